This design comes from an exercise in tuning for small area on the open sky130 flow, not from production work.
RTL that was checked went through simulation tests only; none was proved equivalent to the original.
Runs are listed by start time; runs that overlapped did not see each other's results, and the first one shown may already differ from the original design.
Not every run is shown, and edits may drop behaviour that the tests do not exercise.
Only the layout flow was run in runs 3 to 8; the RTL was not checked for function there.
No activity file was given, so power comes from the tool's default toggle rates. The clock port is modelled as an ideal driver; clocking choices that lean on that would not hold on a real chip.

[flow/config.mk]
export PLATFORM = sky130hd
export DESIGN_NAME = sprite_display_top
export DESIGN_NICKNAME = sprite_display_top
export VERILOG_FILES = /design/flow/design.v
export SDC_FILE = /design/flow/constraint.sdc
export NUM_CORES = 4
export LEC_CHECK = 0
export CAP_MARGIN = 20
export CORE_MARGIN = 2
export CORE_UTILIZATION = 40
export PLACE_DENSITY = 0.6
export SLEW_MARGIN = 20
[flow/constraint.sdc]
create_clock -name core_clock -period 8.0 [get_ports {CLK}]
set_input_delay 1.6000 -clock core_clock [delete_from_list [all_inputs] [get_ports {CLK}]]
set_output_delay 1.6000 -clock core_clock [all_outputs]
set_load 0.01 [all_outputs]
[flow/design.v]
`default_nettype none
`timescale 1ns/1ps
module avalon_regs #(
	parameter int NUM_OBJECTS = 8,
	parameter int NUM_PALETTE = 8
) (
	input  wire                      CLK,
	input  wire                      RESET,
	input  wire                      avl_cs,
	input  wire                      avl_read,
	input  wire                      avl_write,
	input  wire [3:0]                avl_byte_en,
	input  wire [8:0]                avl_addr,
	input  wire [31:0]               avl_writedata,
	output logic [31:0]              readdata,
	output logic [NUM_OBJECTS*32-1:0] objects,
	output logic [NUM_PALETTE*32-1:0] palette
);
	localparam int OBJ_IDX_W = (NUM_OBJECTS > 1) ? $clog2(NUM_OBJECTS) : 1;
	localparam int ADDR_SEL_BIT = 8;
	logic                 wr_obj;
	logic                 wr_pal;
	logic                 rd_en;
	logic [OBJ_IDX_W-1:0] obj_idx;
	logic [2:0]           pal_idx;
	logic [31:0]          rd_word;
	function automatic logic [31:0] merge_lanes(
		input logic [31:0] old_word,
		input logic [31:0] new_word,
		input logic [3:0]  byte_en
	);
		logic [31:0] merged;
		merged = old_word;
		for (int b = 0; b < 4; b++) begin
			if (byte_en[b]) begin
				merged[b*8 +: 8] = new_word[b*8 +: 8];
			end
		end
		merge_lanes = merged;
	endfunction
	assign obj_idx = OBJ_IDX_W'(avl_addr % NUM_OBJECTS);
	assign pal_idx = avl_addr[2:0];
	assign wr_obj = avl_cs & avl_write & ~avl_addr[ADDR_SEL_BIT];
	assign wr_pal = avl_cs & avl_write & avl_addr[ADDR_SEL_BIT];
	assign rd_en  = avl_cs & avl_read;
	assign rd_word = avl_addr[ADDR_SEL_BIT] ? palette[pal_idx*32 +: 32] : objects[obj_idx*32 +: 32];
	always_ff @(posedge CLK) begin
		if (RESET) begin
			objects  <= '0;
			palette  <= '0;
			readdata <= '0;
		end else begin
			if (wr_obj) begin
				objects[obj_idx*32 +: 32] <= merge_lanes(objects[obj_idx*32 +: 32], avl_writedata, avl_byte_en);
			end
			if (wr_pal) begin
				palette[pal_idx*32 +: 32] <= merge_lanes(palette[pal_idx*32 +: 32], avl_writedata, avl_byte_en);
			end
			if (rd_en) begin
				readdata <= rd_word;
			end
		end
	end
endmodule
`default_nettype wire
`default_nettype none
`timescale 1ns/1ps
module vga_timing #(
	parameter int PIPE_DEPTH = 2
) (
	input  wire        CLK,
	input  wire        RESET,
	output logic       pix_en,
	output logic [9:0] draw_x,
	output logic [9:0] draw_y,
	output logic       blank_now,
	output logic       hs,
	output logic       vs,
	output logic       blank,
	output logic       pixel_clk
);
	localparam int H_VISIBLE = 640;
	localparam int H_FRONT   = 16;
	localparam int H_SYNC    = 96;
	localparam int H_TOTAL   = 800;
	localparam int V_VISIBLE = 480;
	localparam int V_FRONT   = 10;
	localparam int V_SYNC    = 2;
	localparam int V_TOTAL   = 525;
	logic       pix_phase;
	logic [2:0] sync_now;
	logic [2:0] sync_pipe [PIPE_DEPTH];
	assign pix_en    = pix_phase;
	assign pixel_clk = pix_phase;
	always_ff @(posedge CLK) begin
		if (RESET) begin
			pix_phase <= 1'b0;
			draw_x    <= '0;
			draw_y    <= '0;
		end else begin
			pix_phase <= ~pix_phase;
			if (pix_en) begin
				if (draw_x == 10'(H_TOTAL - 1)) begin
					draw_x <= '0;
					if (draw_y == 10'(V_TOTAL - 1)) begin
						draw_y <= '0;
					end else begin
						draw_y <= draw_y + 1'b1;
					end
				end else begin
					draw_x <= draw_x + 1'b1;
				end
			end
		end
	end
	assign sync_now[2] = !((draw_x >= H_VISIBLE + H_FRONT) &&
		(draw_x < H_VISIBLE + H_FRONT + H_SYNC));
	assign sync_now[1] = !((draw_y >= V_VISIBLE + V_FRONT) &&
		(draw_y < V_VISIBLE + V_FRONT + V_SYNC));
	assign sync_now[0] = (draw_x < H_VISIBLE) && (draw_y < V_VISIBLE);
	assign blank_now = sync_now[0];
	always_ff @(posedge CLK) begin
		if (RESET) begin
			for (int i = 0; i < PIPE_DEPTH; i++) begin
				sync_pipe[i] <= 3'b110;
			end
		end else if (pix_en) begin
			sync_pipe[0] <= sync_now;
			for (int i = 1; i < PIPE_DEPTH; i++) begin
				sync_pipe[i] <= sync_pipe[i-1];
			end
		end
	end
	assign hs    = sync_pipe[PIPE_DEPTH-1][2];
	assign vs    = sync_pipe[PIPE_DEPTH-1][1];
	assign blank = sync_pipe[PIPE_DEPTH-1][0];
endmodule
`default_nettype wire
`default_nettype none
`timescale 1ns/1ps
module object_scanner #(
	parameter int FIRST_INDEX = 0,
	parameter int GROUP_SIZE  = 4,
	parameter int NUM_OBJECTS = 8
) (
	input  wire                     CLK,
	input  wire                     RESET,
	input  wire                     pix_en,
	input  wire [9:0]               draw_x,
	input  wire [9:0]               draw_y,
	input  wire [NUM_OBJECTS*32-1:0] objects,
	output logic                    hit,
	output logic [3:0]              hit_color
);
	localparam int OBJ_SIZE_BASE = 8;
	localparam logic [3:0] COLOR_NONE = 4'd15;
	logic       hit_next;
	logic [3:0] color_next;
	function automatic logic obj_covers(
		input logic [31:0] obj,
		input logic [9:0]  px,
		input logic [9:0]  py
	);
		logic [5:0]  kind;
		logic [9:0]  ox;
		logic [9:0]  oy;
		logic [3:0]  color;
		logic [10:0] size;
		logic [10:0] x_end;
		logic [10:0] y_end;
		logic        in_x;
		logic        in_y;
		kind  = obj[31:26];
		ox    = obj[25:16];
		oy    = obj[15:6];
		color = obj[5:2];
		size  = 11'(OBJ_SIZE_BASE) << kind[1:0];
		x_end = {1'b0, ox} + size;
		y_end = {1'b0, oy} + size;
		in_x  = (px >= ox) && ({1'b0, px} < x_end);
		in_y  = (py >= oy) && ({1'b0, py} < y_end);
		obj_covers = (kind != '0) && (color != COLOR_NONE) && in_x && in_y;
	endfunction
	always_comb begin
		hit_next   = 1'b0;
		color_next = '0;
		for (int i = GROUP_SIZE - 1; i >= 0; i--) begin
			if (obj_covers(objects[(FIRST_INDEX + i)*32 +: 32], draw_x, draw_y)) begin
				hit_next   = 1'b1;
				color_next = objects[(FIRST_INDEX + i)*32 + 2 +: 4];
			end
		end
	end
	always_ff @(posedge CLK) begin
		if (RESET) begin
			hit       <= 1'b0;
			hit_color <= '0;
		end else if (pix_en) begin
			hit       <= hit_next;
			hit_color <= color_next;
		end
	end
endmodule
`default_nettype wire
`default_nettype none
`timescale 1ns/1ps
module layer_mixer #(
	parameter int NUM_PALETTE = 8
) (
	input  wire                      CLK,
	input  wire                      RESET,
	input  wire                      pix_en,
	input  wire                      blank_now,
	input  wire [9:0]                row,
	input  wire                      hit_a,
	input  wire [3:0]                hit_a_color,
	input  wire                      hit_b,
	input  wire [3:0]                hit_b_color,
	input  wire [NUM_PALETTE*32-1:0] palette,
	output logic [11:0]              rgb
);
	localparam int BG_SPLIT_ROW = 240;
	localparam logic [3:0] BG_TOP_IDX    = 4'd7;
	localparam logic [3:0] BG_BOTTOM_IDX = 4'd3;
	logic        blank_q;
	logic [9:0]  row_q;
	logic [3:0]  sel_idx;
	logic [31:0] sel_entry;
	logic [11:0] sel_rgb;
	always_comb begin
		if (hit_a) begin
			sel_idx = hit_a_color;
		end else if (hit_b) begin
			sel_idx = hit_b_color;
		end else if (row_q < BG_SPLIT_ROW) begin
			sel_idx = BG_TOP_IDX;
		end else begin
			sel_idx = BG_BOTTOM_IDX;
		end
	end
	assign sel_entry = palette[sel_idx[3:1]*32 +: 32];
	assign sel_rgb   = sel_idx[0] ? sel_entry[24:13] : sel_entry[12:1];
	always_ff @(posedge CLK) begin
		if (RESET) begin
			blank_q <= 1'b0;
			row_q   <= '0;
			rgb     <= '0;
		end else if (pix_en) begin
			blank_q <= blank_now;
			row_q   <= row;
			rgb     <= blank_q ? sel_rgb : '0;
		end
	end
endmodule
`default_nettype wire
`default_nettype none
`timescale 1ns/1ps
module sprite_display_top #(
	parameter int NUM_OBJECTS = 8,
	parameter int GROUP_SIZE  = 4,
	parameter int NUM_PALETTE = 8,
	parameter int PIPE_DEPTH  = 2
) (
	input  wire         CLK,
	input  wire         RESET,
	input  wire         avl_cs,
	input  wire         avl_read,
	input  wire         avl_write,
	input  wire [3:0]   avl_byte_en,
	input  wire [8:0]   avl_addr,
	input  wire [31:0]  avl_writedata,
	output logic [31:0] readdata,
	output logic [3:0]  red,
	output logic [3:0]  green,
	output logic [3:0]  blue,
	output logic        hs,
	output logic        vs,
	output logic        blank,
	output logic        pixel_clk
);
	logic [NUM_OBJECTS*32-1:0] objects;
	logic [NUM_PALETTE*32-1:0] palette;
	logic        pix_en;
	logic        blank_now;
	logic [9:0]  draw_x;
	logic [9:0]  draw_y;
	logic        hit_a;
	logic [3:0]  hit_a_color;
	logic        hit_b;
	logic [3:0]  hit_b_color;
	logic [11:0] rgb;
	avalon_regs #(
		.NUM_OBJECTS(NUM_OBJECTS),
		.NUM_PALETTE(NUM_PALETTE)
	) i_avalon_regs (
		.CLK          (CLK),
		.RESET        (RESET),
		.avl_cs       (avl_cs),
		.avl_read     (avl_read),
		.avl_write    (avl_write),
		.avl_byte_en  (avl_byte_en),
		.avl_addr     (avl_addr),
		.avl_writedata(avl_writedata),
		.readdata     (readdata),
		.objects      (objects),
		.palette      (palette)
	);
	vga_timing #(
		.PIPE_DEPTH(PIPE_DEPTH)
	) i_vga_timing (
		.CLK      (CLK),
		.RESET    (RESET),
		.pix_en   (pix_en),
		.draw_x   (draw_x),
		.draw_y   (draw_y),
		.blank_now(blank_now),
		.hs       (hs),
		.vs       (vs),
		.blank    (blank),
		.pixel_clk(pixel_clk)
	);
	object_scanner #(
		.FIRST_INDEX(0),
		.GROUP_SIZE (GROUP_SIZE),
		.NUM_OBJECTS(NUM_OBJECTS)
	) i_scanner_a (
		.CLK      (CLK),
		.RESET    (RESET),
		.pix_en   (pix_en),
		.draw_x   (draw_x),
		.draw_y   (draw_y),
		.objects  (objects),
		.hit      (hit_a),
		.hit_color(hit_a_color)
	);
	object_scanner #(
		.FIRST_INDEX(GROUP_SIZE),
		.GROUP_SIZE (GROUP_SIZE),
		.NUM_OBJECTS(NUM_OBJECTS)
	) i_scanner_b (
		.CLK      (CLK),
		.RESET    (RESET),
		.pix_en   (pix_en),
		.draw_x   (draw_x),
		.draw_y   (draw_y),
		.objects  (objects),
		.hit      (hit_b),
		.hit_color(hit_b_color)
	);
	layer_mixer #(
		.NUM_PALETTE(NUM_PALETTE)
	) i_layer_mixer (
		.CLK        (CLK),
		.RESET      (RESET),
		.pix_en     (pix_en),
		.blank_now  (blank_now),
		.row        (draw_y),
		.hit_a      (hit_a),
		.hit_a_color(hit_a_color),
		.hit_b      (hit_b),
		.hit_b_color(hit_b_color),
		.palette    (palette),
		.rgb        (rgb)
	);
	assign red   = rgb[11:8];
	assign green = rgb[7:4];
	assign blue  = rgb[3:0];
endmodule
`default_nettype wire
[flow/run.sh]
#!/bin/bash
# synth_recipe.tcl (not shown) runs the flow's synth.tcl, then flattens the netlist and writes it again
# the make line also repeats each setting of config.mk as NAME=value (left out here)
make -C /OpenROAD-flow-scripts/flow DESIGN_CONFIG=/design/flow/config.mk WORK_HOME=/design/flow/orfs CLKGATE_MAP_FILE= SYNTH_SCRIPT=/design/flow/synth_recipe.tcl finish
==> flow_summary_export.csv, run 1 <==
group,metric,value,unit
critical_path,crit_path_end_kind,"flip-flop",
synthesis,synth_cell_types,80,
grt,antenna_found_initial,1,
route,drc,0,
die,core_area,91800,um2
power,p_int,5.23,mW
synthesis,synth_nets,4673,
synthesis,synthCells,4271,
power,ir_drop,0.139,mV
grt,grt_max_degree,227,
placement,dp.cells,5408,
final_layout,final_net_count,4642,
timing,setup_viol,0,
timing,slew_headroom,24.7,%
power,switching_share,26.3,%
flow_run,max-cap-violations,0,
route,vias_per_cell,6.08,
clock_tree,htree_levels,3,
die,die_area,95100,um2
final_layout,drive_gt1_share,8.74,%
run_status,outcome,"finished clean",
clock_tree,clk_latency,0.65,ns
critical_path,cp_max_fo,53,
die,dieHeight,308,um
final_layout,final_common_cell,"nor2_1",
synthesis,netlist.area_leader.share,32.4,%
synthesis,synth_top_cell_by_area,"dfxtp_1",
grt,grt_pass1_wl,201000,um
critical_path,rrSetupSlack,3.63,ns
power,p_per_area,171,nW/um2
clock_tree,cts.sinks,599,
route,wl_per_cell,24.2,um
route,postRouteAntennaNets,0,
synthesis,synthArstFlopShare,0,%
timing,fin_tns_setup,0,ns
critical_path,worst_setup_path_start_kind,"primary input",
synthesis,ys_ff_latch,599,
placement,dp_hpwl,87800,um
clock_tree,clk_pin_slew_worst_paths,0.06,ns
clock_tree,cts_buffers,72,
placement,place_congestion,0.935,
synthesis,ys_warn_count,6,
synthesis,yosysSeqAreaShare,32.4,%
timing,worst_pin_slew,1.12,ns
clock_tree,holdBufCountCts,0,
route,first_iter_violations,3600,
clock_tree,clk_path_buf_depth,3,
final_layout,diodes,0,
die,io_pins,98,
power,power,7.09,mW
clock_tree,cts_tree,"built",
synthesis,ys.flop_type,"dfxtp_1",
critical_path,endpoint,"i_avalon_regs.palette[166]",
critical_path,critPathArrivalTime,5.24,ns
final_layout,mostFrequentLayoutCells,"nor2_1, dfxtp_1, a22oi_1",
power,p_seq_share,42.6,%
grt,grt_pass1_vias,32000,
timing,hold_viol,0,
synthesis,synth_area,37100,um2
timing,skew,0.0369,ns
timing,rsz0062_at_grt,"false",
power,p_comb_share,8.8,%
critical_path,required,8.48,ns
synthesis,syn_area_per_cell,8.68,um2
critical_path,worstSetupPathType,"in -> reg",
critical_path,timing.rr.end,"i_scanner_a.hit_color[3]",
grt,grt.total_usage,27.8,%
timing,fin_crit,4.75,ns
synthesis,synth_area_leaders,"dfxtp_1, ha_1, a22oi_1",
route,num_vias,33600,
grt,overflow,0,
final_layout,synthToLayoutAreaGrowth,12.2,%
worst_hold_path,holdCritPathClass,"reg -> reg",
critical_path,worstRegToRegCells,16,
die,die_x,308,um
power,p_leak,15.4,nW
timing,whs,0.451,ns
route,dr.pass1.iters,6,
power,switchingPower,1.86,mW
power,clkPwrFrac,48.6,%
die,initial_utilization,40.4,%
die,rows,111,
timing,drv_slew,0,
placement,port_buffers,92,
final_layout,instances_no_fill,5532,
timing,period_share,59.4,%
clock_tree,clock-root-buffer,"clkbuf_16",
final_layout,nFillCells,8976,
route,routed_wl,134000,um
timing,fmax,210,MHz
critical_path,startpoint,"avl_addr[0]",
clock_tree,postCtsSetupBuffers,0,
clock_tree,ctsResizeCount,0,
critical_path,timing.rr.start,"i_avalon_regs.objects[26]",
synthesis,synth_edf_count,0,
-- power by group through the flow --
stage | clock network, mW | registers, mW | logic, mW
global placement | 0 | 3.09 | 0.607
CTS | 3.48 | 3.02 | 0.611
finish | 3.45 | 3.02 | 0.624
global route | 3.60 | 3.02 | 0.660
detailed placement | 0 | 3.09 | 0.609
floorplan | 0 | 3.08 | 0.389
-- how the worst min path moves through the flow --
stage / from / cells past startpoint / endpoint / slack (ns)
detailed placement: i_scanner_a.hit_color[3] / 2 / i_scanner_a.hit_color[3] / 0.44
global route: i_vga_timing.sync_pipe[0][1] / 1 / i_vga_timing.sync_pipe[0][1] / 0.49
global placement: i_vga_timing.sync_pipe[0][1] / 1 / i_vga_timing.sync_pipe[0][1] / 0.44
finish: i_scanner_a.hit_color[3] / 2 / i_scanner_a.hit_color[3] / 0.45
CTS: i_scanner_a.hit_color[3] / 2 / i_scanner_a.hit_color[3] / 0.46
floorplan: i_scanner_a.hit_color[0] / 2 / i_scanner_a.hit_color[0] / 0.43
-- metal layers --
metal  wire [um]  global-route usage [%]  up-vias
met5           0                       0        -
met4        6140                    12.3        0
met3        9900                    3.54      316
met2       61000                    44.7     1395
met1       57000                    37.2    16400
li1            -                       -    15500
-- state kept, by name, summed over array words and instances, names as in the netlist, 4 cells and up --
register and cells:
i_vga_timing.draw_x 10, i_scanner_a.hit_color 4, i_vga_timing.draw_y 10, i_vga_timing.sync_pipe 6, i_layer_mixer.rgb 12, i_avalon_regs.objects 256
i_scanner_b.hit_color 4, i_layer_mixer.row_q 6, i_avalon_regs.palette 256, i_avalon_regs.readdata 32
-- stage by stage --
| step | util [%] | setup slack (ns) | area [um2] |
|---|---|---|---|
| after floorplan | - | 3.81 | 37100 |
| after global placement | 42.6 | 2.63 | 39100 |
| after detailed placement | 42.6 | 2.55 | 39100 |
| after CTS | 45.3 | 3.23 | 41600 |
| after global routing | 45.3 | 2.94 | 41600 |
| final | 45.3 | 3.25 | 41600 |
-- cell usage after synthesis (21+ instances only) --
library cell and instances:
xnor2_1 69, ha_1 340, o2111ai_1 21, a31oi_1 22
nor2_1 645, mux4_2 128, clkbuf_1 198, inv_1 250
buf_2 52, a21oi_1 152, dfxtp_1 599, a211oi_1 77
nand2_1 327, o21ai_0 146, nand3_1 42, a311oi_1 50
nand4_1 36, nor3_1 33, o21a_1 84, o21ai_1 28
xor2_1 31, and2_1 63, a21o_1 32, a22oi_1 511
nor2b_1 56, nand2b_1 41, mux2i_1 39
-- logic make-up (layout without fill, tap and decap cells) --
logic type / count (synthesis) / after routing / synth area share (%)
buf+inv: 524 / 542 / 5.60
flops: 599 / 599 / 32.4
simple gates: 1300 / 1300 / 15.4
fa+ha+maj: 352 / 352 / 12.1
xor+xnor: 100 / 100 / 2.36
compound gates: 1229 / 1229 / 23.3
mux: 167 / 167 / 8.83
-- worst max-delay path, cell delays in order --
cell and delay [ns]:
buf_8 0.43, inv_1 0.13, ha_1 0.23, ha_1 0.39, nand2b_1 0.35, nor3_2 0.53, nand3_2 0.88, a22oi_1 0.46
nor2_1 0.07
-- area by class of cell --
cell class                 instances  area [um2]  area share [%]
tap                             1243        1560            3.74
inverter                         252         946            2.27
timing repair buffer             167        1540            3.70
sequential                       599       12000            28.8
clock buffer                     101        2080            5.01
multi-input combinational       3148       23100            55.6
clock inverter                    22         355           0.854
==> run 2, diff against run 1 <==
==> flow/design.v (replaced) <==
`default_nettype none
`timescale 1ns/1ps
module avalon_regs (
	input  wire          CLK,
	input  wire          RESET,
	input  wire          avl_cs,
	input  wire          avl_read,
	input  wire          avl_write,
	input  wire [3:0]    avl_byte_en,
	input  wire [8:0]    avl_addr,
	input  wire [31:0]   avl_writedata,
	output logic [31:0]  readdata,
	output logic [255:0] objects,
	output logic [255:0] palette
);
	logic [3:0]  widx;
	logic [31:0] words [16];
	logic [31:0] rd_word;
	assign widx = {avl_addr[8], avl_addr[2:0]};
	logic [31:0] wdata;
	assign wdata = avl_writedata & {32{~RESET}};
	for (genvar w = 0; w < 16; w++) begin : g_word
		for (genvar b = 0; b < 4; b++) begin : g_lane
			logic we;
			assign we = RESET | (avl_cs & avl_write & avl_byte_en[b] & (widx == w));
			always_ff @(posedge CLK) begin
				if (we) words[w][b*8 +: 8] <= wdata[b*8 +: 8];
			end
		end
		if (w < 8) begin : g_obj
			assign objects[w*32 +: 32] = words[w];
		end else begin : g_pal
			assign palette[(w-8)*32 +: 32] = words[w];
		end
	end
	assign rd_word = words[widx];
	always_ff @(posedge CLK) begin
		if (RESET) begin
			readdata <= '0;
		end else if (avl_cs & avl_read) begin
			readdata <= rd_word;
		end
	end
endmodule
`default_nettype wire
`default_nettype none
`timescale 1ns/1ps
module vga_timing (
	input  wire        CLK,
	input  wire        RESET,
	output logic       pix_en,
	output logic [9:0] draw_x,
	output logic [9:0] draw_y,
	output logic       vis1,
	output logic       top1,
	output logic       hs,
	output logic       vs,
	output logic       blank,
	output logic       pixel_clk
);
	logic pix_phase;
	assign pix_en    = pix_phase;
	assign pixel_clk = pix_phase;
	always_ff @(posedge CLK) begin
		if (RESET) begin
			pix_phase <= 1'b0;
			draw_x    <= '0;
			draw_y    <= '0;
		end else begin
			pix_phase <= ~pix_phase;
			if (pix_en) begin
				if (draw_x == 10'd799) begin
					draw_x <= '0;
					if (draw_y == 10'd524) draw_y <= '0;
					else draw_y <= draw_y + 1'b1;
				end else begin
					draw_x <= draw_x + 1'b1;
				end
			end
		end
	end
	logic x0;
	assign x0 = (draw_x == 10'd0);
	assign vis1 = (draw_x != 10'd0) && (draw_x <= 10'd640) && (draw_y < 10'd480);
	assign top1 = x0 ? ((draw_y != 10'd0) && (draw_y <= 10'd240)) : (draw_y < 10'd240);
	assign blank = (draw_x >= 10'd2) && (draw_x < 10'd642) && (draw_y < 10'd480);
	assign hs    = !((draw_x >= 10'd658) && (draw_x < 10'd754));
	assign vs    = (draw_x >= 10'd2) ? !((draw_y == 10'd490) || (draw_y == 10'd491))
	                                 : !((draw_y == 10'd491) || (draw_y == 10'd492));
endmodule
`default_nettype wire
`default_nettype none
`timescale 1ns/1ps
module object_scanner (
	input  wire         CLK,
	input  wire         pix_en,
	input  wire [9:0]   draw_x,
	input  wire [9:0]   draw_y,
	input  wire [255:0] objects,
	output logic [3:0]  idx
);
	function automatic logic in_span(
		input logic [9:0] p,
		input logic [9:0] o,
		input logic [1:0] k
	);
		logic [10:0] b;
		logic [9:0]  x;
		logic [9:0]  z;
		b[0] = 1'b0;
		for (int i = 0; i < 10; i++) begin
			x[i]   = p[i] ^ o[i];
			z[i]   = (x[i] == b[i]);
			b[i+1] = (~p[i] & o[i]) | (~x[i] & b[i]);
		end
		in_span = !b[10] && ((z[9:3] | (7'b0000111 >> (2'd3 - k))) == 7'h7f);
	endfunction
	function automatic logic obj_covers(
		input logic [31:0] obj,
		input logic [9:0]  px,
		input logic [9:0]  py
	);
		obj_covers = (obj[31:26] != 6'd0) && (obj[5:2] != 4'd15) &&
			in_span(px, obj[25:16], obj[27:26]) && in_span(py, obj[15:6], obj[27:26]);
	endfunction
	logic [3:0] idx_next;
	always_comb begin
		idx_next = 4'd15;
		for (int i = 7; i >= 0; i--) begin
			if (obj_covers(objects[i*32 +: 32], draw_x, draw_y)) idx_next = objects[i*32 + 2 +: 4];
		end
	end
	always_ff @(posedge CLK) begin
		if (pix_en) idx <= idx_next;
	end
endmodule
`default_nettype wire
`default_nettype none
`timescale 1ns/1ps
module layer_mixer (
	input  wire          CLK,
	input  wire          RESET,
	input  wire          pix_en,
	input  wire          vis1,
	input  wire          top1,
	input  wire [3:0]    idx,
	input  wire [255:0]  palette,
	output logic [11:0]  rgb
);
	logic [3:0]  sel_idx;
	logic [31:0] sel_entry;
	logic [11:0] sel_rgb;
	assign sel_idx   = (idx == 4'd15) ? {1'b0, top1, 2'b11} : idx;
	assign sel_entry = palette[sel_idx[3:1]*32 +: 32];
	assign sel_rgb   = sel_idx[0] ? sel_entry[24:13] : sel_entry[12:1];
	always_ff @(posedge CLK) begin
		if (RESET) begin
			rgb <= '0;
		end else if (pix_en) begin
			rgb <= vis1 ? sel_rgb : '0;
		end
	end
endmodule
`default_nettype wire
`default_nettype none
`timescale 1ns/1ps
module sprite_display_top (
	input  wire         CLK,
	input  wire         RESET,
	input  wire         avl_cs,
	input  wire         avl_read,
	input  wire         avl_write,
	input  wire [3:0]   avl_byte_en,
	input  wire [8:0]   avl_addr,
	input  wire [31:0]  avl_writedata,
	output logic [31:0] readdata,
	output logic [3:0]  red,
	output logic [3:0]  green,
	output logic [3:0]  blue,
	output logic        hs,
	output logic        vs,
	output logic        blank,
	output logic        pixel_clk
);
	logic [255:0] objects;
	logic [255:0] palette;
	logic         pix_en;
	logic [9:0]   draw_x;
	logic [9:0]   draw_y;
	logic         vis1;
	logic         top1;
	logic [3:0]   idx;
	logic [11:0]  rgb;
	avalon_regs i_avalon_regs (
		.CLK          (CLK),
		.RESET        (RESET),
		.avl_cs       (avl_cs),
		.avl_read     (avl_read),
		.avl_write    (avl_write),
		.avl_byte_en  (avl_byte_en),
		.avl_addr     (avl_addr),
		.avl_writedata(avl_writedata),
		.readdata     (readdata),
		.objects      (objects),
		.palette      (palette)
	);
	vga_timing i_vga_timing (
		.CLK      (CLK),
		.RESET    (RESET),
		.pix_en   (pix_en),
		.draw_x   (draw_x),
		.draw_y   (draw_y),
		.vis1     (vis1),
		.top1     (top1),
		.hs       (hs),
		.vs       (vs),
		.blank    (blank),
		.pixel_clk(pixel_clk)
	);
	object_scanner i_scanner (
		.CLK    (CLK),
		.pix_en (pix_en),
		.draw_x (draw_x),
		.draw_y (draw_y),
		.objects(objects),
		.idx    (idx)
	);
	layer_mixer i_layer_mixer (
		.CLK    (CLK),
		.RESET  (RESET),
		.pix_en (pix_en),
		.vis1   (vis1),
		.top1   (top1),
		.idx    (idx),
		.palette(palette),
		.rgb    (rgb)
	);
	assign red   = rgb[11:8];
	assign green = rgb[7:4];
	assign blue  = rgb[3:0];
endmodule
`default_nettype wire
==> flow_summary_export.csv, run 2 <==
group,metric,value,unit
run_status,outcome,"finished clean",
grt,met1_usage,43.0,%
final_layout,top_register,"i_avalon_regs.words",
final_layout,final_common_cell,"edfxtp_1",
grt,grt_max_degree,81,
timing,period_share,82.6,%
die,dieHeight,267,um
grt,grt_pass1_wl,153000,um
clock_tree,cts_tree,"built",
final_layout,synthToLayoutAreaGrowth,16.2,%
die,die_area,71200,um2
final_layout,mostFrequentLayoutCells,"edfxtp_1, a22oi_1, fa_1",
route,drc,0,
placement,pre_cts_slack,1.48,ns
clock_tree,clk_latency,0.62,ns
timing,fmax,151,MHz
synthesis,ys.flop_type,"edfxtp_1",
route,wl_per_cell,35.5,um
synthesis,yosysSeqAreaShare,60.8,%
clock_tree,clock-root-buffer,"clkbuf_16",
worst_hold_path,holdCritPathClass,"reg -> reg",
route,postRouteAntennaNets,0,
route,vias_per_cell,6.59,
grt,grt_use_met2,46.9,%
critical_path,crit_path_end_kind,"flip-flop",
clock_tree,holdBufCountCts,0,
synthesis,syn_area_per_cell,13.5,um2
synthesis,synth_most_common_cell,"edfxtp_1",
synthesis,synth_common_cells,"edfxtp_1, a22oi_1, fa_1",
route,first_iter_violations,2945,
power,p_seq_share,49.6,%
final_layout,largestRegisters,"i_avalon_regs.words: 512 flops, i_avalon_regs.readdata: 32 flops, i_layer_mixer.rgb: 12 flops",
timing,fin_crit,6.60,ns
critical_path,critPathArrivalTime,6.99,ns
power,power,7.52,mW
timing,rsz0062_at_grt,"false",
synthesis,synth_top_cell_by_area,"edfxtp_1",
placement,place_congestion,0.970,
final_layout,design_area,32100,um2
timing,worst_slack,1.40,ns
timing,skew,0.0189,ns
placement,placed_cell_area,29900,um2
synthesis,ys_ff_latch,581,
power,switchingPower,1.97,mW
die,io_pins,98,
placement,dp.cells,2979,
clock_tree,cts_buffers,66,
die,die_x,267,um
synthesis,synth_area,27600,um2
critical_path,worstSetupPathType,"reg -> reg",
synthesis,synthArstFlopShare,0,%
grt,grt_pass1_vias,20000,
timing,slew_headroom,19.4,%
timing,hold_viol,0,
clock_tree,ctsResizeCount,0,
synthesis,synth_cell_types,69,
synthesis,synth_area_leaders,"edfxtp_1, fa_1, dfxtp_1",
grt,overflow,0,
critical_path,cp_max_fo,10,
die,rows,96,
timing,worst_pin_slew,1.20,ns
die,core_area,68500,um2
clock_tree,cts.sinks,581,
final_layout,instances_no_fill,3103,
grt,antenna_found_initial,2,
power,clkPwrFrac,39.4,%
grt,grtUsageMet3,7.03,%
power,p_int,5.55,mW
final_layout,fin_util,46.9,%
die,initial_utilization,40.4,%
timing,fin_tns_setup,0,ns
grt,top_usage_layer,"met2",
route,routed_wl,110000,um
final_layout,drive_gt1_share,12.7,%
final_layout,nFillCells,6066,
timing,whs,0.448,ns
critical_path,required,8.39,ns
clock_tree,clk_path_buf_depth,3,
placement,port_buffers,92,
synthesis,synth_edf_count,516,
power,ir_drop,0.134,mV
route,num_vias,20500,
flow_run,max-cap-violations,0,
final_layout,largest_register_ffs,512,
synthesis,ys_warn_count,5,
power,p_leak,11.1,nW
clock_tree,htree_levels,3,
clock_tree,clk_pin_slew_worst_paths,0.06,ns
synthesis,netlist.area_leader.share,56.1,%
timing,setup_viol,0,
critical_path,worst_setup_path_start_kind,"flip-flop",
synthesis,synth_nets,2244,
grt,grt.total_usage,31.0,%
placement,dp_hpwl,73700,um
clock_tree,postCtsSetupBuffers,0,
synthesis,synthCells,2045,
timing,drv_slew,0,
power,p_comb_share,11.0,%
route,dr.pass1.iters,9,
final_layout,final_net_count,2365,
power,switching_share,26.2,%
power,p_per_area,234,nW/um2
-- run 2: cell count changes in the layout (fill, tap and decap cells not counted), sizes merged, moves of 128 or more --
cell / delta
inv: -149
dfxtp: -534
ha: -303
o21ai: -140
edfxtp: +516
a22oi: -344
nor2: -591
mux4: -128
nand2: -220
-- run 2: cell families (layout without fill, tap and decap cells) --
| logic type | Yosys count | after routing | synth area share, % |
|---|---|---|---|
| flops | 581 | 581 | 60.8 |
| compound gates | 572 | 572 | 15.0 |
| simple gates | 461 | 461 | 8.97 |
| buf+inv | 218 | 392 | 3.19 |
| fa+ha+maj | 149 | 149 | 9.79 |
| mux | 47 | 47 | 1.77 |
| xor+xnor | 17 | 17 | 0.539 |
| other cells | 0 | 2 | 0 |
-- run 2: final timing paths --
path,from,end,slack (ns),cells after the start
setup / recovery,i_vga_timing.draw_y[1],i_scanner.idx[2],1.40,19
hold / removal,i_avalon_regs.readdata[22],i_avalon_regs.readdata[22],0.45,2
setup reg to reg,i_vga_timing.draw_y[1],i_scanner.idx[2],1.40,19
hold reg to reg,i_avalon_regs.readdata[22],i_avalon_regs.readdata[22],0.45,2
-- run 2: power by group through the flow --
stage / combinational, mW / clock, mW / sequential [mW]
6_report: 0.826 / 2.97 / 3.73
5_1_grt: 0.860 / 3.11 / 3.75
4_1_cts: 0.806 / 3.00 / 3.73
3_5_place_dp: 0.802 / 0 / 3.79
3_3_place_gp: 0.794 / 0 / 3.78
2_1_floorplan: 0.413 / 0 / 3.72
-- run 2: layout make-up --
class                   count  area (um2)  share of cell area [%]
diodes                      2        5.00                  0.0156
well taps                 882        1100                    3.44
flip-flops and latches    581       16800                    52.3
clock inverters            39         309                   0.963
inverters                 101         379                    1.18
clock buffers              82        1800                    5.62
multi-input cells        1246       10200                    31.8
repair buffers            170        1500                    4.69
-- run 2: per-layer routing --
metal,vias up,part of all wire (%)
met1,10500,39
met4,2,4.6
li1,8270,-
met2,1466,44
met3,256,12
met5,-,0.010
-- run 2: worst max-delay path: stages, from the launching register on --
cell	delay, ns
dfxtp_1	0.35
inv_1	0.41
ha_1	0.32
a31o_2	0.27
a21oi_1	0.20
fa_1	0.22
fa_1	0.17
inv_1	0.05
fa_1	0.46
fa_1	0.48
fa_1	0.44
fa_1	0.40
inv_1	0.08
fa_1	0.26
nand4_1	0.28
a41oi_1	0.55
o2111ai_1	0.57
nand2_1	0.34
a21oi_1	0.10
o31ai_1	0.40
==> run 3, diff against run 2 <==
--- a/flow/design.v
+++ b/flow/design.v
@@ -19,12 +19,14 @@
 	assign widx = {avl_addr[8], avl_addr[2:0]};
 	logic [31:0] wdata;
 	assign wdata = avl_writedata & {32{~RESET}};
+	logic [15:0] wsel;
+	logic [3:0]  lsel;
+	assign lsel = avl_byte_en | {4{RESET}};
 	for (genvar w = 0; w < 16; w++) begin : g_word
+		assign wsel[w] = RESET | (avl_cs & avl_write & (widx == w));
 		for (genvar b = 0; b < 4; b++) begin : g_lane
-			logic we;
-			assign we = RESET | (avl_cs & avl_write & avl_byte_en[b] & (widx == w));
 			always_ff @(posedge CLK) begin
-				if (we) words[w][b*8 +: 8] <= wdata[b*8 +: 8];
+				if (wsel[w] & lsel[b]) words[w][b*8 +: 8] <= wdata[b*8 +: 8];
 			end
 		end
 		if (w < 8) begin : g_obj
@@ -33,13 +35,18 @@
 			assign palette[(w-8)*32 +: 32] = words[w];
 		end
 	end
-	assign rd_word = words[widx];
-	always_ff @(posedge CLK) begin
-		if (RESET) begin
-			readdata <= '0;
-		end else if (avl_cs & avl_read) begin
-			readdata <= rd_word;
-		end
+	logic [15:0] rsel;
+	logic        rhold;
+	assign rhold = ~RESET & ~(avl_cs & avl_read);
+	always_comb begin
+		rd_word = readdata & {32{rhold}};
+		for (int w = 0; w < 16; w++) begin
+			rsel[w] = ~RESET & avl_cs & avl_read & (widx == w);
+			rd_word = rd_word | (words[w] & {32{rsel[w]}});
+		end
+	end
+	always_ff @(posedge CLK) begin
+		readdata <= rd_word;
 	end
 endmodule
 `default_nettype wire
--- a/flow/config.mk
+++ b/flow/config.mk
@@ -8,5 +8,8 @@
 export CAP_MARGIN = 20
 export CORE_MARGIN = 2
 export CORE_UTILIZATION = 40
+export CTS_BUF_LIST = sky130_fd_sc_hd__clkbuf_8
+export CTS_CLUSTER_DIAMETER = 50
+export CTS_CLUSTER_SIZE = 16
 export PLACE_DENSITY = 0.6
 export SLEW_MARGIN = 20
==> flow_summary_export.csv, run 3 <==
group,metric,value,unit
critical_path,critPathArrivalTime,7.19,ns
grt,antenna_found_initial,5,
timing,period_share,83.3,%
final_layout,design_area,30700,um2
die,io_pins,98,
die,initial_utilization,40.4,%
synthesis,synth_cell_types,71,
clock_tree,cts.sinks,581,
clock_tree,clock-root-buffer,"clkbuf_8",
die,die_x,264,um
final_layout,largest_register_ffs,512,
grt,grt.total_usage,29.1,%
die,core_area,67200,um2
synthesis,synth_top_cell_by_area,"edfxtp_1",
route,wl_per_cell,34.3,um
critical_path,worstSetupPathType,"reg -> reg",
critical_path,max_stage_delay,0.48,ns
flow_run,max-cap-violations,0,
clock_tree,clk_path_buf_depth,3,
final_layout,drive_gt1_share,13.0,%
run_status,outcome,"finished clean",
placement,placed_cell_area,29300,um2
timing,slew_headroom,18.4,%
worst_hold_path,holdCritPathClass,"reg -> reg",
critical_path,crit_top_cell,"fa_1",
clock_tree,ctsResizeCount,0,
worst_hold_path,min_from,"i_avalon_regs.words[2][1]",
power,p_leak,10.4,nW
synthesis,synth_common_cells,"edfxtp_1, a22oi_1, nor2_1",
grt,grt_max_degree,73,
final_layout,final_common_cell,"edfxtp_1",
timing,fin_crit,6.67,ns
final_layout,mostFrequentLayoutCells,"edfxtp_1, a22oi_1, fa_1",
worst_hold_path,whs_path_depth,2,
grt,grt_pass1_wl,144000,um
critical_path,worstRegToRegCells,20,
clock_tree,postCtsSetupBuffers,0,
clock_tree,cts_tree,"built",
clock_tree,htree_levels,2,
timing,whs,0.501,ns
critical_path,timing.critical_path.buf_inv,3,
clock_tree,clk_latency,0.70,ns
synthesis,synthArstFlopShare,0,%
synthesis,ys_ff_latch,581,
timing,fin_tns_setup,0,ns
grt,overflow,0,
timing,worst_slack,1.33,ns
critical_path,cp_max_fo,9,
final_layout,synthToLayoutAreaGrowth,13.3,%
clock_tree,cts_buffers,56,
critical_path,rrSetupSlack,1.33,ns
final_layout,final_net_count,2263,
critical_path,cp_cell_sequence,"inv_1 -> ha_1 -> a31o_2 -> a21oi_1 -> fa_1 -> fa_1 -> inv_1 -> fa_1 -> fa_1 -> fa_1 -> fa_1 -> inv_1 -> fa_1 -> nand4b_1 -> nor4_1 -> o311ai_0 -> o211ai_1 -> o221ai_1 -> a41o_1 -> o21ai_1",
power,ir_drop,0.150,mV
synthesis,ys.flop_type,"edfxtp_1",
critical_path,worst_setup_path_start_kind,"flip-flop",
critical_path,crit_path_end_kind,"flip-flop",
placement,pre_cts_slack,1.44,ns
synthesis,synth_area_leaders,"edfxtp_1, fa_1, dfxtp_1",
timing,setup_viol,0,
synthesis,synth_area,27100,um2
die,die_area,69900,um2
synthesis,synth_most_common_cell,"edfxtp_1",
clock_tree,holdBufCountCts,0,
timing,skew,0.0341,ns
synthesis,yosysSeqAreaShare,61.9,%
synthesis,ys_warn_count,5,
critical_path,slowest_stage,"o311ai_0",
worst_hold_path,hold_end,"i_avalon_regs.readdata[1]",
placement,dp_hpwl,69700,um
timing,drv_slew,0,
synthesis,synth_edf_count,516,
route,dr.pass1.iters,7,
route,drc,0,
timing,worst_pin_slew,1.22,ns
placement,port_buffers,92,
placement,dp.cells,2878,
power,p_per_area,215,nW/um2
power,power,6.62,mW
critical_path,required,8.53,ns
synthesis,synth_nets,2162,
final_layout,instances_no_fill,2985,
timing,rsz0062_at_grt,"false",
route,vias_per_cell,6.45,
die,dieHeight,264,um
synthesis,netlist.area_leader.share,57.1,%
final_layout,fin_util,45.8,%
critical_path,timing.rr.start,"i_vga_timing.draw_y[1]",
clock_tree,clk_pin_slew_worst_paths,0.09,ns
synthesis,syn_area_per_cell,13.8,um2
route,num_vias,19200,
placement,place_congestion,1.03,
die,rows,95,
route,postRouteAntennaNets,0,
route,first_iter_violations,2863,
route,routed_wl,102000,um
final_layout,largestRegisters,"i_avalon_regs.words: 512 flops, i_avalon_regs.readdata: 32 flops, i_layer_mixer.rgb: 12 flops",
synthesis,synthCells,1963,
final_layout,top_register,"i_avalon_regs.words",
final_layout,nFillCells,5908,
timing,hold_viol,0,
critical_path,timing.rr.end,"i_scanner.idx[0]",
grt,grt_pass1_vias,19200,
timing,fmax,150,MHz
critical_path,critical_path.top_delay_family,"adder cells",
-- run 3: changes by cell type after synthesis, moves of 21 or more --
cell	before	now
nor2_1	53	124
a211oi_1	1	26
o21bai_1	65	0
a21oi_1	108	57
and3_1	14	64
o221ai_1	36	5
a222oi_1	0	21
nand3_1	88	32
-- run 3: worst reg2reg max path, delay by kind of cell (launching register included) --
kind	cells	cell delay [ns]
compound gates	7	2.02
fa+ha+maj	8	2.99
simple gates	2	0.64
buf+inv	3	0.41
flops	1	0.43
-- run 3: cell families (layout without fill, tap and decap cells) --
kind of cell / count (synthesis) / after routing / synth area share [%]
AND/OR/NAND/NOR: 497 / 497 / 9.58
buffers and inverters: 204 / 352 / 2.95
AO/OA/AOI/OAI: 469 / 469 / 13.2
other: 0 / 1 / 0
adder cells (fa/ha/maj): 149 / 149 / 9.97
flip-flops: 581 / 581 / 61.9
multiplexers: 46 / 46 / 1.82
XOR/XNOR: 17 / 17 / 0.549
-- run 3: where the power goes --
part / leakage, nW / internal, mW / total (mW) / switching (mW)
combinational: 4.41 / 0.242 / 0.715 / 0.473
sequential: 5.32 / 3.59 / 3.77 / 0.180
clock: 0.685 / 0.979 / 2.13 / 1.15
-- run 3: routing by layer --
| metal | up-vias | track usage, % | routed length [um] |
|---|---|---|---|
| met2 | 1304 | 44.7 | 45900 |
| met1 | 9827 | 39.9 | 40300 |
| met4 | 4 | 11.7 | 4440 |
| li1 | 7861 | - | - |
| met3 | 252 | 7.20 | 11800 |
| met5 | - | 0 | 23 |
-- run 3: area by class of cell --
class / instances / area [um2] / share of cell area [%]
well taps: 873 / 1090 / 3.55
flip-flops and latches: 581 / 16800 / 54.6
clock buffers: 61 / 840 / 2.73
inverters: 98 / 368 / 1.20
repair buffers: 149 / 1350 / 4.39
diodes: 1 / 2.50 / 0.00814
clock inverters: 44 / 495 / 1.61
multi-input cells: 1178 / 9790 / 31.9
-- run 3: how the worst max path moves through the flow --
| stage | startpoint | end | slack, ns | depth (start not counted) |
|---|---|---|---|---|
| finish | i_vga_timing.draw_y[1] | i_scanner.idx[0] | 1.33 | 20 |
| global route | i_vga_timing.draw_y[1] | i_scanner.idx[3] | 1.13 | 20 |
| CTS | i_vga_timing.draw_y[1] | i_scanner.idx[1] | 1.42 | 20 |
| detailed placement | i_vga_timing.draw_y[1] | i_scanner.idx[1] | 1.44 | 20 |
| global placement | i_vga_timing.draw_y[1] | i_scanner.idx[0] | 1.58 | 20 |
| floorplan | i_vga_timing.draw_y[1] | i_scanner.idx[0] | 2.69 | 20 |
==> run 4, diff against run 3 <==
--- a/flow/config.mk
+++ b/flow/config.mk
@@ -8,8 +8,8 @@
 export CAP_MARGIN = 20
 export CORE_MARGIN = 2
 export CORE_UTILIZATION = 40
-export CTS_BUF_LIST = sky130_fd_sc_hd__clkbuf_8
-export CTS_CLUSTER_DIAMETER = 50
-export CTS_CLUSTER_SIZE = 16
+export CTS_BUF_LIST = sky130_fd_sc_hd__clkbuf_16
+export CTS_CLUSTER_DIAMETER = 80
+export CTS_CLUSTER_SIZE = 28
 export PLACE_DENSITY = 0.6
 export SLEW_MARGIN = 20
==> flow_summary_export.csv, run 4 <==
group,metric,value,unit
final_layout,drive_gt1_share,11.2,%
timing,worst_pin_slew,1.22,ns
critical_path,required,8.48,ns
synthesis,synthCells,1963,
clock_tree,cts_buffers,30,
critical_path,crit_top_cell,"fa_1",
synthesis,synth_nets,2162,
synthesis,synth_most_common_cell,"edfxtp_1",
timing,hold_viol,0,
final_layout,largest_register_ffs,512,
clock_tree,htree_levels,1,
timing,period_share,83.6,%
synthesis,synth_edf_count,516,
run_status,outcome,"finished clean",
placement,placed_cell_area,29300,um2
critical_path,critPathArrivalTime,7.17,ns
final_layout,mostFrequentLayoutCells,"edfxtp_1, a22oi_1, fa_1",
die,initial_utilization,40.4,%
synthesis,synth_cell_types,71,
critical_path,timing.rr.start,"i_vga_timing.draw_y[1]",
timing,fin_crit,6.69,ns
critical_path,crit_path_end_kind,"flip-flop",
route,routed_wl,102000,um
critical_path,max_stage_delay,0.49,ns
critical_path,worst_setup_path_start_kind,"flip-flop",
placement,port_buffers,92,
synthesis,syn_area_per_cell,13.8,um2
clock_tree,clk_pin_slew_worst_paths,0.10,ns
timing,fmax,149,MHz
timing,drv_slew,0,
grt,grt_pass1_wl,143000,um
worst_hold_path,holdCritPathClass,"reg -> reg",
synthesis,synth_common_cells,"edfxtp_1, a22oi_1, nor2_1",
critical_path,worstSetupPathType,"reg -> reg",
clock_tree,clk_latency,0.64,ns
worst_hold_path,whs_path_depth,2,
clock_tree,cts_tree,"built",
grt,met1_usage,40.2,%
final_layout,design_area,30500,um2
grt,top_usage_layer,"met2",
die,dieHeight,264,um
die,die_area,69900,um2
grt,grt_pass1_vias,19100,
synthesis,ys.flop_type,"edfxtp_1",
synthesis,ys_ff_latch,581,
synthesis,synth_area,27100,um2
final_layout,largestRegisters,"i_avalon_regs.words: 512 flops, i_avalon_regs.readdata: 32 flops, i_layer_mixer.rgb: 12 flops",
route,first_iter_violations,3036,
grt,grt.total_usage,28.9,%
timing,rsz0062_at_grt,"false",
critical_path,timing.rr.end,"i_scanner.idx[3]",
clock_tree,ctsResizeCount,0,
clock_tree,clk_path_buf_depth,3,
route,postRouteAntennaNets,0,
route,num_vias,19100,
timing,fin_tns_setup,0,ns
grt,antenna_found_initial,10,
power,power,6.38,mW
critical_path,rrSetupSlack,1.31,ns
power,p_leak,10.3,nW
final_layout,nFillCells,5919,
timing,skew,0.0290,ns
synthesis,yosysSeqAreaShare,61.9,%
final_layout,top_register,"i_avalon_regs.words",
clock_tree,cts.sinks,581,
critical_path,cp_max_fo,9,
route,dr.pass1.iters,6,
grt,grt_use_met2,45.2,%
die,io_pins,98,
grt,grt_max_degree,73,
placement,dp_hpwl,69700,um
critical_path,worstRegToRegCells,20,
final_layout,final_net_count,2237,
route,vias_per_cell,6.52,
route,wl_per_cell,34.8,um
power,ir_drop,0.163,mV
final_layout,synthToLayoutAreaGrowth,12.4,%
clock_tree,postCtsSetupBuffers,0,
synthesis,netlist.area_leader.share,57.1,%
clock_tree,clock-root-buffer,"clkbuf_16",
critical_path,cp_cell_sequence,"inv_1 -> ha_1 -> a31o_2 -> a21oi_1 -> fa_1 -> fa_1 -> inv_1 -> fa_1 -> fa_1 -> fa_1 -> fa_1 -> inv_1 -> fa_1 -> nand4b_1 -> nor4_1 -> o311ai_0 -> o211ai_1 -> o221ai_1 -> a41o_1 -> o21ai_1",
worst_hold_path,hold_end,"i_avalon_regs.readdata[31]",
placement,place_congestion,1.03,
grt,grtUsageMet3,6.06,%
grt,overflow,0,
power,p_per_area,209,nW/um2
worst_hold_path,min_from,"i_avalon_regs.words[10][31]",
critical_path,slowest_stage,"nor4_1",
timing,slew_headroom,18.7,%
synthesis,synth_area_leaders,"edfxtp_1, fa_1, dfxtp_1",
die,core_area,67200,um2
timing,setup_viol,0,
flow_run,max-cap-violations,0,
synthesis,synthArstFlopShare,0,%
synthesis,ys_warn_count,5,
die,rows,95,
synthesis,synth_top_cell_by_area,"edfxtp_1",
clock_tree,holdBufCountCts,0,
route,drc,0,
final_layout,final_common_cell,"edfxtp_1",
die,die_x,264,um
run 4: cell counts after synthesis:
Identical to the previous run, type by type.
run 4: routing by layer:
metal / up-vias / wire length [um] / share of wire (%)
li1: 7789 / - / -
met1: 9793 / 40500 / 40
met2: 1351 / 46300 / 45
met3: 209 / 11400 / 11
met4: 6 / 3860 / 3.8
met5: - / 36 / 0.035
run 4: worst max-delay path, delay by kind of cell (launching register included):
kind                     cells  cell delay [ns]
adder cells (fa/ha/maj)      8             2.97
AO/OA/AOI/OAI                7             2.01
AND/OR/NAND/NOR              2             0.68
flip-flops                   1             0.43
buffers and inverters        3             0.42
run 4: kinds of logic (layout without fill, tap and decap cells):
logic type	count (synthesis)	after routing	share of synthesized area [%]
flip-flops	581	581	61.9
AND/OR/NAND/NOR	497	497	9.58
AO/OA/AOI/OAI	469	469	13.2
buffers and inverters	204	302	2.95
adder cells (fa/ha/maj)	149	149	9.97
multiplexers	46	46	1.82
XOR/XNOR	17	17	0.549
other	0	3	0
run 4: final cells by class:
class	instances	area, um2	share of cell area, %
Tap cell	873	1090	3.58
Clock buffer	31	776	2.54
Timing Repair Buffer	149	1360	4.45
Clock inverter	24	298	0.977
Multi-Input combinational cell	1178	9800	32.1
Sequential cell	581	16800	55.1
Antenna cell	3	7.51	0.0246
Inverter	98	368	1.21
run 4: how the worst max path moves through the flow:
stage	start	to	slack, ns	cells after the start
finish	i_vga_timing.draw_y[1]	i_scanner.idx[3]	1.31	20
global route	i_vga_timing.draw_y[1]	i_scanner.idx[3]	1.14	20
CTS	i_vga_timing.draw_y[1]	i_scanner.idx[3]	1.43	20
detailed placement	i_vga_timing.draw_y[1]	i_scanner.idx[1]	1.44	20
global placement	i_vga_timing.draw_y[1]	i_scanner.idx[0]	1.58	20
floorplan	i_vga_timing.draw_y[1]	i_scanner.idx[0]	2.69	20
run 4: report_power, final:
group          internal, mW  switching [mW]  total (mW)
Clock                 0.819            1.07        1.89
Sequential             3.59           0.179        3.77
Combinational         0.242           0.473       0.716
run 4: through the flow:
| stage | std cells | utilization (%) | hold WS, ns | setup WS [ns] |
|---|---|---|---|---|
| after global routing | 2934 | 45.4 | 0.521 | 1.14 |
| after CTS | 2933 | 45.3 | 0.493 | 1.43 |
| after detailed placement | 2878 | 43.7 | 0.462 | 1.44 |
| after global placement | 2876 | 43.6 | 0.441 | 1.58 |
| final | 2937 | 45.4 | 0.499 | 1.31 |
| after floorplan | 1963 | - | 0.431 | 2.69 |
==> run 5, diff against run 4 <==
==> flow/flow/run.sh (new file) <==
#!/bin/bash
# the standard layout, with single-drive port buffers and a smaller clock tree
set -euo pipefail
bash standard.sh \
  "BUFFER_PORTS_ARGS=-buffer_cell sky130_fd_sc_hd__buf_1" \
  "CTS_ARGS=-sink_clustering_enable -repair_clock_nets -buf_list sky130_fd_sc_hd__clkbuf_16 -sink_clustering_size 28 -sink_clustering_max_diameter 80 -dont_use_dummy_load" \
  finish > standard.log 2>&1
==> flow/standard.sh (new file) <==
#!/bin/bash
# synth_recipe.tcl (not shown) runs the flow's synth.tcl, then flattens the netlist and writes it again
# the make line also repeats each setting of config.mk as NAME=value (left out here)
make -C /OpenROAD-flow-scripts/flow DESIGN_CONFIG=/design/flow/config.mk WORK_HOME=/design/flow/orfs CLKGATE_MAP_FILE= SYNTH_SCRIPT=/design/flow/synth_recipe.tcl "${@:-finish}"
--- a/flow/config.mk
+++ b/flow/config.mk
@@ -8,8 +8,5 @@
 export CAP_MARGIN = 20
 export CORE_MARGIN = 2
 export CORE_UTILIZATION = 40
-export CTS_BUF_LIST = sky130_fd_sc_hd__clkbuf_16
-export CTS_CLUSTER_DIAMETER = 80
-export CTS_CLUSTER_SIZE = 28
 export PLACE_DENSITY = 0.6
 export SLEW_MARGIN = 20
removed: flow/run.sh
==> flow_summary_export.csv, run 5 <==
group,metric,value,unit
timing,worst_pin_slew,1.28,ns
critical_path,crit_path_end_kind,"flip-flop",
critical_path,worstSetupPathType,"reg -> reg",
clock_tree,cts.sinks,581,
die,core_area,67200,um2
synthesis,synthArstFlopShare,0,%
die,io_pins,98,
power,p_comb_share,11.2,%
placement,dp_hpwl,70200,um
synthesis,yosysSeqAreaShare,61.9,%
grt,grt_max_degree,73,
synthesis,synth_edf_count,516,
placement,port_buffers,92,
timing,drv_slew,0,
grt,antenna_found_initial,5,
final_layout,largest_register_ffs,512,
synthesis,ys.flop_type,"edfxtp_1",
clock_tree,clk_path_buf_depth,3,
synthesis,ys_ff_latch,581,
synthesis,synth_simple_gate_area_share,9.58,%
critical_path,worst_setup_path_start_kind,"flip-flop",
placement,dp.cells,2877,
final_layout,diodes,0,
placement,place_congestion,1.02,
final_layout,mostFrequentLayoutCells,"edfxtp_1, a22oi_1, fa_1",
timing,fin_tns_setup,0,ns
power,clkPwrFrac,26.4,%
synthesis,netlist.area_leader.share,57.1,%
final_layout,drive_gt1_share,10.3,%
final_layout,regArea,16800,um2
timing,fmax,158,MHz
power,p_seq_share,62.3,%
critical_path,critPathArrivalTime,6.82,ns
clock_tree,clk_pin_slew_worst_paths,0.10,ns
critical_path,worstRegToRegCells,20,
die,dieHeight,264,um
route,num_vias,19100,
critical_path,cp_max_fo,9,
power,p_per_area,205,nW/um2
clock_tree,cts_buffers,30,
clock_tree,clock-root-buffer,"clkbuf_16",
critical_path,required,8.48,ns
worst_hold_path,holdCritPathClass,"reg -> reg",
synthesis,synth-compound-area-share,13.2,%
final_layout,largestRegisters,"i_avalon_regs.words: 512 flops, i_avalon_regs.readdata: 32 flops, i_layer_mixer.rgb: 12 flops",
route,first_iter_violations,3032,
timing,rsz0062_at_grt,"false",
power,switchingPower,1.59,mW
synthesis,synth_area_leaders,"edfxtp_1, fa_1, dfxtp_1",
final_layout,final_common_cell,"edfxtp_1",
die,initial_utilization,40.4,%
critical_path,rrSetupSlack,1.66,ns
synthesis,synth_cell_types,71,
placement,pre_cts_slack,1.51,ns
timing,period_share,79.3,%
timing,worst_slack,1.66,ns
synthesis,synth_nets,2162,
timing,slew_headroom,14.0,%
route,dr.pass1.iters,5,
die,die_area,69900,um2
timing,hold_viol,0,
route,routed_wl,102000,um
final_layout,fin_util,44.0,%
synthesis,synth_top_cell_by_area,"edfxtp_1",
synthesis,synthCells,1963,
critical_path,startpoint,"i_vga_timing.draw_y[1]",
timing,skew,0.0659,ns
grt,grt.total_usage,28.9,%
synthesis,synth_area,27100,um2
clock_tree,cts_tree,"built",
final_layout,synthToLayoutAreaGrowth,9.01,%
power,p_int,4.46,mW
synthesis,muxShareOfSynthArea,1.82,%
run_status,outcome,"finished clean",
final_layout,instances_no_fill,2909,
clock_tree,ctsResizeCount,0,
synthesis,synth_common_cells,"edfxtp_1, a22oi_1, nor2_1",
route,drt-met1-wl,40200,um
power,switching_share,26.2,%
clock_tree,htree_levels,1,
worst_hold_path,hold_end,"i_avalon_regs.readdata[31]",
critical_path,timing.rr.start,"i_vga_timing.draw_y[1]",
grt,grt_pass1_vias,18800,
clock_tree,holdBufCountCts,0,
power,p_leak,9.88,nW
final_layout,final_net_count,2237,
route,wl_met2,46300,um
timing,setup_viol,0,
power,ir_drop,0.188,mV
critical_path,timing.rr.end,"i_scanner.idx[2]",
grt,grt_pass1_wl,142000,um
final_layout,multi_input_area,9790,um2
final_layout,top_register,"i_avalon_regs.words",
final_layout,nFillCells,5979,
synthesis,synth_xor_xnor_area_share,0.549,%
route,postRouteAntennaNets,0,
synthesis,ys_warn_count,5,
synthesis,synthAdderAreaFrac,9.97,%
worst_hold_path,min_from,"i_avalon_regs.words[10][31]",
route,met3_wirelength,11700,um
synthesis,synth_comb_area_leader,"compound AO/OA/AOI/OAI gates",
timing,fin_crit,6.34,ns
synthesis,synth_most_common_cell,"edfxtp_1",
synthesis,syn_area_per_cell,13.8,um2
worst_hold_path,whs_path_depth,2,
die,rows,95,
route,vias_per_cell,6.56,
clock_tree,postCtsSetupBuffers,0,
die,die_x,264,um
flow_run,max-cap-violations,0,
grt,overflow,0,
route,drc,0,
route,wl_per_cell,35.2,um
clock_tree,clk_latency,0.63,ns
route,top_layer,"met5",
[run 5: power groups by stage]
stage	registers, mW	logic (mW)	clock network, mW
floorplan	3.76	0.360	0
global placement	3.83	0.652	0
detailed placement	3.83	0.662	0
CTS	3.76	0.666	1.61
global route	3.79	0.716	1.70
finish	3.77	0.680	1.60
[run 5: metrics by stage]
stage / hold slack, ns / total power, mW / area (um2)
floorplan: 0.431 / 4.12 / 27100
CTS: 0.471 / 6.04 / 29500
global route: 0.500 / 6.21 / 29600
detailed placement: 0.451 / 4.49 / 28800
global placement: 0.450 / 4.48 / 28700
finish: 0.472 / 6.05 / 29600
[run 5: how the worst max path moves through the flow]
stage | end | slack (ns)
after floorplan | i_scanner.idx[0] | 2.69
after global placement | i_scanner.idx[0] | 1.56
after detailed placement | i_scanner.idx[3] | 1.51
after CTS | i_scanner.idx[3] | 1.51
after global routing | i_scanner.idx[2] | 1.35
final | i_scanner.idx[2] | 1.66
[run 5: kinds of logic after synthesis]
family | count (synthesis)
flops | 581
simple gates | 497
compound gates | 469
buf+inv | 204
fa+ha+maj | 149
mux | 46
xor+xnor | 17
[run 5: cell type report]
type	instances	share of cell area [%]
Sequential cell	581	56.8
Multi-Input combinational cell	1178	33.1
Tap cell	873	3.69
Timing Repair Buffer	149	2.64
Clock buffer	30	2.54
Inverter	98	1.24
[run 5: critical path, stage by stage, from the launching register on]
cell      delay [ns]
dfxtp_1         0.43
inv_1           0.28
ha_1            0.37
a31o_2          0.24
a21oi_1         0.23
fa_1            0.25
fa_1            0.19
inv_1           0.06
fa_1            0.43
fa_1            0.45
fa_1            0.44
fa_1            0.39
inv_1           0.08
fa_1            0.46
nand4b_1        0.20
nor4_1          0.42
o311ai_1        0.33
o211ai_1        0.32
o221ai_1        0.21
a41o_1          0.28
o21ai_1         0.15
[run 5: routing by layer]
layer	GRT usage (%)	up-vias
li1	-	7745
met1	39.9	9833
met2	45.2	1284
met3	6.06	211
met4	10.5	6
met5	0	-
==> run 6, diff against run 5 <==
==> flow/run.sh (new file) <==
#!/bin/bash
# synth_recipe.tcl (not shown) runs the flow's synth.tcl, then flattens the netlist and writes it again
# the make line also repeats each setting of config.mk as NAME=value (left out here)
make -C /OpenROAD-flow-scripts/flow DESIGN_CONFIG=/design/flow/config.mk WORK_HOME=/design/flow/orfs CLKGATE_MAP_FILE= SYNTH_SCRIPT=/design/flow/synth_recipe.tcl finish
--- a/flow/config.mk
+++ b/flow/config.mk
@@ -5,8 +5,11 @@
 export SDC_FILE = /design/flow/constraint.sdc
 export NUM_CORES = 4
 export LEC_CHECK = 0
-export CAP_MARGIN = 20
+export CAP_MARGIN = 0
 export CORE_MARGIN = 2
 export CORE_UTILIZATION = 40
+export CTS_BUF_LIST = sky130_fd_sc_hd__clkbuf_16
+export CTS_CLUSTER_DIAMETER = 80
+export CTS_CLUSTER_SIZE = 28
 export PLACE_DENSITY = 0.6
-export SLEW_MARGIN = 20
+export SLEW_MARGIN = 0
removed: flow/flow/run.sh
removed: flow/standard.sh
==> flow_summary_export.csv, run 6 <==
group,metric,value,unit
final_layout,largestRegisters,"i_avalon_regs.words: 512 flops, i_avalon_regs.readdata: 32 flops, i_layer_mixer.rgb: 12 flops",
route,vias_per_cell,6.50,
timing,hold_viol,0,
clock_tree,cts_buffers,30,
grt,antenna_found_initial,5,
final_layout,largest_register_ffs,512,
synthesis,yosysSeqAreaShare,61.9,%
synthesis,synthCells,1963,
clock_tree,clk_latency,0.64,ns
grt,grt_max_degree,73,
placement,dp_hpwl,69700,um
route,dr.pass1.iters,6,
route,drc,0,
timing,skew,0.0335,ns
final_layout,synthToLayoutAreaGrowth,11.7,%
synthesis,ys_warn_count,5,
die,die_area,69900,um2
clock_tree,ctsResizeCount,0,
synthesis,synth_most_common_cell,"edfxtp_1",
grt,grt_pass1_vias,19100,
run_status,outcome,"finished clean",
timing,fmax,151,MHz
route,num_vias,19100,
grt,overflow,0,
synthesis,synth_edf_count,516,
synthesis,synthArstFlopShare,0,%
placement,place_congestion,1.03,
route,wl_per_cell,34.7,um
die,die_x,264,um
timing,period_share,82.7,%
critical_path,worstSetupPathType,"reg -> reg",
synthesis,synth_area,27100,um2
power,p_per_area,208,nW/um2
synthesis,syn_area_per_cell,13.8,um2
power,p_leak,10.2,nW
clock_tree,clk_path_buf_depth,3,
critical_path,required,8.47,ns
flow_run,max-cap-violations,0,
synthesis,synth_top_cell_by_area,"edfxtp_1",
synthesis,ys.flop_type,"edfxtp_1",
power,ir_drop,0.150,mV
timing,slew_headroom,9.04,%
synthesis,synth_nets,2162,
die,io_pins,98,
clock_tree,htree_levels,1,
critical_path,crit_path_end_kind,"flip-flop",
critical_path,worst_setup_path_start_kind,"flip-flop",
placement,port_buffers,92,
clock_tree,cts.sinks,581,
route,routed_wl,102000,um
final_layout,diodes,0,
clock_tree,clk_pin_slew_worst_paths,0.11,ns
final_layout,drive_gt1_share,9.67,%
timing,fin_tns_setup,0,ns
grt,grt_pass1_wl,143000,um
timing,drv_slew,0,
worst_hold_path,holdCritPathClass,"reg -> reg",
synthesis,netlist.area_leader.share,57.1,%
die,rows,95,
synthesis,synth_area_leaders,"edfxtp_1, fa_1, dfxtp_1",
timing,worst_pin_slew,1.36,ns
final_layout,final_net_count,2234,
route,first_iter_violations,2945,
power,power,6.32,mW
synthesis,synth_cell_types,71,
synthesis,synth_common_cells,"edfxtp_1, a22oi_1, nor2_1",
critical_path,cp_max_fo,9,
final_layout,final_common_cell,"edfxtp_1",
final_layout,nFillCells,5951,
clock_tree,clock-root-buffer,"clkbuf_16",
clock_tree,postCtsSetupBuffers,0,
die,core_area,67200,um2
timing,rsz0062_at_grt,"false",
final_layout,top_register,"i_avalon_regs.words",
final_layout,mostFrequentLayoutCells,"edfxtp_1, a22oi_1, fa_1",
clock_tree,holdBufCountCts,0,
synthesis,ys_ff_latch,581,
grt,grt.total_usage,28.9,%
die,initial_utilization,40.4,%
timing,fin_crit,6.61,ns
die,dieHeight,264,um
critical_path,critPathArrivalTime,7.08,ns
route,postRouteAntennaNets,0,
timing,setup_viol,0,
clock_tree,cts_tree,"built",
## run 6: area by class of cell
class	instances	area [um2]	area share, %
Inverter	98	368	1.21
Multi-Input combinational cell	1178	9710	32.0
Sequential cell	581	16800	55.4
Clock inverter	24	245	0.809
Timing Repair Buffer	146	1320	4.37
Tap cell	873	1090	3.60
Clock buffer	31	776	2.56
## run 6: metrics by stage
step                hold WS (ns)  worst slack (ns)  instance area, um2  utilization [%]  cells
finish                     0.481              1.39               30300             45.1   2931
global route               0.509              1.12               30300             45.1   2931
CTS                        0.479              1.44               30300             45.1   2931
detailed placement         0.461              1.47               29300             43.6   2876
global placement           0.441              1.58               29300             43.6   2876
floorplan                  0.431              2.69               27100                -   1963
## run 6: logic make-up after synthesis
family,after synthesis,share of synthesized area [%]
AOI/OAI and AO/OA,469,13.2
xor gates and xnor gates,17,0.549
muxes,46,1.82
adders and majority gates,149,9.97
DFF,581,61.9
and+or+nand+nor,497,9.58
buffers and inverters,204,2.95
## run 6: path summary, 6_finish.rpt
kind | start | end | slack [ns] | cells after the start
setup / recovery | i_vga_timing.draw_y[1] | i_scanner.idx[3] | 1.39 | 20
hold / removal | i_avalon_regs.words[14][20] | i_avalon_regs.readdata[20] | 0.48 | 2
setup reg to reg | i_vga_timing.draw_y[1] | i_scanner.idx[3] | 1.39 | 20
hold reg to reg | i_avalon_regs.words[14][20] | i_avalon_regs.readdata[20] | 0.48 | 2
## run 6: per-layer routing
metal	vias to the layer above	global-route usage (%)	wire length, um
met5	-	0	55
met4	8	10.0	4020
met3	225	6.31	11300
met2	1256	45.3	46000
met1	9774	39.8	40400
li1	7789	-	-
## run 6: worst max-delay path, cell delays in order, from the launching register on
cell and delay (ns):
dfxtp_1 0.43, inv_1 0.27, ha_1 0.38, a31o_2 0.24, a21oi_1 0.24, fa_1 0.26, fa_1 0.18, inv_1 0.05
fa_1 0.43, fa_1 0.44, fa_1 0.45, fa_1 0.41, inv_1 0.08, fa_1 0.44, nand4b_1 0.19, nor4_1 0.44
o311ai_0 0.48, o211ai_1 0.39, o221ai_1 0.20, a41o_1 0.32, o21ai_1 0.14
## run 6: report_power, final
part | internal [mW] | switching (mW)
Combinational | 0.240 | 0.469
Sequential | 3.59 | 0.179
Clock | 0.759 | 1.08
Total | 4.59 | 1.73
==> run 7, diff against run 6 <==
==> flow/flow/run.sh (new file) <==
#!/bin/bash
# the standard layout, with an area-oriented abc mapping script (registers untouched),
# single-drive port buffers and a smaller clock tree
set -euo pipefail
here=$(pwd)
export FLOW_SYNTH_TCL=$here/synth_recipe.tcl
export MY_ABC_SCRIPT=$here/flow/area.abc
bash standard.sh \
  "SYNTH_SCRIPT=$here/flow/my_synth.tcl" \
  "BUFFER_PORTS_ARGS=-buffer_cell sky130_fd_sc_hd__buf_1" \
  "CTS_ARGS=-sink_clustering_enable -repair_clock_nets -buf_list sky130_fd_sc_hd__clkbuf_16 -sink_clustering_size 28 -sink_clustering_max_diameter 80 -dont_use_dummy_load" \
  finish > standard.log 2>&1
==> flow/flow/area.abc (new file) <==
&get -n
&st
&dch
&nf -R 1000
&st
&syn2
&if -g -K 6
&synch2
&nf -R 1000
&st
&syn2
&if -g -K 6
&synch2
&nf -R 1000
&put
==> flow/flow/my_synth.tcl (new file) <==
# The standard flow's synthesis script, with ORFS's abc call given this folder's abc script
set f [open $::env(FLOW_SYNTH_TCL)]; set my_txt [read $f]; close $f
set f [open $::env(SCRIPTS_DIR)/synth.tcl]; set synth_txt [read $f]; close $f
set synth_txt [string map [list {log_cmd abc {*}$abc_args} "lset abc_args 1 $::env(MY_ABC_SCRIPT); log_cmd abc {*}\$abc_args"] $synth_txt]
set my_txt [string map [list {source $::env(SCRIPTS_DIR)/synth.tcl} $synth_txt] $my_txt]
eval $my_txt
==> flow/standard.sh (new file) <==
#!/bin/bash
# synth_recipe.tcl (not shown) runs the flow's synth.tcl, then flattens the netlist and writes it again
# the make line also repeats each setting of config.mk as NAME=value (left out here)
make -C /OpenROAD-flow-scripts/flow DESIGN_CONFIG=/design/flow/config.mk WORK_HOME=/design/flow/orfs CLKGATE_MAP_FILE= SYNTH_SCRIPT=/design/flow/synth_recipe.tcl "${@:-finish}"
--- a/flow/config.mk
+++ b/flow/config.mk
@@ -8,8 +8,5 @@
 export CAP_MARGIN = 0
 export CORE_MARGIN = 2
 export CORE_UTILIZATION = 40
-export CTS_BUF_LIST = sky130_fd_sc_hd__clkbuf_16
-export CTS_CLUSTER_DIAMETER = 80
-export CTS_CLUSTER_SIZE = 28
 export PLACE_DENSITY = 0.6
 export SLEW_MARGIN = 0
removed: flow/run.sh
==> flow_summary_export.csv, run 7 <==
group,metric,value,unit
die,die_x,261,um
die,die_area,68000,um2
synthesis,synth_simple_gate_area_share,7.90,%
critical_path,crit_top_cell,"fa_1",
route,dr.pass1.iters,8,
synthesis,synthAdderAreaFrac,10.3,%
timing,drv_slew,0,
clock_tree,clk_pin_slew_worst_paths,0.11,ns
critical_path,required,8.49,ns
final_layout,largest_register_ffs,512,
critical_path,crit_path_end_kind,"flip-flop",
timing,hold_viol,0,
timing,setup_viol,0,
critical_path,cp_cell_sequence,"clkinv_1 -> ha_1 -> a31o_1 -> a21oi_1 -> fa_1 -> fa_1 -> clkinv_1 -> fa_1 -> fa_1 -> fa_1 -> fa_1 -> clkinv_1 -> fa_1 -> nor3_1 -> nand2_1 -> nor3_1 -> or2_0 -> o2111ai_1 -> a31oi_1 -> a21o_1",
clock_tree,ctsResizeCount,0,
power,p_per_area,209,nW/um2
synthesis,ys_warn_count,5,
clock_tree,htree_levels,1,
synthesis,synth_area_leaders,"edfxtp_1, fa_1, dfxtp_1",
grt,grt_max_degree,36,
clock_tree,cts_tree,"built",
final_layout,mostFrequentLayoutCells,"edfxtp_1, a22oi_1, nor2_1",
critical_path,startpoint,"i_vga_timing.draw_x[1]",
power,ir_drop,0.136,mV
timing,rsz0062_at_grt,"false",
clock_tree,clk_latency,0.64,ns
synthesis,synth_top_cell_by_area,"edfxtp_1",
critical_path,max_stage_delay,0.92,ns
final_layout,largestRegisters,"i_avalon_regs.words: 512 flops, i_avalon_regs.readdata: 32 flops, i_layer_mixer.rgb: 12 flops",
synthesis,synth_comb_area_leader,"compound AO/OA/AOI/OAI gates",
worst_hold_path,holdCritPathClass,"reg -> reg",
synthesis,synth_cell_types,51,
clock_tree,clock-root-buffer,"clkbuf_16",
die,rows,94,
flow_run,max-cap-violations,0,
critical_path,slowest_stage,"nor3_1",
grt,overflow,0,
final_layout,synthToLayoutAreaGrowth,10.1,%
synthesis,yosysSeqAreaShare,63.7,%
timing,skew,0.0670,ns
synthesis,ys_ff_latch,581,
critical_path,critical_path.top_delay_family,"adder cells",
timing,fmax,144,MHz
synthesis,muxShareOfSynthArea,4.00,%
synthesis,netlist.area_leader.share,58.8,%
final_layout,diodes,0,
critical_path,cp_max_fo,9,
final_layout,final_net_count,2146,
critical_path,worstSetupPathType,"reg -> reg",
timing,fin_crit,6.94,ns
synthesis,synth_nets,1974,
final_layout,top_register,"i_avalon_regs.words",
placement,dp.cells,2780,
final_layout,final_common_cell,"edfxtp_1",
placement,place_congestion,1.02,
route,num_vias,18400,
route,routed_wl,101000,um
die,initial_utilization,40.3,%
clock_tree,cts_buffers,29,
synthesis,ys.flop_type,"edfxtp_1",
synthesis,syn_area_per_cell,14.9,um2
placement,dp_hpwl,68200,um
timing,period_share,86.8,%
die,dieHeight,261,um
placement,port_buffers,92,
synthesis,synth-compound-area-share,12.2,%
timing,fin_tns_setup,0,ns
power,power,6.08,mW
power,p_leak,9.23,nW
final_layout,fin_util,44.3,%
clock_tree,postCtsSetupBuffers,0,
critical_path,critPathArrivalTime,7.43,ns
synthesis,synthCells,1775,
synthesis,synth_most_common_cell,"edfxtp_1",
route,wl_per_cell,35.8,um
final_layout,drive_gt1_share,6.32,%
timing,whs,0.465,ns
timing,slew_headroom,14.8,%
clock_tree,holdBufCountCts,0,
synthesis,synthArstFlopShare,0,%
route,vias_per_cell,6.54,
synthesis,synth_common_cells,"edfxtp_1, a22oi_1, nor2_1",
critical_path,timing.critical_path.buf_inv,3,
grt,antenna_found_initial,1,
grt,grt.total_usage,29.5,%
die,core_area,65500,um2
route,first_iter_violations,2672,
clock_tree,cts.sinks,581,
timing,worst_pin_slew,1.28,ns
final_layout,instances_no_fill,2809,
synthesis,synth_edf_count,516,
worst_hold_path,min_from,"i_avalon_regs.words[9][26]",
grt,grt_pass1_vias,18000,
grt,grt_pass1_wl,139000,um
run_status,outcome,"finished clean",
synthesis,synth_xor_xnor_area_share,0.531,%
die,io_pins,98,
clock_tree,clk_path_buf_depth,3,
critical_path,timing.rr.start,"i_vga_timing.draw_x[1]",
route,postRouteAntennaNets,0,
critical_path,worst_setup_path_start_kind,"flip-flop",
synthesis,synth_area,26400,um2
route,drc,0,
## run 7: changes by cell type in the layout (fill, tap and decap cells not counted), sizes merged, moves of 36 or more
cell / change
inv: -111
clkinv: +87
and3: -39
a211oi: -36
clkdlybuf4s50: -91
buf: +85
## run 7: per-stage QoR
stage               worst slack, ns  area, um2
finish                         1.06      29000
floorplan                      2.52      26400
global placement               1.32      28300
CTS                            1.22      29000
global route                  0.734      29000
detailed placement             1.20      28300
## run 7: power breakdown
part / internal, mW / switching, mW / total [mW]
Combinational: 0.222 / 0.479 / 0.701
Clock: 0.645 / 0.933 / 1.58
Sequential: 3.60 / 0.194 / 3.80
## run 7: cell type report
| class | instances | area [um2] |
|---|---|---|
| multi-input combinational | 1097 | 9350 |
| fill | 5838 | 36500 |
| timing repair buffer | 141 | 717 |
| inverter | 97 | 364 |
| clock buffer | 29 | 726 |
| tap | 864 | 1080 |
| sequential | 581 | 16800 |
## run 7: cells by family after synthesis
logic type,count (synthesis)
adders and majority gates,149
DFF,581
buffers and inverters,97
AOI/OAI and AO/OA,430
and+or+nand+nor,428
muxes,74
xor gates and xnor gates,16
## run 7: worst paths after layout
kind | end | slack, ns | cells after the start
min | i_avalon_regs.readdata[26] | 0.47 | 2
max reg2reg | i_scanner.idx[1] | 1.06 | 20
min reg2reg | i_avalon_regs.readdata[26] | 0.47 | 2
max | i_scanner.idx[1] | 1.06 | 20
## run 7: worst reg2reg max path, stage by stage (launching register included)
cell and delay (ns):
dfxtp_1 0.47, clkinv_1 0.37, ha_1 0.42, a31o_1 0.22
a21oi_1 0.38, fa_1 0.29, fa_1 0.19, clkinv_1 0.08
fa_1 0.44, fa_1 0.43, fa_1 0.42, fa_1 0.40
clkinv_1 0.07, fa_1 0.45, nor3_1 0.34, nand2_1 0.09
nor3_1 0.92, or2_0 0.35, o2111ai_1 0.17, a31oi_1 0.21
a21o_1 0.10
## run 7: metal layers
metal	up-vias	GRT usage (%)	part of all wire, %
met5	-	0	0
met4	0	13.4	5.0
met3	217	5.89	11
met2	1311	45.4	45
met1	9444	40.6	39
li1	7412	-	-
==> run 8, diff against run 7 <==
--- a/flow/flow/run.sh
+++ b/flow/flow/run.sh
@@ -8,5 +8,5 @@
 bash standard.sh \
   "SYNTH_SCRIPT=$here/flow/my_synth.tcl" \
   "BUFFER_PORTS_ARGS=-buffer_cell sky130_fd_sc_hd__buf_1" \
-  "CTS_ARGS=-sink_clustering_enable -repair_clock_nets -buf_list sky130_fd_sc_hd__clkbuf_16 -sink_clustering_size 28 -sink_clustering_max_diameter 80 -dont_use_dummy_load" \
+  "CTS_ARGS=-sink_clustering_enable -repair_clock_nets -buf_list sky130_fd_sc_hd__clkbuf_16 -sink_clustering_size 34 -sink_clustering_max_diameter 80 -dont_use_dummy_load" \
   finish > standard.log 2>&1
==> flow_summary_export.csv, run 8 <==
group,metric,value,unit
run_status,outcome,"finished clean",
synthesis,ys_ff_latch,581,
power,p_comb_share,11.6,%
power,p_int,4.43,mW
timing,worst_pin_slew,1.40,ns
route,routed_wl,100000,um
die,core_area,65500,um2
final_layout,final_common_cell,"edfxtp_1",
timing,setup_viol,0,
critical_path,worstSetupPathType,"reg -> reg",
final_layout,fin_util,44.2,%
power,p_seq_share,63.2,%
critical_path,timing.rr.start,"i_vga_timing.draw_x[1]",
flow_run,max-cap-violations,0,
synthesis,synth_nets,1974,
critical_path,critPathArrivalTime,7.33,ns
timing,drv_slew,0,
worst_hold_path,whs_path_depth,2,
power,switchingPower,1.58,mW
synthesis,ys_warn_count,5,
critical_path,required,8.46,ns
placement,dp.cells,2780,
placement,dp_hpwl,68200,um
power,clkPwrFrac,25.2,%
synthesis,synth_simple_gate_area_share,7.90,%
synthesis,synthCells,1775,
power,p_leak,9.20,nW
grt,grt_max_degree,36,
synthesis,netlist.area_leader.share,58.8,%
power,p_per_area,207,nW/um2
worst_hold_path,hold_end,"i_avalon_regs.readdata[26]",
final_layout,largestRegisters,"i_avalon_regs.words: 512 flops, i_avalon_regs.readdata: 32 flops, i_layer_mixer.rgb: 12 flops",
critical_path,cp_max_fo,9,
synthesis,synth_most_common_cell,"edfxtp_1",
timing,hold_viol,0,
synthesis,synth_area_leaders,"edfxtp_1, fa_1, dfxtp_1",
die,rows,94,
worst_hold_path,min_from,"i_avalon_regs.words[9][26]",
final_layout,diodes,0,
clock_tree,cts_buffers,27,
grt,overflow,0,
critical_path,worst_setup_path_start_kind,"flip-flop",
final_layout,top_register,"i_avalon_regs.words",
synthesis,syn_area_per_cell,14.9,um2
timing,rsz0062_at_grt,"false",
synthesis,synthAdderAreaFrac,10.3,%
synthesis,yosysSeqAreaShare,63.7,%
synthesis,synth_edf_count,516,
timing,fin_crit,6.87,ns
timing,whs,0.471,ns
clock_tree,clk_pin_slew_worst_paths,0.11,ns
clock_tree,holdBufCountCts,0,
placement,placed_cell_area,28300,um2
route,dr.pass1.iters,6,
synthesis,synth_area,26400,um2
synthesis,synthArstFlopShare,0,%
route,wl_per_cell,35.8,um
die,initial_utilization,40.3,%
final_layout,instances_no_fill,2807,
clock_tree,clock-root-buffer,"clkbuf_16",
synthesis,ys.flop_type,"edfxtp_1",
clock_tree,clk_latency,0.62,ns
power,ir_drop,0.125,mV
grt,grt_pass1_wl,139000,um
worst_hold_path,holdCritPathClass,"reg -> reg",
die,io_pins,98,
route,num_vias,18400,
final_layout,synthToLayoutAreaGrowth,9.90,%
grt,antenna_found_initial,0,
critical_path,crit_path_end_kind,"flip-flop",
synthesis,synth_common_cells,"edfxtp_1, a22oi_1, nor2_1",
timing,period_share,85.9,%
die,die_x,261,um
die,die_area,68000,um2
final_layout,design_area,29000,um2
synthesis,synth_cell_types,51,
timing,fmax,146,MHz
clock_tree,cts.sinks,581,
die,dieHeight,261,um
route,first_iter_violations,2606,
clock_tree,clk_path_buf_depth,3,
final_layout,final_net_count,2144,
synthesis,synth_top_cell_by_area,"edfxtp_1",
route,drc,0,
timing,slew_headroom,6.78,%
placement,port_buffers,92,
synthesis,synth_comb_area_leader,"compound AO/OA/AOI/OAI gates",
timing,fin_tns_setup,0,ns
route,postRouteAntennaNets,0,
timing,skew,0.0761,ns
clock_tree,cts_tree,"built",
power,switching_share,26.3,%
route,vias_per_cell,6.56,
critical_path,rrSetupSlack,1.13,ns
grt,grt_pass1_vias,17900,
synthesis,synth_xor_xnor_area_share,0.531,%
final_layout,drive_gt1_share,6.23,%
synthesis,muxShareOfSynthArea,4.00,%
clock_tree,htree_levels,1,
final_layout,mostFrequentLayoutCells,"edfxtp_1, a22oi_1, nor2_1",
placement,place_congestion,1.02,
critical_path,worstRegToRegCells,20,
synthesis,synth-compound-area-share,12.2,%
grt,grt.total_usage,29.4,%
clock_tree,ctsResizeCount,0,
final_layout,largest_register_ffs,512,
critical_path,timing.rr.end,"i_scanner.idx[3]",
clock_tree,postCtsSetupBuffers,0,
## run 8: cell counts after synthesis
Identical to the previous run, type by type.
## run 8: worst max-delay path by stage
stage	cells past startpoint	from	slack, ns	end
after floorplan	9	i_vga_timing.draw_x[4]	2.52	i_layer_mixer.rgb[0]
after global placement	20	i_vga_timing.draw_x[1]	1.32	i_scanner.idx[0]
after detailed placement	20	i_vga_timing.draw_x[1]	1.20	i_scanner.idx[1]
after CTS	20	i_vga_timing.draw_x[1]	1.24	i_scanner.idx[0]
after global routing	21	i_vga_timing.draw_x[1]	0.76	i_scanner.idx[0]
final	20	i_vga_timing.draw_x[1]	1.13	i_scanner.idx[3]
## run 8: cells by family (layout without fill, tap and decap cells)
kind of cell / Yosys count / in the layout
flops: 581 / 581
compound gates: 430 / 430
simple gates: 428 / 428
fa+ha+maj: 149 / 149
buf+inv: 97 / 265
mux: 74 / 74
xor+xnor: 16 / 16
## run 8: power by group through the flow
stage	logic [mW]	registers, mW	clock network, mW
6_report	0.699	3.80	1.51
5_1_grt	0.731	3.82	1.61
4_1_cts	0.689	3.79	1.53
3_5_place_dp	0.685	3.86	0
3_3_place_gp	0.681	3.85	0
2_1_floorplan	0.358	3.77	0
## run 8: cell type report
type	count	area, um2
Sequential cell	581	16800
Multi-Input combinational cell	1097	9350
Fill cell	5848	36500
Inverter	97	364
Tap cell	864	1080
Timing Repair Buffer	141	717
Clock buffer	27	676
## run 8: worst max-delay path: stages, from the launching register on
cell	delay, ns
dfxtp_1	0.47
clkinv_1	0.37
ha_1	0.42
a31o_1	0.22
a21oi_1	0.38
fa_1	0.29
fa_1	0.18
clkinv_1	0.09
fa_1	0.44
fa_1	0.43
fa_1	0.43
fa_1	0.40
clkinv_1	0.07
fa_1	0.45
nor3_1	0.33
nand2_1	0.08
nor3_1	0.90
or2_0	0.32
o2111ai_1	0.14
a31oi_1	0.20
a21o_1	0.10
## run 8: routing by layer
metal	share of wire, %	vias to the layer above	track usage, %
li1	-	7418	-
met1	38	9402	40.1
met2	45	1384	45.2
met3	12	223	6.31
met4	5.2	0	13.3
met5	0	-	0
## run 8: through the flow
step | worst slack, ns | power (mW)
5_1_grt | 0.758 | 6.16
2_1_floorplan | 2.52 | 4.13
6_report | 1.13 | 6.01
4_1_cts | 1.24 | 6.00
3_5_place_dp | 1.20 | 4.54
3_3_place_gp | 1.32 | 4.53
==> run 9, diff against run 8 <==
--- a/flow/design.v
+++ b/flow/design.v
@@ -154,18 +154,24 @@
 	input  wire [255:0]  palette,
 	output logic [11:0]  rgb
 );
-	logic [3:0]  sel_idx;
-	logic [31:0] sel_entry;
-	logic [11:0] sel_rgb;
-	assign sel_idx   = (idx == 4'd15) ? {1'b0, top1, 2'b11} : idx;
-	assign sel_entry = palette[sel_idx[3:1]*32 +: 32];
-	assign sel_rgb   = sel_idx[0] ? sel_entry[24:13] : sel_entry[12:1];
-	always_ff @(posedge CLK) begin
-		if (RESET) begin
-			rgb <= '0;
-		end else if (pix_en) begin
-			rgb <= vis1 ? sel_rgb : '0;
-		end
+	logic [15:0] csel;
+	logic        load;
+	logic        hold;
+	logic [11:0] rgb_next;
+	assign load = ~RESET & pix_en & vis1;
+	assign hold = ~RESET & ~pix_en;
+	always_comb begin
+		rgb_next = rgb & {12{hold}};
+		for (int j = 0; j < 15; j++) begin
+			csel[j] = load & ((idx == j) ||
+				(j == 7 && idx == 4'd15 && top1) || (j == 3 && idx == 4'd15 && !top1));
+			if (j % 2 == 1) rgb_next = rgb_next | (palette[(j/2)*32 + 13 +: 12] & {12{csel[j]}});
+			else            rgb_next = rgb_next | (palette[(j/2)*32 + 1 +: 12] & {12{csel[j]}});
+		end
+		csel[15] = 1'b0;
+	end
+	always_ff @(posedge CLK) begin
+		rgb <= rgb_next;
 	end
 endmodule
 `default_nettype wire
--- a/flow/flow/run.sh
+++ b/flow/flow/run.sh
@@ -8,5 +8,5 @@
 bash standard.sh \
   "SYNTH_SCRIPT=$here/flow/my_synth.tcl" \
   "BUFFER_PORTS_ARGS=-buffer_cell sky130_fd_sc_hd__buf_1" \
-  "CTS_ARGS=-sink_clustering_enable -repair_clock_nets -buf_list sky130_fd_sc_hd__clkbuf_16 -sink_clustering_size 34 -sink_clustering_max_diameter 80 -dont_use_dummy_load" \
+  "CTS_ARGS=-sink_clustering_enable -repair_clock_nets -buf_list sky130_fd_sc_hd__clkbuf_16 -sink_clustering_size 28 -sink_clustering_max_diameter 80 -dont_use_dummy_load" \
   finish > standard.log 2>&1
--- a/flow/config.mk
+++ b/flow/config.mk
@@ -5,8 +5,8 @@
 export SDC_FILE = /design/flow/constraint.sdc
 export NUM_CORES = 4
 export LEC_CHECK = 0
-export CAP_MARGIN = 0
+export CAP_MARGIN = 20
 export CORE_MARGIN = 2
 export CORE_UTILIZATION = 40
 export PLACE_DENSITY = 0.6
-export SLEW_MARGIN = 0
+export SLEW_MARGIN = 20
==> flow_summary_export.csv, run 9 <==
group,metric,value,unit
run_status,outcome,"finished clean",
final_layout,mostFrequentLayoutCells,"edfxtp_1, a22oi_1, nor2_1",
final_layout,nFillCells,5775,
worst_hold_path,holdCritPathClass,"reg -> reg",
route,met3_wirelength,13400,um
placement,port_buffers,92,
synthesis,synth_area,26000,um2
clock_tree,postCtsSetupBuffers,0,
timing,whs,0.478,ns
timing,fin_crit,7.26,ns
critical_path,timing.rr.end,"i_scanner.idx[2]",
clock_tree,holdBufCountCts,0,
worst_hold_path,hold_end,"i_layer_mixer.rgb[9]",
route,wl_per_cell,36.2,um
synthesis,synth_common_cells,"edfxtp_1, a22oi_1, nor2_1",
route,routed_wl,102000,um
route,wl_met2,45500,um
timing,fin_tns_setup,0,ns
clock_tree,clk_latency,0.64,ns
synthesis,ys_ff_latch,581,
synthesis,synth_top_cell_by_area,"edfxtp_1",
die,core_area,64300,um2
critical_path,worst_setup_path_start_kind,"flip-flop",
die,io_pins,98,
clock_tree,ctsResizeCount,0,
synthesis,synth_most_common_cell,"edfxtp_1",
critical_path,cp_cell_sequence,"clkinv_1 -> ha_1 -> a31o_1 -> a21oi_1 -> fa_1 -> fa_1 -> clkinv_1 -> fa_1 -> fa_1 -> fa_1 -> fa_1 -> clkinv_1 -> fa_1 -> nand4b_1 -> nor4_1 -> o211ai_1 -> o21ai_0 -> a21oi_1 -> o31a_1 -> o21ai_0",
critical_path,max_stage_delay,0.64,ns
synthesis,synth_edf_count,516,
synthesis,synthArstFlopShare,0,%
clock_tree,clk_path_buf_depth,3,
route,top_layer,"met4",
critical_path,critical_path.top_delay_family,"adder cells",
final_layout,drive_gt1_share,7.66,%
critical_path,worstSetupPathType,"reg -> reg",
grt,grt_max_degree,37,
placement,dp_hpwl,70700,um
critical_path,startpoint,"i_vga_timing.draw_y[1]",
timing,period_share,90.7,%
synthesis,ys.flop_type,"edfxtp_1",
critical_path,worstRegToRegCells,20,
timing,slew_headroom,17.5,%
die,die_area,67000,um2
clock_tree,cts_tree,"built",
grt,antenna_found_initial,0,
final_layout,multi_input_area,9030,um2
grt,overflow,0,
synthesis,synthCells,1774,
placement,dp.cells,2797,
final_layout,final_net_count,2173,
synthesis,yosysSeqAreaShare,64.6,%
power,power,5.94,mW
final_layout,regArea,16800,um2
power,p_leak,9.19,nW
power,ir_drop,0.168,mV
worst_hold_path,min_from,"i_avalon_regs.words[11][22]",
critical_path,timing.critical_path.buf_inv,3,
die,rows,93,
critical_path,crit_top_cell,"fa_1",
critical_path,timing.rr.start,"i_vga_timing.draw_y[1]",
route,dr.pass1.iters,6,
timing,skew,0.0457,ns
power,p_per_area,205,nW/um2
critical_path,crit_path_end_kind,"flip-flop",
timing,drv_slew,0,
timing,fmax,138,MHz
final_layout,synthToLayoutAreaGrowth,11.4,%
die,dieHeight,259,um
route,drc,0,
clock_tree,clock-root-buffer,"clkbuf_16",
clock_tree,clk_pin_slew_worst_paths,0.12,ns
final_layout,final_common_cell,"edfxtp_1",
synthesis,netlist.area_leader.share,59.6,%
final_layout,largestRegisters,"i_avalon_regs.words: 512 flops, i_avalon_regs.readdata: 32 flops, i_layer_mixer.rgb: 12 flops",
final_layout,top_register,"i_avalon_regs.words",
flow_run,max-cap-violations,0,
critical_path,cp_max_fo,10,
timing,rsz0062_at_grt,"false",
critical_path,critPathArrivalTime,7.68,ns
route,drt-met1-wl,37500,um
synthesis,synth_nets,1973,
synthesis,synth_cell_types,50,
route,vias_per_cell,6.74,
critical_path,rrSetupSlack,0.74,ns
clock_tree,htree_levels,1,
route,postRouteAntennaNets,0,
grt,grt_pass1_wl,141000,um
placement,place_congestion,1.00,
final_layout,instances_no_fill,2827,
grt,grt.total_usage,30.2,%
synthesis,ys_warn_count,5,
final_layout,diodes,0,
route,first_iter_violations,3077,
die,initial_utilization,40.4,%
synthesis,syn_area_per_cell,14.6,um2
critical_path,required,8.43,ns
timing,worst_pin_slew,1.23,ns
route,num_vias,19000,
synthesis,synth_area_leaders,"edfxtp_1, fa_1, dfxtp_1",
timing,setup_viol,0,
grt,grt_pass1_vias,18400,
clock_tree,cts.sinks,581,
clock_tree,cts_buffers,30,
critical_path,slowest_stage,"o21ai_0",
die,die_x,259,um
timing,hold_viol,0,
worst_hold_path,whs_path_depth,2,
final_layout,largest_register_ffs,512,
==> run 9: cell types whose count changed after synthesis, sizes merged, moves of 14 or more <==
cell / before / now
mux4: 24 / 0
o21ai: 44 / 15
a221oi: 49 / 80
mux2i: 38 / 4
nand2: 67 / 81
a22o: 29 / 60
==> run 9: kinds of logic (layout without fill, tap and decap cells) <==
| group | after synthesis | in the layout | synth area share [%] |
|---|---|---|---|
| DFF | 581 | 581 | 64.6 |
| AOI/OAI and AO/OA | 453 | 453 | 13.9 |
| adders and majority gates | 149 | 149 | 10.4 |
| buffers and inverters | 98 | 296 | 1.42 |
| muxes | 5 | 5 | 0.197 |
| xor gates and xnor gates | 13 | 13 | 0.438 |
| and+or+nand+nor | 475 | 475 | 8.97 |
==> run 9: worst reg2reg max path, delay by kind of cell, from the launching register on <==
family	cells	cell delay [ns]
fa+ha+maj	8	3.12
buf+inv	3	0.60
simple gates	2	0.71
compound gates	7	2.23
flops	1	0.41
==> run 9: where the power goes <==
| group | switching (mW) | total (mW) | internal (mW) |
|---|---|---|---|
| logic | 0.378 | 0.528 | 0.150 |
| clock network | 0.932 | 1.60 | 0.665 |
| registers | 0.208 | 3.81 | 3.60 |
==> run 9: how the worst max path moves through the flow <==
stage,end,slack (ns),cells after the start
CTS,i_scanner.idx[2],0.88,19
finish,i_scanner.idx[2],0.74,20
global placement,i_scanner.idx[2],0.98,19
detailed placement,i_scanner.idx[2],0.87,19
global route,i_scanner.idx[2],0.61,20
floorplan,i_scanner.idx[0],2.62,22
==> run 9: metal layers <==
| metal | vias to the layer above | global-route usage [%] |
|---|---|---|
| met1 | 9676 | 40.5 |
| met5 | - | 0 |
| met4 | 0 | 14.2 |
| li1 | 7532 | - |
| met2 | 1511 | 46.4 |
| met3 | 328 | 7.41 |
==> run 9: final cells by class <==
type                            instances  area share (%)
Clock buffer                           30            2.59
Sequential cell                       581            58.1
Inverter                               98            1.27
Tap cell                              855            3.70
Timing Repair Buffer                  168            3.18
Multi-Input combinational cell       1095            31.2
==> run 9: metrics by stage <==
stage / utilization (%) / cell area (um2) / setup slack [ns]
detailed placement: 43.7 / 28100 / 0.873
global placement: 43.7 / 28100 / 0.983
finish: 45.0 / 28900 / 0.745
global route: 45.0 / 28900 / 0.608
floorplan: - / 26000 / 2.62
CTS: 44.9 / 28900 / 0.881
==> run 10, diff against run 9 <==
==> flow/design.v (replaced) <==
`default_nettype none
`timescale 1ns/1ps
module aoi222 (
	input  wire  a0,
	input  wire  b0,
	input  wire  a1,
	input  wire  b1,
	input  wire  a2,
	input  wire  b2,
	output logic y
);
	assign y = ~((a0 & b0) | (a1 & b1) | (a2 & b2));
endmodule
module aoi22 (
	input  wire  a0,
	input  wire  b0,
	input  wire  a1,
	input  wire  b1,
	output logic y
);
	assign y = ~((a0 & b0) | (a1 & b1));
endmodule
`default_nettype wire
`default_nettype none
`timescale 1ns/1ps
module vga_timing (
	input  wire [9:0] draw_x,
	input  wire [9:0] draw_y,
	output logic      vis1,
	output logic      top1,
	output logic      hs,
	output logic      vs,
	output logic      blank
);
	logic x0;
	assign x0 = (draw_x == 10'd0);
	assign vis1 = (draw_x != 10'd0) && (draw_x <= 10'd640) && (draw_y < 10'd480);
	assign top1 = x0 ? ((draw_y != 10'd0) && (draw_y <= 10'd240)) : (draw_y < 10'd240);
	assign blank = (draw_x >= 10'd2) && (draw_x < 10'd642) && (draw_y < 10'd480);
	assign hs    = !((draw_x >= 10'd658) && (draw_x < 10'd754));
	assign vs    = (draw_x >= 10'd2) ? !((draw_y == 10'd490) || (draw_y == 10'd491))
	                                 : !((draw_y == 10'd491) || (draw_y == 10'd492));
endmodule
`default_nettype wire
`default_nettype none
`timescale 1ns/1ps
module object_scanner (
	input  wire [9:0]   draw_x,
	input  wire [9:0]   draw_y,
	input  wire [255:0] objects,
	output logic [3:0]  idx_next
);
	function automatic logic in_span(
		input logic [9:0] p,
		input logic [9:0] o,
		input logic [1:0] k
	);
		logic [10:0] b;
		logic [9:0]  x;
		logic [9:0]  z;
		b[0] = 1'b0;
		for (int i = 0; i < 10; i++) begin
			x[i]   = p[i] ^ o[i];
			z[i]   = (x[i] == b[i]);
			b[i+1] = (~p[i] & o[i]) | (~x[i] & b[i]);
		end
		in_span = !b[10] && ((z[9:3] | (7'b0000111 >> (2'd3 - k))) == 7'h7f);
	endfunction
	function automatic logic obj_covers(
		input logic [31:0] obj,
		input logic [9:0]  px,
		input logic [9:0]  py
	);
		obj_covers = (obj[31:26] != 6'd0) && (obj[5:2] != 4'd15) &&
			in_span(px, obj[25:16], obj[27:26]) && in_span(py, obj[15:6], obj[27:26]);
	endfunction
	always_comb begin
		idx_next = 4'd15;
		for (int i = 7; i >= 0; i--) begin
			if (obj_covers(objects[i*32 +: 32], draw_x, draw_y)) idx_next = objects[i*32 + 2 +: 4];
		end
	end
endmodule
`default_nettype wire
`default_nettype none
`timescale 1ns/1ps
module onehot_or #(
	parameter int N = 17
) (
	input  wire [N-1:0] sel,
	input  wire [N-1:0] d,
	output logic        y
);
	localparam int G = (N + 2) / 3;
	logic [G-1:0] t;
	for (genvar g = 0; g < G; g++) begin : g_grp
		if (3*g + 2 < N) begin : g3
			aoi222 u (.a0(sel[3*g]), .b0(d[3*g]), .a1(sel[3*g+1]), .b1(d[3*g+1]),
				.a2(sel[3*g+2]), .b2(d[3*g+2]), .y(t[g]));
		end else if (3*g + 1 < N) begin : g2
			aoi22 u (.a0(sel[3*g]), .b0(d[3*g]), .a1(sel[3*g+1]), .b1(d[3*g+1]), .y(t[g]));
		end else begin : g1
			assign t[g] = ~(sel[3*g] & d[3*g]);
		end
	end
	assign y = ~&t;
endmodule
`default_nettype wire
`default_nettype none
`timescale 1ns/1ps
module sprite_display_top (
	input  wire         CLK,
	input  wire         RESET,
	input  wire         avl_cs,
	input  wire         avl_read,
	input  wire         avl_write,
	input  wire [3:0]   avl_byte_en,
	input  wire [8:0]   avl_addr,
	input  wire [31:0]  avl_writedata,
	output logic [31:0] readdata,
	output logic [3:0]  red,
	output logic [3:0]  green,
	output logic [3:0]  blue,
	output logic        hs,
	output logic        vs,
	output logic        blank,
	output logic        pixel_clk
);
	logic [3:0]   widx;
	logic [31:0]  words [16];
	logic [255:0] objects;
	logic [255:0] palette;
	assign widx = {avl_addr[8], avl_addr[2:0]};
	logic [31:0] wdata;
	logic [15:0] wsel;
	logic [3:0]  lsel;
	assign wdata = avl_writedata & {32{~RESET}};
	assign lsel  = avl_byte_en | {4{RESET}};
	for (genvar w = 0; w < 16; w++) begin : g_word
		assign wsel[w] = RESET | (avl_cs & avl_write & (widx == w));
		for (genvar b = 0; b < 4; b++) begin : g_lane
			always_ff @(posedge CLK) begin
				if (wsel[w] & lsel[b]) words[w][b*8 +: 8] <= wdata[b*8 +: 8];
			end
		end
		if (w < 8) begin : g_obj
			assign objects[w*32 +: 32] = words[w];
		end else begin : g_pal
			assign palette[(w-8)*32 +: 32] = words[w];
		end
	end
	logic [16:0] rsel;
	logic [31:0] rd_next;
	always_comb begin
		for (int w = 0; w < 16; w++) begin
			rsel[w] = ~RESET & avl_cs & avl_read & (widx == w);
		end
		rsel[16] = ~RESET & ~(avl_cs & avl_read);
	end
	for (genvar i = 0; i < 32; i++) begin : g_rd
		logic [16:0] d;
		for (genvar w = 0; w < 16; w++) begin : g_w
			assign d[w] = words[w][i];
		end
		assign d[16] = readdata[i];
		onehot_or #(.N(17)) u_or (.sel(rsel), .d(d), .y(rd_next[i]));
	end
	always_ff @(posedge CLK) begin
		readdata <= rd_next;
	end
	logic       pix_phase;
	logic [9:0] draw_x;
	logic [9:0] draw_y;
	assign pixel_clk = pix_phase;
	always_ff @(posedge CLK) begin
		if (RESET) begin
			pix_phase <= 1'b0;
			draw_x    <= '0;
			draw_y    <= '0;
		end else begin
			pix_phase <= ~pix_phase;
			if (pix_phase) begin
				if (draw_x == 10'd799) begin
					draw_x <= '0;
					if (draw_y == 10'd524) draw_y <= '0;
					else draw_y <= draw_y + 1'b1;
				end else begin
					draw_x <= draw_x + 1'b1;
				end
			end
		end
	end
	logic vis1;
	logic top1;
	vga_timing i_vga_timing (
		.draw_x(draw_x),
		.draw_y(draw_y),
		.vis1  (vis1),
		.top1  (top1),
		.hs    (hs),
		.vs    (vs),
		.blank (blank)
	);
	logic [3:0] idx_next;
	logic [3:0] idx;
	object_scanner i_scanner (
		.draw_x  (draw_x),
		.draw_y  (draw_y),
		.objects (objects),
		.idx_next(idx_next)
	);
	always_ff @(posedge CLK) begin
		if (pix_phase) idx <= idx_next;
	end
	logic [15:0] csel;
	logic        load;
	logic [11:0] rgb;
	logic [11:0] rgb_next;
	assign load = ~RESET & pix_phase & vis1;
	always_comb begin
		for (int j = 0; j < 15; j++) begin
			csel[j] = load & ((idx == j) ||
				(j == 7 && idx == 4'd15 && top1) || (j == 3 && idx == 4'd15 && !top1));
		end
		csel[15] = ~RESET & ~pix_phase;
	end
	for (genvar i = 0; i < 12; i++) begin : g_rgb
		logic [15:0] d;
		for (genvar j = 0; j < 15; j++) begin : g_j
			assign d[j] = palette[(j/2)*32 + ((j % 2 == 1) ? 13 : 1) + i];
		end
		assign d[15] = rgb[i];
		onehot_or #(.N(16)) u_or (.sel(csel), .d(d), .y(rgb_next[i]));
	end
	always_ff @(posedge CLK) begin
		rgb <= rgb_next;
	end
	assign red   = rgb[11:8];
	assign green = rgb[7:4];
	assign blue  = rgb[3:0];
endmodule
`default_nettype wire
--- a/flow/config.mk
+++ b/flow/config.mk
@@ -10,3 +10,4 @@
 export CORE_UTILIZATION = 40
 export PLACE_DENSITY = 0.6
 export SLEW_MARGIN = 20
+export SYNTH_HIERARCHICAL = 1
==> flow_summary_export.csv, run 10 <==
group,metric,value,unit
run_status,outcome,"finished clean",
die,initial_utilization,40.3,%
final_layout,nFillCells,5689,
clock_tree,clk_path_buf_depth,3,
critical_path,timing.rr.end,"idx[3]",
placement,placed_cell_area,27500,um2
power,switching_share,24.7,%
route,routed_wl,85400,um
synthesis,synthArstFlopShare,0,%
placement,dp_hpwl,62900,um
final_layout,top_register,"words",
grt,grt.total_usage,25.0,%
critical_path,rrSetupSlack,1.57,ns
synthesis,syn_area_per_cell,15.1,um2
clock_tree,cts_buffers,30,
grt,antenna_found_initial,3,
die,rows,93,
critical_path,crit_path_end_kind,"flip-flop",
synthesis,ys.flop_type,"edfxtp_1",
final_layout,design_area,28300,um2
route,vias_per_cell,6.46,
worst_hold_path,hold_end,"readdata[1]",
critical_path,worstRegToRegCells,23,
timing,worst_slack,1.57,ns
timing,fin_crit,6.43,ns
timing,whs,0.479,ns
critical_path,worst_setup_path_start_kind,"flip-flop",
power,ir_drop,0.185,mV
die,die_x,258,um
clock_tree,holdBufCountCts,0,
power,clkPwrFrac,27.1,%
synthesis,synth_most_common_cell,"edfxtp_1",
timing,rsz0062_at_grt,"false",
clock_tree,clk_pin_slew_worst_paths,0.10,ns
critical_path,timing.rr.start,"draw_y[1]",
route,first_iter_violations,3547,
timing,fin_tns_setup,0,ns
final_layout,final_common_cell,"edfxtp_1",
route,drc,0,
power,p_leak,8.81,nW
critical_path,required,8.37,ns
route,postRouteAntennaNets,0,
synthesis,synth_top_cell_by_area,"edfxtp_1",
route,drt-met1-wl,32400,um
critical_path,cp_max_fo,8,
final_layout,largest_register_ffs,512,
grt,grt_pass1_wl,121000,um
critical_path,worstSetupPathType,"reg -> reg",
final_layout,multi_input_area,8500,um2
power,p_int,4.41,mW
synthesis,synth_area,25800,um2
route,met3_wirelength,9480,um
worst_hold_path,holdCritPathClass,"reg -> reg",
route,wl_met2,40000,um
clock_tree,htree_levels,1,
final_layout,synthToLayoutAreaGrowth,9.62,%
flow_run,max-cap-violations,0,
route,dr.pass1.iters,9,
synthesis,synth_cell_types,46,
worst_hold_path,whs_path_depth,2,
synthesis,ys_warn_count,9,
timing,skew,0.0743,ns
timing,hold_viol,0,
final_layout,mostFrequentLayoutCells,"edfxtp_1, a222oi_1, nor2_1",
route,wl_per_cell,31.5,um
power,p_comb_share,8.3,%
timing,drv_slew,0,
timing,slew_headroom,22.4,%
final_layout,regArea,16800,um2
clock_tree,clock-root-buffer,"clkbuf_16",
die,io_pins,98,
timing,period_share,80.4,%
final_layout,largestRegisters,"words: 512 flops, readdata: 32 flops, rgb: 12 flops",
final_layout,fin_util,44.1,%
synthesis,synthCells,1708,
power,p_per_area,207,nW/um2
placement,pre_cts_slack,1.67,ns
final_layout,final_net_count,2055,
clock_tree,clk_latency,0.64,ns
synthesis,ys_ff_latch,581,
timing,worst_pin_slew,1.15,ns
power,switchingPower,1.44,mW
timing,setup_viol,0,
die,dieHeight,258,um
worst_hold_path,min_from,"words[4][1]",
synthesis,synth_common_cells,"edfxtp_1, a222oi_1, nor2_1",
synthesis,synth_nets,1905,
die,core_area,64100,um2
die,die_area,66600,um2
route,top_layer,"met5",
placement,place_congestion,0.974,
grt,grt_max_degree,42,
timing,fmax,156,MHz
synthesis,synth_area_leaders,"edfxtp_1, fa_1, a222oi_1",
synthesis,netlist.area_leader.share,60.0,%
clock_tree,cts_tree,"built",
route,num_vias,17500,
placement,port_buffers,92,
synthesis,synth_edf_count,516,
clock_tree,postCtsSetupBuffers,0,
synthesis,yosysSeqAreaShare,65.1,%
power,p_seq_share,64.7,%
final_layout,drive_gt1_share,6.57,%
critical_path,critPathArrivalTime,6.80,ns
grt,grt_pass1_vias,17400,
clock_tree,cts.sinks,581,
grt,overflow,0,
clock_tree,ctsResizeCount,0,
==> run 10: cell types whose count changed after synthesis, moves of 17 or more <==
cell	previous run	this run
and4_1	2	33
and3_1	35	3
buf_4	0	32
a221oi_1	80	1
a222oi_1	40	220
a22oi_1	147	40
a31o_1	17	0
a22o_1	60	1
==> run 10: worst max-delay path by stage <==
stage | start | endpoint | slack (ns) | depth (start not counted)
finish | draw_y[1] | idx[3] | 1.57 | 23
floorplan | draw_y[1] | idx[0] | 2.54 | 20
global route | draw_y[1] | idx[3] | 1.31 | 20
global placement | draw_y[1] | idx[3] | 1.70 | 20
CTS | draw_y[1] | idx[1] | 1.66 | 20
detailed placement | draw_y[1] | idx[1] | 1.67 | 20
==> run 10: final cells by class <==
cell class,instances,share of cell area [%]
tap,855,3.78
timing repair buffer,150,2.80
clock buffer,30,2.65
antenna,2,0.0177
inverter,102,1.35
multi-input combinational,993,30.0
sequential,581,59.4
==> run 10: metal layers <==
layer  vias to the layer above  global-route usage, %
met5                         -                      0
met4                         4                   9.04
met3                       196                   4.36
met2                      1169                   41.2
met1                      8825                   33.5
li1                       7322                      -
==> run 10: cell families (layout without fill, tap and decap cells) <==
group                    Yosys count  in the layout  synth area share, %
XOR/XNOR                           8              8                0.271
buffers and inverters            134            282                 2.41
adder cells (fa/ha/maj)          147            147                 10.4
flip-flops                       581            581                 65.1
other                              0              2                    0
AO/OA/AOI/OAI                    381            381                 12.6
multiplexers                       1              1               0.0388
AND/OR/NAND/NOR                  456            456                 9.23
==> run 10: stage by stage <==
step,std cells,total power [mW]
CTS,2709,5.85
detailed placement,2679,4.32
floorplan,1708,4.05
global route,2711,6.02
global placement,2679,4.30
finish,2713,5.85
==> run 10: modules after synthesis (local to each module, per instance), excerpt <==
module	area (um2)	copies in the design
aoi222	10.0	220
aoi22	7.51	32
vga_timing	181	1
object_scanner	4160	1
sprite_display_top	18400	1
==> run 10: critical path: stages (launching register included) <==
cell,delay [ns]
dfxtp_1,0.52
clkinv_1,0.40
ha_1,0.41
nand2_1,0.07
o21bai_1,0.07
a21oi_1,0.24
fa_1,0.24
fa_1,0.21
clkinv_1,0.09
fa_1,0.43
fa_1,0.42
fa_1,0.39
fa_1,0.38
clkinv_1,0.07
fa_1,0.42
nor2_1,0.12
nand3_1,0.09
nor4_1,0.34
nand3_1,0.13
nor2_1,0.39
nor3_1,0.23
a22oi_1,0.22
nor2_1,0.06
a211o_1,0.24
==> run 10: power by group through the flow <==
stage               Combinational, mW  Clock [mW]  Sequential [mW]
finish                          0.483        1.58             3.78
global route                    0.522        1.69             3.81
CTS                             0.480        1.59             3.78
detailed placement              0.478           0             3.85
global placement                0.466           0             3.84
floorplan                       0.282           0             3.77
==> run 11, diff against run 10 <==
--- a/flow/config.mk
+++ b/flow/config.mk
@@ -7,7 +7,7 @@
 export LEC_CHECK = 0
 export CAP_MARGIN = 20
 export CORE_MARGIN = 2
-export CORE_UTILIZATION = 40
-export PLACE_DENSITY = 0.6
+export CORE_UTILIZATION = 60
+export PLACE_DENSITY = 0.75
 export SLEW_MARGIN = 20
 export SYNTH_HIERARCHICAL = 1
==> flow_summary_export.csv, run 11 <==
group,metric,value,unit
synthesis,muxShareOfSynthArea,0.0388,%
clock_tree,cts_tree,"built",
synthesis,synth_nets,1905,
synthesis,synth_xor_xnor_area_share,0.271,%
die,core_area,42200,um2
final_layout,design_area,27900,um2
timing,slew_headroom,17.3,%
placement,dp.cells,2357,
power,p_per_area,209,nW/um2
route,first_iter_violations,4043,
synthesis,synth_area_leaders,"edfxtp_1, fa_1, a222oi_1",
timing,hold_viol,0,
critical_path,rrSetupSlack,1.59,ns
synthesis,ys_ff_latch,581,
final_layout,top_register,"words",
timing,period_share,80.2,%
timing,fin_tns_setup,0,ns
grt,grt.total_usage,36.4,%
synthesis,yosysSeqAreaShare,65.1,%
die,dieHeight,211,um
placement,place_congestion,0.999,
grt,grt_max_degree,45,
timing,worst_pin_slew,1.23,ns
synthesis,synth_cell_types,46,
timing,fmax,156,MHz
final_layout,instances_no_fill,2389,
synthesis,synthCells,1708,
die,io_pins,98,
worst_hold_path,holdCritPathClass,"reg -> reg",
timing,setup_viol,0,
clock_tree,cts.sinks,581,
power,ir_drop,0.189,mV
route,vias_per_cell,7.44,
clock_tree,clk_pin_slew_worst_paths,0.11,ns
run_status,outcome,"finished clean",
critical_path,timing.rr.end,"idx[3]",
synthesis,synth_comb_area_leader,"compound AO/OA/AOI/OAI gates",
synthesis,synth_top_cell_by_area,"edfxtp_1",
critical_path,startpoint,"draw_y[1]",
critical_path,crit_path_end_kind,"flip-flop",
synthesis,ys_warn_count,9,
final_layout,largestRegisters,"words: 512 flops, readdata: 32 flops, rgb: 12 flops",
synthesis,synth_common_cells,"edfxtp_1, a222oi_1, nor2_1",
final_layout,final_net_count,2048,
die,die_area,44700,um2
synthesis,syn_area_per_cell,15.1,um2
worst_hold_path,whs_path_depth,2,
critical_path,critPathArrivalTime,6.79,ns
clock_tree,cts_buffers,30,
die,initial_utilization,61.1,%
route,dr.pass1.iters,10,
route,postRouteAntennaNets,0,
clock_tree,clock-root-buffer,"clkbuf_16",
synthesis,synthArstFlopShare,0,%
final_layout,largest_register_ffs,512,
critical_path,timing.rr.start,"draw_y[1]",
placement,placed_cell_area,27000,um2
critical_path,endpoint,"idx[3]",
final_layout,final_common_cell,"edfxtp_1",
synthesis,synth_area,25800,um2
synthesis,synth_simple_gate_area_share,9.23,%
grt,overflow,0,
clock_tree,clk_path_buf_depth,3,
final_layout,synthToLayoutAreaGrowth,7.90,%
clock_tree,holdBufCountCts,0,
synthesis,synth_edf_count,516,
power,power,5.83,mW
final_layout,nFillCells,3037,
grt,grt_pass1_vias,17400,
final_layout,mostFrequentLayoutCells,"edfxtp_1, a222oi_1, nor2_1",
synthesis,netlist.area_leader.share,60.0,%
route,wl_per_cell,33.3,um
grt,grt_pass1_wl,116000,um
die,die_x,211,um
synthesis,synthAdderAreaFrac,10.4,%
timing,skew,0.0657,ns
final_layout,drive_gt1_share,6.60,%
clock_tree,ctsResizeCount,0,
clock_tree,htree_levels,1,
critical_path,worstSetupPathType,"reg -> reg",
timing,drv_slew,0,
flow_run,max-cap-violations,0,
placement,port_buffers,92,
die,rows,75,
route,num_vias,17800,
clock_tree,clk_latency,0.63,ns
synthesis,synth_most_common_cell,"edfxtp_1",
power,p_leak,8.77,nW
timing,whs,0.512,ns
synthesis,synth-compound-area-share,12.6,%
timing,fin_crit,6.41,ns
clock_tree,postCtsSetupBuffers,0,
route,routed_wl,79700,um
critical_path,worstRegToRegCells,20,
critical_path,required,8.38,ns
synthesis,ys.flop_type,"edfxtp_1",
route,drc,0,
timing,rsz0062_at_grt,"false",
critical_path,worst_setup_path_start_kind,"flip-flop",
grt,antenna_found_initial,2,
critical_path,cp_max_fo,8,
placement,dp_hpwl,58300,um
==> run 11: Yosys stat by module (local to each module, per instance), a selection <==
module | flip-flops and latches | area (um2) | times used | cells inside
aoi22 | 0 | 7.51 | 32 | 1
object_scanner | 0 | 4160 | 1 | 434
sprite_display_top | 581 | 18400 | 1 | 890
vga_timing | 0 | 181 | 1 | 32
aoi222 | 0 | 10.0 | 220 | 1
==> run 11: cell families after synthesis <==
logic type                 Yosys count
DFF                                581
and+or+nand+nor                    456
AOI/OAI and AO/OA                  381
adders and majority gates          147
buffers and inverters              134
xor gates and xnor gates             8
muxes                                1
==> run 11: worst min path at each step <==
stage / start / to / slack, ns
after detailed placement: rgb[4] / rgb[4] / 0.48
after CTS: rgb[4] / rgb[4] / 0.51
after global placement: words[4][1] / readdata[1] / 0.46
final: words[5][1] / readdata[1] / 0.51
after floorplan: words[4][0] / readdata[0] / 0.44
after global routing: words[1][1] / readdata[1] / 0.53
==> run 11: layout make-up <==
| class | instances | area, um2 | area share [%] |
|---|---|---|---|
| Timing Repair Buffer | 143 | 733 | 2.63 |
| Inverter | 102 | 383 | 1.37 |
| Clock buffer | 30 | 751 | 2.70 |
| Sequential cell | 581 | 16800 | 60.3 |
| Tap cell | 539 | 674 | 2.42 |
| Multi-Input combinational cell | 993 | 8510 | 30.6 |
| Antenna cell | 1 | 2.50 | 0.00898 |
==> run 11: per-layer routing <==
layer  wire (um)  GRT usage [%]  vias up
li1            -              -     7303
met1       28200           50.8     8817
met2       36400           56.3     1456
met3       11700           8.34      206
met4        3390           14.0        4
met5          28              0        -
==> run 11: where the power goes <==
part / internal, mW / switching [mW] / leakage (nW)
Sequential: 3.60 / 0.183 / 5.26
Clock: 0.664 / 0.914 / 0.370
Combinational: 0.141 / 0.331 / 3.14
==> run 11: stage by stage <==
step | setup slack, ns | util, %
4_1_cts | 1.64 | 65.8
2_1_floorplan | 2.54 | -
6_report | 1.59 | 66.0
3_5_place_dp | 1.63 | 64.0
5_1_grt | 1.29 | 66.0
3_3_place_gp | 1.70 | 64.0
==> run 11: worst max-delay path: stages, from the launching register on <==
cell      delay [ns]
dfxtp_1         0.54
clkinv_1        0.42
ha_1            0.41
nand2_1         0.07
o21bai_1        0.07
a21oi_1         0.23
fa_1            0.21
fa_1            0.19
clkinv_1        0.09
fa_1            0.41
fa_1            0.41
fa_1            0.40
fa_1            0.39
clkinv_1        0.07
fa_1            0.41
or4b_1          0.52
nor4_1          0.66
a21oi_1         0.16
a21oi_1         0.16
nor3_1          0.07
a211o_1         0.31
==> run 12, diff against run 11 <==
--- a/flow/flow/run.sh
+++ b/flow/flow/run.sh
@@ -8,5 +8,5 @@
 bash standard.sh \
   "SYNTH_SCRIPT=$here/flow/my_synth.tcl" \
   "BUFFER_PORTS_ARGS=-buffer_cell sky130_fd_sc_hd__buf_1" \
-  "CTS_ARGS=-sink_clustering_enable -repair_clock_nets -buf_list sky130_fd_sc_hd__clkbuf_16 -sink_clustering_size 28 -sink_clustering_max_diameter 80 -dont_use_dummy_load" \
+  "CTS_ARGS=-sink_clustering_enable -repair_clock_nets -buf_list {sky130_fd_sc_hd__clkbuf_8 sky130_fd_sc_hd__clkbuf_16} -sink_clustering_size 28 -sink_clustering_max_diameter 80 -dont_use_dummy_load" \
   finish > standard.log 2>&1
--- a/flow/config.mk
+++ b/flow/config.mk
@@ -7,7 +7,7 @@
 export LEC_CHECK = 0
 export CAP_MARGIN = 20
 export CORE_MARGIN = 2
-export CORE_UTILIZATION = 60
-export PLACE_DENSITY = 0.75
+export CORE_UTILIZATION = 40
+export PLACE_DENSITY = 0.6
 export SLEW_MARGIN = 20
 export SYNTH_HIERARCHICAL = 1
==> flow_summary_export.csv, run 12 <==
group,metric,value,unit
run_status,outcome,"finished clean",
flow_run,max-cap-violations,0,
critical_path,worstSetupPathType,"reg -> reg",
synthesis,synth_nets,1905,
die,dieHeight,258,um
route,dr.pass1.iters,9,
critical_path,rrSetupSlack,1.57,ns
grt,grt_use_met2,41.2,%
timing,rsz0062_at_grt,"false",
clock_tree,htree_levels,1,
route,drc,0,
critical_path,worstRegToRegCells,23,
clock_tree,cts.sinks,581,
clock_tree,cts_tree,"built",
final_layout,final_net_count,2055,
die,die_x,258,um
final_layout,final_common_cell,"edfxtp_1",
critical_path,required,8.37,ns
final_layout,drive_gt1_share,6.57,%
critical_path,cp_max_fo,8,
die,core_area,64100,um2
timing,fmax,156,MHz
worst_hold_path,holdCritPathClass,"reg -> reg",
placement,dp.cells,2679,
timing,hold_viol,0,
grt,grtUsageMet3,4.36,%
synthesis,yosysSeqAreaShare,65.1,%
clock_tree,clk_pin_slew_worst_paths,0.10,ns
route,first_iter_violations,3547,
worst_hold_path,min_from,"words[4][1]",
grt,grt_max_degree,42,
clock_tree,clk_path_buf_depth,3,
grt,met1_usage,33.5,%
final_layout,synthToLayoutAreaGrowth,9.62,%
timing,slew_headroom,22.4,%
critical_path,timing.rr.start,"draw_y[1]",
final_layout,largestRegisters,"words: 512 flops, readdata: 32 flops, rgb: 12 flops",
clock_tree,clk_latency,0.64,ns
timing,period_share,80.4,%
synthesis,synth_edf_count,516,
clock_tree,ctsResizeCount,0,
final_layout,top_register,"words",
final_layout,instances_no_fill,2713,
die,io_pins,98,
grt,grt_pass1_wl,121000,um
die,initial_utilization,40.3,%
synthesis,synth_most_common_cell,"edfxtp_1",
timing,fin_crit,6.43,ns
critical_path,crit_top_cell,"fa_1",
timing,setup_viol,0,
timing,fin_tns_setup,0,ns
power,p_leak,8.81,nW
critical_path,cp_cell_sequence,"clkinv_1 -> ha_1 -> nand2_1 -> o21bai_1 -> a21oi_1 -> fa_1 -> fa_1 -> clkinv_1 -> fa_1 -> fa_1 -> fa_1 -> fa_1 -> clkinv_1 -> fa_1 -> nor2_1 -> nand3_1 -> nor4_1 -> nand3_1 -> nor2_1 -> nor3_1 -> a22oi_1 -> nor2_1 -> a211o_1",
synthesis,synth_common_cells,"edfxtp_1, a222oi_1, nor2_1",
worst_hold_path,whs_path_depth,2,
route,wl_per_cell,31.5,um
route,vias_per_cell,6.46,
critical_path,worst_setup_path_start_kind,"flip-flop",
power,ir_drop,0.185,mV
timing,skew,0.0743,ns
final_layout,largest_register_ffs,512,
grt,top_usage_layer,"met2",
die,die_area,66600,um2
timing,worst_pin_slew,1.15,ns
clock_tree,clock-root-buffer,"clkbuf_16",
critical_path,max_stage_delay,0.52,ns
synthesis,synth_area_leaders,"edfxtp_1, fa_1, a222oi_1",
synthesis,syn_area_per_cell,15.1,um2
synthesis,ys_ff_latch,581,
grt,overflow,0,
route,num_vias,17500,
critical_path,critPathArrivalTime,6.80,ns
critical_path,timing.rr.end,"idx[3]",
synthesis,synth_top_cell_by_area,"edfxtp_1",
critical_path,crit_path_end_kind,"flip-flop",
die,rows,93,
synthesis,synthArstFlopShare,0,%
critical_path,slowest_stage,"dfxtp_1",
placement,place_congestion,0.974,
route,routed_wl,85400,um
synthesis,synthCells,1708,
timing,drv_slew,0,
route,postRouteAntennaNets,0,
grt,antenna_found_initial,3,
clock_tree,postCtsSetupBuffers,0,
clock_tree,holdBufCountCts,0,
worst_hold_path,hold_end,"readdata[1]",
placement,port_buffers,92,
synthesis,synth_cell_types,46,
grt,grt.total_usage,25.0,%
power,p_per_area,207,nW/um2
clock_tree,cts_buffers,30,
synthesis,ys_warn_count,9,
synthesis,synth_area,25800,um2
final_layout,mostFrequentLayoutCells,"edfxtp_1, a222oi_1, nor2_1",
synthesis,ys.flop_type,"edfxtp_1",
placement,dp_hpwl,62900,um
grt,grt_pass1_vias,17400,
synthesis,netlist.area_leader.share,60.0,%
==> run 12: kinds of logic after synthesis <==
| family | synth area share [%] |
|---|---|
| flops | 65.1 |
| simple gates | 9.23 |
| compound gates | 12.6 |
| fa+ha+maj | 10.4 |
| buf+inv | 2.41 |
| xor+xnor | 0.271 |
| mux | 0.0388 |
==> run 12: layout make-up <==
class                           count  area (um2)
Fill cell                        5689       35800
Inverter                          102         383
Antenna cell                        2        5.00
Timing Repair Buffer              150         792
Sequential cell                   581       16800
Multi-Input combinational cell    993        8500
Tap cell                          855        1070
Clock buffer                       30         751
==> run 12: worst max-delay path by stage <==
stage / startpoint / cells past startpoint / slack, ns / endpoint
detailed placement: draw_y[1] / 20 / 1.67 / idx[1]
global route: draw_y[1] / 20 / 1.31 / idx[3]
floorplan: draw_y[1] / 20 / 2.54 / idx[0]
CTS: draw_y[1] / 20 / 1.66 / idx[1]
finish: draw_y[1] / 23 / 1.57 / idx[3]
global placement: draw_y[1] / 20 / 1.70 / idx[3]
==> run 12: Yosys stat by module (local to each module, per instance), excerpt <==
module              cells  area [um2]  flops+latches  copies in the design
vga_timing             32         181              0                     1
aoi22                   1        7.51              0                    32
aoi222                  1        10.0              0                   220
object_scanner        434        4160              0                     1
sprite_display_top    890       18400            581                     1
==> run 12: where the power goes <==
part	switching [mW]	internal, mW
Combinational	0.341	0.142
Sequential	0.183	3.60
Clock	0.920	0.664
==> run 12: stage by stage <==
stage,util [%],worst slack (ns),instance area (um2),hold WS [ns],power [mW]
after floorplan,-,2.54,25800,0.440,4.05
after global placement,42.9,1.70,27500,0.457,4.30
after detailed placement,42.9,1.67,27500,0.462,4.32
after CTS,44.0,1.66,28200,0.483,5.85
after global routing,44.1,1.31,28300,0.505,6.02
final,44.1,1.57,28300,0.479,5.85
==> run 12: critical path, delay by kind of cell (launching register included) <==
| family | cells | cell delay, ns |
|---|---|---|
| flip-flops | 1 | 0.52 |
| buffers and inverters | 3 | 0.56 |
| adder cells (fa/ha/maj) | 8 | 2.90 |
| AND/OR/NAND/NOR | 8 | 1.43 |
| AO/OA/AOI/OAI | 4 | 0.77 |
==> run 12: layer usage <==
layer,vias to the layer above,wire [um]
met2,1169,40000
met3,196,9480
met1,8825,32400
li1,7322,-
met4,4,3530
met5,-,26
==> run 13, diff against run 12 <==
==> flow/flow/run.sh (replaced) <==
#!/bin/bash
# the standard layout, with an area-oriented abc mapping script (registers untouched),
# single-drive port buffers and a smaller clock tree
set -euo pipefail
here=$(pwd)
export FLOW_SYNTH_TCL=$here/synth_recipe.tcl
export MY_ABC_SCRIPT=$here/flow/area.abc
bash standard.sh \
  "SYNTH_SCRIPT=$here/flow/my_synth.tcl" \
  "BUFFER_PORTS_ARGS=-buffer_cell sky130_fd_sc_hd__buf_1" \
  "CTS_ARGS=-sink_clustering_enable -repair_clock_nets -buf_list sky130_fd_sc_hd__clkbuf_16 -sink_clustering_size 32 -sink_clustering_max_diameter 80 -dont_use_dummy_load" \
  finish > standard.log 2>&1
==> flow/flow/area.abc (replaced) <==
&get -n
&st
&dch
&nf -R 1000 -E 20
&st
&syn2
&if -g -K 6
&synch2
&nf -R 1000 -E 20
&st
&syn2
&if -g -K 6
&synch2
&nf -R 1000 -E 20
&put
==> flow_summary_export.csv, run 13 <==
group,metric,value,unit
critical_path,critPathArrivalTime,6.77,ns
die,rows,92,
final_layout,final_common_cell,"edfxtp_1",
critical_path,timing.rr.end,"idx[0]",
timing,slew_headroom,22.8,%
synthesis,syn_area_per_cell,15.2,um2
grt,met1_usage,32.7,%
grt,grt_pass1_vias,17200,
flow_run,max-cap-violations,0,
run_status,outcome,"finished clean",
critical_path,cp_max_fo,8,
synthesis,synth_common_cells,"edfxtp_1, a222oi_1, nor2_1",
grt,top_usage_layer,"met2",
route,postRouteAntennaNets,0,
timing,fin_crit,6.34,ns
worst_hold_path,holdCritPathClass,"reg -> reg",
grt,grt_use_met2,39.8,%
final_layout,largest_register_ffs,512,
placement,port_buffers,92,
synthesis,synth_nets,1893,
critical_path,required,8.43,ns
timing,fmax,158,MHz
clock_tree,clk_path_buf_depth,3,
power,power,5.80,mW
timing,worst_pin_slew,1.15,ns
clock_tree,cts.sinks,581,
synthesis,synth_edf_count,516,
synthesis,synth_area,25700,um2
synthesis,yosysSeqAreaShare,65.3,%
timing,hold_viol,0,
final_layout,mostFrequentLayoutCells,"edfxtp_1, a222oi_1, nor2_1",
die,core_area,63300,um2
die,die_area,66400,um2
grt,overflow,0,
die,initial_utilization,40.7,%
placement,dp.cells,2661,
route,routed_wl,82700,um
clock_tree,htree_levels,1,
power,p_per_area,206,nW/um2
final_layout,largestRegisters,"words: 512 flops, readdata: 32 flops, rgb: 12 flops",
clock_tree,postCtsSetupBuffers,0,
grt,grt_max_degree,43,
route,num_vias,17500,
critical_path,timing.rr.start,"draw_x[1]",
route,drc,0,
grt,antenna_found_initial,6,
route,dr.pass1.iters,10,
final_layout,nFillCells,5665,
timing,setup_viol,0,
critical_path,rrSetupSlack,1.66,ns
critical_path,worst_setup_path_start_kind,"flip-flop",
synthesis,synth_top_cell_by_area,"edfxtp_1",
route,wl_per_cell,30.7,um
critical_path,crit_path_end_kind,"flip-flop",
synthesis,synth_area_leaders,"edfxtp_1, fa_1, a222oi_1",
grt,grtUsageMet3,4.63,%
timing,drv_slew,0,
clock_tree,clock-root-buffer,"clkbuf_16",
final_layout,drive_gt1_share,6.89,%
final_layout,fin_util,44.5,%
placement,place_congestion,0.966,
grt,grt_pass1_wl,118000,um
timing,skew,0.0860,ns
clock_tree,ctsResizeCount,0,
final_layout,instances_no_fill,2692,
clock_tree,clk_latency,0.63,ns
die,dieHeight,258,um
die,io_pins,98,
critical_path,endpoint,"idx[0]",
synthesis,netlist.area_leader.share,60.2,%
synthesis,ys_ff_latch,581,
clock_tree,cts_buffers,29,
power,ir_drop,0.157,mV
critical_path,worstRegToRegCells,23,
final_layout,final_net_count,2043,
synthesis,synthCells,1696,
synthesis,synth_most_common_cell,"edfxtp_1",
critical_path,startpoint,"draw_x[1]",
timing,fin_tns_setup,0,ns
die,die_x,258,um
final_layout,top_register,"words",
timing,whs,0.485,ns
synthesis,ys.flop_type,"edfxtp_1",
synthesis,ys_warn_count,9,
clock_tree,holdBufCountCts,0,
power,p_leak,8.76,nW
grt,grt.total_usage,24.3,%
route,first_iter_violations,3160,
final_layout,synthToLayoutAreaGrowth,9.56,%
clock_tree,clk_pin_slew_worst_paths,0.08,ns
route,vias_per_cell,6.50,
placement,dp_hpwl,61500,um
timing,period_share,79.2,%
synthesis,synthArstFlopShare,0,%
critical_path,worstSetupPathType,"reg -> reg",
timing,rsz0062_at_grt,"false",
synthesis,synth_cell_types,45,
clock_tree,cts_tree,"built",
## run 13: worst min path at each step
stage	from	endpoint	slack [ns]	cells after the start
floorplan	words[4][0]	readdata[0]	0.44	2
global route	words[4][0]	readdata[0]	0.53	2
detailed placement	words[4][0]	readdata[0]	0.47	2
CTS	words[4][0]	readdata[0]	0.50	2
finish	words[4][0]	readdata[0]	0.49	2
global placement	words[4][0]	readdata[0]	0.46	2
## run 13: cell families after synthesis
group | share of synthesized area [%]
xor+xnor | 0.272
mux | 0.0778
compound gates | 12.8
fa+ha+maj | 10.4
simple gates | 8.76
buf+inv | 2.38
flops | 65.3
## run 13: area by class of cell
| cell class | count | area (um2) | area share [%] |
|---|---|---|---|
| Multi-Input combinational cell | 984 | 8450 | 30.0 |
| Inverter | 99 | 372 | 1.32 |
| Clock buffer | 29 | 726 | 2.57 |
| Timing Repair Buffer | 151 | 792 | 2.81 |
| Sequential cell | 581 | 16800 | 59.6 |
| Tap cell | 846 | 1060 | 3.75 |
| Antenna cell | 2 | 5.00 | 0.0177 |
## run 13: report_power, final
part / total, mW / switching [mW] / leakage [nW] / internal (mW)
clock: 1.54 / 0.898 / 0.357 / 0.644
sequential: 3.78 / 0.178 / 5.26 / 3.60
combinational: 0.479 / 0.337 / 3.14 / 0.141
total: 5.80 / 1.41 / 8.76 / 4.39
## run 13: metal layers
layer  routed length, um  part of all wire (%)
met3                9120                    11
met5                  43                 0.052
met4                2950                   3.6
met1               31500                    38
met2               39100                    47
## run 13: Yosys stat by module (local to each module, per instance), a selection
module              cells  flip-flops and latches  area, um2  copies in the design
aoi22                   1                       0       7.51                    32
aoi222                  1                       0       10.0                   220
object_scanner        424                       0       4100                     1
sprite_display_top    888                     581      18400                     1
vga_timing             32                       0        180                     1
## run 13: worst max-delay path, stage by stage, from the launching register on
cell       delay (ns)
dfxtp_1          0.42
clkinv_1         0.36
ha_1             0.42
nand2_1          0.07
o21bai_1         0.06
a21oi_1          0.22
fa_1             0.24
fa_1             0.18
clkinv_1         0.10
fa_1             0.40
fa_1             0.40
fa_1             0.43
fa_1             0.39
clkinv_1         0.07
fa_1             0.39
nand4b_1         0.28
a41o_1           0.28
nor4_1           0.24
o21ai_0          0.27
o2111ai_1        0.30
o221ai_1         0.26
nand2_1          0.14
o2111ai_1        0.13
o211ai_1         0.12
## run 13: stage by stage
stage	worst slack [ns]	cell area (um2)
finish	1.66	28200
floorplan	2.90	25700
CTS	1.72	28200
global placement	1.81	27400
global route	1.42	28200
detailed placement	1.78	27400
==> run 14, diff against run 13 <==
--- a/flow/design.v
+++ b/flow/design.v
@@ -172,22 +172,21 @@
 	logic [9:0] draw_x;
 	logic [9:0] draw_y;
 	assign pixel_clk = pix_phase;
+	logic line_end;
+	assign line_end = pix_phase & (draw_x == 10'd799);
+	always_ff @(posedge CLK) begin
+		if (RESET | line_end) begin
+			{draw_x, pix_phase} <= '0;
+		end else begin
+			{draw_x, pix_phase} <= {draw_x, pix_phase} + 11'd1;
+		end
+	end
 	always_ff @(posedge CLK) begin
 		if (RESET) begin
-			pix_phase <= 1'b0;
-			draw_x    <= '0;
-			draw_y    <= '0;
-		end else begin
-			pix_phase <= ~pix_phase;
-			if (pix_phase) begin
-				if (draw_x == 10'd799) begin
-					draw_x <= '0;
-					if (draw_y == 10'd524) draw_y <= '0;
-					else draw_y <= draw_y + 1'b1;
-				end else begin
-					draw_x <= draw_x + 1'b1;
-				end
-			end
+			draw_y <= '0;
+		end else if (line_end) begin
+			if (draw_y == 10'd524) draw_y <= '0;
+			else draw_y <= draw_y + 1'b1;
 		end
 	end
 	logic vis1;
--- a/flow/flow/run.sh
+++ b/flow/flow/run.sh
@@ -8,5 +8,5 @@
 bash standard.sh \
   "SYNTH_SCRIPT=$here/flow/my_synth.tcl" \
   "BUFFER_PORTS_ARGS=-buffer_cell sky130_fd_sc_hd__buf_1" \
-  "CTS_ARGS=-sink_clustering_enable -repair_clock_nets -buf_list sky130_fd_sc_hd__clkbuf_16 -sink_clustering_size 32 -sink_clustering_max_diameter 80 -dont_use_dummy_load" \
+  "CTS_ARGS=-sink_clustering_enable -repair_clock_nets -buf_list sky130_fd_sc_hd__clkbuf_16 -sink_clustering_size 28 -sink_clustering_max_diameter 150 -dont_use_dummy_load" \
   finish > standard.log 2>&1
==> flow_summary_export.csv, run 14 <==
group,metric,value,unit
critical_path,crit_top_cell,"fa_1",
die,die_area,66300,um2
grt,antenna_found_initial,2,
synthesis,ys_warn_count,9,
power,p_per_area,203,nW/um2
timing,hold_viol,0,
placement,placed_cell_area,27300,um2
synthesis,synth_cell_types,48,
worst_hold_path,whs_path_depth,2,
critical_path,worst_setup_path_start_kind,"flip-flop",
grt,overflow,0,
critical_path,critPathArrivalTime,6.90,ns
synthesis,synth_most_common_cell,"edfxtp_1",
critical_path,timing.rr.start,"draw_y[1]",
route,wl_per_cell,31.0,um
critical_path,max_stage_delay,0.60,ns
synthesis,synthAdderAreaFrac,10.4,%
clock_tree,cts_tree,"built",
power,switching_share,24.8,%
power,p_int,4.28,mW
synthesis,synth_common_cells,"edfxtp_1, a222oi_1, nor2_1",
critical_path,worstSetupPathType,"reg -> reg",
synthesis,muxShareOfSynthArea,0.195,%
run_status,outcome,"finished clean",
synthesis,netlist.area_leader.share,60.3,%
power,clkPwrFrac,25.1,%
clock_tree,clk_pin_slew_worst_paths,0.11,ns
power,ir_drop,0.166,mV
timing,worst_pin_slew,1.12,ns
flow_run,max-cap-violations,0,
final_layout,instances_no_fill,2665,
timing,fin_tns_setup,0,ns
clock_tree,clock-root-buffer,"clkbuf_16",
synthesis,synth_area_leaders,"edfxtp_1, fa_1, a222oi_1",
route,routed_wl,82600,um
route,dr.pass1.iters,9,
clock_tree,cts_buffers,24,
die,core_area,63300,um2
critical_path,slowest_stage,"dfxtp_1",
synthesis,ys.flop_type,"edfxtp_1",
final_layout,final_net_count,2017,
power,p_comb_share,8.4,%
timing,skew,0.0524,ns
die,dieHeight,258,um
synthesis,ys_ff_latch,581,
final_layout,largestRegisters,"words: 512 flops, readdata: 32 flops, rgb: 12 flops",
worst_hold_path,holdCritPathClass,"reg -> reg",
worst_hold_path,min_from,"words[4][1]",
die,rows,92,
route,num_vias,17200,
grt,grt.total_usage,24.4,%
clock_tree,postCtsSetupBuffers,0,
power,p_leak,8.68,nW
power,p_seq_share,66.5,%
grt,grt_max_degree,40,
route,vias_per_cell,6.45,
timing,slew_headroom,24.9,%
critical_path,worstRegToRegCells,22,
final_layout,synthToLayoutAreaGrowth,8.86,%
timing,whs,0.492,ns
critical_path,crit_path_end_kind,"flip-flop",
timing,setup_viol,0,
final_layout,drive_gt1_share,6.33,%
route,first_iter_violations,3201,
synthesis,synth_area,25700,um2
timing,fmax,153,MHz
placement,dp_hpwl,61300,um
synthesis,yosysSeqAreaShare,65.3,%
clock_tree,clk_path_buf_depth,3,
die,initial_utilization,40.6,%
timing,drv_slew,0,
die,die_x,258,um
critical_path,cp_cell_sequence,"clkinv_1 -> ha_1 -> nand2_1 -> o21bai_1 -> a21oi_1 -> fa_1 -> fa_1 -> clkinv_1 -> fa_1 -> fa_1 -> fa_1 -> fa_1 -> clkinv_1 -> fa_1 -> nor2_1 -> nand3_1 -> nor4_1 -> o311a_1 -> nor2_1 -> a22o_1 -> mux2i_1 -> o41ai_1",
route,postRouteAntennaNets,0,
grt,grt_pass1_vias,17000,
clock_tree,ctsResizeCount,0,
final_layout,top_register,"words",
worst_hold_path,hold_end,"readdata[1]",
final_layout,design_area,28000,um2
final_layout,largest_register_ffs,512,
timing,rsz0062_at_grt,"false",
critical_path,required,8.35,ns
clock_tree,holdBufCountCts,0,
synthesis,synth_xor_xnor_area_share,0.511,%
synthesis,synth_edf_count,516,
final_layout,nFillCells,5695,
placement,place_congestion,0.977,
clock_tree,clk_latency,0.61,ns
synthesis,synth_top_cell_by_area,"edfxtp_1",
timing,fin_crit,6.55,ns
timing,period_share,81.8,%
synthesis,synth-compound-area-share,12.6,%
final_layout,final_common_cell,"edfxtp_1",
clock_tree,htree_levels,1,
power,switchingPower,1.41,mW
critical_path,timing.rr.end,"idx[2]",
die,io_pins,98,
placement,dp.cells,2639,
critical_path,cp_max_fo,11,
grt,grt_pass1_wl,118000,um
final_layout,mostFrequentLayoutCells,"edfxtp_1, a222oi_1, nor2_1",
synthesis,synthCells,1682,
placement,port_buffers,92,
route,drc,0,
synthesis,synthArstFlopShare,0,%
synthesis,synth_simple_gate_area_share,8.47,%
synthesis,synth_nets,1879,
synthesis,syn_area_per_cell,15.3,um2
synthesis,synth_comb_area_leader,"compound AO/OA/AOI/OAI gates",
critical_path,rrSetupSlack,1.45,ns
clock_tree,cts.sinks,581,
==> run 14: cell types whose count changed in the layout (fill, tap and decap cells not counted), sizes merged, moves of 5 or more <==
cell,delta
clkbuf,-6
a21oi,-12
xor2,+6
nand2,-14
nand3,+5
buf,-6
o211ai,-5
==> run 14: routing by layer <==
metal,GRT usage [%],vias up,wire (um)
li1,-,7177,-
met1,34.0,8753,32100
met2,40.0,1154,39400
met3,3.55,111,8750
met4,7.10,0,2320
met5,0,-,0
==> run 14: cell families (layout without fill, tap and decap cells) <==
kind of cell | count (synthesis) | count (layout)
compound gates | 373 | 373
flops | 581 | 581
fa+ha+maj | 147 | 147
xor+xnor | 15 | 15
buf+inv | 135 | 271
mux | 5 | 5
simple gates | 426 | 426
other cells | 0 | 1
==> run 14: modules after synthesis, one instance, submodules excluded, a selection <==
module | cell area [um2] | cells inside | flops+latches | times used
object_scanner | 4130 | 421 | 0 | 1
sprite_display_top | 18300 | 877 | 581 | 1
vga_timing | 180 | 32 | 0 | 1
aoi222 | 10.0 | 1 | 0 | 220
aoi22 | 7.51 | 1 | 0 | 32
==> run 14: area by class of cell <==
class / instances / area, um2 / area share [%]
diodes: 1 / 2.50 / 0.00894
clock buffers: 24 / 601 / 2.15
inverters: 103 / 387 / 1.38
multi-input cells: 966 / 8400 / 30.0
flip-flops and latches: 581 / 16800 / 60.0
well taps: 846 / 1060 / 3.78
repair buffers: 144 / 737 / 2.63
==> run 14: power by group through the flow <==
| stage | Combinational, mW | Clock [mW] | Sequential, mW |
|---|---|---|---|
| floorplan | 0.280 | 0 | 3.77 |
| global placement | 0.464 | 0 | 3.84 |
| detailed placement | 0.475 | 0 | 3.85 |
| CTS | 0.478 | 1.44 | 3.78 |
| global route | 0.523 | 1.54 | 3.81 |
| finish | 0.479 | 1.43 | 3.78 |
==> run 14: worst max-delay path by stage <==
stage,start,to,cells past startpoint
floorplan,draw_y[1],idx[0],19
global placement,draw_y[1],idx[3],22
detailed placement,draw_y[1],idx[2],22
CTS,draw_y[1],idx[2],22
global route,draw_y[1],idx[2],22
finish,draw_y[1],idx[2],22
==> run 14: stage by stage <==
step	setup slack (ns)	util [%]	power, mW
6_report	1.45	44.2	5.69
5_1_grt	1.18	44.2	5.87
2_1_floorplan	2.85	-	4.05
3_5_place_dp	1.63	43.2	4.32
3_3_place_gp	1.76	43.2	4.31
4_1_cts	1.58	44.1	5.70
==> run 14: critical path: cells and delay by family, from the launching register on <==
kind            cells  cell delay (ns)
simple gates        5             0.84
buf+inv             3             0.61
flops               1             0.60
mux                 1             0.23
fa+ha+maj           8             2.86
compound gates      5             1.12
==> run 15, diff against run 14 <==
--- a/flow/flow/run.sh
+++ b/flow/flow/run.sh
@@ -8,5 +8,5 @@
 bash standard.sh \
   "SYNTH_SCRIPT=$here/flow/my_synth.tcl" \
   "BUFFER_PORTS_ARGS=-buffer_cell sky130_fd_sc_hd__buf_1" \
-  "CTS_ARGS=-sink_clustering_enable -repair_clock_nets -buf_list sky130_fd_sc_hd__clkbuf_16 -sink_clustering_size 28 -sink_clustering_max_diameter 150 -dont_use_dummy_load" \
+  "CTS_ARGS=-sink_clustering_enable -repair_clock_nets -buf_list sky130_fd_sc_hd__clkbuf_16 -sink_clustering_size 25 -sink_clustering_max_diameter 200 -dont_use_dummy_load" \
   finish > standard.log 2>&1
==> flow_summary_export.csv, run 15 <==
group,metric,value,unit
run_status,outcome,"finished clean",
synthesis,muxShareOfSynthArea,0.195,%
die,die_x,258,um
synthesis,synth_xor_xnor_area_share,0.511,%
final_layout,diodes,0,
synthesis,yosysSeqAreaShare,65.3,%
placement,place_congestion,0.977,
synthesis,ys.flop_type,"edfxtp_1",
synthesis,synth_common_cells,"edfxtp_1, a222oi_1, nor2_1",
synthesis,ys_ff_latch,581,
final_layout,drive_gt1_share,6.48,%
critical_path,critPathArrivalTime,6.91,ns
critical_path,timing.critical_path.buf_inv,3,
route,dr.pass1.iters,8,
timing,worst_pin_slew,1.11,ns
synthesis,synth_simple_gate_area_share,8.47,%
critical_path,rrSetupSlack,1.46,ns
critical_path,crit_top_cell,"fa_1",
synthesis,synth_edf_count,516,
timing,skew,0.0742,ns
critical_path,max_stage_delay,0.70,ns
synthesis,synth_nets,1879,
grt,grt.total_usage,24.4,%
grt,overflow,0,
flow_run,max-cap-violations,0,
power,p_per_area,206,nW/um2
synthesis,synth_most_common_cell,"edfxtp_1",
clock_tree,clk_pin_slew_worst_paths,0.11,ns
timing,slew_headroom,25.8,%
placement,port_buffers,92,
grt,grt_pass1_wl,118000,um
timing,setup_viol,0,
synthesis,synth-compound-area-share,12.6,%
synthesis,synthCells,1682,
grt,grt_max_degree,40,
clock_tree,clock-root-buffer,"clkbuf_16",
clock_tree,cts_tree,"built",
timing,fmax,153,MHz
synthesis,synth_comb_area_leader,"compound AO/OA/AOI/OAI gates",
final_layout,top_register,"words",
route,postRouteAntennaNets,0,
timing,hold_viol,0,
final_layout,nFillCells,5677,
critical_path,slowest_stage,"nor4_1",
die,die_area,66300,um2
worst_hold_path,whs_path_depth,2,
clock_tree,htree_levels,1,
critical_path,cp_cell_sequence,"clkinv_1 -> ha_1 -> nand2_1 -> o21bai_1 -> a21oi_1 -> fa_1 -> fa_1 -> clkinv_1 -> fa_1 -> fa_1 -> fa_1 -> fa_1 -> clkinv_1 -> fa_1 -> or3_1 -> nor4_1 -> nor2_1 -> o221a_1 -> o41ai_1",
route,vias_per_cell,6.44,
synthesis,synth_area_leaders,"edfxtp_1, fa_1, a222oi_1",
final_layout,instances_no_fill,2666,
timing,drv_slew,0,
clock_tree,cts.sinks,581,
final_layout,synthToLayoutAreaGrowth,9.12,%
synthesis,synthAdderAreaFrac,10.4,%
die,core_area,63300,um2
timing,rsz0062_at_grt,"false",
clock_tree,ctsResizeCount,0,
synthesis,synth_top_cell_by_area,"edfxtp_1",
clock_tree,clk_path_buf_depth,3,
placement,dp.cells,2639,
final_layout,final_net_count,2019,
critical_path,cp_num_cells,19,
grt,antenna_found_initial,7,
route,routed_wl,82700,um
critical_path,crit_path_end_kind,"flip-flop",
route,num_vias,17200,
critical_path,cp_max_fo,11,
worst_hold_path,holdCritPathClass,"reg -> reg",
synthesis,synth_area,25700,um2
synthesis,synth_cell_types,48,
critical_path,critical_path.top_delay_family,"adder cells",
critical_path,required,8.37,ns
final_layout,final_common_cell,"edfxtp_1",
placement,dp_hpwl,61300,um
final_layout,mostFrequentLayoutCells,"edfxtp_1, a222oi_1, nor2_1",
power,p_leak,8.71,nW
synthesis,synthArstFlopShare,0,%
clock_tree,cts_buffers,27,
die,initial_utilization,40.6,%
timing,fin_tns_setup,0,ns
critical_path,worstRegToRegCells,19,
final_layout,largest_register_ffs,512,
power,ir_drop,0.167,mV
critical_path,worstSetupPathType,"reg -> reg",
clock_tree,holdBufCountCts,0,
clock_tree,clk_latency,0.62,ns
grt,grt_pass1_vias,16900,
die,dieHeight,258,um
timing,fin_crit,6.54,ns
die,rows,92,
die,io_pins,98,
synthesis,ys_warn_count,9,
route,wl_per_cell,31.0,um
route,first_iter_violations,3179,
clock_tree,postCtsSetupBuffers,0,
timing,period_share,81.8,%
synthesis,netlist.area_leader.share,60.3,%
final_layout,largestRegisters,"words: 512 flops, readdata: 32 flops, rgb: 12 flops",
critical_path,worst_setup_path_start_kind,"flip-flop",
route,drc,0,
synthesis,syn_area_per_cell,15.3,um2
## run 15: cell count changes in the layout (fill, tap and decap cells not counted), sizes merged
cell	change
clkbuf	+3
diode	-1
buf	-1
## run 15: logic make-up after synthesis
kind of cell / Yosys count
buffers and inverters: 135
XOR/XNOR: 15
multiplexers: 5
AND/OR/NAND/NOR: 426
flip-flops: 581
AO/OA/AOI/OAI: 373
adder cells (fa/ha/maj): 147
## run 15: path summary, 6_finish.rpt
| path | from | endpoint |
|---|---|---|
| hold reg to reg | words[13][12] | rgb[11] |
| setup / recovery | draw_y[1] | idx[3] |
| setup reg to reg | draw_y[1] | idx[3] |
| hold / removal | words[13][12] | rgb[11] |
## run 15: tightest hold or removal path: stages, from the launching register on
cell,delay (ns)
edfxtp_1,0.34
a222oi_1,0.08
nand4_1,0.10
## run 15: per-module statistics from Yosys (local to each module, per instance), a selection
module | cell area, um2 | cells inside | flops+latches | times used
sprite_display_top | 18300 | 877 | 581 | 1
aoi222 | 10.0 | 1 | 0 | 220
aoi22 | 7.51 | 1 | 0 | 32
object_scanner | 4130 | 421 | 0 | 1
vga_timing | 180 | 32 | 0 | 1
## run 15: report_power, final
group          leakage (nW)  internal, mW  switching (mW)
combinational          3.12         0.140           0.339
clock                 0.333         0.603           0.907
sequential             5.26          3.60           0.185
## run 15: routing by layer
metal	vias to the layer above	part of all wire [%]	GRT usage, %
met5	-	0.036	0
met4	4	2.7	6.26
met3	122	11	3.93
met2	1115	48	40.2
met1	8755	39	33.9
li1	7186	-	-
## run 15: per-stage QoR
| step | area, um2 | util (%) | hold WS [ns] | setup slack (ns) | total power [mW] |
|---|---|---|---|---|---|
| final | 28100 | 44.3 | 0.484 | 1.46 | 5.77 |
| after detailed placement | 27300 | 43.2 | 0.464 | 1.63 | 4.32 |
| after global placement | 27300 | 43.2 | 0.459 | 1.76 | 4.31 |
| after floorplan | 25700 | - | 0.440 | 2.85 | 4.05 |
| after global routing | 28100 | 44.3 | 0.503 | 1.20 | 5.94 |
| after CTS | 28000 | 44.3 | 0.476 | 1.59 | 5.77 |
## run 15: layout make-up
cell class | count | area (um2) | area share, %
flip-flops and latches | 581 | 16800 | 59.9
multi-input cells | 966 | 8410 | 30.0
well taps | 846 | 1060 | 3.77
repair buffers | 143 | 729 | 2.60
clock buffers | 27 | 676 | 2.41
inverters | 103 | 387 | 1.38
==> run 16, diff against run 15 <==
--- a/flow/design.v
+++ b/flow/design.v
@@ -59,7 +59,12 @@
 		logic [9:0]  x;
 		logic [9:0]  z;
 		b[0] = 1'b0;
-		for (int i = 0; i < 10; i++) begin
+		for (int i = 0; i < 3; i++) begin
+			x[i]   = p[i] ^ o[i];
+			z[i]   = 1'b0;
+			b[i+1] = o[i] ? (~p[i] | b[i]) : (~p[i] & b[i]);
+		end
+		for (int i = 3; i < 10; i++) begin
 			x[i]   = p[i] ^ o[i];
 			z[i]   = (x[i] == b[i]);
 			b[i+1] = (~p[i] & o[i]) | (~x[i] & b[i]);
==> flow_summary_export.csv, run 16 <==
group,metric,value,unit
route,first_iter_violations,3176,
critical_path,timing.rr.start,"draw_x[0]",
synthesis,synth_edf_count,516,
die,rows,92,
timing,setup_viol,0,
power,p_leak,8.63,nW
clock_tree,ctsResizeCount,0,
critical_path,rrSetupSlack,2.05,ns
power,p_int,4.34,mW
route,drc,0,
power,p_seq_share,65.5,%
critical_path,crit_top_cell,"fa_1",
route,postRouteAntennaNets,0,
grt,grt_pass1_wl,122000,um
timing,hold_viol,0,
placement,dp.cells,2656,
final_layout,final_common_cell,"edfxtp_1",
critical_path,max_stage_delay,0.85,ns
final_layout,drive_gt1_share,7.40,%
critical_path,worstRegToRegCells,18,
final_layout,largest_register_ffs,512,
worst_hold_path,hold_end,"readdata[1]",
clock_tree,clk_path_buf_depth,3,
die,initial_utilization,40.5,%
grt,grt_pass1_vias,17200,
synthesis,ys_ff_latch,581,
critical_path,crit_path_end_kind,"flip-flop",
run_status,outcome,"finished clean",
route,dr.pass1.iters,10,
critical_path,required,8.37,ns
die,die_area,65900,um2
power,power,5.76,mW
clock_tree,postCtsSetupBuffers,0,
clock_tree,clock-root-buffer,"clkbuf_16",
worst_hold_path,min_from,"words[4][1]",
timing,whs,0.474,ns
final_layout,top_register,"words",
power,ir_drop,0.153,mV
synthesis,synth_area,25500,um2
grt,antenna_found_initial,4,
clock_tree,holdBufCountCts,0,
route,wl_per_cell,32.6,um
synthesis,netlist.area_leader.share,60.7,%
grt,grt_max_degree,36,
synthesis,synth_nets,1853,
clock_tree,cts_buffers,27,
critical_path,cp_max_fo,13,
placement,place_congestion,0.975,
synthesis,ys_warn_count,9,
die,core_area,63100,um2
critical_path,worstSetupPathType,"reg -> reg",
timing,drv_slew,0,
synthesis,ys.flop_type,"edfxtp_1",
power,p_per_area,206,nW/um2
final_layout,largestRegisters,"words: 512 flops, readdata: 32 flops, rgb: 12 flops",
synthesis,synth_most_common_cell,"edfxtp_1",
synthesis,yosysSeqAreaShare,65.8,%
timing,fin_tns_setup,0,ns
clock_tree,htree_levels,1,
synthesis,synthCells,1688,
clock_tree,cts.sinks,581,
synthesis,synth_top_cell_by_area,"edfxtp_1",
synthesis,synthArstFlopShare,0,%
route,vias_per_cell,6.52,
clock_tree,clk_pin_slew_worst_paths,0.11,ns
die,die_x,257,um
flow_run,max-cap-violations,0,
final_layout,synthToLayoutAreaGrowth,9.64,%
synthesis,synth_common_cells,"edfxtp_1, a222oi_1, nor2_1",
grt,grt.total_usage,25.8,%
power,p_comb_share,8.2,%
clock_tree,clk_latency,0.63,ns
synthesis,synth_cell_types,47,
timing,fin_crit,5.95,ns
timing,rsz0062_at_grt,"false",
grt,overflow,0,
power,switchingPower,1.43,mW
clock_tree,cts_tree,"built",
synthesis,syn_area_per_cell,15.1,um2
synthesis,synth_area_leaders,"edfxtp_1, fa_1, a222oi_1",
placement,port_buffers,92,
critical_path,worst_setup_path_start_kind,"flip-flop",
timing,period_share,74.4,%
timing,slew_headroom,15.0,%
final_layout,mostFrequentLayoutCells,"edfxtp_1, a222oi_1, clkinv_1",
final_layout,instances_no_fill,2685,
timing,worst_pin_slew,1.27,ns
final_layout,fin_util,44.4,%
power,switching_share,24.7,%
timing,skew,0.0651,ns
route,num_vias,17500,
worst_hold_path,holdCritPathClass,"reg -> reg",
timing,fmax,168,MHz
critical_path,timing.rr.end,"idx[3]",
route,routed_wl,87500,um
final_layout,nFillCells,5729,
worst_hold_path,whs_path_depth,2,
critical_path,cp_cell_sequence,"nand2b_1 -> maj3_1 -> maj3_1 -> fa_1 -> fa_1 -> clkinv_1 -> fa_1 -> fa_1 -> fa_1 -> fa_1 -> clkinv_1 -> fa_1 -> nor4b_1 -> o2111ai_1 -> a21oi_1 -> nor3_1 -> a211oi_1 -> o22ai_1",
die,io_pins,98,
critical_path,critPathArrivalTime,6.33,ns
placement,dp_hpwl,63000,um
die,dieHeight,257,um
critical_path,startpoint,"draw_x[0]",
power,clkPwrFrac,26.2,%
critical_path,slowest_stage,"a21oi_1",
final_layout,final_net_count,2005,
[run 16: final cells by class]
class | instances | area [um2] | share of cell area, %
antenna | 1 | 2.50 | 0.00894
clock buffer | 27 | 676 | 2.41
inverter | 127 | 477 | 1.70
multi-input combinational | 948 | 8170 | 29.2
sequential | 581 | 16800 | 60.0
tap | 846 | 1060 | 3.78
timing repair buffer | 155 | 826 | 2.95
[run 16: metal layers]
| metal | wire length, um | GRT usage, % | up-vias |
|---|---|---|---|
| met4 | 3560 | 8.69 | 2 |
| met1 | 32700 | 34.5 | 8928 |
| met3 | 9810 | 4.81 | 190 |
| li1 | - | - | 7168 |
| met2 | 41400 | 42.6 | 1213 |
| met5 | 16 | 0 | - |
[run 16: cells by family (layout without fill, tap and decap cells)]
family          after synthesis  count (layout)  share of synthesized area [%]
simple gates                445             445                           8.98
xor+xnor                     15              15                          0.514
fa+ha+maj                   147             147                           10.2
compound gates              340             340                           11.7
mux                           1               1                         0.0392
flops                       581             581                           65.8
other cells                   0               1                              0
buf+inv                     159             309                           2.81
[run 16: worst max-delay path: cells and delay by family (launching register included)]
family	cells	cell delay, ns
AO/OA/AOI/OAI	4	1.49
adder cells (fa/ha/maj)	9	2.73
buffers and inverters	2	0.17
flip-flops	1	0.65
AND/OR/NAND/NOR	3	0.72
[run 16: power groups by stage]
stage / logic [mW] / clock network, mW / registers, mW
2_1_floorplan: 0.259 / 0 / 3.77
3_3_place_gp: 0.460 / 0 / 3.83
3_5_place_dp: 0.470 / 0 / 3.84
4_1_cts: 0.472 / 1.53 / 3.77
5_1_grt: 0.505 / 1.63 / 3.80
6_report: 0.475 / 1.51 / 3.78
[run 16: per-stage QoR]
step / setup WS (ns) / instance area (um2)
CTS: 2.20 / 28000
global route: 1.85 / 28000
detailed placement: 2.15 / 27300
global placement: 2.25 / 27300
floorplan: 3.30 / 25500
finish: 2.05 / 28000
[run 16: worst max-delay path by stage]
stage / to / slack (ns) / depth (start not counted)
after detailed placement: idx[2] / 2.15 / 18
after floorplan: idx[0] / 3.30 / 19
after global routing: idx[3] / 1.85 / 18
after CTS: idx[2] / 2.20 / 18
after global placement: idx[2] / 2.25 / 18
final: idx[3] / 2.05 / 18
[run 16: Yosys stat by module, one instance, submodules excluded, a selection]
module,flops+latches,cells inside,copies in the design
sprite_display_top,581,879,1
object_scanner,0,425,1
vga_timing,0,32,1
aoi222,0,1,220
aoi22,0,1,32
==> run 17, diff against run 16 <==
--- a/flow/flow/run.sh
+++ b/flow/flow/run.sh
@@ -8,5 +8,5 @@
 bash standard.sh \
   "SYNTH_SCRIPT=$here/flow/my_synth.tcl" \
   "BUFFER_PORTS_ARGS=-buffer_cell sky130_fd_sc_hd__buf_1" \
-  "CTS_ARGS=-sink_clustering_enable -repair_clock_nets -buf_list sky130_fd_sc_hd__clkbuf_16 -sink_clustering_size 25 -sink_clustering_max_diameter 200 -dont_use_dummy_load" \
+  "CTS_ARGS=-sink_clustering_enable -repair_clock_nets -buf_list sky130_fd_sc_hd__clkbuf_16 -sink_clustering_size 28 -sink_clustering_max_diameter 150 -dont_use_dummy_load" \
   finish > standard.log 2>&1
==> flow_summary_export.csv, run 17 <==
group,metric,value,unit
power,p_leak,8.60,nW
die,die_area,65900,um2
timing,fmax,167,MHz
timing,drv_slew,0,
final_layout,largest_register_ffs,512,
timing,period_share,74.8,%
die,dieHeight,257,um
synthesis,synth_edf_count,516,
route,num_vias,17500,
final_layout,final_common_cell,"edfxtp_1",
timing,slew_headroom,14.5,%
route,vias_per_cell,6.51,
synthesis,ys_warn_count,9,
critical_path,worstRegToRegCells,17,
final_layout,synthToLayoutAreaGrowth,9.34,%
timing,setup_viol,0,
clock_tree,holdBufCountCts,0,
clock_tree,cts_buffers,24,
synthesis,netlist.area_leader.share,60.7,%
synthesis,synth_area_leaders,"edfxtp_1, fa_1, a222oi_1",
critical_path,rrSetupSlack,2.02,ns
grt,grt_max_degree,36,
clock_tree,clk_path_buf_depth,3,
critical_path,crit_top_cell,"fa_1",
synthesis,synth_nets,1853,
route,first_iter_violations,3158,
timing,worst_slack,2.02,ns
route,postRouteAntennaNets,0,
power,p_per_area,204,nW/um2
timing,skew,0.0544,ns
timing,whs,0.504,ns
critical_path,timing.critical_path.buf_inv,2,
clock_tree,postCtsSetupBuffers,0,
final_layout,fin_util,44.3,%
critical_path,cp_max_fo,13,
critical_path,timing.rr.start,"draw_x[1]",
synthesis,yosysSeqAreaShare,65.8,%
flow_run,max-cap-violations,0,
synthesis,synth_common_cells,"edfxtp_1, a222oi_1, nor2_1",
grt,grt_pass1_wl,122000,um
synthesis,synthArstFlopShare,0,%
critical_path,cp_cell_sequence,"maj3_1 -> maj3_1 -> fa_1 -> fa_1 -> clkinv_1 -> fa_1 -> fa_1 -> fa_1 -> fa_1 -> clkinv_1 -> fa_1 -> nor4b_1 -> o2111ai_1 -> a21oi_1 -> nor3_1 -> a211oi_1 -> o22ai_1",
synthesis,synth_most_common_cell,"edfxtp_1",
synthesis,synthCells,1688,
die,initial_utilization,40.5,%
synthesis,syn_area_per_cell,15.1,um2
synthesis,ys_ff_latch,581,
clock_tree,htree_levels,1,
grt,overflow,0,
clock_tree,cts.sinks,581,
critical_path,slowest_stage,"a21oi_1",
clock_tree,ctsResizeCount,0,
synthesis,synth_cell_types,47,
placement,dp_hpwl,63000,um
final_layout,drive_gt1_share,7.25,%
final_layout,final_net_count,2002,
worst_hold_path,hold_end,"rgb[3]",
power,power,5.70,mW
placement,pre_cts_slack,2.15,ns
run_status,outcome,"finished clean",
die,core_area,63100,um2
critical_path,critPathArrivalTime,6.36,ns
final_layout,largestRegisters,"words: 512 flops, readdata: 32 flops, rgb: 12 flops",
timing,rsz0062_at_grt,"false",
critical_path,worst_setup_path_start_kind,"flip-flop",
route,wl_per_cell,32.6,um
route,drc,0,
timing,hold_viol,0,
critical_path,timing.rr.end,"idx[2]",
critical_path,worstSetupPathType,"reg -> reg",
worst_hold_path,holdCritPathClass,"reg -> reg",
critical_path,critical_path.top_delay_family,"adder cells",
clock_tree,clk_pin_slew_worst_paths,0.11,ns
power,ir_drop,0.146,mV
die,io_pins,98,
timing,fin_tns_setup,0,ns
clock_tree,cts_tree,"built",
die,rows,92,
placement,port_buffers,92,
timing,fin_crit,5.98,ns
final_layout,top_register,"words",
critical_path,required,8.38,ns
grt,grt_pass1_vias,17200,
critical_path,startpoint,"draw_x[1]",
synthesis,synth_top_cell_by_area,"edfxtp_1",
grt,antenna_found_initial,6,
worst_hold_path,whs_path_depth,2,
synthesis,ys.flop_type,"edfxtp_1",
grt,grt.total_usage,25.9,%
clock_tree,clock-root-buffer,"clkbuf_16",
die,die_x,257,um
synthesis,synth_area,25500,um2
critical_path,max_stage_delay,0.87,ns
placement,place_congestion,0.975,
timing,worst_pin_slew,1.27,ns
clock_tree,clk_latency,0.62,ns
route,routed_wl,87400,um
worst_hold_path,min_from,"rgb[3]",
critical_path,crit_path_end_kind,"flip-flop",
route,dr.pass1.iters,8,
final_layout,mostFrequentLayoutCells,"edfxtp_1, a222oi_1, clkinv_1",
==> run 17: cell counts after synthesis <==
Identical to the previous run, type by type.
==> run 17: how the worst max path moves through the flow <==
stage / to / slack (ns) / depth (start not counted)
6_report: idx[2] / 2.02 / 17
5_1_grt: idx[3] / 1.85 / 18
4_1_cts: idx[2] / 2.19 / 18
3_5_place_dp: idx[2] / 2.15 / 18
3_3_place_gp: idx[2] / 2.25 / 18
2_1_floorplan: idx[0] / 3.30 / 19
==> run 17: layer usage <==
layer  part of all wire [%]  routed length [um]  track usage, %
met1                     38               32800            34.5
met2                     47               41400            42.2
met3                     11                9470            4.85
met4                    4.2                3640            9.46
met5                  0.031                  27               0
==> run 17: where the power goes <==
group	internal (mW)	switching, mW
Combinational	0.134	0.342
Clock	0.541	0.905
Sequential	3.60	0.175
Total	4.27	1.42
==> run 17: final cells by class <==
| type | count | area, um2 |
|---|---|---|
| inverters | 127 | 477 |
| fillers | 5735 | 35200 |
| diodes | 1 | 2.50 |
| multi-input cells | 948 | 8170 |
| flip-flops and latches | 581 | 16800 |
| clock buffers | 24 | 601 |
| well taps | 846 | 1060 |
| repair buffers | 155 | 826 |
==> run 17: cells by family after synthesis <==
kind of cell,share of synthesized area [%]
DFF,65.8
and+or+nand+nor,8.98
AOI/OAI and AO/OA,11.7
buffers and inverters,2.81
adders and majority gates,10.2
xor gates and xnor gates,0.514
muxes,0.0392
==> run 17: worst reg2reg max path, delay by kind of cell, from the launching register on <==
| family | cells | cell delay (ns) |
|---|---|---|
| compound gates | 4 | 1.56 |
| flops | 1 | 0.71 |
| buf+inv | 2 | 0.17 |
| fa+ha+maj | 9 | 2.84 |
| simple gates | 2 | 0.51 |
==> run 17: stage by stage <==
step,instances,cell area (um2)
global placement,2655,27300
floorplan,1688,25500
finish,2682,27900
global route,2682,27900
detailed placement,2656,27300
CTS,2680,27900
==> run 17: per-module statistics from Yosys, one instance, submodules excluded, a selection <==
module              cell area [um2]  times used
aoi22                          7.51          32
aoi222                         10.0         220
object_scanner                 3940           1
sprite_display_top            18400           1
vga_timing                      180           1
==> run 18, diff against run 17 <==
--- a/flow/flow/run.sh
+++ b/flow/flow/run.sh
@@ -5,8 +5,13 @@
 here=$(pwd)
 export FLOW_SYNTH_TCL=$here/synth_recipe.tcl
 export MY_ABC_SCRIPT=$here/flow/area.abc
+# the platform's don't-use cells, and the larger plain buffers so repair uses small ones
+dont_use="$(make -s -C $FLOW_HOME DESIGN_CONFIG=$here/config.mk print-DONT_USE_CELLS 2>/dev/null | sed 's/^DONT_USE_CELLS[:=] *//') sky130_fd_sc_hd__buf_4 sky130_fd_sc_hd__buf_6 sky130_fd_sc_hd__buf_8 sky130_fd_sc_hd__buf_12 sky130_fd_sc_hd__buf_16"
+echo "$dont_use" > dont_use.txt
 bash standard.sh \
   "SYNTH_SCRIPT=$here/flow/my_synth.tcl" \
+  "DONT_USE_CELLS=$dont_use" \
+  "MIN_BUF_CELL_AND_PORTS=sky130_fd_sc_hd__buf_2 A X" \
   "BUFFER_PORTS_ARGS=-buffer_cell sky130_fd_sc_hd__buf_1" \
   "CTS_ARGS=-sink_clustering_enable -repair_clock_nets -buf_list sky130_fd_sc_hd__clkbuf_16 -sink_clustering_size 28 -sink_clustering_max_diameter 150 -dont_use_dummy_load" \
   finish > standard.log 2>&1
==> flow_summary_export.csv, run 18 <==
group,metric,value,unit
worst_hold_path,holdCritPathClass,"reg -> reg",
power,p_int,4.27,mW
clock_tree,clk_pin_slew_worst_paths,0.12,ns
synthesis,synth_cell_types,47,
timing,setup_viol,0,
clock_tree,holdBufCountCts,0,
power,switching_share,24.9,%
critical_path,critPathArrivalTime,6.61,ns
critical_path,timing.rr.start,"draw_y[0]",
synthesis,synth_area,25500,um2
final_layout,synthToLayoutAreaGrowth,9.90,%
final_layout,final_common_cell,"edfxtp_1",
die,initial_utilization,40.4,%
timing,worst_pin_slew,1.22,ns
timing,period_share,78.2,%
power,ir_drop,0.184,mV
die,rows,92,
die,die_area,65700,um2
route,drc,0,
route,routed_wl,87700,um
power,p_comb_share,8.3,%
clock_tree,cts_tree,"built",
final_layout,multi_input_area,8170,um2
grt,grt.total_usage,26.2,%
critical_path,required,8.36,ns
placement,place_congestion,1.04,
power,p_leak,8.67,nW
die,core_area,63000,um2
route,postRouteAntennaNets,0,
synthesis,synth_area_leaders,"edfxtp_1, fa_1, a222oi_1",
synthesis,synth_most_common_cell,"edfxtp_1",
timing,fin_crit,6.26,ns
critical_path,crit_path_end_kind,"flip-flop",
critical_path,worst_setup_path_start_kind,"flip-flop",
die,die_x,256,um
power,p_per_area,203,nW/um2
synthesis,synth_common_cells,"edfxtp_1, a222oi_1, nor2_1",
flow_run,max-cap-violations,0,
timing,skew,0.0525,ns
clock_tree,cts_buffers,24,
power,p_seq_share,66.4,%
placement,dp_hpwl,65000,um
critical_path,cp_max_fo,15,
final_layout,nFillCells,5637,
run_status,outcome,"finished clean",
timing,fin_tns_setup,0,ns
grt,overflow,0,
route,vias_per_cell,6.47,
timing,drv_slew,0,
synthesis,ys.flop_type,"edfxtp_1",
timing,slew_headroom,17.9,%
die,dieHeight,256,um
synthesis,ys_ff_latch,581,
clock_tree,htree_levels,1,
clock_tree,clock-root-buffer,"clkbuf_16",
power,clkPwrFrac,25.4,%
timing,rsz0062_at_grt,"false",
synthesis,netlist.area_leader.share,60.9,%
synthesis,synth_top_cell_by_area,"edfxtp_1",
clock_tree,postCtsSetupBuffers,0,
final_layout,largestRegisters,"words: 512 flops, readdata: 32 flops, rgb: 12 flops",
synthesis,yosysSeqAreaShare,66.0,%
synthesis,synth_nets,1853,
route,dr.pass1.iters,9,
synthesis,synthCells,1688,
synthesis,ys_warn_count,9,
final_layout,design_area,28000,um2
route,wl_per_cell,32.8,um
route,first_iter_violations,3299,
clock_tree,ctsResizeCount,0,
final_layout,regArea,16800,um2
critical_path,worstSetupPathType,"reg -> reg",
placement,placed_cell_area,27300,um2
final_layout,top_register,"words",
die,io_pins,98,
synthesis,syn_area_per_cell,15.1,um2
grt,grt_pass1_vias,17300,
final_layout,final_net_count,1997,
synthesis,synthArstFlopShare,0,%
clock_tree,clk_latency,0.61,ns
timing,hold_viol,0,
final_layout,largest_register_ffs,512,
synthesis,synth_edf_count,516,
clock_tree,cts.sinks,581,
worst_hold_path,min_from,"words[4][0]",
critical_path,startpoint,"draw_y[0]",
clock_tree,clk_path_buf_depth,3,
route,num_vias,17300,
grt,grt_pass1_wl,123000,um
power,switchingPower,1.42,mW
final_layout,drive_gt1_share,4.21,%
timing,fmax,160,MHz
grt,antenna_found_initial,2,
final_layout,mostFrequentLayoutCells,"edfxtp_1, a222oi_1, clkinv_1",
placement,port_buffers,92,
grt,grt_max_degree,33,
run 18: changes by cell type after synthesis:
cell / change
buf_2: +32
buf_4: -32
run 18: layout make-up:
class	instances	share of cell area (%)
Sequential cell	581	60.0
Timing Repair Buffer	150	3.12
Tap cell	846	3.78
Clock buffer	24	2.15
Antenna cell	2	0.0179
Multi-Input combinational cell	948	29.2
Inverter	127	1.70
run 18: critical path: stages (launching register included):
cell and delay (ns):
dfxtp_1 0.79, nand2b_1 0.21, maj3_1 0.31, maj3_1 0.25
fa_1 0.20, fa_1 0.19, clkinv_1 0.10, fa_1 0.44
fa_1 0.40, fa_1 0.40, fa_1 0.38, clkinv_1 0.06
fa_1 0.38, nand4b_1 0.37, a41o_1 0.41, nor4_1 0.35
o31ai_2 0.26, o22ai_1 0.23, nor2_1 0.06, o21ai_0 0.09
o21ai_0 0.13
run 18: metrics by stage:
| stage | std cells | worst slack, ns | hold WS [ns] | util, % | total power [mW] |
|---|---|---|---|---|---|
| 5_1_grt | 2676 | 1.54 | 0.508 | 44.4 | 5.85 |
| 3_3_place_gp | 2651 | 1.97 | 0.477 | 43.4 | 4.29 |
| 2_1_floorplan | 1688 | 3.30 | 0.440 | - | 4.02 |
| 3_5_place_dp | 2651 | 1.92 | 0.467 | 43.4 | 4.31 |
| 6_report | 2678 | 1.74 | 0.475 | 44.4 | 5.69 |
| 4_1_cts | 2675 | 1.93 | 0.473 | 44.4 | 5.70 |
run 18: modules after synthesis (local to each module, per instance), excerpt:
module	flip-flops and latches	cell area, um2
vga_timing	0	180
aoi222	0	10.0
aoi22	0	7.51
sprite_display_top	581	18300
object_scanner	0	3940
run 18: final timing paths:
path	cells after the start	endpoint	slack, ns
worst max-delay path	20	idx[0]	1.74
worst min-delay path	2	readdata[0]	0.47
worst max register to register	20	idx[0]	1.74
worst min register to register	2	readdata[0]	0.47
run 18: routing by layer:
layer | global-route usage, % | up-vias | part of all wire [%]
met5 | 0 | - | 0.027
met4 | 9.97 | 4 | 4.3
met2 | 43.1 | 1136 | 48
met1 | 33.5 | 8839 | 37
met3 | 6.33 | 187 | 11
li1 | - | 7151 | -
run 18: cell families after synthesis:
kind of cell | count (synthesis) | share of synthesized area, %
flip-flops | 581 | 66.0
AND/OR/NAND/NOR | 445 | 9.00
AO/OA/AOI/OAI | 340 | 11.8
buffers and inverters | 159 | 2.50
adder cells (fa/ha/maj) | 147 | 10.2
XOR/XNOR | 15 | 0.516
multiplexers | 1 | 0.0393
run 18: power by group through the flow:
stage	clock (mW)	sequential (mW)	combinational [mW]
finish	1.44	3.78	0.470
global route	1.55	3.80	0.499
CTS	1.46	3.77	0.468
detailed placement	0	3.84	0.466
global placement	0	3.83	0.457
floorplan	0	3.77	0.251
==> run 19, diff against run 18 <==
--- a/flow/design.v
+++ b/flow/design.v
@@ -47,7 +47,7 @@
 module object_scanner (
 	input  wire [9:0]   draw_x,
 	input  wire [9:0]   draw_y,
-	input  wire [255:0] objects,
+	input  wire [255:0] objects,   
 	output logic [3:0]  idx_next
 );
 	function automatic logic in_span(
@@ -79,10 +79,11 @@
 		obj_covers = (obj[31:26] != 6'd0) && (obj[5:2] != 4'd15) &&
 			in_span(px, obj[25:16], obj[27:26]) && in_span(py, obj[15:6], obj[27:26]);
 	endfunction
+	localparam logic [31:0] OBJ_INV = 32'h021E_8780;
 	always_comb begin
 		idx_next = 4'd15;
 		for (int i = 7; i >= 0; i--) begin
-			if (obj_covers(objects[i*32 +: 32], draw_x, draw_y)) idx_next = objects[i*32 + 2 +: 4];
+			if (obj_covers(objects[i*32 +: 32] ^ OBJ_INV, draw_x, draw_y)) idx_next = objects[i*32 + 2 +: 4];
 		end
 	end
 endmodule
@@ -109,6 +110,23 @@
 		end
 	end
 	assign y = ~&t;
+endmodule
+module onehot_or_inv (
+	input  wire [16:0] sel,
+	input  wire [16:0] d,
+	input  wire        obj_any,
+	output logic       y
+);
+	logic [5:0] t;
+	logic       nv;
+	aoi222 u0 (.a0(sel[0]), .b0(d[0]), .a1(sel[1]), .b1(d[1]), .a2(sel[2]), .b2(d[2]), .y(t[0]));
+	aoi222 u1 (.a0(sel[3]), .b0(d[3]), .a1(sel[4]), .b1(d[4]), .a2(sel[5]), .b2(d[5]), .y(t[1]));
+	aoi22  u2 (.a0(sel[6]), .b0(d[6]), .a1(sel[7]), .b1(d[7]), .y(t[2]));
+	aoi222 u3 (.a0(sel[8]), .b0(d[8]), .a1(sel[9]), .b1(d[9]), .a2(sel[10]), .b2(d[10]), .y(t[3]));
+	aoi222 u4 (.a0(sel[11]), .b0(d[11]), .a1(sel[12]), .b1(d[12]), .a2(sel[13]), .b2(d[13]), .y(t[4]));
+	aoi222 u5 (.a0(sel[14]), .b0(d[14]), .a1(sel[15]), .b1(d[15]), .a2(sel[16]), .b2(d[16]), .y(t[5]));
+	assign nv = ~(obj_any & t[0] & t[1] & t[2]);
+	assign y  = ~(nv & t[3] & t[4] & t[5]);
 endmodule
 `default_nettype wire
 `default_nettype none
@@ -136,16 +154,19 @@
 	logic [255:0] objects;
 	logic [255:0] palette;
 	assign widx = {avl_addr[8], avl_addr[2:0]};
+	localparam logic [31:0] OBJ_INV = 32'h021E_8780;
 	logic [31:0] wdata;
+	logic [31:0] wdata_obj;
 	logic [15:0] wsel;
 	logic [3:0]  lsel;
-	assign wdata = avl_writedata & {32{~RESET}};
+	assign wdata     = avl_writedata & {32{~RESET}};
+	assign wdata_obj = wdata ^ OBJ_INV;
 	assign lsel  = avl_byte_en | {4{RESET}};
 	for (genvar w = 0; w < 16; w++) begin : g_word
 		assign wsel[w] = RESET | (avl_cs & avl_write & (widx == w));
 		for (genvar b = 0; b < 4; b++) begin : g_lane
 			always_ff @(posedge CLK) begin
-				if (wsel[w] & lsel[b]) words[w][b*8 +: 8] <= wdata[b*8 +: 8];
+				if (wsel[w] & lsel[b]) words[w][b*8 +: 8] <= (w < 8) ? wdata_obj[b*8 +: 8] : wdata[b*8 +: 8];
 			end
 		end
 		if (w < 8) begin : g_obj
@@ -155,12 +176,14 @@
 		end
 	end
 	logic [16:0] rsel;
+	logic        robj;
 	logic [31:0] rd_next;
 	always_comb begin
 		for (int w = 0; w < 16; w++) begin
 			rsel[w] = ~RESET & avl_cs & avl_read & (widx == w);
 		end
 		rsel[16] = ~RESET & ~(avl_cs & avl_read);
+		robj     = |rsel[7:0];
 	end
 	for (genvar i = 0; i < 32; i++) begin : g_rd
 		logic [16:0] d;
@@ -168,7 +191,11 @@
 			assign d[w] = words[w][i];
 		end
 		assign d[16] = readdata[i];
-		onehot_or #(.N(17)) u_or (.sel(rsel), .d(d), .y(rd_next[i]));
+		if (OBJ_INV[i]) begin : g_inv
+			onehot_or_inv u_or (.sel(rsel), .d(d), .obj_any(robj), .y(rd_next[i]));
+		end else begin : g_pos
+			onehot_or #(.N(17)) u_or (.sel(rsel), .d(d), .y(rd_next[i]));
+		end
 	end
 	always_ff @(posedge CLK) begin
 		readdata <= rd_next;
==> flow/flow/run.sh (replaced) <==
#!/bin/bash
# the standard layout, with an area-oriented abc mapping script (registers untouched),
# single-drive port buffers and a smaller clock tree
set -euo pipefail
here=$(pwd)
export FLOW_SYNTH_TCL=$here/synth_recipe.tcl
export MY_ABC_SCRIPT=$here/flow/area.abc
bash standard.sh \
  "SYNTH_SCRIPT=$here/flow/my_synth.tcl" \
  "BUFFER_PORTS_ARGS=-buffer_cell sky130_fd_sc_hd__buf_1" \
  "CTS_ARGS=-sink_clustering_enable -repair_clock_nets -buf_list sky130_fd_sc_hd__clkbuf_16 -sink_clustering_size 28 -sink_clustering_max_diameter 150 -dont_use_dummy_load" \
  finish > standard.log 2>&1
==> flow_summary_export.csv, run 19 <==
group,metric,value,unit
synthesis,synth_area_leaders,"edfxtp_1, fa_1, a222oi_1",
grt,grt_use_met2,40.8,%
final_layout,largestRegisters,"words: 512 flops, readdata: 32 flops, rgb: 12 flops",
clock_tree,htree_levels,1,
critical_path,worstRegToRegCells,17,
grt,grt_max_degree,42,
critical_path,critical_path.top_delay_family,"adder cells",
final_layout,fin_util,43.9,%
route,dr.pass1.iters,11,
synthesis,ys_warn_count,9,
timing,drv_slew,0,
final_layout,diodes,0,
synthesis,synth_cell_types,46,
timing,fmax,155,MHz
critical_path,timing.rr.start,"draw_y[1]",
clock_tree,ctsResizeCount,0,
grt,overflow,0,
synthesis,ys_ff_latch,581,
route,num_vias,17400,
synthesis,synth_most_common_cell,"edfxtp_1",
final_layout,nFillCells,5637,
power,power,5.67,mW
critical_path,crit_path_end_kind,"flip-flop",
synthesis,synth_top_cell_by_area,"edfxtp_1",
route,postRouteAntennaNets,0,
clock_tree,clk_latency,0.63,ns
synthesis,synthCells,1683,
clock_tree,clock-root-buffer,"clkbuf_16",
worst_hold_path,holdCritPathClass,"reg -> reg",
timing,worst_pin_slew,1.23,ns
die,initial_utilization,40.3,%
grt,top_usage_layer,"met2",
route,routed_wl,84900,um
timing,skew,0.0484,ns
final_layout,largest_register_ffs,512,
critical_path,timing.critical_path.buf_inv,0,
critical_path,crit_top_cell,"fa_1",
worst_hold_path,whs_path_depth,2,
synthesis,synthArstFlopShare,0,%
critical_path,cp_max_fo,24,
final_layout,synthToLayoutAreaGrowth,8.96,%
grt,grtUsageMet3,4.78,%
synthesis,synth_common_cells,"edfxtp_1, a222oi_1, nor2_1",
flow_run,max-cap-violations,0,
clock_tree,holdBufCountCts,0,
timing,fin_tns_setup,0,ns
critical_path,max_stage_delay,0.91,ns
grt,grt_pass1_vias,17000,
power,ir_drop,0.142,mV
grt,met1_usage,35.3,%
die,rows,92,
final_layout,mostFrequentLayoutCells,"edfxtp_1, a222oi_1, nor2_1",
worst_hold_path,min_from,"words[4][0]",
clock_tree,cts.sinks,581,
synthesis,synth_edf_count,516,
placement,port_buffers,92,
placement,place_congestion,0.962,
power,p_per_area,205,nW/um2
critical_path,worst_setup_path_start_kind,"flip-flop",
critical_path,cp_cell_sequence,"o22ai_1 -> a21oi_1 -> a21oi_1 -> fa_1 -> fa_1 -> fa_1 -> fa_1 -> fa_1 -> fa_1 -> fa_1 -> nand4b_1 -> nor4_1 -> nand2_1 -> nor3_1 -> a311oi_1 -> a211oi_1 -> o21ai_0",
synthesis,netlist.area_leader.share,61.0,%
final_layout,final_common_cell,"edfxtp_1",
timing,hold_viol,0,
die,die_area,65500,um2
route,first_iter_violations,3767,
grt,grt_pass1_wl,122000,um
die,io_pins,98,
critical_path,timing.rr.end,"idx[2]",
worst_hold_path,hold_end,"readdata[0]",
route,wl_per_cell,31.9,um
timing,setup_viol,0,
grt,grt.total_usage,25.5,%
die,core_area,63000,um2
critical_path,required,8.33,ns
timing,slew_headroom,18.2,%
critical_path,slowest_stage,"dfxtp_1",
clock_tree,cts_buffers,24,
route,vias_per_cell,6.54,
power,p_leak,8.15,nW
clock_tree,postCtsSetupBuffers,0,
clock_tree,clk_pin_slew_worst_paths,0.11,ns
timing,period_share,80.7,%
synthesis,ys.flop_type,"edfxtp_1",
clock_tree,clk_path_buf_depth,3,
synthesis,yosysSeqAreaShare,66.2,%
run_status,outcome,"finished clean",
route,drc,0,
die,dieHeight,256,um
critical_path,worstSetupPathType,"reg -> reg",
timing,rsz0062_at_grt,"false",
final_layout,final_net_count,1983,
timing,fin_crit,6.46,ns
clock_tree,cts_tree,"built",
placement,dp_hpwl,61200,um
critical_path,critPathArrivalTime,6.79,ns
final_layout,drive_gt1_share,6.77,%
grt,antenna_found_initial,0,
critical_path,rrSetupSlack,1.54,ns
synthesis,synth_nets,1848,
die,die_x,256,um
synthesis,syn_area_per_cell,15.1,um2
timing,whs,0.491,ns
synthesis,synth_area,25400,um2
final_layout,top_register,"words",
run 19: modules after synthesis, one instance, submodules excluded, excerpt:
module	cells inside	cell area (um2)
sprite_display_top	890	18400
object_scanner	409	3770
vga_timing	32	180
onehot_or_inv	2	12.5
aoi222	1	10.0
aoi22	1	7.51
run 19: stage by stage:
stage	instance area, um2	worst slack [ns]	std cells
3_3_place_gp	27000	1.70	2636
4_1_cts	27600	1.56	2662
5_1_grt	27700	1.12	2662
2_1_floorplan	25400	2.57	1683
3_5_place_dp	27000	1.57	2638
6_report	27700	1.54	2662
run 19: where the power goes:
group	switching [mW]	total, mW	internal [mW]
combinational	0.322	0.442	0.120
sequential	0.182	3.78	3.60
clock	0.907	1.45	0.541
total	1.41	5.67	4.26
run 19: layer usage:
layer / wire, um / share of wire (%)
met1: 32400 / 38
met2: 39400 / 46
met3: 9950 / 12
met4: 3170 / 3.7
met5: 0 / 0
run 19: cells by family after synthesis:
group           share of synthesized area [%]
compound gates                           13.1
xor+xnor                                0.483
fa+ha+maj                                9.02
buf+inv                                  2.40
flops                                    66.2
mux                                    0.0394
simple gates                             8.78
run 19: final cells by class:
type                            instances  area, um2  share of cell area, %
Timing Repair Buffer                  141        714                   2.58
Clock buffer                           24        601                   2.17
Inverter                               98        368                   1.33
Tap cell                              846       1060                   3.83
Sequential cell                       581      16800                   60.7
Multi-Input combinational cell        972       8120                   29.4
run 19: worst min-delay path, delay by kind of cell (launching register included):
family          cells  cell delay (ns)
simple gates        1             0.07
flops               1             0.33
compound gates      1             0.06
run 19: worst max-delay path by stage:
stage,startpoint,to,slack (ns),cells past startpoint
after CTS,draw_y[1],idx[2],1.56,19
after global routing,draw_y[1],idx[2],1.12,19
final,draw_y[1],idx[2],1.54,17
after global placement,draw_y[1],idx[0],1.70,19
after detailed placement,draw_y[1],idx[2],1.57,19
after floorplan,draw_y[1],idx[0],2.57,19
==> run 20, diff against run 19 <==
==> flow/design.v: back to that of run 16 <==
--- a/flow/config.mk
+++ b/flow/config.mk
@@ -7,7 +7,7 @@
 export LEC_CHECK = 0
 export CAP_MARGIN = 20
 export CORE_MARGIN = 2
-export CORE_UTILIZATION = 40
-export PLACE_DENSITY = 0.6
+export CORE_UTILIZATION = 55
+export PLACE_DENSITY = 0.7
 export SLEW_MARGIN = 20
 export SYNTH_HIERARCHICAL = 1
==> flow_summary_export.csv, run 20 <==
group,metric,value,unit
synthesis,ys.flop_type,"edfxtp_1",
critical_path,crit_path_end_kind,"flip-flop",
timing,rsz0062_at_grt,"false",
flow_run,max-cap-violations,0,
timing,drv_slew,0,
critical_path,cp_max_fo,17,
timing,fin_crit,6.22,ns
die,core_area,45600,um2
synthesis,synth_top_cell_by_area,"edfxtp_1",
grt,overflow,0,
final_layout,final_common_cell,"edfxtp_1",
synthesis,synthArstFlopShare,0,%
die,die_area,48200,um2
timing,fin_tns_setup,0,ns
critical_path,required,8.34,ns
critical_path,cp_cell_sequence,"maj3_1 -> maj3_1 -> fa_1 -> fa_1 -> clkinv_1 -> fa_1 -> fa_1 -> fa_1 -> fa_1 -> clkinv_1 -> fa_1 -> nand4b_1 -> a41o_1 -> nor4_1 -> o31ai_2 -> o22ai_1 -> nor2_1 -> o21ai_0 -> o21ai_0",
synthesis,synth_most_common_cell,"edfxtp_1",
worst_hold_path,holdCritPathClass,"reg -> reg",
critical_path,critPathArrivalTime,6.56,ns
critical_path,max_stage_delay,0.89,ns
clock_tree,holdBufCountCts,0,
synthesis,yosysSeqAreaShare,65.8,%
route,vias_per_cell,7.21,
timing,skew,0.0272,ns
timing,hold_viol,0,
grt,antenna_found_initial,3,
route,dr.pass1.iters,9,
synthesis,netlist.area_leader.share,60.7,%
critical_path,worst_setup_path_start_kind,"flip-flop",
grt,grt.total_usage,34.6,%
final_layout,top_register,"words",
power,p_per_area,206,nW/um2
clock_tree,clk_latency,0.60,ns
route,postRouteAntennaNets,0,
synthesis,synth_edf_count,516,
power,ir_drop,0.217,mV
clock_tree,cts_buffers,24,
grt,grt_pass1_vias,17100,
timing,worst_pin_slew,1.25,ns
clock_tree,cts.sinks,581,
synthesis,synth_area,25500,um2
route,num_vias,17500,
synthesis,synth_cell_types,47,
grt,grt_max_degree,33,
synthesis,synthCells,1688,
clock_tree,cts_tree,"built",
placement,place_congestion,1.06,
critical_path,crit_top_cell,"fa_1",
clock_tree,postCtsSetupBuffers,0,
final_layout,mostFrequentLayoutCells,"edfxtp_1, a222oi_1, clkinv_1",
die,rows,78,
timing,setup_viol,0,
final_layout,final_net_count,1988,
final_layout,instances_no_fill,2425,
power,p_leak,8.53,nW
route,first_iter_violations,3393,
synthesis,ys_ff_latch,581,
die,dieHeight,219,um
timing,period_share,77.7,%
grt,grt_pass1_wl,116000,um
run_status,outcome,"finished clean",
critical_path,worstSetupPathType,"reg -> reg",
placement,dp_hpwl,60300,um
synthesis,ys_warn_count,9,
timing,slew_headroom,16.6,%
placement,placed_cell_area,26900,um2
die,initial_utilization,56.0,%
final_layout,synthToLayoutAreaGrowth,7.78,%
synthesis,synth_area_leaders,"edfxtp_1, fa_1, a222oi_1",
final_layout,drive_gt1_share,6.75,%
critical_path,critical_path.top_delay_family,"adder cells",
placement,port_buffers,92,
final_layout,largest_register_ffs,512,
clock_tree,clk_pin_slew_worst_paths,0.11,ns
clock_tree,clk_path_buf_depth,3,
synthesis,synth_common_cells,"edfxtp_1, a222oi_1, nor2_1",
final_layout,design_area,27500,um2
die,io_pins,98,
synthesis,syn_area_per_cell,15.1,um2
critical_path,slowest_stage,"dfxtp_1",
critical_path,timing.critical_path.buf_inv,2,
clock_tree,htree_levels,1,
route,drc,0,
final_layout,nFillCells,3472,
synthesis,synth_nets,1853,
clock_tree,ctsResizeCount,0,
placement,dp.cells,2397,
final_layout,largestRegisters,"words: 512 flops, readdata: 32 flops, rgb: 12 flops",
clock_tree,clock-root-buffer,"clkbuf_16",
die,die_x,219,um
route,wl_per_cell,34.1,um
route,routed_wl,82600,um
timing,fmax,161,MHz
run 20: cell count changes in the layout (fill, tap and decap cells not counted), sizes merged, moves of 9 or more:
cell    delta
and4      +10
o22ai     -11
clkinv    +29
nor3      +17
nand2     -18
maj3      +31
nand4     -20
a21oi     -36
nand3      +9
nor2b     +10
run 20: power breakdown:
part           switching, mW  internal (mW)
Clock                  0.884          0.541
Combinational          0.331          0.129
Sequential             0.176           3.60
Total                   1.39           4.27
run 20: cell type report:
class | count | area, um2 | share of cell area (%)
Sequential cell | 581 | 16800 | 61.0
Multi-Input combinational cell | 948 | 8170 | 29.7
Tap cell | 600 | 751 | 2.73
Inverter | 127 | 477 | 1.73
Antenna cell | 4 | 10.0 | 0.0364
Timing Repair Buffer | 141 | 722 | 2.62
Clock buffer | 24 | 601 | 2.18
run 20: worst reg2reg max path: stages (launching register included):
cell and delay [ns]:
dfxtp_1 0.89, maj3_1 0.44, maj3_1 0.27, fa_1 0.20, fa_1 0.18, clkinv_1 0.10, fa_1 0.43, fa_1 0.40
fa_1 0.39, fa_1 0.38, clkinv_1 0.07, fa_1 0.40, nand4b_1 0.36, a41o_1 0.39, nor4_1 0.36, o31ai_2 0.25
o22ai_1 0.22, nor2_1 0.07, o21ai_0 0.07, o21ai_0 0.11
run 20: worst paths after layout:
kind,from,to,slack [ns],cells after the start
hold reg to reg,words[4][1],readdata[1],0.50,2
setup / recovery,draw_y[1],idx[1],1.78,19
setup reg to reg,draw_y[1],idx[1],1.78,19
hold / removal,words[4][1],readdata[1],0.50,2
run 20: stage by stage:
step                      power [mW]  hold WS, ns  setup slack (ns)  util (%)
after CTS                       5.64        0.500              2.03      60.3
after global placement          4.27        0.472              2.16      58.9
final                           5.66        0.503              1.78      60.4
after global routing            5.81        0.543              1.63      60.4
after floorplan                 4.03        0.440              3.30         -
after detailed placement        4.29        0.470              2.05      58.9
run 20: kinds of logic after synthesis:
group / count (synthesis) / share of synthesized area [%]
flops: 581 / 65.8
simple gates: 445 / 8.98
compound gates: 340 / 11.7
buf+inv: 159 / 2.81
fa+ha+maj: 147 / 10.2
xor+xnor: 15 / 0.514
mux: 1 / 0.0392
run 20: modules after synthesis, one instance, submodules excluded, excerpt:
module | flip-flops and latches | area [um2] | copies in the design | cells
aoi222 | 0 | 10.0 | 220 | 1
sprite_display_top | 581 | 18400 | 1 | 879
vga_timing | 0 | 180 | 1 | 32
aoi22 | 0 | 7.51 | 32 | 1
object_scanner | 0 | 3940 | 1 | 425
run 20: routing by layer:
metal  GRT usage, %  part of all wire, %  vias to the layer above
li1               -                    -                     7136
met1           44.7                   35                     8775
met2           55.8                   47                     1355
met3           9.11                   13                      221
met4           14.4                  5.0                        0
met5              0                    0                        -
==> run 21, diff against run 20 <==
==> flow/design.v: back to that of run 19 <==
--- a/flow/flow/run.sh
+++ b/flow/flow/run.sh
@@ -8,5 +8,5 @@
 bash standard.sh \
   "SYNTH_SCRIPT=$here/flow/my_synth.tcl" \
   "BUFFER_PORTS_ARGS=-buffer_cell sky130_fd_sc_hd__buf_1" \
-  "CTS_ARGS=-sink_clustering_enable -repair_clock_nets -buf_list sky130_fd_sc_hd__clkbuf_16 -sink_clustering_size 28 -sink_clustering_max_diameter 150 -dont_use_dummy_load" \
+  "CTS_ARGS=-sink_clustering_enable -repair_clock_nets -buf_list sky130_fd_sc_hd__clkbuf_16 -sink_clustering_size 26 -sink_clustering_max_diameter 150 -dont_use_dummy_load" \
   finish > standard.log 2>&1
--- a/flow/config.mk
+++ b/flow/config.mk
@@ -7,7 +7,7 @@
 export LEC_CHECK = 0
 export CAP_MARGIN = 20
 export CORE_MARGIN = 2
-export CORE_UTILIZATION = 55
-export PLACE_DENSITY = 0.7
+export CORE_UTILIZATION = 40
+export PLACE_DENSITY = 0.6
 export SLEW_MARGIN = 20
 export SYNTH_HIERARCHICAL = 1
==> flow_summary_export.csv, run 21 <==
group,metric,value,unit
run_status,outcome,"finished clean",
timing,slew_headroom,16.8,%
route,dr.pass1.iters,12,
die,initial_utilization,40.3,%
final_layout,top_register,"words",
route,num_vias,17500,
grt,overflow,0,
route,drc,0,
synthesis,ys.flop_type,"edfxtp_1",
timing,fmax,154,MHz
synthesis,synth_area_leaders,"edfxtp_1, fa_1, a222oi_1",
synthesis,synthCells,1683,
synthesis,synth_edf_count,516,
clock_tree,clk_pin_slew_worst_paths,0.11,ns
critical_path,crit_path_end_kind,"flip-flop",
clock_tree,postCtsSetupBuffers,0,
grt,grt_pass1_vias,17000,
die,io_pins,98,
clock_tree,ctsResizeCount,0,
route,wl_per_cell,31.8,um
die,die_x,256,um
power,ir_drop,0.171,mV
synthesis,netlist.area_leader.share,61.0,%
final_layout,drive_gt1_share,6.82,%
placement,pre_cts_slack,1.57,ns
clock_tree,cts_buffers,26,
placement,placed_cell_area,27000,um2
worst_hold_path,min_from,"words[4][0]",
timing,drv_slew,0,
placement,place_congestion,0.962,
timing,hold_viol,0,
flow_run,max-cap-violations,0,
final_layout,mostFrequentLayoutCells,"edfxtp_1, a222oi_1, nor2_1",
critical_path,rrSetupSlack,1.51,ns
timing,whs,0.488,ns
synthesis,ys_warn_count,9,
critical_path,timing.rr.end,"idx[2]",
critical_path,worstRegToRegCells,19,
final_layout,largest_register_ffs,512,
die,rows,92,
clock_tree,clock-root-buffer,"clkbuf_16",
worst_hold_path,whs_path_depth,2,
route,postRouteAntennaNets,0,
placement,dp_hpwl,61200,um
timing,worst_pin_slew,1.24,ns
grt,grt.total_usage,25.4,%
final_layout,final_common_cell,"edfxtp_1",
synthesis,ys_ff_latch,581,
critical_path,critPathArrivalTime,6.83,ns
route,routed_wl,84600,um
critical_path,worst_setup_path_start_kind,"flip-flop",
synthesis,synth_top_cell_by_area,"edfxtp_1",
final_layout,largestRegisters,"words: 512 flops, readdata: 32 flops, rgb: 12 flops",
critical_path,worstSetupPathType,"reg -> reg",
die,dieHeight,256,um
critical_path,required,8.34,ns
power,power,5.72,mW
timing,worst_slack,1.51,ns
clock_tree,clk_path_buf_depth,3,
final_layout,design_area,27700,um2
grt,grt_max_degree,42,
synthesis,synth_area,25400,um2
timing,period_share,81.2,%
grt,grt_pass1_wl,121000,um
clock_tree,cts_tree,"built",
clock_tree,htree_levels,1,
synthesis,synth_nets,1848,
timing,skew,0.0417,ns
timing,setup_viol,0,
final_layout,final_net_count,1985,
power,p_per_area,206,nW/um2
timing,rsz0062_at_grt,"false",
synthesis,synthArstFlopShare,0,%
worst_hold_path,hold_end,"readdata[0]",
synthesis,synth_common_cells,"edfxtp_1, a222oi_1, nor2_1",
synthesis,synth_most_common_cell,"edfxtp_1",
critical_path,timing.rr.start,"draw_y[1]",
worst_hold_path,holdCritPathClass,"reg -> reg",
timing,fin_crit,6.49,ns
route,first_iter_violations,3399,
clock_tree,clk_latency,0.58,ns
route,vias_per_cell,6.56,
synthesis,yosysSeqAreaShare,66.2,%
synthesis,syn_area_per_cell,15.1,um2
placement,port_buffers,92,
timing,fin_tns_setup,0,ns
die,die_area,65500,um2
grt,antenna_found_initial,1,
synthesis,synth_cell_types,46,
power,p_leak,8.17,nW
critical_path,cp_max_fo,24,
final_layout,synthToLayoutAreaGrowth,9.16,%
die,core_area,63000,um2
clock_tree,holdBufCountCts,0,
clock_tree,cts.sinks,581,
-- run 21: where the power goes --
part	switching, mW	internal (mW)	total, mW
Clock	0.910	0.583	1.49
Sequential	0.181	3.60	3.78
Combinational	0.321	0.120	0.441
Total	1.41	4.30	5.72
-- run 21: cell type report --
| class | count | area, um2 |
|---|---|---|
| clock buffers | 26 | 651 |
| multi-input cells | 972 | 8120 |
| inverters | 98 | 368 |
| flip-flops and latches | 581 | 16800 |
| diodes | 1 | 2.50 |
| well taps | 846 | 1060 |
| fillers | 5632 | 35300 |
| repair buffers | 141 | 714 |
-- run 21: worst max-delay path by stage --
stage	from	to	slack [ns]	cells after the start
after floorplan	draw_y[1]	idx[0]	2.57	19
final	draw_y[1]	idx[2]	1.51	19
after global routing	draw_y[1]	idx[2]	1.13	19
after CTS	draw_y[1]	idx[2]	1.55	19
after detailed placement	draw_y[1]	idx[2]	1.57	19
after global placement	draw_y[1]	idx[0]	1.70	19
-- run 21: per-module statistics from Yosys, one instance, submodules excluded, a selection --
module              times used  area, um2  cells  flip-flops and latches
object_scanner               1       3770    409                       0
aoi222                     220       10.0      1                       0
aoi22                       32       7.51      1                       0
onehot_or_inv               10       12.5      2                       0
sprite_display_top           1      18400    890                     581
vga_timing                   1        180     32                       0
-- run 21: cell families after synthesis --
family	count (synthesis)	share of synthesized area, %
multiplexers	1	0.0394
XOR/XNOR	14	0.483
flip-flops	581	66.2
buffers and inverters	130	2.40
AND/OR/NAND/NOR	440	8.78
AO/OA/AOI/OAI	401	13.1
adder cells (fa/ha/maj)	116	9.02
-- run 21: worst max-delay path, cell delays in order (launching register included) --
cell     delay, ns
dfxtp_1       0.91
o22ai_1       0.13
a21oi_1       0.18
a21oi_1       0.09
fa_1          0.45
fa_1          0.39
fa_1          0.40
fa_1          0.40
fa_1          0.40
fa_1          0.40
fa_1          0.53
nand4_1       0.15
a41oi_1       0.23
nand4_1       0.13
nor3_1        0.76
nor2_1        0.21
nand2_1       0.13
nand3_1       0.07
o21ai_0       0.12
o21ai_0       0.16
-- run 21: layer usage --
layer / track usage, % / up-vias / wire [um]
met5: 0 / - / 11
met4: 8.09 / 2 / 3070
met3: 4.84 / 166 / 9590
met2: 40.8 / 1240 / 39300
met1: 35.0 / 8847 / 32600
li1: - / 7217 / -
-- run 21: per-stage QoR --
step | cells | utilization (%)
finish | 2665 | 44.0
global route | 2664 | 44.0
CTS | 2664 | 43.9
detailed placement | 2638 | 42.9
global placement | 2636 | 42.8
floorplan | 1683 | -
==> run 22, diff against run 21 <==
--- a/flow/flow/run.sh
+++ b/flow/flow/run.sh
@@ -8,5 +8,5 @@
 bash standard.sh \
   "SYNTH_SCRIPT=$here/flow/my_synth.tcl" \
   "BUFFER_PORTS_ARGS=-buffer_cell sky130_fd_sc_hd__buf_1" \
-  "CTS_ARGS=-sink_clustering_enable -repair_clock_nets -buf_list sky130_fd_sc_hd__clkbuf_16 -sink_clustering_size 26 -sink_clustering_max_diameter 150 -dont_use_dummy_load" \
+  "CTS_ARGS=-sink_clustering_enable -repair_clock_nets -buf_list sky130_fd_sc_hd__clkbuf_16 -sink_clustering_size 28 -sink_clustering_max_diameter 150 -dont_use_dummy_load" \
   finish > standard.log 2>&1
--- a/flow/config.mk
+++ b/flow/config.mk
@@ -7,7 +7,7 @@
 export LEC_CHECK = 0
 export CAP_MARGIN = 20
 export CORE_MARGIN = 2
-export CORE_UTILIZATION = 40
-export PLACE_DENSITY = 0.6
+export CORE_UTILIZATION = 55
+export PLACE_DENSITY = 0.7
 export SLEW_MARGIN = 20
 export SYNTH_HIERARCHICAL = 1
==> flow_summary_export.csv, run 22 <==
group,metric,value,unit
run_status,outcome,"finished clean",
critical_path,crit_path_end_kind,"flip-flop",
route,drc,0,
critical_path,slowest_stage,"dfxtp_1",
final_layout,synthToLayoutAreaGrowth,7.52,%
power,p_per_area,207,nW/um2
clock_tree,holdBufCountCts,0,
placement,port_buffers,92,
timing,skew,0.0272,ns
power,p_comb_share,7.6,%
synthesis,ys_warn_count,9,
power,clkPwrFrac,25.4,%
synthesis,yosysSeqAreaShare,66.2,%
final_layout,design_area,27300,um2
final_layout,largestRegisters,"words: 512 flops, readdata: 32 flops, rgb: 12 flops",
critical_path,critical_path.top_delay_family,"adder cells",
timing,whs,0.483,ns
clock_tree,cts_tree,"built",
clock_tree,clk_latency,0.61,ns
critical_path,required,8.34,ns
critical_path,worst_setup_path_start_kind,"flip-flop",
die,core_area,45500,um2
grt,grt_max_degree,40,
final_layout,largest_register_ffs,512,
critical_path,cp_num_cells,19,
clock_tree,cts.sinks,581,
power,p_seq_share,67.0,%
critical_path,cp_cell_sequence,"o22ai_1 -> a21oi_1 -> a21oi_1 -> fa_1 -> fa_1 -> fa_1 -> fa_1 -> fa_1 -> fa_1 -> fa_1 -> nand4_1 -> a41oi_1 -> nand4_1 -> nor3_1 -> nor2_1 -> nand2_1 -> nand3_1 -> o21ai_0 -> o21ai_0",
critical_path,critPathArrivalTime,6.93,ns
synthesis,synth_top_cell_by_area,"edfxtp_1",
route,first_iter_violations,3817,
power,power,5.65,mW
grt,grt_pass1_wl,117000,um
timing,rsz0062_at_grt,"false",
critical_path,timing.critical_path.buf_inv,0,
synthesis,synthCells,1683,
worst_hold_path,holdCritPathClass,"reg -> reg",
timing,period_share,82.4,%
route,routed_wl,80800,um
die,die_area,47900,um2
timing,hold_viol,0,
grt,antenna_found_initial,1,
power,p_int,4.26,mW
route,dr.pass1.iters,9,
timing,setup_viol,0,
synthesis,netlist.area_leader.share,61.0,%
synthesis,synth_area,25400,um2
placement,dp_hpwl,57400,um
grt,grt_pass1_vias,17400,
final_layout,fin_util,60.0,%
timing,fin_tns_setup,0,ns
final_layout,top_register,"words",
timing,fin_crit,6.59,ns
placement,place_congestion,0.967,
final_layout,final_common_cell,"edfxtp_1",
critical_path,crit_top_cell,"fa_1",
route,num_vias,17700,
clock_tree,clk_pin_slew_worst_paths,0.11,ns
die,initial_utilization,55.8,%
critical_path,max_stage_delay,0.92,ns
final_layout,mostFrequentLayoutCells,"edfxtp_1, a222oi_1, nor2_1",
grt,grt.total_usage,34.0,%
timing,worst_pin_slew,1.22,ns
synthesis,ys.flop_type,"edfxtp_1",
die,io_pins,98,
power,p_leak,8.13,nW
final_layout,drive_gt1_share,6.13,%
critical_path,worstSetupPathType,"reg -> reg",
critical_path,worstRegToRegCells,19,
synthesis,synth_common_cells,"edfxtp_1, a222oi_1, nor2_1",
flow_run,max-cap-violations,0,
clock_tree,clk_path_buf_depth,3,
synthesis,synthArstFlopShare,0,%
clock_tree,cts_buffers,24,
critical_path,cp_max_fo,24,
synthesis,syn_area_per_cell,15.1,um2
timing,fmax,152,MHz
synthesis,ys_ff_latch,581,
power,ir_drop,0.201,mV
synthesis,synth_area_leaders,"edfxtp_1, fa_1, a222oi_1",
synthesis,synth_cell_types,46,
grt,overflow,0,
clock_tree,clock-root-buffer,"clkbuf_16",
power,switching_share,24.7,%
route,postRouteAntennaNets,0,
final_layout,final_net_count,1977,
die,rows,78,
timing,slew_headroom,18.3,%
synthesis,synth_edf_count,516,
worst_hold_path,whs_path_depth,2,
die,dieHeight,219,um
clock_tree,htree_levels,1,
route,wl_per_cell,33.5,um
route,vias_per_cell,7.34,
die,die_x,219,um
synthesis,synth_nets,1848,
timing,drv_slew,0,
synthesis,synth_most_common_cell,"edfxtp_1",
placement,placed_cell_area,26600,um2
final_layout,diodes,0,
clock_tree,ctsResizeCount,0,
power,switchingPower,1.40,mW
clock_tree,postCtsSetupBuffers,0,
-- run 22: path summary, 6_finish.rpt --
check                   start  slack [ns]     endpoint
hold reg to reg   words[4][0]        0.48  readdata[0]
setup reg to reg    draw_y[1]        1.41       idx[2]
hold / removal    words[4][0]        0.48  readdata[0]
setup / recovery    draw_y[1]        1.41       idx[2]
-- run 22: modules after synthesis, one instance, submodules excluded, a selection --
module / cell area, um2 / cells
vga_timing: 180 / 32
object_scanner: 3770 / 409
aoi22: 7.51 / 1
onehot_or_inv: 12.5 / 2
aoi222: 10.0 / 1
sprite_display_top: 18400 / 890
-- run 22: worst min-delay path, delay by kind of cell (launching register included) --
| family | cells | cell delay (ns) |
|---|---|---|
| and+or+nand+nor | 1 | 0.07 |
| AOI/OAI and AO/OA | 1 | 0.06 |
| DFF | 1 | 0.33 |
-- run 22: kinds of logic (layout without fill, tap and decap cells) --
logic type	after synthesis	in the layout	synth area share, %
AOI/OAI and AO/OA	401	401	13.1
DFF	581	581	66.2
and+or+nand+nor	440	440	8.78
muxes	1	1	0.0394
xor gates and xnor gates	14	14	0.483
buffers and inverters	130	257	2.40
adders and majority gates	116	116	9.02
-- run 22: cell type report --
type / count / area, um2
flip-flops and latches: 581 / 16800
repair buffers: 135 / 669
inverters: 98 / 368
clock buffers: 24 / 601
fillers: 3560 / 18200
multi-input cells: 972 / 8110
well taps: 600 / 751
-- run 22: layer usage --
layer	up-vias	global-route usage, %	part of all wire [%]
met1	8839	47.3	36
met4	2	12.5	4.1
met2	1447	52.6	46
li1	7183	-	-
met5	-	0	0.016
met3	207	8.22	14
-- run 22: power groups by stage --
stage | Clock (mW) | Combinational [mW] | Sequential, mW
after CTS | 1.43 | 0.418 | 3.78
final | 1.44 | 0.429 | 3.79
after global routing | 1.53 | 0.460 | 3.81
after floorplan | 0 | 0.252 | 3.77
after global placement | 0 | 0.405 | 3.84
after detailed placement | 0 | 0.417 | 3.85
-- run 22: metrics by stage --
stage / setup slack (ns) / std cells
after floorplan: 2.57 / 1683
after global placement: 1.70 / 2385
after detailed placement: 1.52 / 2385
after CTS: 1.44 / 2409
after global routing: 1.03 / 2410
final: 1.41 / 2410
==> run 23, diff against run 22 <==
--- a/flow/config.mk
+++ b/flow/config.mk
@@ -7,7 +7,7 @@
 export LEC_CHECK = 0
 export CAP_MARGIN = 20
 export CORE_MARGIN = 2
-export CORE_UTILIZATION = 55
-export PLACE_DENSITY = 0.7
+export CORE_UTILIZATION = 70
+export PLACE_DENSITY = 0.8
 export SLEW_MARGIN = 20
 export SYNTH_HIERARCHICAL = 1
==> flow_summary_export.csv, run 23 <==
group,metric,value,unit
grt,grtUsageMet3,10.6,%
die,die_area,37800,um2
power,p_leak,8.09,nW
synthesis,synth_nets,1848,
critical_path,critPathArrivalTime,6.82,ns
clock_tree,clock-root-buffer,"clkbuf_16",
synthesis,synth_area,25400,um2
worst_hold_path,holdCritPathClass,"reg -> reg",
synthesis,yosysSeqAreaShare,66.2,%
final_layout,nFillCells,2174,
critical_path,crit_path_end_kind,"flip-flop",
route,postRouteAntennaNets,0,
final_layout,fin_util,75.9,%
grt,grt_max_degree,41,
timing,worst_pin_slew,1.20,ns
grt,antenna_found_initial,2,
final_layout,drive_gt1_share,5.88,%
grt,top_usage_layer,"met2",
die,rows,69,
placement,dp_hpwl,56100,um
run_status,outcome,"finished clean",
synthesis,synthCells,1683,
grt,grt_use_met2,63.7,%
placement,port_buffers,92,
synthesis,ys.flop_type,"edfxtp_1",
die,die_x,194,um
timing,slew_headroom,19.5,%
synthesis,syn_area_per_cell,15.1,um2
critical_path,required,8.30,ns
timing,skew,0.0699,ns
clock_tree,clk_latency,0.61,ns
synthesis,ys_warn_count,9,
route,vias_per_cell,7.85,
final_layout,final_net_count,1971,
clock_tree,postCtsSetupBuffers,0,
clock_tree,htree_levels,1,
timing,hold_viol,0,
synthesis,synth_comb_area_leader,"compound AO/OA/AOI/OAI gates",
route,first_iter_violations,4154,
synthesis,synthAdderAreaFrac,9.02,%
final_layout,regArea,16800,um2
clock_tree,ctsResizeCount,0,
clock_tree,cts_tree,"built",
synthesis,synth_area_leaders,"edfxtp_1, fa_1, a222oi_1",
clock_tree,clk_pin_slew_worst_paths,0.11,ns
route,wl_per_cell,34.5,um
route,num_vias,17800,
clock_tree,clk_path_buf_depth,3,
grt,grt_pass1_vias,17200,
final_layout,final_common_cell,"edfxtp_1",
critical_path,rrSetupSlack,1.48,ns
route,dr.pass1.iters,25,
final_layout,synthToLayoutAreaGrowth,6.66,%
synthesis,netlist.area_leader.share,61.0,%
synthesis,muxShareOfSynthArea,0.0394,%
route,drc,0,
final_layout,largestRegisters,"words: 512 flops, readdata: 32 flops, rgb: 12 flops",
synthesis,synth_edf_count,516,
final_layout,mostFrequentLayoutCells,"edfxtp_1, a222oi_1, nor2_1",
die,io_pins,98,
synthesis,synth-compound-area-share,13.1,%
synthesis,synthArstFlopShare,0,%
synthesis,synth_simple_gate_area_share,8.78,%
grt,overflow,0,
final_layout,diodes,0,
synthesis,ys_ff_latch,581,
grt,grt_pass1_wl,113000,um
clock_tree,cts.sinks,581,
timing,period_share,81.6,%
synthesis,synth_most_common_cell,"edfxtp_1",
placement,place_congestion,0.994,
die,core_area,35700,um2
timing,fin_crit,6.52,ns
flow_run,max-cap-violations,0,
critical_path,cp_max_fo,15,
critical_path,timing.rr.start,"draw_x[0]",
timing,setup_viol,0,
critical_path,worstSetupPathType,"reg -> reg",
power,ir_drop,0.238,mV
grt,met1_usage,58.0,%
critical_path,startpoint,"draw_x[0]",
power,p_per_area,207,nW/um2
power,power,5.61,mW
clock_tree,cts_buffers,24,
timing,fin_tns_setup,0,ns
die,initial_utilization,71.2,%
final_layout,top_register,"words",
timing,fmax,153,MHz
grt,grt.total_usage,41.7,%
critical_path,worst_setup_path_start_kind,"flip-flop",
final_layout,largest_register_ffs,512,
timing,rsz0062_at_grt,"false",
synthesis,synth_common_cells,"edfxtp_1, a222oi_1, nor2_1",
synthesis,synth_xor_xnor_area_share,0.483,%
timing,drv_slew,0,
final_layout,multi_input_area,8110,um2
clock_tree,holdBufCountCts,0,
synthesis,synth_cell_types,46,
route,routed_wl,78100,um
die,dieHeight,194,um
synthesis,synth_top_cell_by_area,"edfxtp_1",
worst_hold_path,min_from,"words[15][18]",
==> run 23: cell count changes in the layout (fill, tap and decap cells not counted) <==
cell      previous run  this run
nor3_1              12        13
nor2_2              18        20
buf_4               42        37
nor2_1             135       133
clkbuf_2             0         1
nor3_2               5         4
buf_2                1         0
clkbuf_4             1         0
==> run 23: per-stage QoR <==
step / cells / cell area (um2) / hold WS (ns) / worst slack, ns
final: 2265 / 27100 / 0.486 / 1.48
after global routing: 2265 / 27100 / 0.528 / 1.18
after CTS: 2265 / 27000 / 0.491 / 1.54
after detailed placement: 2241 / 26400 / 0.467 / 1.54
after global placement: 2241 / 26400 / 0.453 / 1.70
after floorplan: 1683 / 25400 / 0.440 / 2.57
==> run 23: power by group <==
| part | leakage (nW) | switching, mW | internal [mW] |
|---|---|---|---|
| clock network | 0.296 | 0.857 | 0.540 |
| logic | 2.47 | 0.316 | 0.117 |
| registers | 5.33 | 0.183 | 3.60 |
==> run 23: cell type report <==
cell class | instances | share of cell area, %
sequential | 581 | 62.0
multi-input combinational | 972 | 30.0
timing repair buffer | 129 | 2.31
clock buffer | 24 | 2.22
tap | 461 | 2.13
inverter | 98 | 1.36
==> run 23: path summary, 6_finish.rpt <==
| path | to | depth (start not counted) |
|---|---|---|
| worst max-delay path | idx[1] | 19 |
| worst min-delay path | readdata[18] | 2 |
| worst max register to register | idx[1] | 19 |
| worst min register to register | readdata[18] | 2 |
==> run 23: logic make-up after synthesis <==
kind of cell               Yosys count
xor gates and xnor gates            14
DFF                                581
buffers and inverters              130
AOI/OAI and AO/OA                  401
muxes                                1
and+or+nand+nor                    440
adders and majority gates          116
==> run 23: layer usage <==
metal	wire [um]	vias up
met5	25	-
met4	4580	4
met3	13100	287
met2	34700	1720
met1	25700	8579
li1	-	7186
==> run 23: Yosys stat by module (local to each module, per instance), excerpt <==
module,cell area (um2),cells inside
sprite_display_top,18400,890
object_scanner,3770,409
vga_timing,180,32
onehot_or_inv,12.5,2
aoi222,10.0,1
aoi22,7.51,1
==> run 23: critical path, cell delays in order (launching register included) <==
cell and delay, ns:
dfxtp_1 0.82, o22ai_1 0.19, a21oi_1 0.17, a21oi_1 0.07, fa_1 0.44, fa_1 0.39
fa_1 0.41, fa_1 0.41, fa_1 0.39, fa_1 0.39, fa_1 0.49, nand4_1 0.17
a41oi_1 0.25, nand4_1 0.13, nor3_1 0.85, nor2_1 0.20, nand2_1 0.14, nand3_1 0.09
o21ai_0 0.13, o21ai_0 0.14
==> run 24, diff against run 23 <==
--- a/flow/flow/run.sh
+++ b/flow/flow/run.sh
@@ -8,5 +8,5 @@
 bash standard.sh \
   "SYNTH_SCRIPT=$here/flow/my_synth.tcl" \
   "BUFFER_PORTS_ARGS=-buffer_cell sky130_fd_sc_hd__buf_1" \
-  "CTS_ARGS=-sink_clustering_enable -repair_clock_nets -buf_list sky130_fd_sc_hd__clkbuf_16 -sink_clustering_size 28 -sink_clustering_max_diameter 150 -dont_use_dummy_load" \
+  "CTS_ARGS=-sink_clustering_enable -repair_clock_nets -buf_list sky130_fd_sc_hd__clkbuf_16 -sink_clustering_size 31 -sink_clustering_max_diameter 150 -dont_use_dummy_load" \
   finish > standard.log 2>&1
==> flow_summary_export.csv, run 24 <==
group,metric,value,unit
timing,drv_slew,0,
synthesis,ys.flop_type,"edfxtp_1",
flow_run,max-cap-violations,0,
timing,fmax,152,MHz
route,drc,0,
timing,skew,0.0420,ns
final_layout,final_net_count,1969,
timing,rsz0062_at_grt,"false",
route,first_iter_violations,3925,
synthesis,synth_cell_types,46,
timing,setup_viol,0,
synthesis,synth_edf_count,516,
final_layout,top_register,"words",
timing,period_share,82.1,%
synthesis,synth_top_cell_by_area,"edfxtp_1",
final_layout,largest_register_ffs,512,
final_layout,drive_gt1_share,5.77,%
clock_tree,holdBufCountCts,0,
placement,dp_hpwl,56100,um
timing,slew_headroom,16.2,%
critical_path,critPathArrivalTime,6.87,ns
route,routed_wl,78100,um
critical_path,critical_path.top_delay_family,"adder cells",
clock_tree,cts_buffers,22,
synthesis,yosysSeqAreaShare,66.2,%
final_layout,synthToLayoutAreaGrowth,6.48,%
die,rows,69,
die,die_x,194,um
final_layout,final_common_cell,"edfxtp_1",
critical_path,cp_max_fo,15,
critical_path,slowest_stage,"dfxtp_1",
clock_tree,clock-root-buffer,"clkbuf_16",
timing,worst_pin_slew,1.25,ns
critical_path,crit_path_end_kind,"flip-flop",
die,dieHeight,194,um
critical_path,timing.critical_path.buf_inv,0,
clock_tree,clk_latency,0.59,ns
route,wl_per_cell,34.5,um
critical_path,crit_top_cell,"fa_1",
placement,dp.cells,2241,
synthesis,netlist.area_leader.share,61.0,%
clock_tree,cts_tree,"built",
power,p_leak,8.07,nW
synthesis,ys_warn_count,9,
synthesis,synth_area_leaders,"edfxtp_1, fa_1, a222oi_1",
synthesis,synthCells,1683,
worst_hold_path,holdCritPathClass,"reg -> reg",
synthesis,synth_common_cells,"edfxtp_1, a222oi_1, nor2_1",
route,vias_per_cell,7.85,
power,ir_drop,0.198,mV
synthesis,synthArstFlopShare,0,%
critical_path,worstSetupPathType,"reg -> reg",
die,core_area,35700,um2
die,io_pins,98,
route,dr.pass1.iters,24,
clock_tree,htree_levels,1,
die,die_area,37800,um2
timing,hold_viol,0,
critical_path,max_stage_delay,0.83,ns
placement,port_buffers,92,
grt,grt_pass1_wl,113000,um
grt,overflow,0,
die,initial_utilization,71.2,%
final_layout,largestRegisters,"words: 512 flops, readdata: 32 flops, rgb: 12 flops",
grt,antenna_found_initial,2,
synthesis,synth_area,25400,um2
route,postRouteAntennaNets,0,
clock_tree,cts.sinks,581,
final_layout,mostFrequentLayoutCells,"edfxtp_1, a222oi_1, nor2_1",
critical_path,required,8.30,ns
critical_path,cp_cell_sequence,"o22ai_1 -> a21oi_1 -> a21oi_1 -> fa_1 -> fa_1 -> fa_1 -> fa_1 -> fa_1 -> fa_1 -> fa_1 -> nand4_1 -> a41oi_1 -> nand4_1 -> nor3_1 -> nor2_1 -> nand2_1 -> nand3_1 -> o21ai_0 -> o21ai_0",
run_status,outcome,"finished clean",
placement,place_congestion,0.994,
grt,grt_max_degree,41,
synthesis,syn_area_per_cell,15.1,um2
timing,fin_tns_setup,0,ns
grt,grt_pass1_vias,17300,
grt,grt.total_usage,41.7,%
power,p_per_area,206,nW/um2
route,num_vias,17800,
timing,fin_crit,6.57,ns
synthesis,synth_nets,1848,
clock_tree,postCtsSetupBuffers,0,
power,power,5.56,mW
critical_path,worst_setup_path_start_kind,"flip-flop",
final_layout,nFillCells,2182,
clock_tree,clk_path_buf_depth,3,
synthesis,synth_most_common_cell,"edfxtp_1",
clock_tree,clk_pin_slew_worst_paths,0.12,ns
final_layout,instances_no_fill,2265,
clock_tree,ctsResizeCount,0,
synthesis,ys_ff_latch,581,
## run 24: cell counts after synthesis
No cell type changed its count.
## run 24: final cells by class
type	instances	area, um2	share of cell area [%]
Sequential cell	581	16800	62.1
Antenna cell	2	5.00	0.0185
Multi-Input combinational cell	972	8110	30.0
Timing Repair Buffer	129	624	2.31
Clock buffer	22	551	2.04
Tap cell	461	577	2.13
Inverter	98	368	1.36
## run 24: cells by family after synthesis
logic type	share of synthesized area [%]
flops	66.2
simple gates	8.78
compound gates	13.1
buf+inv	2.40
fa+ha+maj	9.02
xor+xnor	0.483
mux	0.0394
## run 24: through the flow
stage,hold WS (ns),utilization [%],setup slack (ns),area [um2]
floorplan,0.440,-,2.57,25400
global placement,0.453,74.1,1.70,26400
detailed placement,0.467,74.1,1.54,26400
CTS,0.490,75.6,1.51,27000
global route,0.528,75.8,1.16,27000
finish,0.488,75.8,1.43,27000
## run 24: per-layer routing
metal / global-route usage [%] / up-vias / wire length, um
met1: 57.3 / 8570 / 25500
met4: 18.2 / 0 / 4680
met3: 11.7 / 300 / 13200
li1: - / 7175 / -
met5: 0 / - / 0
met2: 63.5 / 1731 / 34700
## run 24: worst paths after layout
check / start / to / slack [ns] / cells past startpoint
setup / recovery: draw_x[0] / idx[1] / 1.43 / 19
hold / removal: words[15][18] / readdata[18] / 0.49 / 2
setup reg to reg: draw_x[0] / idx[1] / 1.43 / 19
hold reg to reg: words[15][18] / readdata[18] / 0.49 / 2
## run 24: worst reg2reg max path, delay by kind of cell, from the launching register on
kind,cells,cell delay [ns]
adder cells (fa/ha/maj),7,2.93
AND/OR/NAND/NOR,6,1.57
AO/OA/AOI/OAI,6,0.95
flip-flops,1,0.83
## run 24: report_power, final
group	leakage, nW	switching [mW]	internal, mW
clock	0.271	0.844	0.499
combinational	2.47	0.317	0.117
sequential	5.33	0.183	3.60
## run 24: modules after synthesis, one instance, submodules excluded, a selection
| module | cell area [um2] | cells inside | times used | flops+latches |
|---|---|---|---|---|
| aoi222 | 10.0 | 1 | 220 | 0 |
| object_scanner | 3770 | 409 | 1 | 0 |
| sprite_display_top | 18400 | 890 | 1 | 581 |
| onehot_or_inv | 12.5 | 2 | 10 | 0 |
| aoi22 | 7.51 | 1 | 32 | 0 |
| vga_timing | 180 | 32 | 1 | 0 |

[re-timing with driven ports]
Ports are ideal in the flow. The routed layouts listed here were re-timed in OpenROAD. Step 1, drivers: a clkbuf_16 drives CLK and a buf_2 each remaining input, both assumed. Step 2 also shifts input and output timing later by t, the mid clock arrival at the registers, as if the neighbouring blocks saw the same clock. a / b / c = no drivers / after step 1 / after step 2; a / b = the first two.
| run | t (ns) | slack for setup (ns) | worst setup path at the end | worst register clock-pin slew, ns |
|---|---|---|---|---|
| run 1 | 0.705 | 3.246 / 3.263 / 2.559 | input to register | 0.07 / 0.07 |
| run 2 | 0.674 | 1.396 / 1.396 / 1.396 | register to register | 0.06 / 0.06 |
| run 3 | 0.740 | 1.334 / 1.334 / 1.334 | register to register | 0.11 / 0.11 |
| run 4 | 0.693 | 1.311 / 1.311 / 1.311 | register to register | 0.11 / 0.11 |
| run 5 | 0.670 | 1.658 / 1.658 / 1.658 | register to register | 0.11 / 0.11 |
| run 6 | 0.680 | 1.387 / 1.387 / 1.387 | register to register | 0.11 / 0.11 |
| run 7 | 0.676 | 1.057 / 1.057 / 1.057 | register to register | 0.11 / 0.11 |
| run 8 | 0.647 | 1.132 / 1.132 / 1.132 | register to register | 0.12 / 0.12 |
| run 9 | 0.679 | 0.745 / 0.745 / 0.745 | register to register | 0.12 / 0.12 |
| run 10 | 0.656 | 1.570 / 1.570 / 1.570 | register to register | 0.11 / 0.11 |
| run 11 | 0.653 | 1.587 / 1.587 / 1.587 | register to register | 0.11 / 0.11 |
| run 12 | 0.656 | 1.570 / 1.570 / 1.570 | register to register | 0.11 / 0.11 |
| run 13 | 0.643 | 1.664 / 1.664 / 1.664 | register to register | 0.12 / 0.12 |
| run 14 | 0.647 | 1.452 / 1.452 / 1.452 | register to register | 0.12 / 0.12 |
| run 15 | 0.646 | 1.456 / 1.456 / 1.456 | register to register | 0.11 / 0.11 |
| run 16 | 0.660 | 2.046 / 2.046 / 2.046 | register to register | 0.11 / 0.11 |
| run 17 | 0.658 | 2.017 / 2.017 / 2.017 | register to register | 0.12 / 0.12 |
| run 18 | 0.643 | 1.742 / 1.742 / 1.742 | register to register | 0.12 / 0.12 |
| run 19 | 0.668 | 1.542 / 1.542 / 1.542 | register to register | 0.12 / 0.12 |
| run 20 | 0.645 | 1.782 / 1.782 / 1.782 | register to register | 0.12 / 0.12 |
| run 21 | 0.641 | 1.506 / 1.506 / 1.506 | register to register | 0.11 / 0.11 |
| run 22 | 0.644 | 1.410 / 1.410 / 1.410 | register to register | 0.11 / 0.11 |
| run 23 | 0.632 | 1.476 / 1.476 / 1.476 | register to register | 0.11 / 0.11 |
| run 24 | 0.623 | 1.429 / 1.429 / 1.429 | register to register | 0.12 / 0.12 |
After both steps every run listed still meets setup and hold. For run 1, which loses most, drivers alone change the setup slack by +0.017 ns; drivers and shift together by -0.687 ns.
